What follows belongs to an exercise in optimizing a design on an open flow for small area; a production flow would make more cautious choices. Only simulation tests tie the RTL to the original design; equivalence was not proved. Runs are listed by start time; runs that overlapped did not see each other's results, and the first one shown may already differ from the original design. Not every run is shown, and edits may drop behaviour that the tests do not exercise.

==> config.mk <==
export PLATFORM = sky130hd
export DESIGN_NAME = apb_slave
export DESIGN_NICKNAME = apb_slave
export VERILOG_FILES = /design/flow/design.v
export SDC_FILE = /design/flow/constraint.sdc
export NUM_CORES = 4
export LEC_CHECK = 0
export CAP_MARGIN = 20
export CORE_MARGIN = 2
export CORE_UTILIZATION = 40
export SLEW_MARGIN = 20
==> constraint.sdc <==
create_clock -name core_clock -period 7.0 [get_ports {PCLK}]
set_input_delay 1.4000 -clock core_clock [delete_from_list [all_inputs] [get_ports {PCLK}]]
set_output_delay 1.4000 -clock core_clock [all_outputs]
set_load 0.01 [all_outputs]
==> design.v <==
module apb_slave_regfile
#(
  parameter int DEPTH  = 24,
  parameter int ADDR_W = 5,
  parameter int DATA_W = 32
) (
  input  logic              clk,
  input  logic              rst,
  input  logic              we,
  input  logic [ADDR_W-1:0] waddr,
  input  logic [DATA_W-1:0] wdata,
  input  logic [ADDR_W-1:0] raddr,
  output logic [DATA_W-1:0] rdata
);
  logic [DATA_W-1:0] mem_q [DEPTH];
  always_comb begin
    rdata = '0;
    for (int i = 1; i < DEPTH; i++) begin
      if (raddr == i[ADDR_W-1:0]) rdata = mem_q[i];
    end
  end
  always_ff @(posedge clk or posedge rst) begin
    if (rst) begin
      for (int i = 0; i < DEPTH; i++) mem_q[i] <= '0;
    end else begin
      for (int i = 1; i < DEPTH; i++) begin
        if (we && waddr == i[ADDR_W-1:0]) mem_q[i] <= wdata;
      end
    end
  end
endmodule
module apb_slave
#(
  parameter int          DEPTH       = 24,
  parameter int          WAIT_CYCLES = 2,
  parameter logic [31:0] ID_VALUE    = 32'hA9B0_0001
) (
  input  logic        PCLK,
  input  logic        PRESET,
  input  logic        PSELx,
  input  logic        PENABLE,
  input  logic        PWRITE,
  input  logic [4:0]  PADDR,
  input  logic [31:0] PWDATA,
  output logic        PREADY,
  output logic [31:0] PRDATA,
  output logic        PSLVERR
);
  if (DEPTH < 1 || DEPTH > 32 || WAIT_CYCLES < 0 || WAIT_CYCLES > 7) begin : g_bad_param
    $error("apb_slave: DEPTH must be 1..32 and WAIT_CYCLES 0..7");
  end
  localparam int ADDR_W = 5;
  localparam int DATA_W = 32;
  localparam logic [ADDR_W-1:0] ID_ADDR = '0;
  localparam logic [1:0] IDLE   = 2'd0;
  localparam logic [1:0] SETUP  = 2'd1;
  localparam logic [1:0] ACCESS = 2'd2;
  logic [1:0]        state_q, state_d;
  logic [ADDR_W-1:0] addr_q, addr_d;
  logic              write_q, write_d;
  logic [DATA_W-1:0] wdata_q, wdata_d;
  logic              cnt_zero;
  logic              ready, err, we;
  logic [DATA_W-1:0] rf_rdata, rd_word;
  localparam logic [2:0] WAIT_LOAD = 3'(WAIT_CYCLES);
  logic [2:0] cnt_q, cnt_d;
  assign cnt_zero = (cnt_q == '0);
  assign ready = (state_q != IDLE) && PSELx && PENABLE && cnt_zero;
  assign err   = (int'(addr_q) >= DEPTH) || (write_q && addr_q == ID_ADDR);
  assign we    = ready && write_q && !err;
  always_comb begin
    state_d = state_q;
    addr_d  = addr_q;
    write_d = write_q;
    wdata_d = wdata_q;
    cnt_d   = cnt_q;
    case (state_q)
      IDLE: begin
        if (PSELx && !PENABLE) begin
          state_d = SETUP;
          addr_d  = PADDR;
          write_d = PWRITE;
          wdata_d = PWDATA;
          cnt_d   = WAIT_LOAD;
        end
      end
      SETUP, ACCESS: begin
        if (!PSELx) begin
          state_d = IDLE;
        end else if (!PENABLE) begin
          state_d = SETUP;
          addr_d  = PADDR;
          write_d = PWRITE;
          wdata_d = PWDATA;
          cnt_d   = WAIT_LOAD;
        end else if (ready) begin
          state_d = IDLE;
        end else begin
          state_d = ACCESS;
          cnt_d   = cnt_q - 3'd1;
        end
      end
      default: state_d = IDLE;
    endcase
  end
  always_ff @(posedge PCLK or posedge PRESET) begin
    if (PRESET) begin
      state_q <= IDLE;
      addr_q  <= '0;
      write_q <= 1'b0;
      wdata_q <= '0;
      cnt_q   <= '0;
    end else begin
      state_q <= state_d;
      addr_q  <= addr_d;
      write_q <= write_d;
      wdata_q <= wdata_d;
      cnt_q   <= cnt_d;
    end
  end
  apb_slave_regfile #(.DEPTH(DEPTH), .ADDR_W(ADDR_W), .DATA_W(DATA_W)) u_regfile (
    .clk   (PCLK),
    .rst   (PRESET),
    .we    (we),
    .waddr (addr_q),
    .wdata (wdata_q),
    .raddr (addr_q),
    .rdata (rf_rdata)
  );
  assign rd_word     = (addr_q == ID_ADDR) ? ID_VALUE : rf_rdata;
  assign PREADY  = ready;
  assign PSLVERR = ready && err;
  assign PRDATA  = (ready && !write_q && !err) ? rd_word : '0;
endmodule
==> run.sh <==
#!/bin/bash
# synth_recipe.tcl (not shown) runs the flow's synth.tcl, then flattens the netlist and writes it again
# the make line also repeats each setting of config.mk as NAME=value (left out here)
make -C /OpenROAD-flow-scripts/flow DESIGN_CONFIG=/design/flow/config.mk WORK_HOME=/design/flow/orfs CLKGATE_MAP_FILE= SYNTH_SCRIPT=/design/flow/synth_recipe.tcl finish
==> results of run 1 <==
[metal layers]
metal / GRT usage [%] / share of wire (%) / wire [um]
met1: 38.3 / 40 / 54500
met2: 43.0 / 44 / 60000
met3: 7.18 / 10 / 13700
met4: 17.3 / 6.7 / 9230
met5: 0.0517 / 0.0080 / 11
[cells in the final DEF, fill, tap and decap left out, types with 13 or more instances in the layout]
cell               n
buf_12            15
nand2_1          116
a22oi_1           50
a221oi_1          14
o22ai_1           34
buf_4            114
mux2i_1           62
clkdlybuf4s50_1   75
nor2_1           106
o211ai_1          16
inv_1             19
nor3_1            22
a211oi_1          19
nor2_4            18
o221ai_1          23
clkbuf_16         87
a21oi_1          126
mux2_2           762
o21ai_0          158
nand3_1           32
clkbuf_1          18
mux2_1            39
a31oi_1           24
nor2b_1           15
dfrtp_1          774
nand2b_1          14
nand4_1           13
a22o_1            18
clkbuf_8          17
[through the flow]
step	instance area (um^2)	instances	utilization, %	worst slack [ns]	hold slack (ns)
floorplan	36900	2955	-	-5.09	0.452
global placement	39100	4076	42.7	1.32	0.464
detailed placement	39100	4076	42.7	1.24	0.475
CTS	41800	4219	45.7	0.927	0.489
global route	41800	4219	45.7	0.790	0.492
finish	41800	4220	45.7	0.761	0.486
[registers in the layout, summed over array words and instances, names as in the netlist]
register,count
u_regfile.mem_q,736
wdata_q,32
addr_q,5
cnt_q,3
state_q,2
write_q,1
[area by class of cell]
type | count | area, um^2 | share of cell area [%]
tap | 1186 | 1480 | 3.55
clock inverter | 21 | 248 | 0.593
timing repair buffer | 204 | 1910 | 4.56
sequential | 779 | 19500 | 46.7
antenna | 1 | 2.50 | 0.00599
multi-input combinational | 1886 | 16100 | 38.5
inverter | 21 | 82.6 | 0.198
clock buffer | 122 | 2480 | 5.93
[worst register-to-register path, stage by stage (launching register included)]
cell and delay, ns:
dfrtp_2 0.94, nand2b_1 0.61, nor2_4 0.88, nand2_1 0.59, nor2_4 0.96, buf_4 0.39
mux2_2 0.37
[path summary, 6_finish.rpt]
path	end	slack, ns	depth (start not counted)
setup / recovery	PRDATA[18]	0.76	7
hold / removal	u_regfile.mem_q[17][1]	0.49	1
setup reg to reg	u_regfile.mem_q[21][14]	2.13	6
hold reg to reg	u_regfile.mem_q[17][1]	0.49	1
max in group asynchronous	u_regfile.mem_q[23][16]	4.17	4
min in group asynchronous	wdata_q[21]	1.25	2
[kinds of logic after synthesis]
kind of cell / after synthesis
buffers and inverters: 290
AO/OA/AOI/OAI: 589
multiplexers: 870
AND/OR/NAND/NOR: 423
adder cells (fa/ha/maj): 4
flip-flops: 779
==> summary.txt, run 1 <==
STA
  – Final hold violations: 0
  – Final setup TNS: 0 ns
  – Post-route minimum period: 6.24 ns
  – Worst-margin pin slew: 1.31 ns
  – Final worst-path cycle share: 89.1%
  – Worst Skew: 0.0231 ns
  – Max Freq: 160 MHz
  – Worst slew margin: 12.7%
  – Final Max Tran Viols: 0
  – Final setup fails: 0
  – RSZ-0062 raised after global routing: false

Placed design
  – IO buf count: 75
  – RePlAce Congestion: 0.905
  – DP Wirelength: 85200 um

Global route
  – Vias in the first global route: 27.5k
  – Remaining global-route overflow: 0
  – Wire length of the first global-routing pass: 199000 um
  – GR Util All Layers: 28.9%
  – Initial antenna violation count: 4
  – Largest net degree at the start of global routing: 170

Min path
  – Hold Path Class: reg -> reg
  – Hold Startpoint: u_regfile.mem_q[17][1]

Logic synthesis
  – Synth Flop Type: dfrtp_1
  – Number of synthesized flops with an enable pin: 0
  – Avg Synthesized Cell Area: 12.5 um^2
  – Asr flop ratio synth: 100%
  – Compound-Gate Fraction of Synth Area: 10.5%
  – Commonest cells in the netlist: dfrtp_1, mux2_2, o21ai_0
  – Largest family of logic cells by synthesized area: multiplexers
  – Post-synth top area share: 52.9%
  – Synthesized-area fraction occupied by and/or/nand/nor cells: 5.99%
  – Synth warn: 3
  – Leading post-synthesis cells by cell area: dfrtp_1, mux2_2, o21ai_0
  – Distinct cells, synth: 88
  – Multiplexer share of the synthesized area: 26.6%
  – Yosys top cell by area: dfrtp_1
  – Post-Synthesis Cells: 2955
  – Area of the mapped netlist: 36900 um^2
  – Most common cell in the synthesized netlist: dfrtp_1
  – Flops & latches, synth: 779
  – Xor/xnor cell area share of the yosys netlist: 0%
  – Post-synthesis sequential area ratio: 52.9%
  – Post-synthesis adder-cell area fraction: 0.136%

Route
  – Routed len/inst: 32.6 um
  – DR iter-0 viols: 3223
  – DR vias/cell: 6.38
  – Final WL: 138000 um
  – Drt first pass iters: 6
  – Via count: 26.9k
  – Post-route DRC: 0
  – Antenna violation net count after detailed routing: 0

CTS
  – Max H-tree Level: 3
  – Clock Path Buffers: 3
  – Post-CTS Setup Inserts: 0
  – TritonCTS clock tree: done
  – Hold-fix buffers, CTS: 0
  – Clock sink count: 779
  – CTS clock-pin slew for the worst setup and hold paths: 0.06 ns
  – Root Driver: clkbuf_16
  – Worst-skew pair later-pin latency: 0.65 ns
  – Post_cts resized: 0
  – Cts bufs inserted: 83

Setup path
  – Worst path max stage delay: 1.00 ns
  – Crit Path Max Fanout: 34
  – Worst endpoint required time: 5.60 ns
  – R2r startpoint: addr_q[2]
  – Slowest CP cell: nor2_2
  – Critical-path cell list: or3b_1, nor2_2, a22o_1, a221o_1, o21ai_0, a31oi_1, clkdlybuf4s50_1
  – Crit Path Class: reg -> out
  – CP startpoint: addr_q[2]
  – CP startpoint kind: flip-flop
  – Worst path top cell family by delay: simple AND/OR/NAND/NOR gates
  – CP bufs+invs: 1
  – Critical path arrival: 4.84 ns
  – Worst Setup End Kind: primary output

Floorplanning
  – I/O Pins: 76
  – Die area: 94600 um^2
  – Die Ht: 308 um
  – Starting Density: 40.3%
  – Die width: 308 um
  – Core Region: 91500 um^2
  – Standard-cell rows: 111

Cells and area
  – Fillcell total: 8108
  – Share of cells above drive strength 1: 36.1%
  – Final net count: 3021
  – Area grow syn2layout: 13.3%

Outcome
  – Status: complete, no violations

Run
  – Max Cap Viol: 0
Power of run 1 is not shown: the default activity estimate is doubtful for this run.
==> run 2, diff against run 1 <==
==> design.v (replaced) <==
module apb_slave_regfile
#(
  parameter int          DEPTH    = 24,
  parameter logic [31:0] ID_VALUE = 32'hA9B0_0001
) (
  input  logic        clk,
  input  logic        rst,
  input  logic        clr,
  input  logic        set,
  input  logic        rd,
  input  logic [4:0]  addr,
  input  logic [31:0] wdata,
  output logic [31:0] rdata
);
  logic [31:0]      mem_q [1:DEPTH-1];
  logic [DEPTH-1:1] valid_q;
  logic [DEPTH-1:0] rsel_q;
  for (genvar i = 1; i < DEPTH; i++) begin : g_word
    logic hit;
    assign hit = (addr == 5'(i));
    always_ff @(posedge clk) begin
      mem_q[i] <= (mem_q[i] & {32{!(clr && hit)}}) | (wdata & {32{set && hit}});
    end
    always_ff @(posedge clk or posedge rst) begin
      if (rst)              valid_q[i] <= 1'b0;
      else if (clr && hit)  valid_q[i] <= 1'b1;
    end
    always_ff @(posedge clk) begin
      rsel_q[i] <= rd && hit && valid_q[i];
    end
  end
  always_ff @(posedge clk) begin
    rsel_q[0] <= rd && addr == 5'd0;
  end
  always_comb begin
    rdata = rsel_q[0] ? ID_VALUE : 32'd0;
    for (int i = 1; i < DEPTH; i++) begin
      if (rsel_q[i]) rdata = rdata | mem_q[i];
    end
  end
endmodule
module apb_slave
#(
  parameter int          DEPTH       = 24,
  parameter int          WAIT_CYCLES = 2,
  parameter logic [31:0] ID_VALUE    = 32'hA9B0_0001
) (
  input  logic        PCLK,
  input  logic        PRESET,
  input  logic        PSELx,
  input  logic        PENABLE,
  input  logic        PWRITE,
  input  logic [4:0]  PADDR,
  input  logic [31:0] PWDATA,
  output logic        PREADY,
  output logic [31:0] PRDATA,
  output logic        PSLVERR
);
  if (DEPTH < 2 || DEPTH > 32 || WAIT_CYCLES != 2) begin : g_bad_param
    $error("apb_slave: built for DEPTH 2..32 and WAIT_CYCLES = 2");
  end
  localparam logic [1:0] P_IDLE = 2'd0;
  localparam logic [1:0] P_W2   = 2'd1;
  localparam logic [1:0] P_W1   = 2'd2;
  localparam logic [1:0] P_W0   = 2'd3;
  logic [1:0]  phase_q, phase_d;
  logic [4:0]  addr_q;
  logic        write_q;
  logic [31:0] wdata_q;
  logic        setup, ready, err, we, wpend_q;
  logic [31:0] rf_rdata;
  assign setup = PSELx && !PENABLE;
  assign ready = (phase_q == P_W0) && PSELx && PENABLE;
  always_comb begin
    if (setup)                 phase_d = P_W2;
    else if (!PSELx || !PENABLE) phase_d = P_IDLE;
    else begin
      case (phase_q)
        P_W2:    phase_d = P_W1;
        P_W1:    phase_d = P_W0;
        default: phase_d = P_IDLE;
      endcase
    end
  end
  always_ff @(posedge PCLK or posedge PRESET) begin
    if (PRESET) phase_q <= P_IDLE;
    else        phase_q <= phase_d;
  end
  always_ff @(posedge PCLK) begin
    if (setup) begin
      addr_q  <= PADDR;
      write_q <= PWRITE;
      wdata_q <= PWDATA;
    end
  end
  assign err = (int'(addr_q) >= DEPTH) || (write_q && addr_q == 5'd0);
  assign we  = ready && write_q && !err;
  always_ff @(posedge PCLK or posedge PRESET) begin
    if (PRESET) wpend_q <= 1'b0;
    else        wpend_q <= we;
  end
  apb_slave_regfile #(.DEPTH(DEPTH), .ID_VALUE(ID_VALUE)) u_regfile (
    .clk   (PCLK),
    .rst   (PRESET),
    .clr   (we),
    .set   (wpend_q),
    .rd    (!write_q),
    .addr  (addr_q),
    .wdata (wdata_q),
    .rdata (rf_rdata)
  );
  assign PREADY  = ready;
  assign PSLVERR = err;
  assign PRDATA  = rf_rdata;
endmodule
==> run 2 against run 1 <==
Net effect: die area decreased by 20%; synthesized cell count decreased by 14%; non-clock buffer count decreased by 70; worst hold slack got worse by 0.032 ns; worst setup slack improved by 1.5 ns; cell count decreased by 16%; sequential cell count increased by 45; via count decreased by 5.9%; first-iteration DRC count increased by 15%; cell area decreased by 19%; global-route usage increased by 2.4 points.
==> summary.txt, run 2 <==
STA
  – Final hold violations: 0 (unchanged)
  – RSZ-0062 raised after global routing: false (unchanged)
  – Final setup TNS: 0 ns (unchanged)
  – Final setup margin: 2.25 ns (was 0.761 ns)
  – Final setup fails: 0 (unchanged)
  – Worst-margin pin slew: 1.17 ns (was 1.31 ns)
  – Final Max Tran Viols: 0 (unchanged)
  – Post-route minimum period: 4.75 ns (was 6.24 ns)
  – Worst Skew: 0.0248 ns (was 0.0231 ns)
  – Worst slew margin: 21.8% (was 12.7%)
  – Max Freq: 210 MHz (was 160 MHz)
  – Final worst-path cycle share: 67.9% (was 89.1%)

Setup path
  – Crit path top cell by count: nand4_1
  – CP bufs+invs: 2 (was 1)
  – R2R depth: 4 (was 6)
  – R2r startpoint: addr_q[4] (was addr_q[2])
  – Worst path top cell family by delay: buffers and inverters (was simple AND/OR/NAND/NOR gates)
  – Slowest CP cell: dfxtp_2 (was nor2_2)
  – Critical-path cell list: buf_4, a22oi_1, nand4_1, nor2_1, nand4_1, clkdlybuf4s50_1 (was or3b_1, nor2_2, a22o_1, a221o_1, o21ai_0, a31oi_1, clkdlybuf4s50_1)
  – CP startpoint kind: flip-flop (unchanged)
  – Crit Path Max Fanout: 17 (was 34)
  – Crit Path Class: reg -> out (unchanged)
  – Critical path arrival: 3.35 ns (was 4.84 ns)
  – Worst Setup End Kind: primary output (unchanged)
  – Worst path max stage delay: 0.99 ns (was 1.00 ns)
  – Flop2flop setup slack: 4.04 ns (was 2.13 ns)
  – Worst endpoint required time: 5.60 ns (about the same)
  – R2r endpoint: u_regfile.mem_q[7][17] (was u_regfile.mem_q[21][14])

Cells and area
  – Fillcell total: 6569 (was 8108)
  – Final design instance area without fill: 33800 um^2 (was 41800 um^2)
  – Reg area: 17000 um^2 (was 19500 um^2)
  – Multi-input gate area: 11400 um^2 (was 16100 um^2)
  – Final net count: 2549 (was 3021)
  – Most frequent cells in the layout: dfxtp_1, o2bb2ai_1, a22oi_1, nand3_1, clkbuf_16 (was dfrtp_1, mux2_2, o21ai_0, a21oi_1, nand2_1)
  – Most common cell after layout, fill and taps aside: dfxtp_1 (was dfrtp_1)
  – Share of cells above drive strength 1: 9.95% (was 36.1%)
  – Largest register FFs: 736 (unchanged)
  – Ant diodes: 0 (was 1)
  – Area grow syn2layout: 14.8% (was 13.3%)
  – Largest regs: u_regfile.mem_q x736, wdata_q x32, u_regfile.rsel_q x24 (was u_regfile.mem_q x736, wdata_q x32, addr_q x5)
  – Reg with most FFs: u_regfile.mem_q (unchanged)

Logic synthesis
  – Flops & latches, synth: 824 (was 779)
  – Number of synthesized flops with an enable pin: 38 (was 0)
  – Post-synthesis adder-cell area fraction: 0.0851% (was 0.136%)
  – Synthesized-area fraction occupied by and/or/nand/nor cells: 6.62% (was 5.99%)
  – Post-Synthesis Cells: 2541 (was 2955)
  – Largest family of logic cells by synthesized area: compound AO/OA/AOI/OAI gates (was multiplexers)
  – Multiplexer share of the synthesized area: 0% (was 26.6%)
  – Synth warn: 3 (unchanged)
  – Xor/xnor cell area share of the yosys netlist: 0% (unchanged)
  – Distinct cells, synth: 35 (was 88)
  – Commonest cells in the netlist: dfxtp_1, o2bb2ai_1, a22oi_1 (was dfrtp_1, mux2_2, o21ai_0)
  – Yosys top cell by area: dfxtp_1 (was dfrtp_1)
  – Most common cell in the synthesized netlist: dfxtp_1 (was dfrtp_1)
  – Avg Synthesized Cell Area: 11.6 um^2 (was 12.5 um^2)
  – Compound-Gate Fraction of Synth Area: 31.7% (was 10.5%)
  – Leading post-synthesis cells by cell area: dfxtp_1, o2bb2ai_1, a22oi_1 (was dfrtp_1, mux2_2, o21ai_0)
  – Post-synthesis sequential area ratio: 57.8% (was 52.9%)
  – Area of the mapped netlist: 29400 um^2 (was 36900 um^2)
  – Post-synth top area share: 51.7% (was 52.9%)
  – Synth Flop Type: dfxtp_1 (was dfrtp_1)
  – Asr flop ratio synth: 3.16% (was 100%)

Route
  – Routed len/inst: 34.2 um (was 32.6 um)
  – Via count: 25.3k (was 26.9k)
  – DR iter-0 viols: 3708 (was 3223)
  – Post-route DRC: 0 (unchanged)
  – Antenna violation net count after detailed routing: 0 (unchanged)
  – Drt first pass iters: 8 (was 6)
  – DR vias/cell: 7.16 (was 6.38)
  – Final WL: 121000 um (was 138000 um)

Floorplanning
  – Die Ht: 275 um (was 308 um)
  – Starting Density: 40.4% (was 40.3%)
  – Die area: 75700 um^2 (was 94600 um^2)
  – Standard-cell rows: 99 (was 111)
  – I/O Pins: 76 (unchanged)
  – Die width: 275 um (was 308 um)
  – Core Region: 72800 um^2 (was 91500 um^2)

Global route
  – Largest net degree at the start of global routing: 79 (was 170)
  – Wire length of the first global-routing pass: 174000 um (was 199000 um)
  – Vias in the first global route: 25.1k (was 27.5k)
  – Remaining global-route overflow: 0 (unchanged)
  – Initial antenna violation count: 1 (was 4)
  – GR Util All Layers: 31.3% (was 28.9%)

CTS
  – Clock Path Buffers: 3 (unchanged)
  – Max H-tree Level: 3 (unchanged)
  – Post-CTS Setup Inserts: 0 (unchanged)
  – CTS clock-pin slew for the worst setup and hold paths: 0.06 ns (about the same)
  – Root Driver: clkbuf_16 (unchanged)
  – TritonCTS clock tree: done (unchanged)
  – Post_cts resized: 0 (unchanged)
  – Clock sink count: 824 (was 779)
  – Hold-fix buffers, CTS: 0 (unchanged)
  – Cts bufs inserted: 86 (was 83)
  – Worst-skew pair later-pin latency: 0.64 ns (was 0.65 ns)

Min path
  – Hold Startpoint: u_regfile.valid_q[2] (was u_regfile.mem_q[17][1])
  – Hold Path Class: reg -> reg (unchanged)
  – Hold EP: u_regfile.valid_q[2] (was u_regfile.mem_q[17][1])
  – Worst hold path stage count: 1 (unchanged)

Run
  – Max Cap Viol: 0 (unchanged)

Placed design
  – Place WS: 2.77 ns (was 1.24 ns)
  – IO buf count: 75 (unchanged)
  – DP Wirelength: 60600 um (was 85200 um)
  – RePlAce Congestion: 0.844 (was 0.905)
  – Area after DPL: 30900 um^2 (was 39100 um^2)

Outcome
  – Status: complete, no violations (unchanged)
==> run 2: cell count changes in the layout (fill, tap and decap cells not counted), sizes merged, moves of 38 or more <==
cell / previous run / this run
mux2i: 62 / 0
a22oi: 50 / 230
edfxtp: 0 / 38
a21oi: 127 / 8
buf: 129 / 59
mux2: 801 / 0
dfrtp: 779 / 26
o2bb2ai: 9 / 736
nand3: 33 / 174
dfxtp: 0 / 760
nand2: 118 / 27
nor2: 134 / 19
o21ai: 161 / 0
==> run 2: worst max path at each step <==
stage | start | endpoint | slack [ns] | depth (start not counted)
CTS | u_regfile.rsel_q[16] | PRDATA[4] | 2.31 | 6
finish | u_regfile.rsel_q[9] | PRDATA[4] | 2.25 | 6
detailed placement | PENABLE | u_regfile.mem_q[3][17] | 2.77 | 5
global placement | PENABLE | PREADY | 2.83 | 3
global route | u_regfile.rsel_q[16] | PRDATA[4] | 2.24 | 6
floorplan | PENABLE | addr_q[0] | 3.45 | 1
==> run 2: stage by stage <==
stage	hold WS (ns)	std cells	util, %
3_3_place_gp	0.441	3375	42.4
3_5_place_dp	0.444	3376	42.4
4_1_cts	0.460	3533	46.4
2_1_floorplan	0.425	2541	-
5_1_grt	0.469	3533	46.4
6_report	0.454	3533	46.4
==> run 2: layer usage <==
layer  up-vias  global-route usage, %  part of all wire [%]
met5         -                      0                0.0058
met4         2                   17.0                   5.7
met3       489                   7.71                    12
met2      2054                   46.9                    43
met1     12572                   41.6                    39
li1      10195                      -                     -
==> run 2: worst reg2reg max path: stages, from the launching register on <==
cell and delay [ns]:
edfxtp_1 0.60, and2_1 0.36, nor3_2 0.61, nand2_2 0.84, o2bb2ai_1 0.38
==> run 2: layout make-up <==
cell class                 instances  share of cell area (%)
inverter                           3                  0.0333
clock inverter                    23                   0.859
tap                              959                    3.55
clock buffer                     134                    7.71
sequential                       824                    50.4
timing repair buffer             134                    3.56
multi-input combinational       1456                    33.8
==> run 2: cell families (layout without fill, tap and decap cells) <==
| family | Yosys count | count (layout) |
|---|---|---|
| compound gates | 1099 | 1099 |
| flops | 824 | 824 |
| simple gates | 355 | 355 |
| buf+inv | 261 | 294 |
| fa+ha+maj | 2 | 2 |
Power of run 2 is not shown: the default activity estimate is doubtful for this run.
==> run 3, diff against run 2 <==
--- a/config.mk
+++ b/config.mk
@@ -7,5 +7,5 @@
 export LEC_CHECK = 0
 export CAP_MARGIN = 20
 export CORE_MARGIN = 2
-export CORE_UTILIZATION = 40
+export CORE_UTILIZATION = 65
 export SLEW_MARGIN = 20
==> run 3 against run 2 <==
Net effect: worst hold slack better by 0.0023 ns; still clean; largest cell class unchanged; critical endpoint is now PRDATA[15]; non-clock buffer count is 4 lower; highest routed layer is now met4; synthesized area did not move.
==> summary.txt, run 3 <==
Outcome
  – Status: complete, no violations (unchanged)

STA
  – Final hold violations: 0 (unchanged)
  – Final Max Tran Viols: 0 (unchanged)
  – Final setup fails: 0 (unchanged)
  – Final setup margin: 2.30 ns (was 2.25 ns)
  – Final setup TNS: 0 ns (unchanged)
  – Worst Skew: 0.0235 ns (was 0.0248 ns)
  – Post-route minimum period: 4.70 ns (was 4.75 ns)
  – Final worst-path cycle share: 67.1% (was 67.9%)
  – RSZ-0062 raised after global routing: false (unchanged)
  – Worst slew margin: 12.7% (was 21.8%)
  – Worst-margin pin slew: 1.31 ns (was 1.17 ns)
  – Max Freq: 213 MHz (was 210 MHz)

Setup path
  – Flop2flop setup slack: 4.03 ns (was 4.04 ns)
  – Crit Path Max Fanout: 18 (was 17)
  – Worst Setup End Kind: primary output (unchanged)
  – Setup crit end: PRDATA[15] (was PRDATA[4])
  – CP startpoint: u_regfile.rsel_q[9] (unchanged)
  – R2r startpoint: addr_q[4] (unchanged)
  – Critical path arrival: 3.30 ns (was 3.35 ns)
  – CP startpoint kind: flip-flop (unchanged)
  – R2R depth: 4 (unchanged)
  – Crit Path Class: reg -> out (unchanged)
  – Worst endpoint required time: 5.60 ns (about the same)
  – R2r endpoint: u_regfile.mem_q[19][3] (was u_regfile.mem_q[7][17])

Global route
  – Routing usage on met3: 15.3% (was 7.71%)
  – Vias in the first global route: 25.1k (about the same)
  – Met1 usage: 61.0% (was 41.6%)
  – Busiest grt layer: met2 (unchanged)
  – GR Util All Layers: 46.9% (was 31.3%)
  – Global-route met2 utilization: 68.1% (was 46.9%)
  – Wire length of the first global-routing pass: 164000 um (was 174000 um)
  – Largest net degree at the start of global routing: 84 (was 79)
  – Remaining global-route overflow: 0 (unchanged)
  – Initial antenna violation count: 0 (was 1)

CTS
  – Cts bufs inserted: 80 (was 86)
  – Hold-fix buffers, CTS: 0 (unchanged)
  – TritonCTS clock tree: done (unchanged)
  – Max H-tree Level: 3 (unchanged)
  – Clock Path Buffers: 3 (unchanged)
  – Post_cts resized: 0 (unchanged)
  – Root Driver: clkbuf_16 (unchanged)
  – Post-CTS Setup Inserts: 0 (unchanged)
  – Worst-skew pair later-pin latency: 0.64 ns (about the same)
  – Clock sink count: 824 (unchanged)
  – CTS clock-pin slew for the worst setup and hold paths: 0.06 ns (about the same)

Cells and area
  – Multi-input gate area: 11400 um^2 (about the same)
  – Final net count: 2539 (was 2549)
  – Reg with most FFs: u_regfile.mem_q (unchanged)
  – Reg area: 17000 um^2 (about the same)
  – Share of cells above drive strength 1: 9.04% (was 9.95%)
  – Area grow syn2layout: 11.8% (was 14.8%)
  – Most frequent cells in the layout: dfxtp_1, o2bb2ai_1, a22oi_1, nand3_1, clkbuf_16 (unchanged)
  – Util after Layout: 74.1% (was 46.4%)
  – Most common cell after layout, fill and taps aside: dfxtp_1 (unchanged)
  – Fillcell total: 3051 (was 6569)
  – Largest regs: u_regfile.mem_q x736, wdata_q x32, u_regfile.rsel_q x24 (unchanged)
  – Largest register FFs: 736 (unchanged)

Logic synthesis
  – Synth warn: 3 (unchanged)
  – Synth Flop Type: dfxtp_1 (unchanged)
  – Number of synthesized flops with an enable pin: 38 (unchanged)
  – Most common cell in the synthesized netlist: dfxtp_1 (unchanged)
  – Leading post-synthesis cells by cell area: dfxtp_1, o2bb2ai_1, a22oi_1 (unchanged)
  – Distinct cells, synth: 35 (unchanged)
  – Post-Synthesis Cells: 2541 (unchanged)
  – Asr flop ratio synth: 3.16% (unchanged)
  – Area of the mapped netlist: 29400 um^2 (unchanged)
  – Post-synthesis sequential area ratio: 57.8% (unchanged)
  – Avg Synthesized Cell Area: 11.6 um^2 (unchanged)
  – Commonest cells in the netlist: dfxtp_1, o2bb2ai_1, a22oi_1 (unchanged)
  – Flops & latches, synth: 824 (unchanged)
  – Yosys top cell by area: dfxtp_1 (unchanged)
  – Post-synth top area share: 51.7% (unchanged)

Route
  – DR vias/cell: 8.08 (was 7.16)
  – Via count: 25.4k (was 25.3k)
  – Final WL: 112000 um (was 121000 um)
  – DR iter-0 viols: 4695 (was 3708)
  – Post-route DRC: 0 (unchanged)
  – Antenna violation net count after detailed routing: 0 (unchanged)
  – Drt first pass iters: 6 (was 8)
  – Routed len/inst: 35.5 um (was 34.2 um)

Floorplanning
  – Core Region: 44400 um^2 (was 72800 um^2)
  – I/O Pins: 76 (unchanged)
  – Standard-cell rows: 77 (was 99)
  – Die area: 47000 um^2 (was 75700 um^2)
  – Starting Density: 66.2% (was 40.4%)
  – Die Ht: 217 um (was 275 um)
  – Die width: 217 um (was 275 um)

Placed design
  – DP Wirelength: 55600 um (was 60600 um)
  – Place WS: 2.86 ns (was 2.77 ns)
  – RePlAce Congestion: 0.865 (was 0.844)
  – IO buf count: 75 (unchanged)

Min path
  – Worst hold path stage count: 1 (unchanged)
  – Hold Path Class: reg -> reg (unchanged)

Run
  – Max Cap Viol: 0 (unchanged)
run 3: per-stage QoR:
| step | cells | hold WS [ns] | instance area, um^2 |
|---|---|---|---|
| 5_1_grt | 3148 | 0.471 | 32900 |
| 3_3_place_gp | 3004 | 0.440 | 30400 |
| 6_report | 3149 | 0.456 | 32900 |
| 2_1_floorplan | 2541 | 0.425 | 29400 |
| 4_1_cts | 3148 | 0.462 | 32900 |
| 3_5_place_dp | 3005 | 0.444 | 30400 |
run 3: how the worst min path moves through the flow:
stage | slack [ns] | to | from
floorplan | 0.43 | u_regfile.valid_q[10] | u_regfile.valid_q[10]
global placement | 0.44 | u_regfile.valid_q[13] | u_regfile.valid_q[13]
detailed placement | 0.44 | u_regfile.valid_q[5] | u_regfile.valid_q[5]
CTS | 0.46 | u_regfile.valid_q[5] | u_regfile.valid_q[5]
global route | 0.47 | u_regfile.valid_q[9] | u_regfile.valid_q[9]
finish | 0.46 | u_regfile.valid_q[6] | u_regfile.valid_q[6]
run 3: routing by layer:
layer / up-vias / wire length (um)
met1: 12221 / 40300
li1: 10158 / -
met2: 2426 / 45700
met5: - / 0
met3: 638 / 17200
met4: 0 / 8430
run 3: final cells by class:
| class | count | area share [%] |
|---|---|---|
| timing repair buffer | 130 | 3.58 |
| clock buffer | 124 | 7.15 |
| sequential | 824 | 51.8 |
| clock inverter | 19 | 0.426 |
| inverter | 3 | 0.0342 |
| tap | 592 | 2.25 |
| antenna | 1 | 0.00761 |
| multi-input combinational | 1456 | 34.7 |
run 3: logic make-up (layout without fill, tap and decap cells):
logic type	after synthesis	count (layout)	share of synthesized area (%)
buffers and inverters	261	276	3.74
AND/OR/NAND/NOR	355	355	6.62
adder cells (fa/ha/maj)	2	2	0.0851
AO/OA/AOI/OAI	1099	1099	31.7
flip-flops	824	824	57.8
other	0	1	0
run 3: critical path, stage by stage, from the launching register on:
cell	delay, ns
dfxtp_2	0.96
buf_4	0.50
a22o_1	0.19
a221oi_1	0.05
and4_1	0.24
nand4_1	0.13
clkdlybuf4s50_1	0.57
Power of run 3 is not shown: the default activity estimate is doubtful for this run.
==> run 4, diff against run 3 <==
--- a/config.mk
+++ b/config.mk
@@ -7,5 +7,8 @@
 export LEC_CHECK = 0
 export CAP_MARGIN = 20
 export CORE_MARGIN = 2
-export CORE_UTILIZATION = 65
+export CORE_UTILIZATION = 75
+export CTS_BUF_LIST = sky130_fd_sc_hd__clkbuf_8
+export CTS_CLUSTER_DIAMETER = 60
+export CTS_CLUSTER_SIZE = 15
 export SLEW_MARGIN = 20
==> run 4 against run 3 <==
Net effect: clock skew rose by 0.00060 ns; register-to-register slack improved by 0.03 ns; critical path type unchanged; fmax fell by 2.1%; via count rose by 1.1%; sequential share of layout area rose by 2.9 points; die area fell by 13%; worst setup slack got worse by 0.10 ns; non-clock buffer count fell by 5; cell count fell by 4.4%; synthesized cell count did not move; worst hold slack improved by 0.011 ns; routed wire length fell by 3.9%.
==> summary.txt, run 4 <==
Setup path
  – Worst Setup End Kind: primary output (unchanged)
  – Crit Path Max Fanout: 18 (unchanged)
  – Critical path arrival: 3.40 ns (was 3.30 ns)
  – Worst endpoint required time: 5.60 ns (about the same)
  – Crit Path Class: reg -> out (unchanged)
  – CP startpoint kind: flip-flop (unchanged)

Cells and area
  – Area grow syn2layout: 5.98% (was 11.8%)
  – Util after Layout: 80.7% (was 74.1%)
  – Ant diodes: 0 (was 1)
  – Fillcell total: 2404 (was 3051)
  – Most frequent cells in the layout: dfxtp_1, o2bb2ai_1, a22oi_1, nand3_1, clkdlybuf4s50_1 (was dfxtp_1, o2bb2ai_1, a22oi_1, nand3_1, clkbuf_16)
  – Reg area: 17000 um^2 (about the same)
  – Multi-input gate area: 11400 um^2 (about the same)
  – Share of cells above drive strength 1: 7.07% (was 9.04%)
  – Largest register FFs: 736 (unchanged)
  – Final net count: 2514 (was 2539)
  – Most common cell after layout, fill and taps aside: dfxtp_1 (unchanged)
  – Reg with most FFs: u_regfile.mem_q (unchanged)
  – Largest regs: u_regfile.mem_q x736, wdata_q x32, u_regfile.rsel_q x24 (unchanged)

Route
  – Routed len/inst: 35.7 um (was 35.5 um)
  – Antenna violation net count after detailed routing: 0 (unchanged)
  – DR vias/cell: 8.55 (was 8.08)
  – Post-route DRC: 0 (unchanged)
  – DR iter-0 viols: 4802 (was 4695)
  – Via count: 25.7k (was 25.4k)
  – Final WL: 107000 um (was 112000 um)
  – Drt first pass iters: 10 (was 6)

CTS
  – Hold-fix buffers, CTS: 0 (unchanged)
  – TritonCTS clock tree: done (unchanged)
  – Worst-skew pair later-pin latency: 0.73 ns (was 0.64 ns)
  – Clock Path Buffers: 3 (unchanged)
  – Cts bufs inserted: 60 (was 80)
  – CTS clock-pin slew for the worst setup and hold paths: 0.10 ns (was 0.06 ns)
  – Root Driver: clkbuf_8 (was clkbuf_16)
  – Clock sink count: 824 (unchanged)
  – Post_cts resized: 0 (unchanged)
  – Post-CTS Setup Inserts: 0 (unchanged)
  – Max H-tree Level: 2 (was 3)

STA
  – Worst Skew: 0.0241 ns (was 0.0235 ns)
  – Final setup TNS: 0 ns (unchanged)
  – Worst slew margin: 10.9% (was 12.7%)
  – Final hold violations: 0 (unchanged)
  – RSZ-0062 raised after global routing: false (unchanged)
  – Worst-margin pin slew: 1.34 ns (was 1.31 ns)
  – Final worst-path cycle share: 68.6% (was 67.1%)
  – Final Max Tran Viols: 0 (unchanged)
  – Max Freq: 208 MHz (was 213 MHz)
  – Post-route minimum period: 4.80 ns (was 4.70 ns)
  – Final setup fails: 0 (unchanged)

Logic synthesis
  – Most common cell in the synthesized netlist: dfxtp_1 (unchanged)
  – Distinct cells, synth: 35 (unchanged)
  – Multiplexer share of the synthesized area: 0% (unchanged)
  – Commonest cells in the netlist: dfxtp_1, o2bb2ai_1, a22oi_1 (unchanged)
  – Area of the mapped netlist: 29400 um^2 (unchanged)
  – Avg Synthesized Cell Area: 11.6 um^2 (unchanged)
  – Yosys top cell by area: dfxtp_1 (unchanged)
  – Post-synth top area share: 51.7% (unchanged)
  – Synth warn: 3 (unchanged)
  – Number of synthesized flops with an enable pin: 38 (unchanged)
  – Post-synthesis sequential area ratio: 57.8% (unchanged)
  – Post-synthesis adder-cell area fraction: 0.0851% (unchanged)
  – Synthesized-area fraction occupied by and/or/nand/nor cells: 6.62% (unchanged)
  – Synth Flop Type: dfxtp_1 (unchanged)
  – Largest family of logic cells by synthesized area: compound AO/OA/AOI/OAI gates (unchanged)
  – Asr flop ratio synth: 3.16% (unchanged)
  – Compound-Gate Fraction of Synth Area: 31.7% (unchanged)
  – Post-Synthesis Cells: 2541 (unchanged)
  – Flops & latches, synth: 824 (unchanged)
  – Xor/xnor cell area share of the yosys netlist: 0% (unchanged)
  – Leading post-synthesis cells by cell area: dfxtp_1, o2bb2ai_1, a22oi_1 (unchanged)

Global route
  – Wire length of the first global-routing pass: 159000 um (was 164000 um)
  – GR Util All Layers: 51.7% (was 46.9%)
  – Vias in the first global route: 25.2k (was 25.1k)
  – Initial antenna violation count: 0 (unchanged)
  – Remaining global-route overflow: 0 (unchanged)
  – Largest net degree at the start of global routing: 79 (was 84)

Run
  – Max Cap Viol: 0 (unchanged)

Outcome
  – Status: complete, no violations (unchanged)

Placed design
  – IO buf count: 75 (unchanged)
  – DP Wirelength: 51900 um (was 55600 um)
  – RePlAce Congestion: 0.882 (was 0.865)

Floorplanning
  – Core Region: 38600 um^2 (was 44400 um^2)
  – Die Ht: 202 um (was 217 um)
  – Starting Density: 76.1% (was 66.2%)
  – I/O Pins: 76 (unchanged)
  – Die width: 202 um (was 217 um)
  – Standard-cell rows: 72 (was 77)
  – Die area: 40800 um^2 (was 47000 um^2)

Min path
  – Hold Path Class: reg -> reg (unchanged)
## run 4: cell counts after synthesis
Identical to the previous run, type by type.
## run 4: final cells by class
type	count	area share (%)
repair buffers	125	3.61
clock buffers	61	2.69
flip-flops and latches	824	54.7
inverters	3	0.0361
well taps	518	2.08
clock inverters	22	0.265
multi-input cells	1456	36.6
## run 4: routing by layer
layer | wire length [um] | up-vias | GRT usage (%)
met5 | 0 | - | 0
met4 | 8730 | 0 | 33.2
met3 | 19200 | 754 | 18.3
met2 | 43100 | 2688 | 73.6
met1 | 36200 | 12241 | 67.1
li1 | - | 10032 | -
## run 4: path summary, 6_finish.rpt
| kind | startpoint | to | slack, ns | cells past startpoint |
|---|---|---|---|---|
| setup / recovery | u_regfile.rsel_q[8] | PRDATA[10] | 2.20 | 6 |
| hold / removal | u_regfile.valid_q[9] | u_regfile.valid_q[9] | 0.47 | 1 |
| setup reg to reg | addr_q[2] | u_regfile.mem_q[9][1] | 4.06 | 3 |
| hold reg to reg | u_regfile.valid_q[9] | u_regfile.valid_q[9] | 0.47 | 1 |
| max in group asynchronous | PRESET | wpend_q | 5.53 | 2 |
| min in group asynchronous | PRESET | phase_q[1] | 1.03 | 2 |
## run 4: metrics by stage
stage | std cells | area [um^2] | worst slack [ns] | hold WS [ns]
2_1_floorplan | 2541 | 29400 | 3.45 | 0.425
3_3_place_gp | 2926 | 30200 | 2.88 | 0.440
3_5_place_dp | 2926 | 30200 | 2.84 | 0.444
4_1_cts | 3009 | 31200 | 2.33 | 0.467
5_1_grt | 3009 | 31200 | 2.23 | 0.481
6_report | 3009 | 31200 | 2.20 | 0.467
## run 4: kinds of logic after synthesis
| family | count (synthesis) |
|---|---|
| adders and majority gates | 2 |
| AOI/OAI and AO/OA | 1099 |
| DFF | 824 |
| buffers and inverters | 261 |
| and+or+nand+nor | 355 |
## run 4: critical path, cell delays in order (launching register included)
cell	delay, ns
dfxtp_2	0.58
buf_4	0.41
a22o_1	0.28
a221oi_1	0.28
nand3_1	0.13
or3_1	0.47
clkdlybuf4s50_1	0.52
Power of run 4 is not shown: the default activity estimate is doubtful for this run.
==> run 5, diff against run 4 <==
--- a/design.v
+++ b/design.v
@@ -12,9 +12,14 @@
   input  logic [31:0] wdata,
   output logic [31:0] rdata
 );
-  logic [31:0]      mem_q [1:DEPTH-1];
+  if (DEPTH != 24) begin : g_bad_param
+    $error("apb_slave_regfile: the read tree is built for DEPTH = 24");
+  end
+  localparam int NGRP = DEPTH / 3;
+  logic [31:0]      mem_q [0:DEPTH-1];
   logic [DEPTH-1:1] valid_q;
-  logic [DEPTH-1:0] rsel_q;
+  logic [DEPTH-1:0] rsel;
+  assign mem_q[0] = ID_VALUE;
   for (genvar i = 1; i < DEPTH; i++) begin : g_word
     logic hit;
     assign hit = (addr == 5'(i));
@@ -25,19 +30,32 @@
       if (rst)              valid_q[i] <= 1'b0;
       else if (clr && hit)  valid_q[i] <= 1'b1;
     end
-    always_ff @(posedge clk) begin
-      rsel_q[i] <= rd && hit && valid_q[i];
+    assign rsel[i] = rd && hit && valid_q[i];
+  end
+  assign rsel[0] = rd && addr == 5'd0;
+  logic [31:0] grp_n [NGRP];
+  for (genvar g = 0; g < NGRP; g++) begin : g_grp
+    for (genvar b = 0; b < 32; b++) begin : g_bit
+      apb_slave_rd_aoi u_aoi (
+        .s  (rsel[3*g+2:3*g]),
+        .d  ({mem_q[3*g+2][b], mem_q[3*g+1][b], mem_q[3*g][b]}),
+        .y_n(grp_n[g][b])
+      );
     end
   end
-  always_ff @(posedge clk) begin
-    rsel_q[0] <= rd && addr == 5'd0;
+  always_comb begin
+    rdata = '1;
+    for (int g = 0; g < NGRP; g++) rdata = rdata & grp_n[g];
+    rdata = ~rdata;
   end
-  always_comb begin
-    rdata = rsel_q[0] ? ID_VALUE : 32'd0;
-    for (int i = 1; i < DEPTH; i++) begin
-      if (rsel_q[i]) rdata = rdata | mem_q[i];
-    end
-  end
+endmodule
+module apb_slave_rd_aoi
+(
+  input  logic [2:0] s,
+  input  logic [2:0] d,
+  output logic         y_n
+);
+  assign y_n = ~|(s & d);
 endmodule
 module apb_slave
 #(
--- a/config.mk
+++ b/config.mk
@@ -12,3 +12,4 @@
 export CTS_CLUSTER_DIAMETER = 60
 export CTS_CLUSTER_SIZE = 15
 export SLEW_MARGIN = 20
+export SYNTH_HIERARCHICAL = 1
==> run 5 against run 4 <==
Net effect: routed wire length shrank 11%; synthesized cell count is 11% lower; critical path depth rose by 2; utilization up 1.9 points.
==> summary.txt, run 5 <==
Route
  – Post-route DRC: 0 (unchanged)
  – DR iter-0 viols: 5048 (was 4802)
  – Final WL: 95400 um (was 107000 um)
  – Via count: 23.7k (was 25.7k)
  – Drt first pass iters: 12 (was 10)
  – Routed len/inst: 34.5 um (was 35.7 um)
  – Antenna violation net count after detailed routing: 0 (unchanged)
  – DR vias/cell: 8.58 (was 8.55)

CTS
  – TritonCTS clock tree: done (unchanged)
  – Worst-skew pair later-pin latency: 0.73 ns (about the same)
  – Max H-tree Level: 2 (unchanged)
  – Cts bufs inserted: 60 (unchanged)
  – Clock sink count: 800 (was 824)
  – Hold-fix buffers, CTS: 0 (unchanged)
  – Post-CTS Setup Inserts: 0 (unchanged)
  – Post_cts resized: 0 (unchanged)
  – Root Driver: clkbuf_8 (unchanged)
  – Clock Path Buffers: 3 (unchanged)
  – CTS clock-pin slew for the worst setup and hold paths: 0.09 ns (was 0.10 ns)

Global route
  – Global-route met2 utilization: 71.7% (was 73.6%)
  – Busiest grt layer: met2 (unchanged)
  – Largest net degree at the start of global routing: 39 (was 79)
  – GR Util All Layers: 48.2% (was 51.7%)
  – Remaining global-route overflow: 0 (unchanged)
  – Routing usage on met3: 16.8% (was 18.3%)
  – Met1 usage: 61.3% (was 67.1%)
  – Vias in the first global route: 23.2k (was 25.2k)
  – Initial antenna violation count: 3 (was 0)
  – Wire length of the first global-routing pass: 141000 um (was 159000 um)

Setup path
  – R2r startpoint: addr_q[0] (was addr_q[2])
  – CP startpoint kind: flip-flop (unchanged)
  – Critical path arrival: 4.53 ns (was 3.40 ns)
  – Worst endpoint required time: 5.60 ns (about the same)
  – Worst Setup End Kind: primary output (unchanged)
  – Crit Path Max Fanout: 23 (was 18)
  – Slowest CP cell: and3_1 (was dfxtp_2)
  – Critical-path cell list: nand2b_1, nor3_1, and3_1, buf_4, a222oi_1, nand4_1, or2_2, clkdlybuf4s50_1 (was buf_4, a22o_1, a221oi_1, nand3_1, or3_1, clkdlybuf4s50_1)
  – CP startpoint: addr_q[4] (was u_regfile.rsel_q[8])
  – Crit Path Class: reg -> out (unchanged)
  – Worst path max stage delay: 0.98 ns (was 0.58 ns)

Placed design
  – IO buf count: 75 (unchanged)
  – DP Wirelength: 51700 um (was 51900 um)
  – RePlAce Congestion: 0.921 (was 0.882)

Outcome
  – Status: complete, no violations (unchanged)

Run
  – Max Cap Viol: 0 (unchanged)

Cells and area
  – Share of cells above drive strength 1: 8.79% (was 7.07%)
  – Area grow syn2layout: 8.38% (was 5.98%)
  – Reg with most FFs: u_regfile.mem_q (unchanged)
  – Multi-input gate area: 10700 um^2 (was 11400 um^2)
  – Largest register FFs: 736 (unchanged)
  – Most frequent cells in the layout: a22o_1, dfxtp_1, a222oi_1, clkdlybuf4s50_1, nand4_1 (was dfxtp_1, o2bb2ai_1, a22oi_1, nand3_1, clkdlybuf4s50_1)
  – Reg area: 16500 um^2 (was 17000 um^2)
  – Largest regs: u_regfile.mem_q x736, wdata_q x32, u_regfile.valid_q x23 (was u_regfile.mem_q x736, wdata_q x32, u_regfile.rsel_q x24)
  – Final net count: 2322 (was 2514)
  – Fillcell total: 2112 (was 2404)

Floorplanning
  – Standard-cell rows: 70 (was 72)
  – I/O Pins: 76 (unchanged)
  – Die area: 38700 um^2 (was 40800 um^2)
  – Die Ht: 197 um (was 202 um)
  – Starting Density: 76.2% (was 76.1%)
  – Die width: 197 um (was 202 um)
  – Core Region: 36600 um^2 (was 38600 um^2)

Logic synthesis
  – Synth Flop Type: dfxtp_1 (unchanged)
  – Yosys top cell by area: dfxtp_1 (unchanged)
  – Number of synthesized flops with an enable pin: 38 (unchanged)
  – Distinct cells, synth: 35 (unchanged)
  – Flops & latches, synth: 800 (was 824)
  – Post-synth top area share: 52.8% (was 51.7%)
  – Commonest cells in the netlist: a22o_1, dfxtp_1, a222oi_1 (was dfxtp_1, o2bb2ai_1, a22oi_1)
  – Synth warn: 11 (was 3)
  – Post-synthesis sequential area ratio: 59.3% (was 57.8%)
  – Area of the mapped netlist: 27900 um^2 (was 29400 um^2)
  – Leading post-synthesis cells by cell area: dfxtp_1, a22o_1, a222oi_1 (was dfxtp_1, o2bb2ai_1, a22oi_1)
  – Avg Synthesized Cell Area: 12.4 um^2 (was 11.6 um^2)
  – Asr flop ratio synth: 3.25% (was 3.16%)
  – Post-Synthesis Cells: 2255 (was 2541)

STA
  – Worst slew margin: 17.0% (was 10.9%)
  – Worst-margin pin slew: 1.24 ns (was 1.34 ns)
  – Final Max Tran Viols: 0 (unchanged)
  – Max Freq: 168 MHz (was 208 MHz)
  – Post-route minimum period: 5.93 ns (was 4.80 ns)
  – Final setup TNS: 0 ns (unchanged)
  – Worst Skew: 0.0342 ns (was 0.0241 ns)
  – RSZ-0062 raised after global routing: false (unchanged)
  – Final hold violations: 0 (unchanged)
  – Final setup fails: 0 (unchanged)
  – Final worst-path cycle share: 84.8% (was 68.6%)

Min path
  – Hold Path Class: reg -> reg (unchanged)
  – Hold Startpoint: u_regfile.valid_q[18] (was u_regfile.valid_q[9])
[run 5: changes by cell type in the layout (fill, tap and decap cells not counted), sizes merged, moves of 24 or more]
cell,change
o2bb2ai,-736
a22o,+687
a222oi,+232
a22oi,-230
nand3,-174
a221oi,-49
or2,+33
conb,+32
dfxtp,-24
[run 5: stage by stage]
| step | cell area (um^2) | setup slack [ns] | util [%] | hold slack, ns | std cells |
|---|---|---|---|---|---|
| after floorplan | 28000 | 1.67 | - | 0.425 | 2285 |
| after global placement | 29100 | 2.09 | 79.4 | 0.446 | 2677 |
| after detailed placement | 29100 | 2.03 | 79.6 | 0.446 | 2679 |
| after CTS | 30100 | 1.30 | 82.3 | 0.471 | 2760 |
| after global routing | 30200 | 1.12 | 82.5 | 0.479 | 2765 |
| final | 30200 | 1.07 | 82.6 | 0.465 | 2767 |
[run 5: cell type report]
class                      count  share of cell area [%]
timing repair buffer         144                    4.52
multi-input combinational   1267                    35.5
clock buffer                  61                    2.78
tap                          468                    1.94
inverter                       5                  0.0621
sequential                   800                    54.7
clock inverter                20                   0.480
antenna                        2                  0.0166
[run 5: path summary, 6_finish.rpt]
path | end | cells after the start | slack [ns]
min in group asynchronous | wpend_q | 2 | 0.87
hold / removal | u_regfile.valid_q[18] | 1 | 0.46
max in group asynchronous | u_regfile.valid_q[18] | 2 | 5.27
hold reg to reg | u_regfile.valid_q[18] | 1 | 0.46
setup / recovery | PRDATA[23] | 8 | 1.07
setup reg to reg | u_regfile.mem_q[15][15] | 6 | 3.47
[run 5: worst max-delay path: cells and delay by family, from the launching register on]
kind                   cells  cell delay [ns]
buffers and inverters      2             0.95
AOI/OAI and AO/OA          1             0.14
DFF                        1             0.67
and+or+nand+nor            5             2.04
[run 5: cell families (layout without fill, tap and decap cells)]
group	Yosys count	after routing	synth area share, %
buf+inv	218	230	3.13
fa+ha+maj	2	2	0.0897
other cells	2	34	0.0269
simple gates	238	238	5.11
compound gates	995	995	32.4
flops	800	800	59.3
[run 5: per-layer routing]
metal	share of wire, %	vias up	routed length (um)
li1	-	9370	-
met1	34	11410	32700
met2	43	2428	41100
met3	16	521	15700
met4	6.0	6	5760
met5	0.096	-	92
[run 5: per-module statistics from Yosys, one instance, submodules excluded, a selection]
module | cell area (um^2) | flip-flops and latches | times used
apb_slave_rd_aoi | 10.0 | 0 | 256
apb_slave | 1320 | 41 | 1
Power of run 5 is not shown: the default activity estimate is doubtful for this run.
==> run 6, diff against run 5 <==
==> flow/run.sh (new file) <==
#!/bin/bash
# Layout flow: the standard ORFS flow (standard.sh, which runs the
# standard synthesis unchanged), with two settings changed:
#  - the port buffers are buf_1 cells instead of the larger cell the resizer
#    picks on its own (every port still gets its buffer);
#  - clock tree synthesis uses clkbuf_8 cells in clusters of at most 15
#    flip-flops and inserts no dummy loads.
# The make output goes to flow_make.log here; ORFS keeps each step's log
# under orfs/logs/.
set -euo pipefail
export BUFFER_PORTS_ARGS="-buffer_cell sky130_fd_sc_hd__buf_1"
export CTS_ARGS="-sink_clustering_enable -repair_clock_nets -buf_list sky130_fd_sc_hd__clkbuf_8 -sink_clustering_size 15 -sink_clustering_max_diameter 60 -dont_use_dummy_load"
bash standard.sh > flow_make.log 2>&1
==> standard.sh (new file) <==
#!/bin/bash
# synth_recipe.tcl (not shown) runs the flow's synth.tcl, then flattens the netlist and writes it again
# the make line also repeats each setting of config.mk as NAME=value (left out here)
make -C /OpenROAD-flow-scripts/flow DESIGN_CONFIG=/design/flow/config.mk WORK_HOME=/design/flow/orfs CLKGATE_MAP_FILE= SYNTH_SCRIPT=/design/flow/synth_recipe.tcl "${@:-finish}"
removed: run.sh
==> run 6 against run 5 <==
Net effect: still clean on timing, DRC and antenna; sequential cell count stayed put; register-to-register slack barely moved; cell count is 0.90% lower; die area unchanged; worst setup slack better by 0.58 ns; critical endpoint is now PRDATA[30]; highest routed layer is now met4.
==> summary.txt, run 6 <==
Logic synthesis
  – Post-Synthesis Cells: 2255 (unchanged)
  – Synth warn: 11 (unchanged)
  – Asr flop ratio synth: 3.25% (unchanged)
  – Area of the mapped netlist: 27900 um^2 (unchanged)
  – Synth Flop Type: dfxtp_1 (unchanged)
  – Commonest cells in the netlist: a22o_1, dfxtp_1, a222oi_1 (unchanged)
  – Post-synth top area share: 52.8% (unchanged)
  – Leading post-synthesis cells by cell area: dfxtp_1, a22o_1, a222oi_1 (unchanged)
  – Distinct cells, synth: 35 (unchanged)
  – Number of synthesized flops with an enable pin: 38 (unchanged)
  – Avg Synthesized Cell Area: 12.4 um^2 (unchanged)
  – Flops & latches, synth: 800 (unchanged)
  – Post-synthesis sequential area ratio: 59.3% (unchanged)
  – Yosys top cell by area: dfxtp_1 (unchanged)

Cells and area
  – Largest register FFs: 736 (unchanged)
  – Final net count: 2317 (was 2322)
  – Share of cells above drive strength 1: 8.41% (was 8.79%)
  – Fillcell total: 2159 (was 2112)
  – Area grow syn2layout: 6.38% (was 8.38%)
  – Most frequent cells in the layout: a22o_1, dfxtp_1, a222oi_1, buf_1, nand4_1 (was a22o_1, dfxtp_1, a222oi_1, clkdlybuf4s50_1, nand4_1)
  – Final design instance area without fill: 29700 um^2 (was 30200 um^2)
  – Largest regs: u_regfile.mem_q x736, wdata_q x32, u_regfile.valid_q x23 (unchanged)
  – Reg with most FFs: u_regfile.mem_q (unchanged)

Setup path
  – Worst endpoint required time: 5.60 ns (about the same)
  – Critical path arrival: 3.96 ns (was 4.53 ns)
  – Worst path max stage delay: 0.95 ns (was 0.98 ns)
  – R2r endpoint: u_regfile.mem_q[5][20] (was u_regfile.mem_q[15][15])
  – Crit Path Max Fanout: 17 (was 23)
  – Worst Setup End Kind: primary output (unchanged)
  – Crit Path Class: reg -> out (unchanged)
  – Slowest CP cell: and3_1 (unchanged)
  – CP startpoint kind: flip-flop (unchanged)
  – R2r startpoint: addr_q[0] (unchanged)
  – Critical-path cell list: or2_1, nor2_1, and3_1, buf_4, a222oi_1, nand4_1, or2_2, buf_1 (was nand2b_1, nor3_1, and3_1, buf_4, a222oi_1, nand4_1, or2_2, clkdlybuf4s50_1)
  – Flop2flop setup slack: 3.48 ns (was 3.47 ns)
  – R2R depth: 6 (unchanged)

Min path
  – Worst hold path stage count: 1 (unchanged)
  – Hold Path Class: reg -> reg (unchanged)
  – Hold Startpoint: u_regfile.valid_q[3] (was u_regfile.valid_q[18])
  – Hold EP: u_regfile.valid_q[3] (was u_regfile.valid_q[18])

Placed design
  – Area after DPL: 28700 um^2 (was 29100 um^2)
  – IO buf count: 75 (unchanged)
  – RePlAce Congestion: 0.848 (was 0.921)
  – DP Wirelength: 50000 um (was 51700 um)

Floorplanning
  – Starting Density: 76.2% (unchanged)
  – Die area: 38700 um^2 (unchanged)
  – Die Ht: 197 um (unchanged)
  – Core Region: 36600 um^2 (unchanged)
  – Die width: 197 um (unchanged)
  – I/O Pins: 76 (unchanged)
  – Standard-cell rows: 70 (unchanged)

Route
  – Drt first pass iters: 10 (was 12)
  – Post-route DRC: 0 (unchanged)
  – Routed len/inst: 33.9 um (was 34.5 um)
  – DR vias/cell: 8.45 (was 8.58)
  – Via count: 23.2k (was 23.7k)
  – Antenna violation net count after detailed routing: 0 (unchanged)
  – DR iter-0 viols: 4873 (was 5048)
  – Final WL: 93100 um (was 95400 um)

CTS
  – Root Driver: clkbuf_8 (unchanged)
  – Clock sink count: 800 (unchanged)
  – CTS clock-pin slew for the worst setup and hold paths: 0.10 ns (was 0.09 ns)
  – Post-CTS Setup Inserts: 0 (unchanged)
  – Post_cts resized: 0 (unchanged)
  – Hold-fix buffers, CTS: 0 (unchanged)
  – TritonCTS clock tree: done (unchanged)
  – Worst-skew pair later-pin latency: 0.72 ns (was 0.73 ns)
  – Clock Path Buffers: 3 (unchanged)
  – Max H-tree Level: 2 (unchanged)
  – Cts bufs inserted: 60 (unchanged)

Global route
  – Vias in the first global route: 22.6k (was 23.2k)
  – Initial antenna violation count: 2 (was 3)
  – Busiest grt layer: met2 (unchanged)
  – Remaining global-route overflow: 0 (unchanged)
  – Routing usage on met3: 15.0% (was 16.8%)
  – Largest net degree at the start of global routing: 39 (unchanged)
  – Global-route met2 utilization: 70.8% (was 71.7%)
  – Wire length of the first global-routing pass: 138000 um (was 141000 um)
  – GR Util All Layers: 46.8% (was 48.2%)
  – Met1 usage: 59.6% (was 61.3%)

STA
  – Worst Skew: 0.0557 ns (was 0.0342 ns)
  – Final setup TNS: 0 ns (unchanged)
  – Final setup fails: 0 (unchanged)
  – RSZ-0062 raised after global routing: false (unchanged)
  – Final hold violations: 0 (unchanged)
  – Final worst-path cycle share: 76.6% (was 84.8%)
  – Max Freq: 187 MHz (was 168 MHz)
  – Post-route minimum period: 5.36 ns (was 5.93 ns)
  – Worst slew margin: 14.9% (was 17.0%)
  – Final Max Tran Viols: 0 (unchanged)
  – Worst-margin pin slew: 1.27 ns (was 1.24 ns)

Outcome
  – Status: complete, no violations (unchanged)

Run
  – Max Cap Viol: 0 (unchanged)
==> run 6: area by class of cell <==
type                    count  area [um^2]  share of cell area [%]
diodes                      3         7.51                  0.0253
clock buffers              60          826                    2.78
inverters                   5         18.8                  0.0633
multi-input cells        1267        10800                    36.4
flip-flops and latches    800        16500                    55.7
well taps                 468          586                    1.97
repair buffers            139          920                    3.10
==> run 6: worst max-delay path: cells and delay by family (launching register included) <==
family / cells / cell delay (ns)
AO/OA/AOI/OAI: 1 / 0.15
AND/OR/NAND/NOR: 5 / 1.89
buffers and inverters: 2 / 0.67
flip-flops: 1 / 0.57
==> run 6: layer usage <==
layer	share of wire, %	up-vias
met4	5.4	0
met1	36	11305
met3	15	419
met5	0	-
met2	44	2133
li1	-	9326
==> run 6: kinds of logic after synthesis <==
family | Yosys count | share of synthesized area, %
buffers and inverters | 218 | 3.13
adders and majority gates | 2 | 0.0897
DFF | 800 | 59.3
other | 2 | 0.0269
and+or+nand+nor | 238 | 5.11
AOI/OAI and AO/OA | 995 | 32.4
==> run 6: worst max-delay path by stage <==
stage,startpoint,endpoint,slack [ns],cells after the start
detailed placement,addr_q[3],PRDATA[30],2.57,8
global placement,addr_q[3],PRDATA[29],2.66,8
CTS,addr_q[3],PRDATA[30],1.86,8
floorplan,addr_q[3],PRDATA[0],1.67,7
finish,addr_q[3],PRDATA[30],1.64,8
global route,addr_q[3],PRDATA[23],1.65,8
==> run 6: per-stage QoR <==
step	setup WS [ns]	hold WS (ns)	cells	utilization (%)
global placement	2.66	0.441	2670	78.1
detailed placement	2.57	0.444	2675	78.5
finish	1.64	0.469	2742	81.0
global route	1.65	0.476	2739	81.0
CTS	1.86	0.467	2735	80.7
floorplan	1.67	0.425	2285	-
==> run 6: per-module statistics from Yosys, one instance, submodules excluded, a selection <==
module	cells	flops+latches	area, um^2	copies in the design
apb_slave	56	41	1320	1
apb_slave_rd_aoi	1	0	10.0	256
Power of run 6 is not shown: the default activity estimate is doubtful for this run.
==> run 7, diff against run 6 <==
==> flow/run.sh (replaced) <==
#!/bin/bash
# Layout flow: the standard ORFS flow (standard.sh, which runs the
# standard synthesis unchanged), with these settings changed:
#  - the port buffers are buf_1 cells instead of the larger cell the resizer
#    picks on its own (every port still gets its buffer);
#  - clock tree synthesis uses clkbuf_8 cells in clusters of at most 15
#    flip-flops and inserts no dummy loads;
#  - global routing's repair downsizes cells on paths with positive slack
#    (RECOVER_POWER).
# The make output goes to flow_make.log here; ORFS keeps each step's log
# under orfs/logs/.
set -euo pipefail
export BUFFER_PORTS_ARGS="-buffer_cell sky130_fd_sc_hd__buf_1"
export RECOVER_POWER=100
export CTS_ARGS="-sink_clustering_enable -repair_clock_nets -buf_list sky130_fd_sc_hd__clkbuf_8 -sink_clustering_size 15 -sink_clustering_max_diameter 60 -dont_use_dummy_load"
bash standard.sh > flow_make.log 2>&1
==> run 7 against run 6 <==
Net effect: die area is the same; utilization shrank 0.33 points; routed wire length down 0.10%; cell count barely moved; synthesized cell count unchanged; the layout now fails its checks (max-capacitance violations, max-slew violations); fmax decreased by 13%.
==> summary.txt, run 7 <==
Setup path
  – CP startpoint kind: flip-flop (unchanged)
  – Crit Path Max Fanout: 17 (unchanged)
  – Worst endpoint required time: 5.60 ns (about the same)
  – Critical path arrival: 4.77 ns (was 3.96 ns)
  – Worst Setup End Kind: primary output (unchanged)
  – R2R depth: 6 (unchanged)
  – Crit Path Class: reg -> out (unchanged)

Route
  – DR vias/cell: 8.47 (was 8.45)
  – Via count: 23.2k (about the same)
  – DR iter-0 viols: 5076 (was 4873)
  – Post-route DRC: 0 (unchanged)
  – Final WL: 93000 um (was 93100 um)
  – Antenna violation net count after detailed routing: 0 (unchanged)
  – Drt first pass iters: 13 (was 10)
  – Routed len/inst: 33.9 um (about the same)

Logic synthesis
  – Avg Synthesized Cell Area: 12.4 um^2 (unchanged)
  – Area of the mapped netlist: 27900 um^2 (unchanged)
  – Flops & latches, synth: 800 (unchanged)
  – Multiplexer share of the synthesized area: 0% (unchanged)
  – Synthesized-area fraction occupied by and/or/nand/nor cells: 5.11% (unchanged)
  – Leading post-synthesis cells by cell area: dfxtp_1, a22o_1, a222oi_1 (unchanged)
  – Yosys top cell by area: dfxtp_1 (unchanged)
  – Synth warn: 11 (unchanged)
  – Post-synth top area share: 52.8% (unchanged)
  – Largest family of logic cells by synthesized area: compound AO/OA/AOI/OAI gates (unchanged)
  – Compound-Gate Fraction of Synth Area: 32.4% (unchanged)
  – Commonest cells in the netlist: a22o_1, dfxtp_1, a222oi_1 (unchanged)
  – Post-synthesis adder-cell area fraction: 0.0897% (unchanged)
  – Synth Flop Type: dfxtp_1 (unchanged)
  – Number of synthesized flops with an enable pin: 38 (unchanged)
  – Xor/xnor cell area share of the yosys netlist: 0% (unchanged)
  – Distinct cells, synth: 35 (unchanged)
  – Post-synthesis sequential area ratio: 59.3% (unchanged)
  – Post-Synthesis Cells: 2255 (unchanged)
  – Asr flop ratio synth: 3.25% (unchanged)

Global route
  – Wire length of the first global-routing pass: 138000 um (unchanged)
  – Remaining global-route overflow: 0 (unchanged)
  – GR Util All Layers: 46.8% (unchanged)
  – Vias in the first global route: 22.6k (unchanged)
  – Initial antenna violation count: 3 (was 2)
  – Largest net degree at the start of global routing: 39 (unchanged)

STA
  – Worst-margin pin slew: 2.99 ns (was 1.27 ns)
  – RSZ-0062 raised after global routing: false (unchanged)
  – Post-route minimum period: 6.17 ns (was 5.36 ns)
  – Worst Skew: 0.0547 ns (was 0.0557 ns)
  – Final setup TNS: 0 ns (unchanged)
  – Final setup fails: 0 (unchanged)
  – Max Freq: 162 MHz (was 187 MHz)
  – Worst slew margin: -99.4% (was 14.9%)
  – Final hold violations: 0 (unchanged)
  – Final Max Tran Viols: 756 (was 0)
  – Final worst-path cycle share: 88.1% (was 76.6%)

Floorplanning
  – Die area: 38700 um^2 (unchanged)
  – Die Ht: 197 um (unchanged)
  – Die width: 197 um (unchanged)
  – Standard-cell rows: 70 (unchanged)
  – Core Region: 36600 um^2 (unchanged)
  – Starting Density: 76.2% (unchanged)
  – I/O Pins: 76 (unchanged)

CTS
  – Worst-skew pair later-pin latency: 0.72 ns (about the same)
  – Hold-fix buffers, CTS: 0 (unchanged)
  – Cts bufs inserted: 60 (unchanged)
  – Post_cts resized: 0 (unchanged)
  – Root Driver: clkbuf_8 (unchanged)
  – Max H-tree Level: 2 (unchanged)
  – TritonCTS clock tree: done (unchanged)
  – Post-CTS Setup Inserts: 0 (unchanged)
  – CTS clock-pin slew for the worst setup and hold paths: 0.10 ns (about the same)
  – Clock sink count: 800 (unchanged)
  – Clock Path Buffers: 3 (unchanged)

Cells and area
  – Reg with most FFs: u_regfile.mem_q (unchanged)
  – Largest register FFs: 736 (unchanged)
  – Final net count: 2317 (unchanged)
  – Fillcell total: 2191 (was 2159)
  – Area grow syn2layout: 5.94% (was 6.38%)
  – Share of cells above drive strength 1: 7.00% (was 8.41%)
  – Most frequent cells in the layout: a22o_1, dfxtp_1, a222oi_1, buf_1, nand4_1 (unchanged)
  – Final design instance area without fill: 29500 um^2 (was 29700 um^2)
  – Largest regs: u_regfile.mem_q x736, wdata_q x32, u_regfile.valid_q x23 (unchanged)

Placed design
  – IO buf count: 75 (unchanged)
  – Area after DPL: 28700 um^2 (unchanged)
  – RePlAce Congestion: 0.848 (unchanged)
  – DP Wirelength: 50000 um (unchanged)

Run
  – Max Cap Viol: 23 (was 0)

Outcome
  – Status: finished with violations (was complete, no violations)
  – Failing Checks: max-capacitance violations, max-slew violations

Min path
  – Hold Path Class: reg -> reg (unchanged)
  – Worst hold path stage count: 1 (unchanged)
-- run 7: cell counts after synthesis --
Identical to the previous run, type by type.
-- run 7: worst paths after layout --
path                                       from                    end  slack, ns
max reg2reg                           addr_q[0]  u_regfile.mem_q[8][5]       2.44
min                        u_regfile.valid_q[3]   u_regfile.valid_q[3]       0.47
min reg2reg                u_regfile.valid_q[3]   u_regfile.valid_q[3]       0.47
max in group asynchronous                PRESET  u_regfile.valid_q[16]       5.50
max                                   addr_q[3]             PRDATA[20]       0.83
min in group asynchronous                PRESET             phase_q[1]       0.55
-- run 7: per-module statistics from Yosys, one instance, submodules excluded, a selection --
module / flops+latches / area, um^2
apb_slave: 41 / 1320
apb_slave_rd_aoi: 0 / 10.0
-- run 7: metal layers --
layer / routed length, um / part of all wire (%) / GRT usage, %
met1: 33300 / 36 / 59.6
met4: 5180 / 5.6 / 26.7
met5: 37 / 0.040 / 0
met2: 40200 / 43 / 70.8
met3: 14300 / 15 / 15.0
-- run 7: cell families after synthesis --
kind of cell | after synthesis
buf+inv | 218
simple gates | 238
compound gates | 995
fa+ha+maj | 2
other cells | 2
flops | 800
-- run 7: layout make-up --
| cell class | instances | area, um^2 | area share (%) |
|---|---|---|---|
| sequential | 800 | 16500 | 55.9 |
| multi-input combinational | 1267 | 10800 | 36.4 |
| clock buffer | 60 | 826 | 2.79 |
| timing repair buffer | 139 | 822 | 2.78 |
| tap | 468 | 586 | 1.98 |
| inverter | 5 | 18.8 | 0.0635 |
| antenna | 1 | 2.50 | 0.00847 |
-- run 7: stage by stage --
step                      std cells  hold WS, ns  utilization, %  setup WS, ns
after global placement         2670        0.441            78.1          2.66
final                          2740        0.469            80.7         0.831
after global routing           2739        0.476            80.7         0.833
after CTS                      2735        0.467            80.7          1.86
after floorplan                2285        0.425               -          1.67
after detailed placement       2675        0.444            78.5          2.57
-- run 7: critical path: stages, from the launching register on --
cell      delay, ns
edfxtp_1       0.57
or2_0          0.52
nor2_1         0.26
and3_1         0.86
clkbuf_1       1.19
a222oi_1       0.21
nand4_1        0.20
or2_2          0.13
buf_1          0.14
Power of run 7 is not shown: the default activity estimate is doubtful for this run.
==> run 8, diff against run 7 <==
--- a/design.v
+++ b/design.v
@@ -18,26 +18,41 @@
   localparam int NGRP = DEPTH / 3;
   logic [31:0]      mem_q [0:DEPTH-1];
   logic [DEPTH-1:1] valid_q;
-  logic [DEPTH-1:0] rsel;
-  assign mem_q[0] = ID_VALUE;
+  logic [1:0] clr_n [1:DEPTH-1];
+  logic [1:0] set_w [1:DEPTH-1];
+  logic [1:0] rsel2 [0:DEPTH-1];
   for (genvar i = 1; i < DEPTH; i++) begin : g_word
     logic hit;
     assign hit = (addr == 5'(i));
-    always_ff @(posedge clk) begin
-      mem_q[i] <= (mem_q[i] & {32{!(clr && hit)}}) | (wdata & {32{set && hit}});
+    for (genvar h = 0; h < 2; h++) begin : g_half
+      apb_slave_row_drv u_drv (
+        .hit  (hit),
+        .clr  (clr),
+        .set  (set),
+        .rdv  (rd && valid_q[i]),
+        .clr_n(clr_n[i][h]),
+        .set_w(set_w[i][h]),
+        .rsel (rsel2[i][h])
+      );
+      always_ff @(posedge clk) begin
+        mem_q[i][16*h+15:16*h] <= (mem_q[i][16*h+15:16*h] & {16{clr_n[i][h]}})
+                                | (wdata[16*h+15:16*h] & {16{set_w[i][h]}});
+      end
     end
     always_ff @(posedge clk or posedge rst) begin
       if (rst)              valid_q[i] <= 1'b0;
       else if (clr && hit)  valid_q[i] <= 1'b1;
     end
-    assign rsel[i] = rd && hit && valid_q[i];
   end
-  assign rsel[0] = rd && addr == 5'd0;
+  assign rsel2[0] = {2{rd && addr == 5'd0}};
+  for (genvar b = 0; b < 32; b++) begin : g_id
+    assign mem_q[0][b] = ID_VALUE[b] ? rsel2[0][b/16] : 1'b0;
+  end
   logic [31:0] grp_n [NGRP];
   for (genvar g = 0; g < NGRP; g++) begin : g_grp
     for (genvar b = 0; b < 32; b++) begin : g_bit
       apb_slave_rd_aoi u_aoi (
-        .s  (rsel[3*g+2:3*g]),
+        .s  ({rsel2[3*g+2][b/16], rsel2[3*g+1][b/16], rsel2[3*g][b/16]}),
         .d  ({mem_q[3*g+2][b], mem_q[3*g+1][b], mem_q[3*g][b]}),
         .y_n(grp_n[g][b])
       );
@@ -53,9 +68,23 @@
 (
   input  logic [2:0] s,
   input  logic [2:0] d,
-  output logic         y_n
+  output logic       y_n
 );
   assign y_n = ~|(s & d);
+endmodule
+module apb_slave_row_drv
+(
+  input  logic hit,
+  input  logic clr,
+  input  logic set,
+  input  logic rdv,
+  output logic clr_n,
+  output logic set_w,
+  output logic rsel
+);
+  assign clr_n = !(clr && hit);
+  assign set_w = set && hit;
+  assign rsel  = rdv && hit;
 endmodule
 module apb_slave
 #(
==> flow/run.sh (replaced) <==
#!/bin/bash
# Layout flow: the standard ORFS flow (standard.sh, which runs the
# standard synthesis unchanged), with two settings changed:
#  - the port buffers are buf_1 cells instead of the larger cell the resizer
#    picks on its own (every port still gets its buffer);
#  - clock tree synthesis uses clkbuf_8 cells in clusters of at most 15
#    flip-flops and inserts no dummy loads.
# The make output goes to flow_make.log here; ORFS keeps each step's log
# under orfs/logs/.
set -euo pipefail
export BUFFER_PORTS_ARGS="-buffer_cell sky130_fd_sc_hd__buf_1"
export CTS_ARGS="-sink_clustering_enable -repair_clock_nets -buf_list sky130_fd_sc_hd__clkbuf_8 -sink_clustering_size 15 -sink_clustering_max_diameter 60 -dont_use_dummy_load"
bash standard.sh > flow_make.log 2>&1
==> run 8 against run 7 <==
Net effect: register-to-register slack better by 1.2 ns; now clean on timing, DRC and antenna; cell count rose by 2.4%; global-route usage fell by 6.3 points; critical path type unchanged; synthesized cell count increased by 6.0%; critical path depth down 1; synthesized area grew 2.5%; die area grew 2.5%; first-iteration DRC count is 24% lower; via count shrank 3.7%; sequential cell count is the same; clock skew is 0.020 ns lower; utilization decreased by 2.4 points.
==> summary.txt, run 8 <==
Outcome
  – Status: complete, no violations (was finished with violations)

CTS
  – Max H-tree Level: 2 (unchanged)
  – Post-CTS Setup Inserts: 0 (unchanged)
  – Hold-fix buffers, CTS: 0 (unchanged)
  – CTS clock-pin slew for the worst setup and hold paths: 0.09 ns (was 0.10 ns)
  – Worst-skew pair later-pin latency: 0.70 ns (was 0.72 ns)
  – Clock sink count: 800 (unchanged)
  – TritonCTS clock tree: done (unchanged)
  – Cts bufs inserted: 59 (was 60)
  – Clock Path Buffers: 3 (unchanged)
  – Root Driver: clkbuf_8 (unchanged)
  – Post_cts resized: 0 (unchanged)

Route
  – Routed len/inst: 29.1 um (was 33.9 um)
  – Via count: 22.3k (was 23.2k)
  – DR vias/cell: 7.96 (was 8.47)
  – Post-route DRC: 0 (unchanged)
  – Final WL: 81500 um (was 93000 um)
  – Drt first pass iters: 9 (was 13)
  – DR iter-0 viols: 3859 (was 5076)
  – Antenna violation net count after detailed routing: 0 (unchanged)

Logic synthesis
  – Yosys top cell by area: dfxtp_1 (unchanged)
  – Synth Flop Type: dfxtp_1 (unchanged)
  – Commonest cells in the netlist: a22o_1, dfxtp_1, a222oi_1 (unchanged)
  – Post-synth top area share: 51.5% (was 52.8%)
  – Asr flop ratio synth: 3.25% (unchanged)
  – Synth warn: 79 (was 11)
  – Area of the mapped netlist: 28600 um^2 (was 27900 um^2)
  – Flops & latches, synth: 800 (unchanged)
  – Number of synthesized flops with an enable pin: 38 (unchanged)
  – Post-Synthesis Cells: 2391 (was 2255)
  – Post-synthesis sequential area ratio: 57.8% (was 59.3%)
  – Distinct cells, synth: 34 (was 35)
  – Leading post-synthesis cells by cell area: dfxtp_1, a22o_1, a222oi_1 (unchanged)
  – Avg Synthesized Cell Area: 12.0 um^2 (was 12.4 um^2)

STA
  – Final hold violations: 0 (unchanged)
  – Max Freq: 184 MHz (was 162 MHz)
  – Worst-margin pin slew: 1.20 ns (was 2.99 ns)
  – Post-route minimum period: 5.42 ns (was 6.17 ns)
  – RSZ-0062 raised after global routing: false (unchanged)
  – Final worst-path cycle share: 77.4% (was 88.1%)
  – Worst Skew: 0.0351 ns (was 0.0547 ns)
  – Final setup fails: 0 (unchanged)
  – Worst slew margin: 20.1% (was -99.4%)
  – Final setup TNS: 0 ns (unchanged)
  – Final Max Tran Viols: 0 (was 756)

Global route
  – Vias in the first global route: 21.0k (was 22.6k)
  – Initial antenna violation count: 3 (unchanged)
  – GR Util All Layers: 40.5% (was 46.8%)
  – Remaining global-route overflow: 0 (unchanged)
  – Wire length of the first global-routing pass: 125000 um (was 138000 um)
  – Largest net degree at the start of global routing: 54 (was 39)

Floorplanning
  – Starting Density: 76.1% (was 76.2%)
  – I/O Pins: 76 (unchanged)
  – Core Region: 37600 um^2 (was 36600 um^2)
  – Die width: 199 um (was 197 um)
  – Die area: 39700 um^2 (was 38700 um^2)
  – Standard-cell rows: 71 (was 70)
  – Die Ht: 199 um (was 197 um)

Setup path
  – CP startpoint kind: flip-flop (unchanged)
  – R2r startpoint: phase_q[1] (was addr_q[0])
  – CP startpoint: addr_q[1] (was addr_q[3])
  – Worst endpoint required time: 5.60 ns (about the same)
  – Critical path arrival: 4.02 ns (was 4.77 ns)
  – Crit Path Max Fanout: 16 (was 17)
  – Flop2flop setup slack: 3.65 ns (was 2.44 ns)
  – Crit Path Class: reg -> out (unchanged)
  – R2R depth: 5 (was 6)
  – Setup crit end: PRDATA[19] (was PRDATA[20])
  – Worst Setup End Kind: primary output (unchanged)
  – R2r endpoint: u_regfile.mem_q[17][16] (was u_regfile.mem_q[8][5])

Min path
  – Hold Path Class: reg -> reg (unchanged)

Cells and area
  – Fillcell total: 2477 (was 2191)
  – Final net count: 2339 (was 2317)
  – Largest regs: u_regfile.mem_q x736, wdata_q x32, u_regfile.valid_q x23 (unchanged)
  – Reg with most FFs: u_regfile.mem_q (unchanged)
  – Largest register FFs: 736 (unchanged)
  – Most frequent cells in the layout: a22o_1, dfxtp_1, a222oi_1, and2_1, buf_1 (was a22o_1, dfxtp_1, a222oi_1, buf_1, nand4_1)
  – Share of cells above drive strength 1: 4.54% (was 7.00%)
  – Area grow syn2layout: 2.93% (was 5.94%)

Placed design
  – RePlAce Congestion: 0.897 (was 0.848)
  – DP Wirelength: 51800 um (was 50000 um)
  – IO buf count: 75 (unchanged)

Run
  – Max Cap Viol: 0 (was 23)
## run 8: per-module statistics from Yosys (local to each module, per instance), a selection
module / area (um^2) / flops+latches / cells
apb_slave_row_drv: 16.3 / 0 / 3
apb_slave_rd_aoi: 10.0 / 0 / 1
apb_slave: 1320 / 41 / 56
## run 8: layer usage
| layer | GRT usage [%] | up-vias | part of all wire [%] | routed length [um] |
|---|---|---|---|---|
| li1 | - | 9479 | - | - |
| met1 | 58.6 | 11016 | 39 | 32200 |
| met2 | 59.0 | 1663 | 44 | 35500 |
| met3 | 11.8 | 175 | 14 | 11700 |
| met4 | 11.8 | 4 | 2.5 | 2040 |
| met5 | 0 | - | 0.033 | 27 |
## run 8: cell type report
type | instances | area (um^2) | share of cell area [%]
flip-flops and latches | 800 | 16500 | 56.1
multi-input cells | 1349 | 11100 | 37.7
clock buffers | 59 | 812 | 2.76
well taps | 511 | 639 | 2.17
repair buffers | 77 | 317 | 1.08
inverters | 8 | 30.0 | 0.102
diodes | 1 | 2.50 | 0.00850
## run 8: worst min-delay path by stage
stage / from / endpoint / slack [ns] / depth (start not counted)
final: u_regfile.valid_q[20] / u_regfile.valid_q[20] / 0.47 / 2
after global placement: u_regfile.valid_q[20] / u_regfile.valid_q[20] / 0.45 / 2
after CTS: u_regfile.valid_q[20] / u_regfile.valid_q[20] / 0.46 / 2
after global routing: u_regfile.valid_q[18] / u_regfile.valid_q[18] / 0.48 / 1
after detailed placement: u_regfile.valid_q[20] / u_regfile.valid_q[20] / 0.45 / 2
after floorplan: u_regfile.valid_q[20] / u_regfile.valid_q[20] / 0.43 / 2
## run 8: critical path, stage by stage (launching register included)
cell and delay [ns]:
edfxtp_1 0.58, or3b_1 0.46, nor3_1 0.18, and2_1 0.39, a222oi_1 0.64, nand4_1 0.51, or2_2 0.44, buf_1 0.13
## run 8: metrics by stage
step	cells	hold slack, ns	utilization, %	setup slack, ns	area [um^2]
final	2805	0.468	78.3	1.58	29400
after global routing	2805	0.483	78.3	1.46	29400
after global placement	2744	0.449	76.1	2.43	28600
after floorplan	2414	0.429	-	3.03	28700
after detailed placement	2744	0.448	76.1	2.42	28600
after CTS	2803	0.463	78.3	1.67	29400
## run 8: cells by family (layout without fill, tap and decap cells)
family                   after synthesis  count (layout)  synth area share [%]
adder cells (fa/ha/maj)                2               2                0.0875
buffers and inverters                265             144                  3.71
AO/OA/AOI/OAI                       1018            1018                  32.2
flip-flops                           800             800                  57.8
AND/OR/NAND/NOR                      305             305                  6.20
other                                  1              25                0.0131
Power of run 8 is not shown: the default activity estimate is doubtful for this run.
==> run 9, diff against run 8 <==
--- a/design.v
+++ b/design.v
@@ -29,7 +29,8 @@
         .hit  (hit),
         .clr  (clr),
         .set  (set),
-        .rdv  (rd && valid_q[i]),
+        .rd   (rd),
+        .valid(valid_q[i]),
         .clr_n(clr_n[i][h]),
         .set_w(set_w[i][h]),
         .rsel (rsel2[i][h])
@@ -40,8 +41,8 @@
       end
     end
     always_ff @(posedge clk or posedge rst) begin
-      if (rst)              valid_q[i] <= 1'b0;
-      else if (clr && hit)  valid_q[i] <= 1'b1;
+      if (rst)                 valid_q[i] <= 1'b0;
+      else if (!clr_n[i][0])   valid_q[i] <= 1'b1;
     end
   end
   assign rsel2[0] = {2{rd && addr == 5'd0}};
@@ -77,14 +78,15 @@
   input  logic hit,
   input  logic clr,
   input  logic set,
-  input  logic rdv,
+  input  logic rd,
+  input  logic valid,
   output logic clr_n,
   output logic set_w,
   output logic rsel
 );
   assign clr_n = !(clr && hit);
   assign set_w = set && hit;
-  assign rsel  = rdv && hit;
+  assign rsel  = rd && valid && hit;
 endmodule
 module apb_slave
 #(
==> flow/run.sh (replaced) <==
#!/bin/bash
# Layout flow: the standard ORFS flow (standard.sh, which runs the
# standard synthesis unchanged), with two settings changed:
#  - the port buffers are buf_1 cells instead of the larger cell the resizer
#    picks on its own (every port still gets its buffer);
#  - clock tree synthesis uses clkbuf_8 cells in clusters of at most 17
#    flip-flops and inserts no dummy loads.
# The make output goes to flow_make.log here; ORFS keeps each step's log
# under orfs/logs/.
set -euo pipefail
export BUFFER_PORTS_ARGS="-buffer_cell sky130_fd_sc_hd__buf_1"
export CTS_ARGS="-sink_clustering_enable -repair_clock_nets -buf_list sky130_fd_sc_hd__clkbuf_8 -sink_clustering_size 17 -sink_clustering_max_diameter 60 -dont_use_dummy_load"
bash standard.sh > flow_make.log 2>&1
==> run 9 against run 8 <==
Net effect: worst hold slack better by 0.0090 ns; synthesized area shrank 0.64%; global-route usage shrank 1.2 points; sequential cell count stayed put; die area decreased by 0.63%; clock-buffer cell count is 6 lower; routed wire length fell by 3.4%; worst setup slack improved by 0.076 ns; utilization shrank 0.60 points; critical endpoint is now PRDATA[25].
==> summary.txt, run 9 <==
STA
  – Max Freq: 187 MHz (was 184 MHz)
  – Worst-margin pin slew: 1.19 ns (was 1.20 ns)
  – Post-route minimum period: 5.35 ns (was 5.42 ns)
  – Final Max Tran Viols: 0 (unchanged)
  – Final setup TNS: 0 ns (unchanged)
  – Final worst-path cycle share: 76.4% (was 77.4%)
  – RSZ-0062 raised after global routing: false (unchanged)
  – Final hold violations: 0 (unchanged)
  – Worst Skew: 0.0471 ns (was 0.0351 ns)
  – Worst slew margin: 20.9% (was 20.1%)
  – Final setup fails: 0 (unchanged)

Floorplanning
  – Die width: 199 um (about the same)
  – I/O Pins: 76 (unchanged)
  – Starting Density: 75.8% (was 76.1%)
  – Core Region: 37500 um^2 (was 37600 um^2)
  – Standard-cell rows: 71 (unchanged)
  – Die area: 39500 um^2 (was 39700 um^2)
  – Die Ht: 199 um (about the same)

Run
  – Max Cap Viol: 0 (unchanged)

Setup path
  – CP startpoint kind: flip-flop (unchanged)
  – Critical path arrival: 3.95 ns (was 4.02 ns)
  – R2r endpoint: u_regfile.mem_q[11][29] (was u_regfile.mem_q[17][16])
  – Crit Path Class: reg -> out (unchanged)
  – Flop2flop setup slack: 4.05 ns (was 3.65 ns)
  – R2r startpoint: addr_q[4] (was phase_q[1])
  – Worst Setup End Kind: primary output (unchanged)
  – R2R depth: 4 (was 5)
  – Worst endpoint required time: 5.60 ns (about the same)
  – Crit Path Max Fanout: 16 (unchanged)

Logic synthesis
  – Post-synth top area share: 51.8% (was 51.5%)
  – Yosys top cell by area: dfxtp_1 (unchanged)
  – Largest family of logic cells by synthesized area: compound AO/OA/AOI/OAI gates (unchanged)
  – Xor/xnor cell area share of the yosys netlist: 0% (unchanged)
  – Flops & latches, synth: 800 (unchanged)
  – Asr flop ratio synth: 3.25% (unchanged)
  – Leading post-synthesis cells by cell area: dfxtp_1, a22o_1, a222oi_1 (unchanged)
  – Commonest cells in the netlist: a22o_1, dfxtp_1, a222oi_1 (unchanged)
  – Synth warn: 79 (unchanged)
  – Synthesized-area fraction occupied by and/or/nand/nor cells: 6.05% (was 6.20%)
  – Compound-Gate Fraction of Synth Area: 31.8% (was 32.2%)
  – Avg Synthesized Cell Area: 12.1 um^2 (was 12.0 um^2)
  – Post-Synthesis Cells: 2353 (was 2391)
  – Post-synthesis adder-cell area fraction: 0.0881% (was 0.0875%)
  – Distinct cells, synth: 28 (was 34)
  – Multiplexer share of the synthesized area: 0% (unchanged)
  – Area of the mapped netlist: 28400 um^2 (was 28600 um^2)
  – Number of synthesized flops with an enable pin: 38 (unchanged)
  – Post-synthesis sequential area ratio: 58.2% (was 57.8%)
  – Synth Flop Type: dfxtp_1 (unchanged)

Cells and area
  – Fillcell total: 2455 (was 2477)
  – Ant diodes: 0 (was 1)
  – Final net count: 2304 (was 2339)
  – Share of cells above drive strength 1: 4.30% (was 4.54%)
  – Reg with most FFs: u_regfile.mem_q (unchanged)
  – Area grow syn2layout: 2.55% (was 2.93%)
  – Largest regs: u_regfile.mem_q x736, wdata_q x32, u_regfile.valid_q x23 (unchanged)
  – Largest register FFs: 736 (unchanged)
  – Most frequent cells in the layout: a22o_1, dfxtp_1, a222oi_1, buf_1, nand4_1 (was a22o_1, dfxtp_1, a222oi_1, and2_1, buf_1)

CTS
  – CTS clock-pin slew for the worst setup and hold paths: 0.09 ns (about the same)
  – Post_cts resized: 0 (unchanged)
  – Root Driver: clkbuf_8 (unchanged)
  – Worst-skew pair later-pin latency: 0.69 ns (was 0.70 ns)
  – Clock Path Buffers: 3 (unchanged)
  – Clock sink count: 800 (unchanged)
  – Max H-tree Level: 2 (unchanged)
  – Cts bufs inserted: 53 (was 59)
  – Hold-fix buffers, CTS: 0 (unchanged)
  – Post-CTS Setup Inserts: 0 (unchanged)
  – TritonCTS clock tree: done (unchanged)

Global route
  – Wire length of the first global-routing pass: 122000 um (was 125000 um)
  – Vias in the first global route: 20.6k (was 21.0k)
  – Initial antenna violation count: 2 (was 3)
  – Largest net degree at the start of global routing: 47 (was 54)
  – Remaining global-route overflow: 0 (unchanged)
  – GR Util All Layers: 39.3% (was 40.5%)

Min path
  – Hold Startpoint: u_regfile.mem_q[8][25] (was u_regfile.valid_q[20])
  – Hold Path Class: reg -> reg (unchanged)
  – Hold EP: u_regfile.mem_q[8][25] (was u_regfile.valid_q[20])
  – Worst hold path stage count: 1 (was 2)

Route
  – Drt first pass iters: 10 (was 9)
  – Antenna violation net count after detailed routing: 0 (unchanged)
  – DR vias/cell: 7.95 (was 7.96)
  – Routed len/inst: 28.4 um (was 29.1 um)
  – Post-route DRC: 0 (unchanged)
  – DR iter-0 viols: 4286 (was 3859)
  – Final WL: 78700 um (was 81500 um)
  – Via count: 22.0k (was 22.3k)

Outcome
  – Status: complete, no violations (unchanged)

Placed design
  – RePlAce Congestion: 0.897 (about the same)
  – IO buf count: 75 (unchanged)
  – DP Wirelength: 51100 um (was 51800 um)
-- run 9: final cells by class --
type	instances	area (um^2)	area share, %
well taps	511	639	2.19
multi-input cells	1319	10900	37.3
flip-flops and latches	800	16500	56.7
repair buffers	80	347	1.19
clock buffers	53	729	2.50
inverters	6	22.5	0.0773
-- run 9: worst max-delay path by stage --
stage,startpoint,endpoint,slack [ns]
after global routing,addr_q[4],PRDATA[19],1.51
after CTS,addr_q[4],PRDATA[19],1.81
after global placement,addr_q[4],PRDATA[9],2.70
after floorplan,write_q,PRDATA[0],3.39
final,addr_q[4],PRDATA[25],1.65
after detailed placement,addr_q[4],PRDATA[19],2.59
-- run 9: per-stage QoR --
stage	instance area [um^2]	utilization (%)	hold WS, ns	std cells	worst slack [ns]
5_1_grt	29100	77.7	0.487	2769	1.51
3_3_place_gp	28400	75.7	0.451	2714	2.70
4_1_cts	29100	77.6	0.480	2767	1.81
6_report	29100	77.7	0.477	2769	1.65
2_1_floorplan	28500	-	0.438	2376	3.39
3_5_place_dp	28400	75.7	0.452	2714	2.59
-- run 9: modules after synthesis (local to each module, per instance), excerpt --
module,area (um^2),flip-flops and latches,times used
apb_slave_rd_aoi,10.0,0,256
apb_slave,1320,41,1
apb_slave_row_drv,16.3,0,46
-- run 9: critical path, cell delays in order (launching register included) --
cell	delay, ns
edfxtp_1	0.55
nand2b_1	0.32
nor3_1	0.82
and3_1	0.80
a222oi_1	0.31
nand4_1	0.16
or2_2	0.13
buf_1	0.15
-- run 9: routing by layer --
layer	global-route usage [%]	share of wire [%]	vias up
met3	9.48	14	145
met5	0	0	-
met1	59.5	40	10809
li1	-	-	9368
met4	10.6	2.2	0
met2	56.0	43	1695
-- run 9: cells by family after synthesis --
logic type      count (synthesis)
flops                         800
compound gates                995
fa+ha+maj                       2
simple gates                  298
other cells                     1
buf+inv                       257
Power of run 9 is not shown: the default activity estimate is doubtful for this run.
==> run 10, diff against run 9 <==
--- a/design.v
+++ b/design.v
@@ -17,20 +17,23 @@
   end
   localparam int NGRP = DEPTH / 3;
   logic [31:0]      mem_q [0:DEPTH-1];
-  logic [DEPTH-1:1] valid_q;
+  logic             clr_all_q;
+  always_ff @(posedge clk or posedge rst) begin
+    if (rst) clr_all_q <= 1'b1;
+    else     clr_all_q <= 1'b0;
+  end
   logic [1:0] clr_n [1:DEPTH-1];
   logic [1:0] set_w [1:DEPTH-1];
   logic [1:0] rsel2 [0:DEPTH-1];
   for (genvar i = 1; i < DEPTH; i++) begin : g_word
     logic hit;
-    assign hit = (addr == 5'(i));
+    assign hit = (addr == 5'(i)) || clr_all_q;
     for (genvar h = 0; h < 2; h++) begin : g_half
       apb_slave_row_drv u_drv (
         .hit  (hit),
-        .clr  (clr),
+        .clr  (clr || clr_all_q),
         .set  (set),
         .rd   (rd),
-        .valid(valid_q[i]),
         .clr_n(clr_n[i][h]),
         .set_w(set_w[i][h]),
         .rsel (rsel2[i][h])
@@ -39,10 +42,6 @@
         mem_q[i][16*h+15:16*h] <= (mem_q[i][16*h+15:16*h] & {16{clr_n[i][h]}})
                                 | (wdata[16*h+15:16*h] & {16{set_w[i][h]}});
       end
-    end
-    always_ff @(posedge clk or posedge rst) begin
-      if (rst)                 valid_q[i] <= 1'b0;
-      else if (!clr_n[i][0])   valid_q[i] <= 1'b1;
     end
   end
   assign rsel2[0] = {2{rd && addr == 5'd0}};
@@ -79,14 +78,13 @@
   input  logic clr,
   input  logic set,
   input  logic rd,
-  input  logic valid,
   output logic clr_n,
   output logic set_w,
   output logic rsel
 );
   assign clr_n = !(clr && hit);
   assign set_w = set && hit;
-  assign rsel  = rd && valid && hit;
+  assign rsel  = rd && hit;
 endmodule
 module apb_slave
 #(
==> run 10 against run 9 <==
Net effect: global-route usage increased by 1.7 points; critical path type unchanged; sequential cell count fell by 22; cell area decreased by 2.1%; non-clock buffer count rose by 2; fmax rose by 2.6%; synthesized cell count decreased by 1.8%; worst hold slack barely moved.
==> summary.txt, run 10 <==
Outcome
  – Status: complete, no violations (unchanged)

Cells and area
  – Largest register FFs: 736 (unchanged)
  – Largest regs: u_regfile.mem_q x736, wdata_q x32, addr_q x5 (was u_regfile.mem_q x736, wdata_q x32, u_regfile.valid_q x23)
  – Area grow syn2layout: 2.06% (was 2.55%)
  – Share of cells above drive strength 1: 4.47% (was 4.30%)
  – Reg with most FFs: u_regfile.mem_q (unchanged)
  – Final net count: 2263 (was 2304)
  – Most frequent cells in the layout: a22o_1, dfxtp_1, a222oi_1, and2_1, buf_1 (was a22o_1, dfxtp_1, a222oi_1, buf_1, nand4_1)

CTS
  – Hold-fix buffers, CTS: 0 (unchanged)
  – CTS clock-pin slew for the worst setup and hold paths: 0.10 ns (was 0.09 ns)
  – Clock sink count: 778 (was 800)
  – Root Driver: clkbuf_8 (unchanged)
  – Post-CTS Setup Inserts: 0 (unchanged)
  – Post_cts resized: 0 (unchanged)
  – Max H-tree Level: 2 (unchanged)
  – Clock Path Buffers: 3 (unchanged)
  – Worst-skew pair later-pin latency: 0.70 ns (was 0.69 ns)
  – Cts bufs inserted: 52 (was 53)
  – TritonCTS clock tree: done (unchanged)

Setup path
  – CP startpoint kind: flip-flop (unchanged)
  – CP bufs+invs: 1 (unchanged)
  – Worst endpoint required time: 5.60 ns (about the same)
  – Worst Setup End Kind: primary output (unchanged)
  – Worst path top cell family by delay: simple AND/OR/NAND/NOR gates (unchanged)
  – Critical-path cell list: nand3b_1, o21bai_1, and2_1, a222oi_1, nand4_1, or2_2, buf_1 (was nand2b_1, nor3_1, and3_1, a222oi_1, nand4_1, or2_2, buf_1)
  – Slowest CP cell: and2_1 (was nor3_1)
  – Crit Path Max Fanout: 16 (unchanged)
  – Flop2flop setup slack: 3.88 ns (was 4.05 ns)
  – Worst path max stage delay: 0.80 ns (was 0.82 ns)
  – Critical path arrival: 3.81 ns (was 3.95 ns)
  – Crit Path Class: reg -> out (unchanged)

Logic synthesis
  – Asr flop ratio synth: 0.514% (was 3.25%)
  – Area of the mapped netlist: 27900 um^2 (was 28400 um^2)
  – Leading post-synthesis cells by cell area: dfxtp_1, a22o_1, a222oi_1 (unchanged)
  – Yosys top cell by area: dfxtp_1 (unchanged)
  – Avg Synthesized Cell Area: 12.1 um^2 (about the same)
  – Synth warn: 79 (unchanged)
  – Post-Synthesis Cells: 2311 (was 2353)
  – Post-synthesis sequential area ratio: 57.2% (was 58.2%)
  – Distinct cells, synth: 31 (was 28)
  – Post-synth top area share: 52.7% (was 51.8%)
  – Flops & latches, synth: 778 (was 800)
  – Commonest cells in the netlist: a22o_1, dfxtp_1, a222oi_1 (unchanged)
  – Synth Flop Type: dfxtp_1 (unchanged)
  – Number of synthesized flops with an enable pin: 38 (unchanged)

Route
  – Final WL: 81800 um (was 78700 um)
  – Antenna violation net count after detailed routing: 0 (unchanged)
  – Post-route DRC: 0 (unchanged)
  – Routed len/inst: 30.4 um (was 28.4 um)
  – DR vias/cell: 8.18 (was 7.95)
  – Via count: 22.0k (about the same)
  – DR iter-0 viols: 4456 (was 4286)
  – Drt first pass iters: 10 (unchanged)

STA
  – Worst hold slack: 0.477 ns (about the same)
  – Worst slew margin: 17.6% (was 20.9%)
  – Worst Skew: 0.0458 ns (was 0.0471 ns)
  – Final Max Tran Viols: 0 (unchanged)
  – Post-route minimum period: 5.21 ns (was 5.35 ns)
  – Max Freq: 192 MHz (was 187 MHz)
  – Worst-margin pin slew: 1.24 ns (was 1.19 ns)
  – Final worst-path cycle share: 74.4% (was 76.4%)
  – RSZ-0062 raised after global routing: false (unchanged)
  – Final setup TNS: 0 ns (unchanged)
  – Final setup fails: 0 (unchanged)
  – Final hold violations: 0 (unchanged)

Global route
  – Largest net degree at the start of global routing: 47 (unchanged)
  – Remaining global-route overflow: 0 (unchanged)
  – Initial antenna violation count: 1 (was 2)
  – Wire length of the first global-routing pass: 123000 um (was 122000 um)
  – Vias in the first global route: 20.4k (was 20.6k)
  – GR Util All Layers: 40.9% (was 39.3%)

Floorplanning
  – Core Region: 36600 um^2 (was 37500 um^2)
  – Starting Density: 76.3% (was 75.8%)
  – Die width: 197 um (was 199 um)
  – I/O Pins: 76 (unchanged)
  – Standard-cell rows: 70 (was 71)
  – Die area: 38800 um^2 (was 39500 um^2)
  – Die Ht: 197 um (was 199 um)

Placed design
  – IO buf count: 75 (unchanged)
  – RePlAce Congestion: 0.884 (was 0.897)
  – DP Wirelength: 50900 um (was 51100 um)

Run
  – Max Cap Viol: 0 (unchanged)

Min path
  – Hold Path Class: reg -> reg (unchanged)
==> run 10: final timing paths <==
path / start / to / cells past startpoint
max in group asynchronous: PRESET / wpend_q / 2
min: u_regfile.mem_q[22][28] / u_regfile.mem_q[22][28] / 1
min reg2reg: u_regfile.mem_q[22][28] / u_regfile.mem_q[22][28] / 1
min in group asynchronous: PRESET / phase_q[1] / 2
max: addr_q[4] / PRDATA[27] / 7
max reg2reg: addr_q[0] / u_regfile.mem_q[17][23] / 5
==> run 10: logic make-up after synthesis <==
family          after synthesis  synth area share, %
compound gates             1018                 33.0
flops                       778                 57.2
buf+inv                     257                 4.39
simple gates                255                 5.36
fa+ha+maj                     2               0.0895
other cells                   1               0.0134
==> run 10: per-stage QoR <==
step / utilization [%] / setup WS [ns] / cells / cell area (um^2)
finish: 77.9 / 1.79 / 2686 / 28500
global route: 77.9 / 1.77 / 2685 / 28500
CTS: 77.7 / 1.93 / 2682 / 28400
detailed placement: 75.7 / 2.65 / 2630 / 27700
global placement: 75.7 / 2.70 / 2630 / 27700
floorplan: - / 3.41 / 2335 / 28000
==> run 10: Yosys stat by module (local to each module, per instance), excerpt <==
module             area, um^2  flip-flops and latches  cells inside
apb_slave                1320                      41            56
apb_slave_row_drv        16.3                       0             3
apb_slave_rd_aoi         10.0                       0             1
==> run 10: area by class of cell <==
type | instances | area, um^2
timing repair buffer | 82 | 382
multi-input combinational | 1300 | 10800
antenna | 1 | 2.50
fill | 2343 | 8090
inverter | 5 | 18.8
clock buffer | 52 | 716
tap | 468 | 586
sequential | 778 | 16000
==> run 10: per-layer routing <==
metal / up-vias / global-route usage, % / share of wire [%]
met4: 2 / 20.7 / 5.2
met3: 230 / 8.79 / 13
met5: - / 0 / 0.016
met1: 10806 / 57.2 / 38
li1: 9208 / - / -
met2: 1731 / 60.4 / 43
Power of run 10 is not shown: the default activity estimate is doubtful for this run.
==> run 11, diff against run 10 <==
--- a/design.v
+++ b/design.v
@@ -51,11 +51,19 @@
   logic [31:0] grp_n [NGRP];
   for (genvar g = 0; g < NGRP; g++) begin : g_grp
     for (genvar b = 0; b < 32; b++) begin : g_bit
-      apb_slave_rd_aoi u_aoi (
-        .s  ({rsel2[3*g+2][b/16], rsel2[3*g+1][b/16], rsel2[3*g][b/16]}),
-        .d  ({mem_q[3*g+2][b], mem_q[3*g+1][b], mem_q[3*g][b]}),
-        .y_n(grp_n[g][b])
-      );
+      if (g == 0 && !ID_VALUE[b]) begin : g_id0
+        apb_slave_rd_aoi2 u_aoi (
+          .s  ({rsel2[2][b/16], rsel2[1][b/16]}),
+          .d  ({mem_q[2][b], mem_q[1][b]}),
+          .y_n(grp_n[g][b])
+        );
+      end else begin : g_w
+        apb_slave_rd_aoi u_aoi (
+          .s  ({rsel2[3*g+2][b/16], rsel2[3*g+1][b/16], rsel2[3*g][b/16]}),
+          .d  ({mem_q[3*g+2][b], mem_q[3*g+1][b], mem_q[3*g][b]}),
+          .y_n(grp_n[g][b])
+        );
+      end
     end
   end
   always_comb begin
@@ -68,6 +76,14 @@
 (
   input  logic [2:0] s,
   input  logic [2:0] d,
+  output logic       y_n
+);
+  assign y_n = ~|(s & d);
+endmodule
+module apb_slave_rd_aoi2
+(
+  input  logic [1:0] s,
+  input  logic [1:0] d,
   output logic       y_n
 );
   assign y_n = ~|(s & d);
==> run 11 against run 10 <==
Net effect: still clean on timing, DRC and antenna; routed wire length fell by 0.93%; utilization fell by 0.28 points; die area rose by 0.21%; clock skew fell by 0.0063 ns; first-iteration DRC count fell by 11%; sequential cell count did not move; clock-buffer cell count fell by 1; worst setup slack got worse by 0.035 ns; fmax fell by 0.67%; critical path type unchanged; largest cell class unchanged.
==> summary.txt, run 11 <==
Floorplanning
  – Starting Density: 76.3% (about the same)
  – I/O Pins: 76 (unchanged)
  – Die width: 197 um (about the same)
  – Core Region: 36700 um^2 (was 36600 um^2)
  – Die area: 38900 um^2 (was 38800 um^2)
  – Standard-cell rows: 70 (unchanged)
  – Die Ht: 197 um (about the same)

STA
  – Worst slew margin: 16.2% (was 17.6%)
  – Max Freq: 191 MHz (was 192 MHz)
  – Final worst-path cycle share: 74.9% (was 74.4%)
  – Final Max Tran Viols: 0 (unchanged)
  – Final hold violations: 0 (unchanged)
  – RSZ-0062 raised after global routing: false (unchanged)
  – Worst-margin pin slew: 1.26 ns (was 1.24 ns)
  – Post-route minimum period: 5.24 ns (was 5.21 ns)
  – Final setup TNS: 0 ns (unchanged)
  – Worst Skew: 0.0396 ns (was 0.0458 ns)
  – Final setup fails: 0 (unchanged)

Logic synthesis
  – Commonest cells in the netlist: a22o_1, dfxtp_1, a222oi_1 (unchanged)
  – Synth warn: 79 (unchanged)
  – Yosys top cell by area: dfxtp_1 (unchanged)
  – Asr flop ratio synth: 0.514% (unchanged)
  – Leading post-synthesis cells by cell area: dfxtp_1, a22o_1, a222oi_1 (unchanged)
  – Post-Synthesis Cells: 2311 (unchanged)
  – Area of the mapped netlist: 28000 um^2 (was 27900 um^2)
  – Flops & latches, synth: 778 (unchanged)
  – Post-synthesis sequential area ratio: 57.1% (was 57.2%)
  – Distinct cells, synth: 32 (was 31)
  – Avg Synthesized Cell Area: 12.1 um^2 (about the same)
  – Number of synthesized flops with an enable pin: 38 (unchanged)
  – Synth Flop Type: dfxtp_1 (unchanged)
  – Post-synth top area share: 52.6% (was 52.7%)

Route
  – Final WL: 81000 um (was 81800 um)
  – DR vias/cell: 8.16 (was 8.18)
  – DR iter-0 viols: 3985 (was 4456)
  – Post-route DRC: 0 (unchanged)
  – Antenna violation net count after detailed routing: 0 (unchanged)
  – Via count: 21.7k (was 22.0k)
  – Routed len/inst: 30.4 um (about the same)
  – Drt first pass iters: 13 (was 10)

Cells and area
  – Share of cells above drive strength 1: 5.61% (was 4.47%)
  – Largest regs: u_regfile.mem_q x736, wdata_q x32, addr_q x5 (unchanged)
  – Reg with most FFs: u_regfile.mem_q (unchanged)
  – Largest register FFs: 736 (unchanged)
  – Final net count: 2239 (was 2263)
  – Most frequent cells in the layout: a22o_1, dfxtp_1, a222oi_1, and2_1, buf_1 (unchanged)
  – Area grow syn2layout: 1.71% (was 2.06%)
  – Ant diodes: 0 (was 1)

Global route
  – Remaining global-route overflow: 0 (unchanged)
  – Vias in the first global route: 20.2k (was 20.4k)
  – Largest net degree at the start of global routing: 47 (unchanged)
  – Initial antenna violation count: 3 (was 1)
  – Wire length of the first global-routing pass: 123000 um (about the same)
  – GR Util All Layers: 40.8% (was 40.9%)

Setup path
  – Worst path top cell family by delay: simple AND/OR/NAND/NOR gates (unchanged)
  – Crit Path Class: reg -> out (unchanged)
  – CP bufs+invs: 1 (unchanged)
  – Crit Path Max Fanout: 16 (unchanged)
  – Critical-path cell list: nor2b_1, a21o_1, and2_1, a222oi_1, nand4_1, or2_2, buf_1 (was nand3b_1, o21bai_1, and2_1, a222oi_1, nand4_1, or2_2, buf_1)
  – Worst endpoint required time: 5.60 ns (about the same)
  – Critical Path Stages: 7 (unchanged)
  – Slowest CP cell: a222oi_1 (was and2_1)
  – Critical path arrival: 3.84 ns (was 3.81 ns)
  – Worst path max stage delay: 0.78 ns (was 0.80 ns)
  – CP startpoint kind: flip-flop (unchanged)
  – R2R depth: 5 (unchanged)
  – Worst Setup End Kind: primary output (unchanged)

Placed design
  – RePlAce Congestion: 0.927 (was 0.884)
  – IO buf count: 75 (unchanged)
  – DP Wirelength: 51200 um (was 50900 um)

CTS
  – Post-CTS Setup Inserts: 0 (unchanged)
  – Max H-tree Level: 2 (unchanged)
  – Cts bufs inserted: 51 (was 52)
  – Worst-skew pair later-pin latency: 0.70 ns (about the same)
  – Clock sink count: 778 (unchanged)
  – Hold-fix buffers, CTS: 0 (unchanged)
  – TritonCTS clock tree: done (unchanged)
  – Clock Path Buffers: 3 (unchanged)
  – CTS clock-pin slew for the worst setup and hold paths: 0.10 ns (about the same)
  – Root Driver: clkbuf_8 (unchanged)
  – Post_cts resized: 0 (unchanged)

Run
  – Max Cap Viol: 0 (unchanged)

Min path
  – Hold Path Class: reg -> reg (unchanged)
  – Worst hold path stage count: 1 (unchanged)

Outcome
  – Status: complete, no violations (unchanged)
[run 11: changes by cell type after synthesis, sizes merged]
cell,before,now
a22oi,0,24
a222oi,256,232
[run 11: cell type report]
cell class | instances | area [um^2]
Tap cell | 468 | 586
Sequential cell | 778 | 16000
Clock buffer | 51 | 702
Timing Repair Buffer | 83 | 392
Fill cell | 2386 | 8220
Inverter | 5 | 18.8
Multi-Input combinational cell | 1276 | 10800
[run 11: cells by family after synthesis]
group	synth area share, %
DFF	57.1
other	0.0134
adders and majority gates	0.0893
buffers and inverters	4.38
AOI/OAI and AO/OA	33.1
and+or+nand+nor	5.35
[run 11: path summary, 6_finish.rpt]
| check | startpoint | to | slack (ns) |
|---|---|---|---|
| setup / recovery | addr_q[1] | PRDATA[12] | 1.76 |
| hold / removal | u_regfile.mem_q[6][5] | u_regfile.mem_q[6][5] | 0.48 |
| setup reg to reg | addr_q[0] | u_regfile.mem_q[17][30] | 3.83 |
| hold reg to reg | u_regfile.mem_q[6][5] | u_regfile.mem_q[6][5] | 0.48 |
| max in group asynchronous | PRESET | phase_q[1] | 6.09 |
| min in group asynchronous | PRESET | wpend_q | 0.70 |
[run 11: Yosys stat by module, one instance, submodules excluded, excerpt]
module	cells	copies in the design	cell area, um^2	flops+latches
apb_slave	56	1	1320	41
apb_slave_rd_aoi	1	232	10.0	0
apb_slave_rd_aoi2	1	24	12.5	0
apb_slave_row_drv	3	46	16.3	0
[run 11: routing by layer]
metal  up-vias  global-route usage, %  part of all wire, %  wire length [um]
met5         -                      0                    0                 0
met1     10731                   58.6                   39             31700
li1       9138                      -                    -                 -
met3       199                   11.9                   15             12100
met4         0                   11.8                  3.0              2430
met2      1659                   60.1                   43             34800
[run 11: through the flow]
step	setup WS, ns	cell area (um^2)	std cells	util [%]	hold WS [ns]
after CTS	1.90	28400	2655	77.4	0.479
after global placement	2.71	27700	2604	75.4	0.451
after global routing	1.66	28500	2661	77.6	0.490
after floorplan	3.45	28000	2311	-	0.438
after detailed placement	2.62	27700	2604	75.4	0.451
final	1.76	28500	2661	77.6	0.480
Power of run 11 is not shown: the default activity estimate is doubtful for this run.
==> run 12, diff against run 11 <==
--- a/design.v
+++ b/design.v
@@ -150,11 +150,9 @@
     else        phase_q <= phase_d;
   end
   always_ff @(posedge PCLK) begin
-    if (setup) begin
-      addr_q  <= PADDR;
-      write_q <= PWRITE;
-      wdata_q <= PWDATA;
-    end
+    addr_q  <= (addr_q  & {5{PENABLE}})  | (PADDR  & {5{setup}});
+    write_q <= (write_q & PENABLE)       | (PWRITE & setup);
+    wdata_q <= (wdata_q & {32{PENABLE}}) | (PWDATA & {32{setup}});
   end
   assign err = (int'(addr_q) >= DEPTH) || (write_q && addr_q == 5'd0);
   assign we  = ready && write_q && !err;
==> run 12 against run 11 <==
Net effect: register-to-register slack gained 0.11 ns; worst setup slack gained 0.042 ns; via count grew 1.3%; clock skew grew 0.013 ns; critical endpoint is now PRDATA[26].
==> summary.txt, run 12 <==
Setup path
  – Worst Setup End Kind: primary output (unchanged)
  – Slowest CP cell: a222oi_1 (unchanged)
  – Worst endpoint required time: 5.60 ns (about the same)
  – Critical path arrival: 3.80 ns (was 3.84 ns)
  – Worst path top cell family by delay: simple AND/OR/NAND/NOR gates (unchanged)
  – Crit Path Max Fanout: 16 (unchanged)
  – CP bufs+invs: 1 (unchanged)
  – Crit Path Class: reg -> out (unchanged)
  – Critical-path cell list: nand3b_1, o21bai_1, and2_1, a222oi_1, nand4_1, or2_2, buf_1 (was nor2b_1, a21o_1, and2_1, a222oi_1, nand4_1, or2_2, buf_1)
  – Worst path max stage delay: 0.63 ns (was 0.78 ns)
  – CP startpoint kind: flip-flop (unchanged)

Logic synthesis
  – Leading post-synthesis cells by cell area: dfxtp_1, a22o_1, a222oi_1 (unchanged)
  – Flops & latches, synth: 778 (unchanged)
  – Post-synthesis sequential area ratio: 55.7% (was 57.1%)
  – Most common cell in the synthesized netlist: dfxtp_1
  – Synth Flop Type: dfxtp_1 (unchanged)
  – Post-synth top area share: 55.3% (was 52.6%)
  – Synth warn: 79 (unchanged)
  – Avg Synthesized Cell Area: 11.9 um^2 (was 12.1 um^2)
  – Area of the mapped netlist: 28000 um^2 (about the same)
  – Asr flop ratio synth: 0.514% (unchanged)
  – Post-Synthesis Cells: 2358 (was 2311)
  – Number of synthesized flops with an enable pin: 0 (was 38)
  – Distinct cells, synth: 33 (was 32)
  – Commonest cells in the netlist: dfxtp_1, a22o_1, a222oi_1 (was a22o_1, dfxtp_1, a222oi_1)
  – Yosys top cell by area: dfxtp_1 (unchanged)

Cells and area
  – Share of cells above drive strength 1: 6.11% (was 5.61%)
  – Largest regs: u_regfile.mem_q x736, wdata_q x32, addr_q x5 (unchanged)
  – Most frequent cells in the layout: a22o_1, dfxtp_1, a222oi_1, and2_1, buf_1 (unchanged)
  – Reg with most FFs: u_regfile.mem_q (unchanged)
  – Ant diodes: 0 (unchanged)
  – Largest register FFs: 736 (unchanged)
  – Final net count: 2272 (was 2239)
  – Most common cell after layout, fill and taps aside: a22o_1
  – Area grow syn2layout: 1.31% (was 1.71%)

Global route
  – Vias in the first global route: 20.7k (was 20.2k)
  – Largest net degree at the start of global routing: 47 (unchanged)
  – Initial antenna violation count: 1 (was 3)
  – Remaining global-route overflow: 0 (unchanged)
  – Wire length of the first global-routing pass: 124000 um (was 123000 um)
  – GR Util All Layers: 40.5% (was 40.8%)

CTS
  – Post-CTS Setup Inserts: 0 (unchanged)
  – Hold-fix buffers, CTS: 0 (unchanged)
  – Clock Path Buffers: 3 (unchanged)
  – Worst-skew pair later-pin latency: 0.70 ns (about the same)
  – Clock sink count: 778 (unchanged)
  – Root Driver: clkbuf_8 (unchanged)
  – Max H-tree Level: 2 (unchanged)
  – Cts bufs inserted: 51 (unchanged)
  – Post_cts resized: 0 (unchanged)
  – TritonCTS clock tree: done (unchanged)
  – CTS clock-pin slew for the worst setup and hold paths: 0.11 ns (was 0.10 ns)

Floorplanning
  – Die area: 38900 um^2 (about the same)
  – Die Ht: 197 um (about the same)
  – Starting Density: 76.3% (about the same)
  – I/O Pins: 76 (unchanged)
  – Core Region: 36700 um^2 (unchanged)
  – Die width: 197 um (about the same)
  – Standard-cell rows: 70 (unchanged)

STA
  – Worst slew margin: 17.9% (was 16.2%)
  – Max Freq: 192 MHz (was 191 MHz)
  – Post-route minimum period: 5.20 ns (was 5.24 ns)
  – Worst Skew: 0.0523 ns (was 0.0396 ns)
  – Final hold violations: 0 (unchanged)
  – Worst-margin pin slew: 1.23 ns (was 1.26 ns)
  – Final worst-path cycle share: 74.3% (was 74.9%)
  – Final setup TNS: 0 ns (unchanged)
  – Final setup fails: 0 (unchanged)
  – Final Max Tran Viols: 0 (unchanged)
  – RSZ-0062 raised after global routing: false (unchanged)

Outcome
  – Status: complete, no violations (unchanged)

Route
  – Routed len/inst: 29.8 um (was 30.4 um)
  – Antenna violation net count after detailed routing: 0 (unchanged)
  – DR iter-0 viols: 3828 (was 3985)
  – Final WL: 80100 um (was 81000 um)
  – DR vias/cell: 8.17 (was 8.16)
  – Via count: 22.0k (was 21.7k)
  – Drt first pass iters: 10 (was 13)
  – Post-route DRC: 0 (unchanged)

Run
  – Max Cap Viol: 0 (unchanged)

Placed design
  – DP Wirelength: 50500 um (was 51200 um)
  – IO buf count: 75 (unchanged)
  – RePlAce Congestion: 0.940 (was 0.927)

Min path
  – Hold Path Class: reg -> reg (unchanged)
-- run 12: cell types whose count changed in the layout (fill, tap and decap cells not counted), sizes merged --
cell / delta
a22o: +38
buf: -6
clkbuf: +1
dfxtp: +38
edfxtp: -38
-- run 12: cell families after synthesis --
kind of cell | count (synthesis) | share of synthesized area, %
AOI/OAI and AO/OA | 1056 | 34.3
adders and majority gates | 2 | 0.0894
other | 1 | 0.0134
DFF | 778 | 55.7
and+or+nand+nor | 255 | 5.35
buffers and inverters | 266 | 4.54
-- run 12: layout make-up --
type	count	area, um^2
clock buffer	51	702
fill	2429	8330
inverter	5	18.8
multi-input combinational	1314	11100
sequential	778	15600
tap	468	586
timing repair buffer	78	305
-- run 12: per-module statistics from Yosys, one instance, submodules excluded, a selection --
| module | area, um^2 | cells | times used | flip-flops and latches |
|---|---|---|---|---|
| apb_slave | 1320 | 103 | 1 | 41 |
| apb_slave_row_drv | 16.3 | 3 | 46 | 0 |
| apb_slave_rd_aoi2 | 12.5 | 1 | 24 | 0 |
| apb_slave_rd_aoi | 10.0 | 1 | 232 | 0 |
-- run 12: layer usage --
metal | share of wire (%) | routed length [um] | up-vias | global-route usage (%)
met5 | 0.072 | 58 | - | 0
met4 | 5.3 | 4280 | 2 | 20.5
met3 | 12 | 9900 | 238 | 7.60
met2 | 43 | 34800 | 1683 | 60.4
met1 | 39 | 31100 | 10793 | 56.7
li1 | - | - | 9289 | -
-- run 12: path summary, 6_finish.rpt --
path | startpoint | cells after the start | slack [ns] | to
setup / recovery | addr_q[4] | 7 | 1.80 | PRDATA[26]
hold / removal | write_q | 1 | 0.47 | wpend_q
setup reg to reg | addr_q[0] | 5 | 3.94 | u_regfile.mem_q[20][8]
hold reg to reg | write_q | 1 | 0.47 | wpend_q
max in group asynchronous | PRESET | 2 | 6.18 | u_regfile.clr_all_q
min in group asynchronous | PRESET | 2 | 0.62 | phase_q[1]
-- run 12: metrics by stage --
stage / setup slack [ns] / cell area [um^2] / util, % / hold slack (ns) / std cells
2_1_floorplan: 3.64 / 28000 / - / 0.438 / 2358
3_3_place_gp: 2.72 / 27600 / 75.3 / 0.451 / 2643
3_5_place_dp: 2.64 / 27700 / 75.3 / 0.451 / 2643
4_1_cts: 1.91 / 28400 / 77.3 / 0.465 / 2694
5_1_grt: 1.78 / 28400 / 77.3 / 0.489 / 2694
6_report: 1.80 / 28400 / 77.3 / 0.467 / 2694
Power of run 12 is not shown: the default activity estimate is doubtful for this run.
==> run 13, diff against run 12 <==
--- a/design.v
+++ b/design.v
@@ -9,7 +9,7 @@
   input  logic        set,
   input  logic        rd,
   input  logic [4:0]  addr,
-  input  logic [31:0] wdata,
+  input  logic [31:0] wdata_n,    
   output logic [31:0] rdata
 );
   if (DEPTH != 24) begin : g_bad_param
@@ -23,7 +23,7 @@
     else     clr_all_q <= 1'b0;
   end
   logic [1:0] clr_n [1:DEPTH-1];
-  logic [1:0] set_w [1:DEPTH-1];
+  logic [1:0] set_n [1:DEPTH-1];
   logic [1:0] rsel2 [0:DEPTH-1];
   for (genvar i = 1; i < DEPTH; i++) begin : g_word
     logic hit;
@@ -35,12 +35,12 @@
         .set  (set),
         .rd   (rd),
         .clr_n(clr_n[i][h]),
-        .set_w(set_w[i][h]),
+        .set_n(set_n[i][h]),
         .rsel (rsel2[i][h])
       );
       always_ff @(posedge clk) begin
         mem_q[i][16*h+15:16*h] <= (mem_q[i][16*h+15:16*h] & {16{clr_n[i][h]}})
-                                | (wdata[16*h+15:16*h] & {16{set_w[i][h]}});
+                                | ~(wdata_n[16*h+15:16*h] | {16{set_n[i][h]}});
       end
     end
   end
@@ -95,11 +95,11 @@
   input  logic set,
   input  logic rd,
   output logic clr_n,
-  output logic set_w,
+  output logic set_n,
   output logic rsel
 );
   assign clr_n = !(clr && hit);
-  assign set_w = set && hit;
+  assign set_n = !(set && hit);
   assign rsel  = rd && hit;
 endmodule
 module apb_slave
@@ -129,7 +129,7 @@
   logic [1:0]  phase_q, phase_d;
   logic [4:0]  addr_q;
   logic        write_q;
-  logic [31:0] wdata_q;
+  logic [31:0] wdata_n_q;    
   logic        setup, ready, err, we, wpend_q;
   logic [31:0] rf_rdata;
   assign setup = PSELx && !PENABLE;
@@ -152,7 +152,7 @@
   always_ff @(posedge PCLK) begin
     addr_q  <= (addr_q  & {5{PENABLE}})  | (PADDR  & {5{setup}});
     write_q <= (write_q & PENABLE)       | (PWRITE & setup);
-    wdata_q <= (wdata_q & {32{PENABLE}}) | (PWDATA & {32{setup}});
+    wdata_n_q <= (wdata_n_q & {32{PENABLE}}) | (~PWDATA & {32{setup}});
   end
   assign err = (int'(addr_q) >= DEPTH) || (write_q && addr_q == 5'd0);
   assign we  = ready && write_q && !err;
@@ -167,7 +167,7 @@
     .set   (wpend_q),
     .rd    (!write_q),
     .addr  (addr_q),
-    .wdata (wdata_q),
+    .wdata_n(wdata_n_q),
     .rdata (rf_rdata)
   );
   assign PREADY  = ready;
==> run 13 against run 12 <==
Net effect: clock-buffer cell count up 1; register-to-register slack worse by 0.04 ns; utilization up 0.41 points; worst setup slack worse by 0.091 ns; synthesized area down 1.8%; critical path type unchanged; largest cell class unchanged.
==> summary.txt, run 13 <==
Logic synthesis
  – Multiplexer share of the synthesized area: 0% (unchanged)
  – Xor/xnor cell area share of the yosys netlist: 0% (unchanged)
  – Synth Flop Type: dfxtp_1 (unchanged)
  – Synth warn: 79 (unchanged)
  – Most common cell in the synthesized netlist: nand2_1 (was dfxtp_1)
  – Synthesized-area fraction occupied by and/or/nand/nor cells: 15.5% (was 5.35%)
  – Yosys top cell by area: dfxtp_1 (unchanged)
  – Largest family of logic cells by synthesized area: compound AO/OA/AOI/OAI gates (unchanged)
  – Commonest cells in the netlist: nand2_1, dfxtp_1, o21ai_0 (was dfxtp_1, a22o_1, a222oi_1)
  – Flops & latches, synth: 778 (unchanged)
  – Number of synthesized flops with an enable pin: 0 (unchanged)
  – Post-synth top area share: 56.3% (was 55.3%)
  – Compound-Gate Fraction of Synth Area: 24.4% (was 34.3%)
  – Post-Synthesis Cells: 3080 (was 2358)
  – Post-synthesis sequential area ratio: 56.7% (was 55.7%)
  – Distinct cells, synth: 33 (unchanged)
  – Avg Synthesized Cell Area: 8.93 um^2 (was 11.9 um^2)
  – Leading post-synthesis cells by cell area: dfxtp_1, o21ai_0, nand2_1 (was dfxtp_1, a22o_1, a222oi_1)
  – Asr flop ratio synth: 0.514% (unchanged)
  – Area of the mapped netlist: 27500 um^2 (was 28000 um^2)
  – Post-synthesis adder-cell area fraction: 0.0910% (was 0.0894%)

Global route
  – Largest net degree at the start of global routing: 49 (was 47)
  – Wire length of the first global-routing pass: 127000 um (was 124000 um)
  – GR Util All Layers: 42.7% (was 40.5%)
  – Routing usage on met3: 10.7% (was 7.60%)
  – Vias in the first global route: 22.2k (was 20.7k)
  – Initial antenna violation count: 2 (was 1)
  – Remaining global-route overflow: 0 (unchanged)
  – Busiest grt layer: met2 (unchanged)
  – Met1 usage: 59.5% (was 56.7%)
  – Global-route met2 utilization: 63.5% (was 60.4%)

STA
  – Final setup fails: 0 (unchanged)
  – Final worst-path cycle share: 75.6% (was 74.3%)
  – Final Max Tran Viols: 0 (unchanged)
  – Worst slew margin: 15.5% (was 17.9%)
  – Final hold violations: 0 (unchanged)
  – Final setup TNS: 0 ns (unchanged)
  – Worst-margin pin slew: 1.27 ns (was 1.23 ns)
  – RSZ-0062 raised after global routing: false (unchanged)
  – Post-route minimum period: 5.29 ns (was 5.20 ns)
  – Worst Skew: 0.0365 ns (was 0.0523 ns)
  – Max Freq: 189 MHz (was 192 MHz)

Setup path
  – R2r startpoint: addr_q[1] (was addr_q[0])
  – Crit Path Max Fanout: 16 (unchanged)
  – Crit Path Class: reg -> out (unchanged)
  – R2R depth: 6 (was 5)
  – Flop2flop setup slack: 3.90 ns (was 3.94 ns)
  – CP startpoint: addr_q[4] (unchanged)
  – Worst Setup End Kind: primary output (unchanged)
  – Worst endpoint required time: 5.60 ns (about the same)
  – R2r endpoint: u_regfile.mem_q[21][8] (was u_regfile.mem_q[20][8])
  – CP startpoint kind: flip-flop (unchanged)
  – Critical path arrival: 3.89 ns (was 3.80 ns)
  – Setup crit end: PRDATA[19] (was PRDATA[26])

Route
  – Antenna violation net count after detailed routing: 0 (unchanged)
  – Via count: 24.4k (was 22.0k)
  – Post-route DRC: 0 (unchanged)
  – Routed len/inst: 23.9 um (was 29.8 um)
  – DR vias/cell: 7.04 (was 8.17)
  – Drt first pass iters: 10 (unchanged)
  – Final WL: 82900 um (was 80100 um)
  – DR iter-0 viols: 4055 (was 3828)

Cells and area
  – Most frequent cells in the layout: nand2_1, dfxtp_1, o21ai_0, a222oi_1, buf_1 (was a22o_1, dfxtp_1, a222oi_1, and2_1, buf_1)
  – Most common cell after layout, fill and taps aside: nand2_1 (was a22o_1)
  – Area grow syn2layout: 2.70% (was 1.31%)
  – Largest register FFs: 736 (unchanged)
  – Largest regs: u_regfile.mem_q x736, wdata_n_q x32, addr_q x5 (was u_regfile.mem_q x736, wdata_q x32, addr_q x5)
  – Ant diodes: 0 (unchanged)
  – Reg with most FFs: u_regfile.mem_q (unchanged)
  – Share of cells above drive strength 1: 4.11% (was 6.11%)
  – Reg area: 15600 um^2 (about the same)
  – Fillcell total: 2582 (was 2429)
  – Multi-input gate area: 11000 um^2 (was 11100 um^2)
  – Final net count: 3042 (was 2272)

Placed design
  – RePlAce Congestion: 0.927 (was 0.940)
  – IO buf count: 75 (unchanged)
  – DP Wirelength: 53600 um (was 50500 um)

Floorplanning
  – Die area: 38200 um^2 (was 38900 um^2)
  – Die width: 196 um (was 197 um)
  – Standard-cell rows: 70 (unchanged)
  – Die Ht: 196 um (was 197 um)
  – I/O Pins: 76 (unchanged)
  – Core Region: 36300 um^2 (was 36700 um^2)
  – Starting Density: 75.7% (was 76.3%)

CTS
  – Post_cts resized: 0 (unchanged)
  – Root Driver: clkbuf_8 (unchanged)
  – Clock sink count: 778 (unchanged)
  – CTS clock-pin slew for the worst setup and hold paths: 0.10 ns (was 0.11 ns)
  – Max H-tree Level: 2 (unchanged)
  – TritonCTS clock tree: done (unchanged)
  – Hold-fix buffers, CTS: 0 (unchanged)
  – Post-CTS Setup Inserts: 0 (unchanged)
  – Worst-skew pair later-pin latency: 0.69 ns (was 0.70 ns)
  – Clock Path Buffers: 3 (unchanged)
  – Cts bufs inserted: 52 (was 51)

Outcome
  – Status: complete, no violations (unchanged)

Min path
  – Hold Path Class: reg -> reg (unchanged)

Run
  – Max Cap Viol: 0 (unchanged)
==> run 13: cell count changes after synthesis, sizes merged <==
cell / before / now
nand2: 49 / 863
a22o: 774 / 6
o21ai: 0 / 768
buf: 214 / 49
clkbuf: 47 / 165
and2: 92 / 46
and2b: 1 / 0
nand2b: 2 / 3
nor2b: 2 / 3
==> run 13: worst min-delay path by stage <==
| stage | from | to | slack [ns] | depth (start not counted) |
|---|---|---|---|---|
| after floorplan | u_regfile.mem_q[23][29] | u_regfile.mem_q[23][29] | 0.42 | 2 |
| after global placement | u_regfile.mem_q[23][29] | u_regfile.mem_q[23][29] | 0.43 | 2 |
| after detailed placement | u_regfile.mem_q[3][8] | u_regfile.mem_q[3][8] | 0.44 | 2 |
| after CTS | u_regfile.mem_q[4][26] | u_regfile.mem_q[4][26] | 0.47 | 2 |
| after global routing | u_regfile.mem_q[4][26] | u_regfile.mem_q[4][26] | 0.49 | 2 |
| final | u_regfile.mem_q[17][26] | u_regfile.mem_q[17][26] | 0.47 | 2 |
==> run 13: worst max-delay path: stages (launching register included) <==
cell and delay, ns:
dfxtp_1 0.56, nand3b_1 0.23, o21bai_1 0.23, and2_1 0.46, a222oi_1 0.78, nand4_1 0.41
or2_2 0.41, buf_1 0.13
==> run 13: area by class of cell <==
cell class	instances	share of cell area, %
timing repair buffer	78	1.08
tap	468	2.07
multi-input combinational	2083	39.0
sequential	778	55.2
clock buffer	52	2.53
inverter	5	0.0664
==> run 13: per-layer routing <==
layer	share of wire, %	up-vias
li1	-	10853
met1	38	11499
met2	43	1761
met3	15	281
met4	4.7	4
met5	0.022	-
==> run 13: cells by family (layout without fill, tap and decap cells) <==
group / Yosys count / in the layout
other: 1 / 1
AO/OA/AOI/OAI: 1056 / 1056
adder cells (fa/ha/maj): 2 / 2
buffers and inverters: 219 / 135
flip-flops: 778 / 778
AND/OR/NAND/NOR: 1024 / 1024
==> run 13: per-module statistics from Yosys (local to each module, per instance), a selection <==
module | flops+latches | area, um^2 | cells
apb_slave | 41 | 1310 | 135
apb_slave_rd_aoi2 | 0 | 12.5 | 1
apb_slave_rd_aoi | 0 | 10.0 | 1
apb_slave_row_drv | 0 | 13.8 | 3
==> run 13: metrics by stage <==
stage / util [%] / cells / hold slack, ns / setup WS (ns) / cell area (um^2)
3_5_place_dp: 75.7 / 3412 / 0.444 / 2.62 / 27500
3_3_place_gp: 75.7 / 3412 / 0.434 / 2.68 / 27500
6_report: 77.7 / 3464 / 0.468 / 1.71 / 28200
5_1_grt: 77.7 / 3464 / 0.487 / 1.62 / 28200
2_1_floorplan: - / 3080 / 0.425 / 3.61 / 27500
4_1_cts: 77.7 / 3464 / 0.468 / 1.87 / 28200
Power of run 13 is not shown: the default activity estimate is doubtful for this run.
==> run 14, diff against run 13 <==
--- a/design.v
+++ b/design.v
@@ -33,7 +33,6 @@
         .hit  (hit),
         .clr  (clr || clr_all_q),
         .set  (set),
-        .rd   (rd),
         .clr_n(clr_n[i][h]),
         .set_n(set_n[i][h]),
         .rsel (rsel2[i][h])
@@ -44,7 +43,7 @@
       end
     end
   end
-  assign rsel2[0] = {2{rd && addr == 5'd0}};
+  assign rsel2[0] = {2{addr == 5'd0}};
   for (genvar b = 0; b < 32; b++) begin : g_id
     assign mem_q[0][b] = ID_VALUE[b] ? rsel2[0][b/16] : 1'b0;
   end
@@ -69,7 +68,7 @@
   always_comb begin
     rdata = '1;
     for (int g = 0; g < NGRP; g++) rdata = rdata & grp_n[g];
-    rdata = ~rdata;
+    rdata = ~rdata & {32{rd}};
   end
 endmodule
 module apb_slave_rd_aoi
@@ -93,14 +92,13 @@
   input  logic hit,
   input  logic clr,
   input  logic set,
-  input  logic rd,
   output logic clr_n,
   output logic set_n,
   output logic rsel
 );
   assign clr_n = !(clr && hit);
   assign set_n = !(set && hit);
-  assign rsel  = rd && hit;
+  assign rsel  = hit;
 endmodule
 module apb_slave
 #(
==> run 14 against run 13 <==
Net effect: die area up 1.0%; synthesized area up 1.1%; synthesized cell count up 0.19%; cell count down 0.92%; non-clock buffer count up 14; sequential share of layout area up 0.11 points; cell area down 0.17%; still clean; routed wire length up 2.0%; via count up 0.45%; worst hold slack worse by 0.0032 ns; critical path depth down 1; sequential cell count unchanged.
==> summary.txt, run 14 <==
Outcome
  – Status: complete, no violations (unchanged)

Cells and area
  – Ant diodes: 0 (unchanged)
  – Post-route insts no fill: 3432 (was 3464)
  – Share of cells above drive strength 1: 4.18% (was 4.11%)
  – Reg with most FFs: u_regfile.mem_q (unchanged)
  – Largest register FFs: 736 (unchanged)
  – Most common cell after layout, fill and taps aside: nand2_1 (unchanged)
  – Largest regs: u_regfile.mem_q x736, wdata_n_q x32, addr_q x5 (unchanged)
  – Reg area: 15600 um^2 (about the same)
  – Final net count: 3010 (was 3042)
  – Multi-input gate area: 10900 um^2 (was 11000 um^2)
  – Fillcell total: 2601 (was 2582)
  – Most frequent cells in the layout: nand2_1, dfxtp_1, o21ai_0, a222oi_1, buf_1 (unchanged)
  – Area grow syn2layout: 1.45% (was 2.70%)

Placed design
  – IO buf count: 75 (unchanged)
  – RePlAce Congestion: 0.936 (was 0.927)
  – Placed Instances: 3380 (was 3412)
  – DP Wirelength: 53100 um (was 53600 um)

Setup path
  – Slowest CP cell: a222oi_1 (unchanged)
  – Crit Path Class: reg -> out (unchanged)
  – R2R depth: 6 (unchanged)
  – R2r startpoint: addr_q[3] (was addr_q[1])
  – Critical-path cell list: nor2_2, a31o_2, a222oi_1, nand4_1, o21a_1, buf_1 (was nand3b_1, o21bai_1, and2_1, a222oi_1, nand4_1, or2_2, buf_1)
  – Flop2flop setup slack: 3.62 ns (was 3.90 ns)
  – Worst endpoint required time: 5.60 ns (about the same)
  – CP startpoint kind: flip-flop (unchanged)
  – R2r endpoint: u_regfile.mem_q[21][2] (was u_regfile.mem_q[21][8])
  – Worst path max stage delay: 0.80 ns (was 0.78 ns)
  – Worst Setup End Kind: primary output (unchanged)
  – Crit Path Max Fanout: 36 (was 16)
  – Critical path arrival: 3.65 ns (was 3.89 ns)

Route
  – Final WL: 84600 um (was 82900 um)
  – DR iter-0 viols: 4311 (was 4055)
  – Antenna violation net count after detailed routing: 0 (unchanged)
  – Drt first pass iters: 11 (was 10)
  – DR vias/cell: 7.14 (was 7.04)
  – Routed len/inst: 24.6 um (was 23.9 um)
  – Met2 wire length: 36800 um (was 35700 um)
  – Max Used Layer: met4 (was met5)
  – Wl on met1: 30800 um (was 31200 um)
  – Post-route DRC: 0 (unchanged)
  – Via count: 24.5k (was 24.4k)
  – Met3 Routed Length: 11500 um (was 12100 um)

Logic synthesis
  – Avg Synthesized Cell Area: 9.01 um^2 (was 8.93 um^2)
  – Commonest cells in the netlist: nand2_1, dfxtp_1, o21ai_0 (unchanged)
  – Distinct cells, synth: 44 (was 33)
  – Synth Flop Type: dfxtp_1 (unchanged)
  – Flops & latches, synth: 778 (unchanged)
  – Most common cell in the synthesized netlist: nand2_1 (unchanged)
  – Area of the mapped netlist: 27800 um^2 (was 27500 um^2)
  – Leading post-synthesis cells by cell area: dfxtp_1, o21ai_0, nand2_1 (unchanged)
  – Synth warn: 79 (unchanged)
  – Post-Synthesis Cells: 3086 (was 3080)
  – Asr flop ratio synth: 0.514% (unchanged)
  – Post-synthesis sequential area ratio: 56.1% (was 56.7%)
  – Post-synth top area share: 55.7% (was 56.3%)
  – Yosys top cell by area: dfxtp_1 (unchanged)
  – Number of synthesized flops with an enable pin: 0 (unchanged)

CTS
  – Clock sink count: 778 (unchanged)
  – Post-CTS Setup Inserts: 0 (unchanged)
  – Worst-skew pair later-pin latency: 0.68 ns (was 0.69 ns)
  – Hold-fix buffers, CTS: 0 (unchanged)
  – Cts bufs inserted: 52 (unchanged)
  – Post_cts resized: 0 (unchanged)
  – CTS clock-pin slew for the worst setup and hold paths: 0.11 ns (was 0.10 ns)
  – Max H-tree Level: 2 (unchanged)
  – Root Driver: clkbuf_8 (unchanged)
  – TritonCTS clock tree: done (unchanged)
  – Clock Path Buffers: 3 (unchanged)

STA
  – Worst-margin pin slew: 1.29 ns (was 1.27 ns)
  – Final setup fails: 0 (unchanged)
  – Final worst-path cycle share: 72.1% (was 75.6%)
  – Final hold violations: 0 (unchanged)
  – Worst Skew: 0.0317 ns (was 0.0365 ns)
  – RSZ-0062 raised after global routing: false (unchanged)
  – Max Freq: 198 MHz (was 189 MHz)
  – Final Max Tran Viols: 0 (unchanged)
  – Final setup TNS: 0 ns (unchanged)
  – Worst slew margin: 13.6% (was 15.5%)
  – Post-route minimum period: 5.05 ns (was 5.29 ns)

Global route
  – Vias in the first global route: 22.2k (about the same)
  – Initial antenna violation count: 0 (was 2)
  – GR Util All Layers: 42.7% (about the same)
  – Largest net degree at the start of global routing: 47 (was 49)
  – Remaining global-route overflow: 0 (unchanged)
  – Wire length of the first global-routing pass: 128000 um (was 127000 um)

Floorplanning
  – I/O Pins: 76 (unchanged)
  – Die Ht: 197 um (was 196 um)
  – Die width: 197 um (was 196 um)
  – Core Region: 36500 um^2 (was 36300 um^2)
  – Standard-cell rows: 70 (unchanged)
  – Starting Density: 76.1% (was 75.7%)
  – Die area: 38600 um^2 (was 38200 um^2)

Min path
  – Hold Path Class: reg -> reg (unchanged)
  – Hold Startpoint: u_regfile.mem_q[20][12] (was u_regfile.mem_q[17][26])
  – Hold EP: u_regfile.mem_q[20][12] (was u_regfile.mem_q[17][26])
  – Worst hold path stage count: 2 (unchanged)

Run
  – Max Cap Viol: 0 (unchanged)
## run 14: cell types whose count changed after synthesis, moves of 4 or more
cell / change
clkbuf_1: -47
buf_4: +46
clkbuf_2: +46
and2_1: -45
or2_2: -33
o21a_1: +32
o21bai_1: -8
buf_6: +5
a21o_1: -4
## run 14: how the worst max path moves through the flow
stage / cells past startpoint / endpoint / slack [ns] / start
floorplan: 7 / PRDATA[0] / 3.86 / addr_q[2]
global placement: 6 / PRDATA[18] / 2.83 / addr_q[4]
detailed placement: 6 / PRDATA[23] / 2.78 / addr_q[4]
CTS: 6 / PRDATA[23] / 2.03 / addr_q[4]
global route: 7 / PRDATA[3] / 1.88 / addr_q[0]
finish: 6 / PRDATA[23] / 1.95 / addr_q[4]
## run 14: per-module statistics from Yosys (local to each module, per instance), excerpt
module             flip-flops and latches  copies in the design  area, um^2  cells inside
apb_slave_rd_aoi2                       0                    24        12.5             1
apb_slave_row_drv                       0                    46        15.0             3
apb_slave_rd_aoi                        0                   232        10.0             1
apb_slave                              41                     1        1310           135
## run 14: per-stage QoR
step	hold WS (ns)	worst slack, ns	utilization, %	cell area (um^2)
final	0.464	1.95	77.2	28200
after detailed placement	0.444	2.78	75.2	27500
after floorplan	0.425	3.86	-	27800
after global routing	0.482	1.88	77.2	28200
after CTS	0.466	2.03	77.2	28200
after global placement	0.436	2.83	75.2	27500
## run 14: layer usage
metal,global-route usage [%],vias up
met5,0,-
met4,23.3,0
met3,9.41,347
met2,65.9,1909
met1,56.3,11466
li1,-,10785
## run 14: cell type report
class | count | area share [%]
Tap cell | 468 | 2.08
Inverter | 7 | 0.0932
Timing Repair Buffer | 92 | 1.46
Clock buffer | 52 | 2.54
Multi-Input combinational cell | 2035 | 38.5
Sequential cell | 778 | 55.3
## run 14: critical path, delay by kind of cell (launching register included)
family / cells / cell delay [ns]
AOI/OAI and AO/OA: 3 / 1.62
buffers and inverters: 1 / 0.13
DFF: 1 / 0.72
and+or+nand+nor: 2 / 0.45
## run 14: cell families (layout without fill, tap and decap cells)
family	count (synthesis)	count (layout)	synth area share, %
adder cells (fa/ha/maj)	2	2	0.0900
flip-flops	778	778	56.1
AO/OA/AOI/OAI	1088	1088	25.1
AND/OR/NAND/NOR	944	944	13.8
other	1	1	0.0135
buffers and inverters	273	151	4.88
Power of run 14 is not shown: the default activity estimate is doubtful for this run.
==> run 15, diff against run 14 <==
--- a/design.v
+++ b/design.v
@@ -51,11 +51,13 @@
   for (genvar g = 0; g < NGRP; g++) begin : g_grp
     for (genvar b = 0; b < 32; b++) begin : g_bit
       if (g == 0 && !ID_VALUE[b]) begin : g_id0
-        apb_slave_rd_aoi2 u_aoi (
+        logic y;
+        apb_slave_rd_ao2 u_ao (
           .s  ({rsel2[2][b/16], rsel2[1][b/16]}),
           .d  ({mem_q[2][b], mem_q[1][b]}),
-          .y_n(grp_n[g][b])
+          .y  (y)
         );
+        assign grp_n[g][b] = !y;
       end else begin : g_w
         apb_slave_rd_aoi u_aoi (
           .s  ({rsel2[3*g+2][b/16], rsel2[3*g+1][b/16], rsel2[3*g][b/16]}),
@@ -79,13 +81,13 @@
 );
   assign y_n = ~|(s & d);
 endmodule
-module apb_slave_rd_aoi2
+module apb_slave_rd_ao2
 (
   input  logic [1:0] s,
   input  logic [1:0] d,
-  output logic       y_n
+  output logic       y
 );
-  assign y_n = ~|(s & d);
+  assign y = |(s & d);
 endmodule
 module apb_slave_row_drv
 (
==> run 15 against run 14 <==
Net effect: die area is 0.11% lower; sequential cell count stayed put; global-route usage is 0.12 points higher; register-to-register slack hardly changed; clock skew is 0.021 ns higher; fmax is 0.30% higher; via count is 0.46% lower; first-iteration DRC count is 5.1% lower; worst setup slack better by 0.015 ns; non-clock buffer count is 2 lower; routed wire length is 1.3% lower; worst hold slack better by 0.0015 ns; largest cell class unchanged.
==> summary.txt, run 15 <==
Cells and area
  – Final net count: 3008 (was 3010)
  – Largest regs: u_regfile.mem_q x736, wdata_n_q x32, addr_q x5 (unchanged)
  – Share of cells above drive strength 1: 3.24% (was 4.18%)
  – Most frequent cells in the layout: nand2_1, dfxtp_1, o21ai_0, a222oi_1, buf_1 (unchanged)
  – Ant diodes: 0 (unchanged)
  – Area grow syn2layout: 1.38% (was 1.45%)
  – Largest register FFs: 736 (unchanged)
  – Most common cell after layout, fill and taps aside: nand2_1 (unchanged)
  – Reg with most FFs: u_regfile.mem_q (unchanged)

STA
  – Final hold violations: 0 (unchanged)
  – Max Freq: 199 MHz (was 198 MHz)
  – Post-route minimum period: 5.03 ns (was 5.05 ns)
  – RSZ-0062 raised after global routing: false (unchanged)
  – Worst Skew: 0.0523 ns (was 0.0317 ns)
  – Final Max Tran Viols: 0 (unchanged)
  – Final worst-path cycle share: 71.9% (was 72.1%)
  – Worst slew margin: 23.5% (was 13.6%)
  – Final setup TNS: 0 ns (unchanged)
  – Final setup fails: 0 (unchanged)
  – Worst-margin pin slew: 1.15 ns (was 1.29 ns)

Global route
  – Wire length of the first global-routing pass: 129000 um (was 128000 um)
  – Remaining global-route overflow: 0 (unchanged)
  – GR Util All Layers: 42.8% (was 42.7%)
  – Initial antenna violation count: 1 (was 0)
  – Vias in the first global route: 23.1k (was 22.2k)
  – Largest net degree at the start of global routing: 47 (unchanged)

Floorplanning
  – Core Region: 36500 um^2 (unchanged)
  – Starting Density: 76.0% (was 76.1%)
  – Die width: 196 um (was 197 um)
  – Die area: 38600 um^2 (about the same)
  – Standard-cell rows: 70 (unchanged)
  – I/O Pins: 76 (unchanged)
  – Die Ht: 196 um (was 197 um)

Logic synthesis
  – Leading post-synthesis cells by cell area: dfxtp_1, o21ai_0, nand2_1 (unchanged)
  – Avg Synthesized Cell Area: 9.00 um^2 (was 9.01 um^2)
  – Distinct cells, synth: 44 (unchanged)
  – Synth Flop Type: dfxtp_1 (unchanged)
  – Asr flop ratio synth: 0.514% (unchanged)
  – Most common cell in the synthesized netlist: nand2_1 (unchanged)
  – Flops & latches, synth: 778 (unchanged)
  – Post-synth top area share: 55.8% (was 55.7%)
  – Area of the mapped netlist: 27800 um^2 (about the same)
  – Number of synthesized flops with an enable pin: 0 (unchanged)
  – Post-synthesis sequential area ratio: 56.2% (was 56.1%)
  – Synth warn: 80 (was 79)
  – Commonest cells in the netlist: nand2_1, dfxtp_1, o21ai_0 (unchanged)
  – Post-Synthesis Cells: 3086 (unchanged)
  – Yosys top cell by area: dfxtp_1 (unchanged)

Setup path
  – Worst path top cell family by delay: compound AO/OA/AOI/OAI gates (unchanged)
  – Crit Path Max Fanout: 36 (unchanged)
  – Crit Path Class: reg -> out (unchanged)
  – Worst Setup End Kind: primary output (unchanged)
  – Critical-path cell list: nor3b_4, a21o_2, a222oi_1, nand4b_1, o21a_1, buf_1 (was nor2_2, a31o_2, a222oi_1, nand4_1, o21a_1, buf_1)
  – CP startpoint kind: flip-flop (unchanged)
  – R2r startpoint: addr_q[2] (was addr_q[3])
  – R2r endpoint: u_regfile.mem_q[5][13] (was u_regfile.mem_q[21][2])
  – Critical path arrival: 3.63 ns (was 3.65 ns)
  – Flop2flop setup slack: 3.63 ns (was 3.62 ns)
  – CP bufs+invs: 1 (unchanged)
  – Slowest CP cell: a222oi_1 (unchanged)
  – R2R depth: 6 (unchanged)
  – Worst endpoint required time: 5.60 ns (about the same)
  – Worst path max stage delay: 0.88 ns (was 0.80 ns)

CTS
  – TritonCTS clock tree: done (unchanged)
  – Root Driver: clkbuf_8 (unchanged)
  – Worst-skew pair later-pin latency: 0.69 ns (was 0.68 ns)
  – Max H-tree Level: 2 (unchanged)
  – Post-CTS Setup Inserts: 0 (unchanged)
  – Clock Path Buffers: 3 (unchanged)
  – Clock sink count: 778 (unchanged)
  – CTS clock-pin slew for the worst setup and hold paths: 0.11 ns (about the same)
  – Post_cts resized: 0 (unchanged)
  – Cts bufs inserted: 52 (unchanged)
  – Hold-fix buffers, CTS: 0 (unchanged)

Route
  – Drt first pass iters: 10 (was 11)
  – Antenna violation net count after detailed routing: 0 (unchanged)
  – Final WL: 83500 um (was 84600 um)
  – DR vias/cell: 7.11 (was 7.14)
  – Routed len/inst: 24.4 um (was 24.6 um)
  – Post-route DRC: 0 (unchanged)
  – DR iter-0 viols: 4090 (was 4311)
  – Via count: 24.4k (was 24.5k)

Outcome
  – Status: complete, no violations (unchanged)

Min path
  – Hold EP: u_regfile.mem_q[20][17] (was u_regfile.mem_q[20][12])
  – Worst hold path stage count: 2 (unchanged)
  – Hold Startpoint: u_regfile.mem_q[20][17] (was u_regfile.mem_q[20][12])
  – Hold Path Class: reg -> reg (unchanged)

Run
  – Max Cap Viol: 0 (unchanged)

Placed design
  – IO buf count: 75 (unchanged)
  – RePlAce Congestion: 0.951 (was 0.936)
  – DP Wirelength: 52200 um (was 53100 um)
run 15: cell types whose count changed after synthesis, sizes merged:
cell    delta
a22o      +24
a22oi     -24
nand4     -24
nand4b    +24
run 15: final cells by class:
class / instances / area (um^2)
Multi-Input combinational cell: 2035 / 10800
Sequential cell: 778 / 15600
Fill cell: 2611 / 8370
Timing Repair Buffer: 90 / 395
Inverter: 7 / 26.3
Clock buffer: 52 / 716
Tap cell: 468 / 586
run 15: through the flow:
stage	util, %	instances	worst slack (ns)	instance area, um^2	hold slack [ns]
global route	77.1	3430	1.89	28200	0.486
global placement	75.1	3378	2.85	27400	0.432
CTS	77.1	3430	2.05	28100	0.466
detailed placement	75.1	3378	2.83	27400	0.444
finish	77.1	3430	1.97	28200	0.466
floorplan	-	3086	3.86	27800	0.425
run 15: cells by family after synthesis:
kind of cell	synth area share [%]
flip-flops	56.2
AO/OA/AOI/OAI	24.8
buffers and inverters	4.88
other	0.0135
adder cells (fa/ha/maj)	0.0901
AND/OR/NAND/NOR	14.0
run 15: layer usage:
metal | up-vias | track usage, % | wire length [um]
met5 | - | 0 | 0
met3 | 424 | 7.73 | 10200
li1 | 10772 | - | -
met1 | 11358 | 54.4 | 30000
met4 | 0 | 32.4 | 6850
met2 | 1841 | 65.6 | 36500
run 15: modules after synthesis, one instance, submodules excluded, a selection:
module | area (um^2) | cells inside | times used | flops+latches
apb_slave_rd_ao2 | 8.76 | 1 | 24 | 0
apb_slave_row_drv | 15.0 | 3 | 46 | 0
apb_slave_rd_aoi | 10.0 | 1 | 232 | 0
apb_slave | 1310 | 135 | 1 | 41
run 15: worst register-to-register path: stages (launching register included):
cell,delay [ns]
dfxtp_1,0.78
or4_4,0.26
o2111a_1,0.20
or2_2,0.82
nand2_1,0.81
nand2_1,0.20
o21ai_0,0.13
run 15: how the worst max path moves through the flow:
stage                    from         end  slack [ns]  cells after the start
finish              addr_q[0]  PRDATA[12]        1.97                      6
global placement    addr_q[2]   PRDATA[2]        2.85                      7
global route        addr_q[2]  PRDATA[12]        1.89                      6
CTS                 addr_q[0]  PRDATA[27]        2.05                      6
detailed placement  addr_q[2]  PRDATA[20]        2.83                      6
floorplan           addr_q[2]   PRDATA[0]        3.86                      7
Power of run 15 is not shown: the default activity estimate is doubtful for this run.

[port drivers added, routing unchanged]
In the flow no input, the clock included, has a driving cell. The finished layouts below were timed again as built, in two steps. Step 1: set_driving_cell puts a clkbuf_16 on PCLK and a buf_2 on each other input, an assumption about the parent block. Step 2 adds t to the input delays and takes it off the output delays; t is the mean of the earliest and latest rising clock arrival at the registers after step 1. Input paths then give back, and output paths get back, about the clock's delay inside the block. a / b / c = ideal ports / drivers / drivers and shift; a / b = the first two.
run	shift t [ns]	slack for setup (ns)	worst hold slack (ns)	slew at the worst register clock pin (ns)
run 1	0.704	0.761 / 0.693 / 1.177	0.486 / 0.486 / 0.486	0.07 / 0.07
run 2	0.697	2.249 / 2.190 / 2.665	0.454 / 0.454 / 0.454	0.07 / 0.07
run 3	0.690	2.303 / 2.244 / 2.642	0.456 / 0.456 / 0.456	0.07 / 0.07
run 4	0.776	2.200 / 2.142 / 2.757	0.467 / 0.467 / 0.467	0.11 / 0.11
run 5	0.769	1.065 / 1.011 / 1.780	0.465 / 0.465 / 0.465	0.10 / 0.10
run 6	0.747	1.641 / 1.585 / 2.332	0.469 / 0.469 / 0.469	0.10 / 0.10
run 7	0.746	0.831 / 0.776 / 1.522	0.469 / 0.469 / 0.469	0.10 / 0.10
run 8	0.739	1.579 / 1.526 / 2.265	0.468 / 0.468 / 0.468	0.10 / 0.10
run 9	0.725	1.655 / 1.601 / 2.326	0.477 / 0.477 / 0.477	0.11 / 0.11
run 10	0.727	1.793 / 1.740 / 2.467	0.477 / 0.477 / 0.477	0.11 / 0.11
run 11	0.739	1.758 / 1.701 / 2.440	0.480 / 0.480 / 0.480	0.11 / 0.11
run 12	0.726	1.800 / 1.744 / 2.469	0.467 / 0.467 / 0.467	0.11 / 0.11
run 13	0.726	1.709 / 1.656 / 2.382	0.468 / 0.468 / 0.468	0.11 / 0.11
run 14	0.724	1.952 / 1.900 / 2.625	0.464 / 0.464 / 0.464	0.11 / 0.11
run 15	0.723	1.967 / 1.913 / 2.636	0.466 / 0.466 / 0.466	0.11 / 0.11
